Context: an optimization exercise on an open-source flow, tuned for small area, a short achievable clock period and few clock cycles per item. The choices shown serve that exercise and are no tape-out recipe.
The RTL was checked by simulation tests, not by an equivalence proof against the original design.
The runs stand in the order in which they began. Some may have run side by side, so a run need not build on the results above it, and the first need not be the original design.
The series may have gaps, and a smaller design here may also do less where the tests do not look.
Power and IR drop assume default switching activity.

$ cat run.sh
#!/bin/bash
# synth_recipe.tcl (not shown) runs the flow's synth.tcl, then flattens the netlist and writes it again
# the make line also repeats each setting of config.mk as NAME=value (left out here)
make -C /OpenROAD-flow-scripts/flow DESIGN_CONFIG=/design/flow/config.mk WORK_HOME=/design/flow/orfs CLKGATE_MAP_FILE= SYNTH_SCRIPT=/design/flow/synth_recipe.tcl finish
$ cat config.mk
export PLATFORM = sky130hd
export DESIGN_NAME = mips_core
export DESIGN_NICKNAME = mips_core
export VERILOG_FILES = /design/flow/design.v
export SDC_FILE = /design/flow/constraint.sdc
export NUM_CORES = 4
export LEC_CHECK = 0
export CAP_MARGIN = 20
export CORE_MARGIN = 2
export CORE_UTILIZATION = 30
export PLACE_DENSITY = 0.45
export SLEW_MARGIN = 20
$ cat constraint.sdc
create_clock -name core_clock -period 5.5 [get_ports {clk}]
set_input_delay 1.1000 -clock core_clock [delete_from_list [all_inputs] [get_ports {clk}]]
set_output_delay 1.1000 -clock core_clock [all_outputs]
set_load 0.01 [all_outputs]
$ cat design.v
package mips_pkg;
	localparam int xlen = 32;
	localparam int reg_addr_w = 5;
	localparam logic [5:0] op_rtype = 6'b000000;
	localparam logic [5:0] op_lw    = 6'b100011;
	localparam logic [5:0] op_sw    = 6'b101011;
	localparam logic [5:0] funct_add = 6'b100000;
	localparam logic [5:0] funct_sub = 6'b100010;
	localparam logic [5:0] funct_and = 6'b100100;
	localparam logic [5:0] funct_or  = 6'b100101;
	localparam logic [5:0] funct_slt = 6'b101010;
	localparam logic [5:0] funct_nor = 6'b100111;
	localparam logic [3:0] alu_and = 4'b0000;
	localparam logic [3:0] alu_or  = 4'b0001;
	localparam logic [3:0] alu_add = 4'b0010;
	localparam logic [3:0] alu_sub = 4'b0110;
	localparam logic [3:0] alu_slt = 4'b0111;
	localparam logic [3:0] alu_nor = 4'b1100;
	localparam logic [1:0] fwd_reg = 2'b00;
	localparam logic [1:0] fwd_mem = 2'b01;
	localparam logic [1:0] fwd_wb  = 2'b10;
	typedef union packed {
		struct packed {
			logic [5:0] op;
			logic [4:0] rs;
			logic [4:0] rt;
			logic [4:0] rd;
			logic [4:0] shamt;
			logic [5:0] funct;
		} r;
		struct packed {
			logic [5:0] op;
			logic [4:0] rs;
			logic [4:0] rt;
			logic [15:0] imm;
		} i;
	} instr_t;
endpackage
`timescale 1ns/1ps
import mips_pkg::*;
module reg_file (
	input  logic                  clk,
	input  logic                  rst,
	input  logic [reg_addr_w-1:0] ra1,
	input  logic [reg_addr_w-1:0] ra2,
	input  logic [reg_addr_w-1:0] wa,
	input  logic                  we,
	input  logic [xlen-1:0]       wd,
	output logic [xlen-1:0]       rd1,
	output logic [xlen-1:0]       rd2
);
	logic [xlen-1:0] regs [1:31];
	always_ff @(posedge clk or posedge rst) begin
		if (rst) begin
			for (int k = 1; k < 32; k++) begin
				regs[k] <= '0;
			end
		end else if (we && wa != '0) begin
			regs[wa] <= wd;
		end
	end
	assign rd1 = (ra1 == '0) ? '0 : (we && wa == ra1) ? wd : regs[ra1];
	assign rd2 = (ra2 == '0) ? '0 : (we && wa == ra2) ? wd : regs[ra2];
endmodule
`timescale 1ns/1ps
import mips_pkg::*;
module instr_decode (
	input  logic                  clk,
	input  logic                  rst,
	input  logic [xlen-1:0]       instr,
	input  logic                  wb_en,
	input  logic [reg_addr_w-1:0] wb_addr,
	input  logic [xlen-1:0]       wb_data,
	output logic [xlen-1:0]       pc,
	output logic [reg_addr_w-1:0] ex_rs,
	output logic [reg_addr_w-1:0] ex_rt,
	output logic [reg_addr_w-1:0] ex_rd,
	output logic [xlen-1:0]       ex_rd1,
	output logic [xlen-1:0]       ex_rd2,
	output logic [xlen-1:0]       ex_imm,
	output logic                  ex_reg_dst,
	output logic                  ex_alu_src,
	output logic [1:0]            ex_alu_op,
	output logic                  ex_mem_read,
	output logic                  ex_mem_write,
	output logic                  ex_reg_write,
	output logic                  ex_mem_to_reg
);
	mips_pkg::instr_t id_instr;
	logic id_valid;
	logic stall;
	logic bubble;
	logic [xlen-1:0] rd1;
	logic [xlen-1:0] rd2;
	logic reg_dst, alu_src, mem_read, mem_write, reg_write, mem_to_reg;
	logic [1:0] alu_op;
	always_ff @(posedge clk or posedge rst) begin
		if (rst) begin
			pc <= '0;
			id_valid <= 1'b0;
		end else if (!stall) begin
			pc <= pc + xlen'(4);
			id_valid <= 1'b1;
		end
	end
	always_ff @(posedge clk) begin
		if (!stall) begin
			id_instr <= instr;
		end
	end
	always_comb begin
		reg_dst = 1'b0;
		alu_src = 1'b0;
		mem_read = 1'b0;
		mem_write = 1'b0;
		reg_write = 1'b0;
		mem_to_reg = 1'b0;
		alu_op = 2'b00;
		case (id_instr.i.op)
			op_rtype: begin
				reg_dst = 1'b1;
				reg_write = 1'b1;
				alu_op = 2'b10;
			end
			op_lw: begin
				alu_src = 1'b1;
				mem_read = 1'b1;
				reg_write = 1'b1;
				mem_to_reg = 1'b1;
			end
			op_sw: begin
				alu_src = 1'b1;
				mem_write = 1'b1;
			end
			default: ;
		endcase
	end
	assign stall = id_valid && ex_mem_read &&
		(ex_rt == id_instr.r.rs || ex_rt == id_instr.r.rt);
	assign bubble = stall || !id_valid;
	reg_file u_regs (
		.clk(clk), .rst(rst),
		.ra1(id_instr.r.rs), .ra2(id_instr.r.rt),
		.wa(wb_addr), .we(wb_en), .wd(wb_data),
		.rd1(rd1), .rd2(rd2)
	);
	always_ff @(posedge clk or posedge rst) begin
		if (rst) begin
			{ex_reg_dst, ex_alu_src, ex_mem_read, ex_mem_write} <= '0;
			{ex_reg_write, ex_mem_to_reg} <= '0;
			ex_alu_op <= 2'b00;
		end else begin
			ex_reg_dst <= reg_dst;
			ex_alu_src <= alu_src;
			ex_alu_op <= alu_op;
			ex_mem_read <= mem_read && !bubble;
			ex_mem_write <= mem_write && !bubble;
			ex_reg_write <= reg_write && !bubble;
			ex_mem_to_reg <= mem_to_reg;
		end
	end
	always_ff @(posedge clk) begin
		ex_rs <= id_instr.r.rs;
		ex_rt <= id_instr.r.rt;
		ex_rd <= id_instr.r.rd;
		ex_rd1 <= rd1;
		ex_rd2 <= rd2;
		ex_imm <= {{(xlen-16){id_instr.i.imm[15]}}, id_instr.i.imm};
	end
endmodule
`timescale 1ns/1ps
import mips_pkg::*;
module exec_stage (
	input  logic                  clk,
	input  logic                  rst,
	input  logic [reg_addr_w-1:0] ex_rs,
	input  logic [reg_addr_w-1:0] ex_rt,
	input  logic [reg_addr_w-1:0] ex_rd,
	input  logic [xlen-1:0]       ex_rd1,
	input  logic [xlen-1:0]       ex_rd2,
	input  logic [xlen-1:0]       ex_imm,
	input  logic                  ex_reg_dst,
	input  logic                  ex_alu_src,
	input  logic [1:0]            ex_alu_op,
	input  logic                  ex_mem_read,
	input  logic                  ex_mem_write,
	input  logic                  ex_reg_write,
	input  logic                  ex_mem_to_reg,
	input  logic                  wb_en,
	input  logic [reg_addr_w-1:0] wb_addr,
	input  logic [xlen-1:0]       wb_data,
	output logic [xlen-1:0]       mem_alu_result,
	output logic [xlen-1:0]       mem_store_data,
	output logic [reg_addr_w-1:0] mem_dest,
	output logic                  mem_reg_write,
	output logic                  mem_mem_read,
	output logic                  mem_mem_write,
	output logic                  mem_mem_to_reg
);
	mips_pkg::instr_t imm_view;
	logic [1:0] sel_a, sel_b;
	logic [xlen-1:0] opnd_a, opnd_b, fwd_b, alu_res;
	logic [3:0] alu_ctrl;
	function automatic logic [1:0] fwd_select(input logic [reg_addr_w-1:0] src,
		input logic mem_we, input logic [reg_addr_w-1:0] mem_a,
		input logic wb_we, input logic [reg_addr_w-1:0] wb_a);
		logic [1:0] sel;
		sel = fwd_reg;
		if (mem_we && mem_a != '0 && mem_a == src)
			sel = fwd_mem;
		else if (wb_we && wb_a != '0 && wb_a == src)
			sel = fwd_wb;
		fwd_select = sel;
	endfunction
	assign sel_a = fwd_select(ex_rs, mem_reg_write, mem_dest, wb_en, wb_addr);
	assign sel_b = fwd_select(ex_rt, mem_reg_write, mem_dest, wb_en, wb_addr);
	assign opnd_a = (sel_a == fwd_mem) ? mem_alu_result :
		(sel_a == fwd_wb) ? wb_data : ex_rd1;
	assign fwd_b = (sel_b == fwd_mem) ? mem_alu_result :
		(sel_b == fwd_wb) ? wb_data : ex_rd2;
	assign opnd_b = ex_alu_src ? ex_imm : fwd_b;
	assign imm_view = ex_imm;
	always_comb begin
		alu_ctrl = alu_add;
		if (ex_alu_op[1]) begin
			case (imm_view.r.funct[3:0])
				funct_add[3:0]: alu_ctrl = alu_add;
				funct_sub[3:0]: alu_ctrl = alu_sub;
				funct_and[3:0]: alu_ctrl = alu_and;
				funct_or[3:0]:  alu_ctrl = alu_or;
				funct_slt[3:0]: alu_ctrl = alu_slt;
				funct_nor[3:0]: alu_ctrl = alu_nor;
				default:        alu_ctrl = 4'b1111;
			endcase
		end
	end
	always_comb begin
		case (alu_ctrl)
			alu_and: alu_res = opnd_a & opnd_b;
			alu_or:  alu_res = opnd_a | opnd_b;
			alu_add: alu_res = opnd_a + opnd_b;
			alu_sub: alu_res = opnd_a - opnd_b;
			alu_slt: alu_res = xlen'($signed(opnd_a) < $signed(opnd_b));
			alu_nor: alu_res = ~(opnd_a | opnd_b);
			default: alu_res = '0;
		endcase
	end
	always_ff @(posedge clk or posedge rst) begin
		if (rst) begin
			{mem_reg_write, mem_mem_read, mem_mem_write, mem_mem_to_reg} <= '0;
		end else begin
			mem_reg_write <= ex_reg_write;
			mem_mem_read <= ex_mem_read;
			mem_mem_write <= ex_mem_write;
			mem_mem_to_reg <= ex_mem_to_reg;
		end
	end
	always_ff @(posedge clk) begin
		mem_alu_result <= alu_res;
		mem_store_data <= fwd_b;
		mem_dest <= ex_reg_dst ? ex_rd : ex_rt;
	end
endmodule
`timescale 1ns/1ps
import mips_pkg::*;
module mem_writeback #(
	parameter int dmem_depth = 64
) (
	input  logic                  clk,
	input  logic                  rst,
	input  logic [xlen-1:0]       mem_alu_result,
	input  logic [xlen-1:0]       mem_store_data,
	input  logic [reg_addr_w-1:0] mem_dest,
	input  logic                  mem_reg_write,
	input  logic                  mem_mem_read,
	input  logic                  mem_mem_write,
	input  logic                  mem_mem_to_reg,
	output logic                  wb_en,
	output logic [reg_addr_w-1:0] wb_addr,
	output logic [xlen-1:0]       wb_data
);
	localparam int aw = $clog2(dmem_depth);
	logic [xlen-1:0] dmem [dmem_depth];
	logic [aw-1:0] word_idx;
	logic [xlen-1:0] load_data;
	logic [xlen-1:0] wb_load, wb_alu;
	logic wb_mem_to_reg;
	assign word_idx = mem_alu_result[aw+1:2];
	always_ff @(posedge clk or posedge rst) begin
		if (rst) begin
			for (int k = 0; k < dmem_depth; k++) begin
				dmem[k] <= '0;
			end
		end else if (mem_mem_write) begin
			dmem[word_idx] <= mem_store_data;
		end
	end
	assign load_data = mem_mem_read ? dmem[word_idx] : '0;
	always_ff @(posedge clk or posedge rst) begin
		if (rst) begin
			wb_en <= 1'b0;
			wb_mem_to_reg <= 1'b0;
		end else begin
			wb_en <= mem_reg_write;
			wb_mem_to_reg <= mem_mem_to_reg;
		end
	end
	always_ff @(posedge clk) begin
		wb_addr <= mem_dest;
		wb_load <= load_data;
		wb_alu <= mem_alu_result;
	end
	assign wb_data = wb_mem_to_reg ? wb_load : wb_alu;
endmodule
`timescale 1ns/1ps
import mips_pkg::*;
module mips_core #(
	parameter int dmem_depth = 64
) (
	input  logic                  clk,
	input  logic                  rst,
	output logic [xlen-1:0]       pc,
	input  logic [xlen-1:0]       instr,
	output logic                  wb_en,
	output logic [reg_addr_w-1:0] wb_addr,
	output logic [xlen-1:0]       wb_data
);
	logic [reg_addr_w-1:0] ex_rs;
	logic [reg_addr_w-1:0] ex_rt;
	logic [reg_addr_w-1:0] ex_rd;
	logic [xlen-1:0]       ex_rd1;
	logic [xlen-1:0]       ex_rd2;
	logic [xlen-1:0]       ex_imm;
	logic                  ex_reg_dst;
	logic                  ex_alu_src;
	logic [1:0]            ex_alu_op;
	logic                  ex_mem_read;
	logic                  ex_mem_write;
	logic                  ex_reg_write;
	logic                  ex_mem_to_reg;
	logic [xlen-1:0]       mem_alu_result;
	logic [xlen-1:0]       mem_store_data;
	logic [reg_addr_w-1:0] mem_dest;
	logic                  mem_reg_write;
	logic                  mem_mem_read;
	logic                  mem_mem_write;
	logic                  mem_mem_to_reg;
	instr_decode u_decode (
		.clk(clk), .rst(rst), .instr(instr),
		.wb_en(wb_en), .wb_addr(wb_addr), .wb_data(wb_data),
		.pc(pc), .ex_rs(ex_rs), .ex_rt(ex_rt), .ex_rd(ex_rd),
		.ex_rd1(ex_rd1), .ex_rd2(ex_rd2), .ex_imm(ex_imm),
		.ex_reg_dst(ex_reg_dst), .ex_alu_src(ex_alu_src), .ex_alu_op(ex_alu_op),
		.ex_mem_read(ex_mem_read), .ex_mem_write(ex_mem_write),
		.ex_reg_write(ex_reg_write), .ex_mem_to_reg(ex_mem_to_reg)
	);
	exec_stage u_exec (
		.clk(clk), .rst(rst),
		.ex_rs(ex_rs), .ex_rt(ex_rt), .ex_rd(ex_rd),
		.ex_rd1(ex_rd1), .ex_rd2(ex_rd2), .ex_imm(ex_imm),
		.ex_reg_dst(ex_reg_dst), .ex_alu_src(ex_alu_src), .ex_alu_op(ex_alu_op),
		.ex_mem_read(ex_mem_read), .ex_mem_write(ex_mem_write),
		.ex_reg_write(ex_reg_write), .ex_mem_to_reg(ex_mem_to_reg),
		.wb_en(wb_en), .wb_addr(wb_addr), .wb_data(wb_data),
		.mem_alu_result(mem_alu_result), .mem_store_data(mem_store_data),
		.mem_dest(mem_dest), .mem_reg_write(mem_reg_write),
		.mem_mem_read(mem_mem_read), .mem_mem_write(mem_mem_write),
		.mem_mem_to_reg(mem_mem_to_reg)
	);
	mem_writeback #(.dmem_depth(dmem_depth)) u_mem_wb (
		.clk(clk), .rst(rst),
		.mem_alu_result(mem_alu_result), .mem_store_data(mem_store_data),
		.mem_dest(mem_dest), .mem_reg_write(mem_reg_write),
		.mem_mem_read(mem_mem_read), .mem_mem_write(mem_mem_write),
		.mem_mem_to_reg(mem_mem_to_reg),
		.wb_en(wb_en), .wb_addr(wb_addr), .wb_data(wb_data)
	);
endmodule
==> results of run 1 <==
## layout make-up
class                   count  area, um2  area share, %
flip-flops and latches   3343      82800           47.1
repair buffers            818       8130           4.62
clock buffers             602      11300           6.41
inverters                 155        586          0.333
multi-input cells        8320      63600           36.2
diodes                     34       85.1         0.0484
clock inverters            86       1020          0.580
well taps                6655       8330           4.74
## metrics by stage
stage	setup WS, ps	hold WS [ps]	util, %	cell area [um2]	TNS [ps]
after detailed placement	388	328	32.9	163000	0
final	300	325	35.4	176000	0
after global placement	435	326	32.8	163000	0
after floorplan	-38510	323	-	150000	-
after CTS	202	323	35.3	176000	0
after global routing	-13.8	335	35.4	176000	-13.8
## cell families after synthesis
group	count (synthesis)
AOI/OAI and AO/OA	3585
DFF	3343
and+or+nand+nor	2428
muxes	2130
buffers and inverters	1417
adders and majority gates	103
xor gates and xnor gates	71
other	2
## layer usage
layer  wire, um  vias up  GRT usage [%]
met1     319000    64400           40.1
met5        295        -              0
li1           -    48300              -
met2     353000     7195           47.6
met4      55000       46           17.3
met3      72600     2249           7.12
## path summary, 6_finish.rpt
| check | end | slack [ps] | cells past startpoint |
|---|---|---|---|
| worst max-delay path | wb_data[29] | 300 | 6 |
| worst min-delay path | u_decode.ex_rd[1] | 320 | 0 |
| worst max register to register | u_exec.mem_alu_result[30] | 310 | 20 |
| worst min register to register | u_decode.ex_rd[1] | 320 | 0 |
| max in group asynchronous | u_mem_wb.dmem[22][5] | 3230 | 5 |
| min in group asynchronous | u_decode.u_regs.regs[16][0] | 1180 | 3 |
## power by group through the flow
stage	clock [uW]	sequential, uW	combinational [uW]
floorplan	0	25600	1430
global placement	0	25700	2830
detailed placement	0	25600	2830
CTS	26100	25200	2840
global route	27100	25200	3020
finish	25900	25200	2890
## timing repair
| action | in CTS | in global routing |
|---|---|---|
| endpoints found under the setup margin | 0 | 3 |
| gates resized for setup | 0 | 2 |
| hold buffers | 0 | 0 |
## worst max-delay path: stages, from the launching register on
cell	delay [ps]
dfrtp_4	730
buf_12	280
buf_4	400
mux2i_4	320
buf_4	450
inv_1	250
clkdlybuf4s50_1	550
## synth_stat cells, types with 16 or more instances
master,count
or4_1,25
a21oi_1,745
o21a_1,51
nand4_1,305
nand3_1,131
edfxtp_1,32
nand2_1,796
xnor2_1,45
mux2_2,2053
xor2_1,26
nor2b_1,25
dfrtp_1,3083
buf_2,157
nor4_1,24
ha_1,101
a22oi_1,1068
buf_1,269
mux2i_1,60
a211oi_1,23
a222oi_1,58
dfxtp_1,228
nor3_1,150
and3_1,23
a22o_1,398
o21ai_0,636
clkbuf_1,830
a221oi_1,438
nand2b_1,22
o21ai_1,22
nor2_1,860
mux2_1,17
o22ai_1,16
inv_1,153
==> flow_summary.yaml, run 1 <==
finish:
  final_cells: 20000
  reg_top3: "u_mem_wb.dmem (2048), u_decode.u_regs.regs (992)"
  largest_reg_flops: 2048
  drive_above_1_share_pct: 27.5
  largest_register: "u_mem_wb.dmem"
  nets: 13100
  final_common_cell: "dfrtp_1"
  final_cell_mix: "dfrtp_1, mux2_2, a22oi_1, a21oi_1, nand2_1"
  nFillCells: 49600
  syn_to_final_growth_pct: 17.5
worst_setup_path:
  worstSetupPathType: "flip-flop to output port"
  end_kind: "output port"
  worstPathArrival_ps: 4100
  crit_fanout: 33
  rr_startpoint: "u_mem_wb.wb_addr[1]"
  crit_start: "u_mem_wb.wb_mem_to_reg"
  worst_setup_path_start_kind: "flip-flop"
  crit_required_ps: 4400
sta:
  fmax_mhz: 192
  fin_worst_skew_ps: 101
  max_slew_margin_pct: 9.88
  report.final.slew_viol_count: 0
  setup_violations: 0
  timing_worst_slew_pin_value_ps: 1340
  period_needed_ps: 5200
  hold_viol: 0
  fin_crit_sh_pct: 94.5
placed_design:
  io_buffers: 101
  dp.cells: 19300
  finalWeightedCongestion: 0.921
  dp_hpwl_um: 489000
detailed_routing:
  wl_per_cell_um: 40.0
  drt_iter0_markers: 17900
  detail_route.wirelength_um: 801000
  viasPerCell: 6.11
  first_pass_iters: 10
  ant_nets: 0
  drc: 0
  num_vias: 122000
yosys:
  netlist_area_um2: 150000
  synth_compound_area_share_pct: 16.5
  synth.distinct_cells: 92
  yosys.area.top_type: "dfrtp_1"
  synthAdderAreaFrac_pct: 0.871
  synth_xor_area_share_pct: 0.416
  ys_seq_elements: 3343
  synth_mux_area_share_pct: 16.0
  synth-async-reset-ratio_pct: 92.2
  synth_edf_count: 32
  synth-simple-area-share_pct: 7.24
  synth_comb_area_leader: "compound AO/OA/AOI/OAI gates"
  yosys-top-cells-area: "dfrtp_1, mux2_2, a22oi_1, dfxtp_1, a221oi_1"
  yosys_warnings: 6
  yosysSeqAreaShare_pct: 55.2
  syn_inst: 13100
  synth_top_area_share_pct: 51.6
  ys.flop_type: "dfrtp_1"
  synth.avg_cell_area_um2: 11.4
grt:
  overflow: 0
  antenna_found_initial: 60
  grtUsageTotal_pct: 30.9
  grt_max_degree: 111
  grt_pass1_vias: 117000
  grt_pass1_wl_um: 1070000
pwr:
  seq_power_share_pct: 46.7
  combinationalPowerShare_pct: 5.3
  pwr_density_cell_nw_per_um2: 307
  p_sw_uw: 13700
  pwr-share-clk_pct: 47.9
  switching_share_pct: 25.4
  total_power_uw: 53900
  p_int_uw: 40300
  p_leak_uw: 0.0810
  peakVddDrop_mv: 0.255
clocking:
  clock_sinks: 3343
  cts_made_buffers: 374
  htreeDepth: 5
  cts_setup_buffers: 0
  cts_root_buffer: "clkbuf_16"
  ctsLongestPathBuffers: 4
  cts_tree: "built"
  clk_latency_ps: 1060
  path_clk_slew_ps: 60
flow_run:
  drv_cap: 0
min_path:
  hold_path_class: "flip-flop to flip-flop"
  hold_start: "u_decode.id_instr[12]"
floorplanning:
  die_w_um: 710
  core_area_um2: 497000
  rows: 259
  initial_utilization_pct: 30.1
  ioPinCount: 104
  die_h_um: 710
  die_area_um2: 505000
run_status:
  status: "finished clean"
Testbench counts, summed over its fixed seeds: cycles 11,733, instructions 11,354.
==> inputs of run 2 (changes only) <==
==> design.v (replaced) <==
package mips_pkg;
	localparam int xlen = 32;
	localparam int reg_addr_w = 5;
	localparam logic [5:0] op_rtype = 6'b000000;
	localparam logic [5:0] op_lw    = 6'b100011;
	localparam logic [5:0] op_sw    = 6'b101011;
	localparam logic [5:0] funct_add = 6'b100000;
	localparam logic [5:0] funct_sub = 6'b100010;
	localparam logic [5:0] funct_and = 6'b100100;
	localparam logic [5:0] funct_or  = 6'b100101;
	localparam logic [5:0] funct_slt = 6'b101010;
	localparam logic [5:0] funct_nor = 6'b100111;
	localparam logic [3:0] alu_and = 4'b0000;
	localparam logic [3:0] alu_or  = 4'b0001;
	localparam logic [3:0] alu_add = 4'b0010;
	localparam logic [3:0] alu_sub = 4'b0110;
	localparam logic [3:0] alu_slt = 4'b0111;
	localparam logic [3:0] alu_nor = 4'b1100;
	localparam logic [1:0] fwd_reg = 2'b00;
	localparam logic [1:0] fwd_mem = 2'b01;
	localparam logic [1:0] fwd_wb  = 2'b10;
	typedef union packed {
		struct packed {
			logic [5:0] op;
			logic [4:0] rs;
			logic [4:0] rt;
			logic [4:0] rd;
			logic [4:0] shamt;
			logic [5:0] funct;
		} r;
		struct packed {
			logic [5:0] op;
			logic [4:0] rs;
			logic [4:0] rt;
			logic [15:0] imm;
		} i;
	} instr_t;
endpackage
`timescale 1ns/1ps
import mips_pkg::*;
module reg_file (
	input  logic                  clk,
	input  logic                  rst,
	input  logic [reg_addr_w-1:0] ra1,
	input  logic [reg_addr_w-1:0] ra2,
	input  logic [reg_addr_w-1:0] wa,
	input  logic                  we,
	input  logic [xlen-1:0]       wd,
	output logic [xlen-1:0]       rd1,
	output logic [xlen-1:0]       rd2
);
	logic [31:1] valid;
	logic [31:1] wsel;
	logic [xlen-1:0] regs [1:31];
	logic wt1, wt2;
	logic [31:0] s1, s2;
	always_comb begin
		for (int k = 1; k < 32; k++) begin
			wsel[k] = we && wa == reg_addr_w'(k);
		end
	end
	always_ff @(posedge clk or posedge rst) begin
		if (rst) begin
			valid <= '0;
		end else begin
			valid <= valid | wsel;
		end
	end
	for (genvar k = 1; k < 32; k++) begin : g_reg
		always_ff @(posedge clk) begin
			if (wsel[k]) begin
				regs[k] <= wd;
			end
		end
	end
	assign wt1 = we && wa == ra1;
	assign wt2 = we && wa == ra2;
	always_comb begin
		s1[0] = wt1;
		s2[0] = wt2;
		for (int k = 1; k < 32; k++) begin
			s1[k] = valid[k] && ra1 == reg_addr_w'(k) && !wt1;
			s2[k] = valid[k] && ra2 == reg_addr_w'(k) && !wt2;
		end
	end
	for (genvar i = 0; i < xlen; i++) begin : g_bit
		logic [31:0] col;
		assign col[0] = wd[i];
		for (genvar k = 1; k < 32; k++) begin : g_col
			assign col[k] = regs[k][i];
		end
		aor_tree #(.n(32)) u_rd1 (.d(col), .s(s1), .y(rd1[i]));
		aor_tree #(.n(32)) u_rd2 (.d(col), .s(s2), .y(rd2[i]));
	end
endmodule
`timescale 1ns/1ps
module cg_inv (input logic a, output logic y); assign y = ~a; endmodule
module cg_nand2 (input logic a, b, output logic y); assign y = ~(a & b); endmodule
module cg_nand3 (input logic a, b, c, output logic y); assign y = ~(a & b & c); endmodule
module cg_nand4 (input logic a, b, c, d, output logic y); assign y = ~(a & b & c & d); endmodule
module cg_nor2 (input logic a, b, output logic y); assign y = ~(a | b); endmodule
module cg_nor3 (input logic a, b, c, output logic y); assign y = ~(a | b | c); endmodule
module cg_nand2b (input logic a, bn, output logic y); assign y = ~(a & ~bn); endmodule
module cg_nor2b (input logic a, bn, output logic y); assign y = ~(a | ~bn); endmodule
module cg_xor2 (input logic a, b, output logic y); assign y = a ^ b; endmodule
module cg_xnor2 (input logic a, b, output logic y); assign y = ~(a ^ b); endmodule
module cg_aoi21 (input logic a, b, c, output logic y); assign y = ~((a & b) | c); endmodule
module cg_oai21 (input logic a, b, c, output logic y); assign y = ~((a | b) & c); endmodule
module cg_aoi22 (input logic a1, a2, b1, b2, output logic y);
	assign y = ~((a1 & a2) | (b1 & b2));
endmodule
module cg_aoi222 (input logic a1, a2, b1, b2, c1, c2, output logic y);
	assign y = ~((a1 & a2) | (b1 & b2) | (c1 & c2));
endmodule
module aor_tree #(
	parameter int n = 32
) (
	input  logic [n-1:0] d,
	input  logic [n-1:0] s,
	output logic         y
);
	function automatic integer fan(input integer l);
		fan = (l == 1) ? 3 : (l % 2 == 0) ? 4 : 3;
	endfunction
	function automatic integer cnt(input integer l);
		integer c, i;
		c = n;
		for (i = 1; i <= l; i = i + 1) c = (c + fan(i) - 1) / fan(i);
		cnt = c;
	endfunction
	function automatic integer levels(input integer dummy);
		integer l;
		levels = 0;
		for (l = 8; l >= 1; l = l - 1) if (cnt(l) == 1) levels = l;
	endfunction
	localparam int nl = levels(0);
	logic [n-1:0] v [nl+1];
	for (genvar k = 0; k < cnt(1); k++) begin : g_l1
		localparam int b = 3 * k;
		localparam int sz = (n - b >= 3) ? 3 : n - b;
		if (sz == 3) begin : g3
			cg_aoi222 u (.a1(d[b]), .a2(s[b]), .b1(d[b+1]), .b2(s[b+1]),
				.c1(d[b+2]), .c2(s[b+2]), .y(v[1][k]));
		end else if (sz == 2) begin : g2
			cg_aoi22 u (.a1(d[b]), .a2(s[b]), .b1(d[b+1]), .b2(s[b+1]), .y(v[1][k]));
		end else begin : g1
			cg_nand2 u (.a(d[b]), .b(s[b]), .y(v[1][k]));
		end
	end
	for (genvar l = 2; l <= nl; l++) begin : g_lv
		for (genvar k = 0; k < cnt(l); k++) begin : g_n
			localparam int f = fan(l);
			localparam int b = f * k;
			localparam int sz = (cnt(l-1) - b >= f) ? f : cnt(l-1) - b;
			if (l % 2 == 0) begin : g_nand
				if (sz == 4) begin : g4
					cg_nand4 u (.a(v[l-1][b]), .b(v[l-1][b+1]), .c(v[l-1][b+2]),
						.d(v[l-1][b+3]), .y(v[l][k]));
				end else if (sz == 3) begin : g3
					cg_nand3 u (.a(v[l-1][b]), .b(v[l-1][b+1]), .c(v[l-1][b+2]),
						.y(v[l][k]));
				end else if (sz == 2) begin : g2
					cg_nand2 u (.a(v[l-1][b]), .b(v[l-1][b+1]), .y(v[l][k]));
				end else begin : g1
					cg_inv u (.a(v[l-1][b]), .y(v[l][k]));
				end
			end else begin : g_nor
				if (sz == 3) begin : g3
					cg_nor3 u (.a(v[l-1][b]), .b(v[l-1][b+1]), .c(v[l-1][b+2]),
						.y(v[l][k]));
				end else if (sz == 2) begin : g2
					cg_nor2 u (.a(v[l-1][b]), .b(v[l-1][b+1]), .y(v[l][k]));
				end else begin : g1
					cg_inv u (.a(v[l-1][b]), .y(v[l][k]));
				end
			end
		end
	end
	if (nl % 2 == 1) begin : g_out_inv
		cg_inv u (.a(v[nl][0]), .y(y));
	end else begin : g_out
		assign y = v[nl][0];
	end
endmodule
`timescale 1ns/1ps
import mips_pkg::*;
module ks_add #(
	parameter bit sub = 1'b0
) (
	input  logic [31:0] a,
	input  logic [31:0] b,
	output logic [31:0] s
);
	logic [31:0] g [6];
	logic [31:0] p [6];
	logic [31:0] x;
	for (genvar i = 0; i < 32; i++) begin : g_l0
		if (sub) begin : g_s
			cg_nand2b u_g (.a(a[i]), .bn(b[i]), .y(g[0][i]));
			cg_nor2b u_p (.a(a[i]), .bn(b[i]), .y(p[0][i]));
			cg_xnor2 u_x (.a(a[i]), .b(b[i]), .y(x[i]));
		end else begin : g_a
			cg_nand2 u_g (.a(a[i]), .b(b[i]), .y(g[0][i]));
			cg_nor2 u_p (.a(a[i]), .b(b[i]), .y(p[0][i]));
			cg_xor2 u_x (.a(a[i]), .b(b[i]), .y(x[i]));
		end
	end
	logic [31:0] g0;
	assign g0 = sub ? {g[0][31:1], p[0][0]} : g[0];
	for (genvar l = 1; l <= 5; l++) begin : g_lv
		localparam int d = 1 << (l - 1);
		for (genvar i = 0; i < 32; i++) begin : g_n
			logic gi, pi, gj, pj;
			assign gi = (l == 1) ? g0[i] : g[l-1][i];
			assign pi = p[l-1][i];
			if (i >= d) begin : g_c
				assign gj = (l == 1) ? g0[i-d] : g[l-1][i-d];
				assign pj = p[l-1][i-d];
				if (l % 2 == 1) begin : g_t
					cg_oai21 u_g (.a(pi), .b(gj), .c(gi), .y(g[l][i]));
					if (i >= 2 * d) begin : g_pp
						cg_nor2 u_p (.a(pi), .b(pj), .y(p[l][i]));
					end else begin : g_pz
						assign p[l][i] = 1'b0;
					end
				end else begin : g_i
					cg_aoi21 u_g (.a(pi), .b(gj), .c(gi), .y(g[l][i]));
					if (i >= 2 * d) begin : g_pp
						cg_nand2 u_p (.a(pi), .b(pj), .y(p[l][i]));
					end else begin : g_pz
						assign p[l][i] = 1'b1;
					end
				end
			end else begin : g_pass
				cg_inv u_g (.a(gi), .y(g[l][i]));
				assign p[l][i] = ~pi;
			end
		end
	end
	for (genvar i = 1; i < 32; i++) begin : g_sum
		cg_xor2 u_s (.a(x[i]), .b(g[5][i-1]), .y(s[i]));
	end
	if (sub) begin : g_s0s
		cg_xor2 u_s0 (.a(a[0]), .b(b[0]), .y(s[0]));
	end else begin : g_s0a
		assign s[0] = x[0];
	end
endmodule
module alu (
	input  logic [xlen-1:0] a,
	input  logic [xlen-1:0] b,
	input  logic            op_add,
	input  logic            op_sub,
	input  logic            op_and,
	input  logic            op_or,
	input  logic            op_nor,
	input  logic            op_slt,
	input  logic            op_pass_b,
	output logic [xlen-1:0] res
);
	logic [xlen-1:0] sum, diff, orv;
	logic lt;
	ks_add #(.sub(1'b0)) u_sum (.a(a), .b(b), .s(sum));
	ks_add #(.sub(1'b1)) u_diff (.a(a), .b(b), .s(diff));
	assign orv = a | b;
	assign lt = (a[xlen-1] != b[xlen-1]) ? a[xlen-1] : diff[xlen-1];
	assign res = (sum & {xlen{op_add}}) | (diff & {xlen{op_sub}}) |
		(a & b & {xlen{op_and}}) | (orv & {xlen{op_or}}) |
		(~orv & {xlen{op_nor}}) | (b & {xlen{op_pass_b}}) |
		{{(xlen-1){1'b0}}, lt & op_slt};
endmodule
`timescale 1ns/1ps
import mips_pkg::*;
module data_mem (
	input  logic            clk,
	input  logic            rst,
	input  logic [5:0]      addr,
	input  logic            re,
	input  logic            we,
	input  logic [xlen-1:0] wd,
	output logic [xlen-1:0] rd
);
	logic [63:0] valid;
	logic [63:0] wsel;
	logic [63:0] rsel;
	logic [xlen-1:0] words [64];
	always_comb begin
		for (int k = 0; k < 64; k++) begin
			wsel[k] = we && addr == 6'(k);
			rsel[k] = re && valid[k] && addr == 6'(k);
		end
	end
	always_ff @(posedge clk or posedge rst) begin
		if (rst) begin
			valid <= '0;
		end else begin
			valid <= valid | wsel;
		end
	end
	for (genvar k = 0; k < 64; k++) begin : g_word
		always_ff @(posedge clk) begin
			if (wsel[k]) begin
				words[k] <= wd;
			end
		end
	end
	for (genvar i = 0; i < xlen; i++) begin : g_bit
		logic [63:0] col;
		for (genvar k = 0; k < 64; k++) begin : g_col
			assign col[k] = words[k][i];
		end
		aor_tree #(.n(64)) u_rd (.d(col), .s(rsel), .y(rd[i]));
	end
endmodule
`timescale 1ns/1ps
import mips_pkg::*;
module mips_core #(
	parameter int dmem_depth = 64
) (
	input  logic                  clk,
	input  logic                  rst,
	output logic [xlen-1:0]       pc,
	input  logic [xlen-1:0]       instr,
	output logic                  wb_en,
	output logic [reg_addr_w-1:0] wb_addr,
	output logic [xlen-1:0]       wb_data
);
	logic [29:0] pc_w;
	logic stall;
	assign pc = {pc_w, 2'b00};
	always_ff @(posedge clk or posedge rst) begin
		if (rst) begin
			pc_w <= '0;
		end else if (!stall) begin
			pc_w <= pc_w + 30'd1;
		end
	end
	logic f_is_r, f_is_lw, f_is_sw, f_we;
	logic [4:0] f_dest;
	assign f_is_r = instr[31:26] == op_rtype;
	assign f_is_lw = instr[31:26] == op_lw;
	assign f_is_sw = instr[31:26] == op_sw;
	assign f_dest = f_is_r ? instr[15:11] : instr[20:16];
	assign f_we = (f_is_r || f_is_lw) && f_dest != '0;
	logic d_is_r, d_is_lw, d_is_sw, d_we;
	logic [4:0] d_rs, d_rt, d_dest;
	logic [7:0] d_imm;
	always_ff @(posedge clk or posedge rst) begin
		if (rst) begin
			{d_is_r, d_is_lw, d_is_sw, d_we} <= '0;
		end else if (!stall) begin
			d_is_r <= f_is_r;
			d_is_lw <= f_is_lw;
			d_is_sw <= f_is_sw;
			d_we <= f_we;
		end
	end
	always_ff @(posedge clk) begin
		if (!stall) begin
			d_rs <= instr[25:21];
			d_rt <= instr[20:16];
			d_dest <= f_dest;
			d_imm <= instr[7:0];
		end
	end
	logic e_we, e_lw, e_sw;
	logic e_add, e_sub, e_and, e_or, e_nor, e_slt;
	logic [4:0] e_dest;
	logic [7:0] e_imm;
	logic [xlen-1:0] e_a, e_b;
	logic e_fb_late;
	logic m_we, m_lw, m_sw, m_sdlate;
	logic [4:0] m_dest;
	logic [5:0] m_addr;
	logic [xlen-1:0] m_x;
	logic d_use_rs;
	logic e_hit_rs, e_hit_rt, m_hit_rs, m_hit_rt;
	logic fa_m, fa_w, fb_m, fb_w, fb_late;
	logic [xlen-1:0] rf_a, rf_b;
	logic [3:0] fn;
	logic w_en;
	logic [4:0] w_addr;
	logic [xlen-1:0] w_data;
	logic [xlen-1:0] opa, opb, res, wb_next;
	logic [7:0] addr8;
	assign d_use_rs = d_is_r || d_is_lw || d_is_sw;
	assign e_hit_rs = e_we && e_dest == d_rs;
	assign e_hit_rt = e_we && e_dest == d_rt;
	assign m_hit_rs = m_we && m_dest == d_rs;
	assign m_hit_rt = m_we && m_dest == d_rt;
	assign stall = e_lw && ((d_use_rs && e_hit_rs) || (d_is_r && e_hit_rt));
	assign fa_m = e_hit_rs && !e_lw;
	assign fa_w = m_hit_rs && !e_hit_rs;
	assign fb_m = e_hit_rt && !e_lw;
	assign fb_late = e_hit_rt && e_lw;
	assign fb_w = m_hit_rt && !e_hit_rt;
	reg_file u_regs (
		.clk(clk), .rst(rst),
		.ra1(d_rs), .ra2(d_rt),
		.wa(w_addr), .we(w_en), .wd(w_data),
		.rd1(rf_a), .rd2(rf_b)
	);
	assign fn = d_imm[3:0];
	always_ff @(posedge clk or posedge rst) begin
		if (rst) begin
			{e_we, e_lw, e_sw} <= '0;
			{e_add, e_sub, e_and, e_or, e_nor, e_slt} <= '0;
		end else begin
			e_we <= d_we && !stall;
			e_lw <= d_is_lw && !stall;
			e_sw <= d_is_sw && !stall;
			e_add <= d_is_r && fn == funct_add[3:0];
			e_sub <= d_is_r && fn == funct_sub[3:0];
			e_and <= d_is_r && fn == funct_and[3:0];
			e_or <= d_is_r && fn == funct_or[3:0];
			e_nor <= d_is_r && fn == funct_nor[3:0];
			e_slt <= d_is_r && fn == funct_slt[3:0];
		end
	end
	always_ff @(posedge clk) begin
		e_dest <= d_dest;
		e_imm <= d_imm;
		e_fb_late <= fb_late;
		e_a <= (res & {xlen{fa_m}}) | (wb_next & {xlen{fa_w}}) |
			(rf_a & {xlen{!(fa_m || fa_w)}});
		e_b <= (res & {xlen{fb_m}}) | (wb_next & {xlen{fb_w}}) |
			(rf_b & {xlen{!(fb_m || fb_w || fb_late)}});
	end
	assign opa = e_a;
	assign opb = e_b;
	alu u_alu (
		.a(opa), .b(opb),
		.op_add(e_add), .op_sub(e_sub), .op_and(e_and), .op_or(e_or),
		.op_nor(e_nor), .op_slt(e_slt), .op_pass_b(e_sw),
		.res(res)
	);
	assign addr8 = opa[7:0] + e_imm;
	always_ff @(posedge clk or posedge rst) begin
		if (rst) begin
			{m_we, m_lw, m_sw} <= '0;
		end else begin
			m_we <= e_we;
			m_lw <= e_lw;
			m_sw <= e_sw;
		end
	end
	always_ff @(posedge clk) begin
		m_dest <= e_dest;
		m_addr <= addr8[7:2];
		m_x <= res;
		m_sdlate <= e_fb_late;
	end
	logic [xlen-1:0] ld_data, st_data;
	assign st_data = m_sdlate ? w_data : m_x;
	data_mem u_dmem (
		.clk(clk), .rst(rst),
		.addr(m_addr), .re(m_lw), .we(m_sw), .wd(st_data),
		.rd(ld_data)
	);
	always_ff @(posedge clk or posedge rst) begin
		if (rst) begin
			wb_en <= 1'b0;
			w_en <= 1'b0;
		end else begin
			wb_en <= m_we;
			w_en <= m_we;
		end
	end
	assign wb_next = ld_data | m_x;
	always_ff @(posedge clk) begin
		wb_addr <= m_dest;
		wb_data <= wb_next;
		w_addr <= m_dest;
		w_data <= wb_next;
	end
endmodule
--- a/config.mk
+++ b/config.mk
@@ -7,6 +7,8 @@
 export LEC_CHECK = 0
 export CAP_MARGIN = 20
 export CORE_MARGIN = 2
-export CORE_UTILIZATION = 30
-export PLACE_DENSITY = 0.45
+export CORE_UTILIZATION = 40
+export PLACE_DENSITY = 0.55
+export SETUP_SLACK_MARGIN = 2.5
 export SLEW_MARGIN = 20
+export SYNTH_HIERARCHICAL = 1
==> flow_summary.yaml, run 2 <==
run_status:
  status: "finished clean"
worst_setup_path:
  crit_end: "e_b[31]"
  crit_start: "m_lw"
  crit_fanout: 8
  crit_required_ps: 6220
  end_kind: "flip-flop"
  reg2reg_depth: 11
  worstSetupPathType: "flip-flop to flip-flop"
  worstPathArrival_ps: 4450
  worst_setup_path_start_kind: "flip-flop"
  rr_startpoint: "m_lw"
  r2r_slack_ps: 1770
  r2r_end: "e_b[31]"
yosys:
  yosys_warnings: 23
  ys.flop_type: "edfxtp_1"
  ys_seq_elements: 3364
  synth_comb_area_leader: "compound AO/OA/AOI/OAI gates"
  synth_xor_area_share_pct: 1.30
  synth.most_common_cell: "edfxtp_1"
  yosys-top-cells-area: "edfxtp_1, a222oi_1, dfrtp_1, dfxtp_1, nand4_1"
  synth_top_area_share_pct: 71.1
  syn_inst: 7428
  yosysSeqAreaShare_pct: 76.3
  yosys.area.top_type: "edfxtp_1"
  synth_edf_count: 3063
  synthAdderAreaFrac_pct: 0.0871
  synth-async-reset-ratio_pct: 4.22
  synth_common_cells: "edfxtp_1, a222oi_1, nand2_1"
  synth.distinct_cells: 74
  synth-simple-area-share_pct: 7.39
  synth_mux_area_share_pct: 0.352
  synth.avg_cell_area_um2: 17.4
  netlist_area_um2: 129000
  synth_compound_area_share_pct: 13.6
finish:
  final_common_cell: "edfxtp_1"
  finalInstanceArea_um2: 158000
  reg_top3: "u_dmem.words (2048), u_regs.regs (992), u_dmem.valid (64)"
  nFillCells: 26700
  largest_reg_flops: 2048
  largest_register: "u_dmem.words"
  final_cell_mix: "edfxtp_1, a222oi_1, buf_4, clkbuf_16, nand4_1"
  nets: 8555
  drive_above_1_share_pct: 24.1
  syn_to_final_growth_pct: 22.0
grt:
  grt_pass1_wl_um: 668000
  overflow: 0
  grt_max_degree: 65
  grt_pass1_vias: 83700
  grtUsageTotal_pct: 29.1
  antenna_found_initial: 17
clocking:
  cts_tree: "built"
  clock_sinks: 3364
  cts_root_buffer: "clkbuf_16"
  cts_made_buffers: 347
  ctsLongestPathBuffers: 4
  htreeDepth: 5
  clk_latency_ps: 960
  path_clk_slew_ps: 60
detailed_routing:
  viasPerCell: 6.77
  num_vias: 88800
  detail_route.wirelength_um: 499000
  ant_nets: 0
  drt_iter0_markers: 19600
  wl_per_cell_um: 38.1
  drc: 0
  first_pass_iters: 15
pwr:
  p_int_uw: 41900
  p_sw_uw: 11500
  peakVddDrop_mv: 0.295
  combinationalPowerShare_pct: 3.6
  pwr-share-clk_pct: 43.5
  pwr_density_cell_nw_per_um2: 338
  seq_power_share_pct: 52.9
  total_power_uw: 53400
  switching_share_pct: 21.5
  p_leak_uw: 0.0516
min_path:
  hold_path_class: "flip-flop to flip-flop"
  hold_depth: 0
  hold_start: "e_fb_late"
sta:
  fmax_mhz: 268
  fin_worst_skew_ps: 96.9
  timing_worst_slew_pin_value_ps: 1310
  fin_crit_sh_pct: 67.8
  hold_viol: 0
  setup_violations: 0
  rsz0062_at_grt: "true"
  period_needed_ps: 3730
  finalSetupTns_ps: 0
  report.final.slew_viol_count: 0
  max_slew_margin_pct: 12.4
placed_design:
  io_buffers: 98
  finalWeightedCongestion: 0.916
  dp_hpwl_um: 271000
  dpl_cell_area_um2: 139000
floorplanning:
  rows: 208
  die_w_um: 573
  die_area_um2: 328000
  ioPinCount: 104
  die_h_um: 573
  core_area_um2: 321000
  initial_utilization_pct: 40.2
flow_run:
  drv_cap: 0
run 2: Yosys stat by module (local to each module, per instance), a selection:
module / cells inside / flops+latches
cg_aoi222: 1 / 0
data_mem: 2385 / 2112
cg_nor3: 1 / 0
cg_nor2: 1 / 0
alu: 244 / 0
cg_aoi21: 1 / 0
cg_nand3: 1 / 0
cg_aoi22: 1 / 0
cg_nand2: 1 / 0
cg_nand2b: 1 / 0
cg_xor2: 1 / 0
cg_nor2b: 1 / 0
cg_xnor2: 1 / 0
run 2: layout make-up:
| cell class | count | area, um2 | share of cell area (%) |
|---|---|---|---|
| Sequential cell | 3364 | 98800 | 62.7 |
| Multi-Input combinational cell | 3820 | 32700 | 20.7 |
| Clock buffer | 451 | 9370 | 5.94 |
| Timing Repair Buffer | 810 | 9070 | 5.75 |
| Tap cell | 4305 | 5390 | 3.41 |
| Clock inverter | 178 | 1720 | 1.09 |
| Inverter | 169 | 647 | 0.410 |
| Antenna cell | 9 | 22.5 | 0.0143 |
run 2: layer usage:
layer / share of wire [%] / global-route usage, % / vias to the layer above
met1: 36 / 38.4 / 45600
met5: 0.018 / 0.132 / -
met3: 13 / 8.12 / 1158
li1: - / - / 35200
met2: 44 / 43.1 / 6778
met4: 6.8 / 17.0 / 6
run 2: per-stage QoR:
| stage | setup WS, ps | hold slack, ps | std cells | utilization (%) |
|---|---|---|---|---|
| 2_1_floorplan | 2480 | 310 | 7429 | - |
| 3_3_place_gp | 880 | 310 | 12000 | 43.3 |
| 3_5_place_dp | 813 | 326 | 12100 | 43.3 |
| 4_1_cts | 1950 | 340 | 13000 | 48.7 |
| 5_1_grt | 1830 | 346 | 13100 | 49.1 |
| 6_report | 1770 | 336 | 13100 | 49.1 |
run 2: worst min-delay path by stage:
| stage | slack (ps) | end |
|---|---|---|
| floorplan | 310 | m_sdlate |
| global placement | 310 | m_sdlate |
| detailed placement | 330 | m_sdlate |
| CTS | 340 | m_sdlate |
| global route | 350 | m_sdlate |
| finish | 340 | m_sdlate |
run 2: worst max-delay path, stage by stage (launching register included):
cell and delay, ps:
dfrtp_2 480, nor3b_4 230, buf_6 160, and3_4 260
a222oi_1 660, nand4_1 670, nor3_2 410, nand2_4 130
nor2_4 160, nand2_1 70, o21ai_1 140, o21ai_0 110
run 2: logic make-up (layout without fill, tap and decap cells):
| family | after synthesis | in the layout |
|---|---|---|
| flip-flops | 3364 | 3364 |
| buffers and inverters | 289 | 1608 |
| AO/OA/AOI/OAI | 1895 | 1895 |
| AND/OR/NAND/NOR | 1639 | 1683 |
| multiplexers | 40 | 40 |
| other | 1 | 11 |
| XOR/XNOR | 191 | 191 |
| adder cells (fa/ha/maj) | 9 | 9 |
run 2: repair_timing:
item	in CTS	in global routing
pin swaps	462	214
setup buffers	244	77
setup endpoints to repair	1026	141
hold buffers	0	0
resized for setup	798	156
cloned	80	10
run 2: power groups by stage:
stage / Combinational (uW) / Sequential [uW] / Clock (uW)
global route: 2010 / 28200 / 24400
global placement: 1600 / 28800 / 0
floorplan: 823 / 28700 / 0
detailed placement: 1640 / 28800 / 0
CTS: 1840 / 28200 / 23400
finish: 1930 / 28200 / 23200
Testbench counts for the RTL of run 2, summed over its fixed seeds: cycles 11,637, instructions 11,354.
==> inputs of run 3 (changes only) <==
--- a/design.v
+++ b/design.v
@@ -41,29 +41,31 @@
 module reg_file (
 	input  logic                  clk,
 	input  logic                  rst,
-	input  logic [reg_addr_w-1:0] ra1,
-	input  logic [reg_addr_w-1:0] ra2,
+	input  logic [reg_addr_w-1:0] ra1_n,
+	input  logic [reg_addr_w-1:0] ra2_n,
+	input  logic [reg_addr_w-1:0] wa_n,
 	input  logic [reg_addr_w-1:0] wa,
-	input  logic                  we,
 	input  logic [xlen-1:0]       wd,
 	output logic [xlen-1:0]       rd1,
 	output logic [xlen-1:0]       rd2
 );
 	logic [31:1] valid;
 	logic [31:1] wsel;
+	logic [31:1] valid_n;
 	logic [xlen-1:0] regs [1:31];
-	logic wt1, wt2;
+	logic wt1_n, wt2_n;
 	logic [31:0] s1, s2;
 	always_comb begin
 		for (int k = 1; k < 32; k++) begin
-			wsel[k] = we && wa == reg_addr_w'(k);
+			wsel[k] = wa == reg_addr_w'(k);
 		end
 	end
+	assign valid_n = valid | wsel;
 	always_ff @(posedge clk or posedge rst) begin
 		if (rst) begin
 			valid <= '0;
 		end else begin
-			valid <= valid | wsel;
+			valid <= valid_n;
 		end
 	end
 	for (genvar k = 1; k < 32; k++) begin : g_reg
@@ -73,14 +75,14 @@
 			end
 		end
 	end
-	assign wt1 = we && wa == ra1;
-	assign wt2 = we && wa == ra2;
-	always_comb begin
-		s1[0] = wt1;
-		s2[0] = wt2;
+	assign wt1_n = wa_n == ra1_n;
+	assign wt2_n = wa_n == ra2_n;
+	always_ff @(posedge clk) begin
+		s1[0] <= wt1_n;
+		s2[0] <= wt2_n;
 		for (int k = 1; k < 32; k++) begin
-			s1[k] = valid[k] && ra1 == reg_addr_w'(k) && !wt1;
-			s2[k] = valid[k] && ra2 == reg_addr_w'(k) && !wt2;
+			s1[k] <= valid_n[k] && ra1_n == reg_addr_w'(k) && !wt1_n;
+			s2[k] <= valid_n[k] && ra2_n == reg_addr_w'(k) && !wt2_n;
 		end
 	end
 	for (genvar i = 0; i < xlen; i++) begin : g_bit
@@ -246,55 +248,61 @@
 		assign s[0] = x[0];
 	end
 endmodule
-module alu (
-	input  logic [xlen-1:0] a,
-	input  logic [xlen-1:0] b,
-	input  logic            op_add,
-	input  logic            op_sub,
-	input  logic            op_and,
-	input  logic            op_or,
-	input  logic            op_nor,
-	input  logic            op_slt,
-	input  logic            op_pass_b,
-	output logic [xlen-1:0] res
+module alu_out (
+	input  logic [xlen-1:0] sum,
+	input  logic [xlen-1:0] diff,
+	input  logic            sel_sum,
+	input  logic            sel_diff,
+	input  logic            sel_lt,
+	input  logic [xlen-1:0] rest_n,
+	output logic [xlen-1:0] y
 );
-	logic [xlen-1:0] sum, diff, orv;
-	logic lt;
-	ks_add #(.sub(1'b0)) u_sum (.a(a), .b(b), .s(sum));
-	ks_add #(.sub(1'b1)) u_diff (.a(a), .b(b), .s(diff));
-	assign orv = a | b;
-	assign lt = (a[xlen-1] != b[xlen-1]) ? a[xlen-1] : diff[xlen-1];
-	assign res = (sum & {xlen{op_add}}) | (diff & {xlen{op_sub}}) |
-		(a & b & {xlen{op_and}}) | (orv & {xlen{op_or}}) |
-		(~orv & {xlen{op_nor}}) | (b & {xlen{op_pass_b}}) |
-		{{(xlen-1){1'b0}}, lt & op_slt};
+	logic [xlen-1:0] ns, nd;
+	logic nl;
+	for (genvar i = 0; i < xlen; i++) begin : g_bit
+		cg_nand2 u_s (.a(sum[i]), .b(sel_sum), .y(ns[i]));
+		cg_nand2 u_d (.a(diff[i]), .b(sel_diff), .y(nd[i]));
+		if (i == 0) begin : g_lt
+			cg_nand2 u_l (.a(diff[xlen-1]), .b(sel_lt), .y(nl));
+			cg_nand4 u_o (.a(ns[i]), .b(nd[i]), .c(nl), .d(rest_n[i]), .y(y[i]));
+		end else begin : g_o
+			cg_nand3 u_o (.a(ns[i]), .b(nd[i]), .c(rest_n[i]), .y(y[i]));
+		end
+	end
 endmodule
 `timescale 1ns/1ps
 import mips_pkg::*;
 module data_mem (
 	input  logic            clk,
 	input  logic            rst,
-	input  logic [5:0]      addr,
-	input  logic            re,
+	input  logic [5:0]      ra_n,
+	input  logic            re_n,
+	input  logic [5:0]      wa,
 	input  logic            we,
 	input  logic [xlen-1:0] wd,
 	output logic [xlen-1:0] rd
 );
 	logic [63:0] valid;
+	logic [63:0] valid_n;
 	logic [63:0] wsel;
 	logic [63:0] rsel;
 	logic [xlen-1:0] words [64];
 	always_comb begin
 		for (int k = 0; k < 64; k++) begin
-			wsel[k] = we && addr == 6'(k);
-			rsel[k] = re && valid[k] && addr == 6'(k);
+			wsel[k] = we && wa == 6'(k);
 		end
 	end
+	assign valid_n = valid | wsel;
 	always_ff @(posedge clk or posedge rst) begin
 		if (rst) begin
 			valid <= '0;
 		end else begin
-			valid <= valid | wsel;
+			valid <= valid_n;
+		end
+	end
+	always_ff @(posedge clk) begin
+		for (int k = 0; k < 64; k++) begin
+			rsel[k] <= re_n && valid_n[k] && ra_n == 6'(k);
 		end
 	end
 	for (genvar k = 0; k < 64; k++) begin : g_word
@@ -369,20 +377,18 @@
 	logic [7:0] e_imm;
 	logic [xlen-1:0] e_a, e_b;
 	logic e_fb_late;
-	logic m_we, m_lw, m_sw, m_sdlate;
+	logic m_we, m_sw, m_sdlate;
 	logic [4:0] m_dest;
 	logic [5:0] m_addr;
 	logic [xlen-1:0] m_x;
+	logic [4:0] w_addr;
+	logic [xlen-1:0] w_data;
 	logic d_use_rs;
 	logic e_hit_rs, e_hit_rt, m_hit_rs, m_hit_rt;
-	logic fa_m, fa_w, fb_m, fb_w, fb_late;
+	logic fa_m, fa_w, fa_r, fb_m, fb_w, fb_r, fb_late;
 	logic [xlen-1:0] rf_a, rf_b;
 	logic [3:0] fn;
-	logic w_en;
-	logic [4:0] w_addr;
-	logic [xlen-1:0] w_data;
-	logic [xlen-1:0] opa, opb, res, wb_next;
-	logic [7:0] addr8;
+	logic [4:0] ra1_n, ra2_n, wa_n;
 	assign d_use_rs = d_is_r || d_is_lw || d_is_sw;
 	assign e_hit_rs = e_we && e_dest == d_rs;
 	assign e_hit_rt = e_we && e_dest == d_rt;
@@ -391,13 +397,18 @@
 	assign stall = e_lw && ((d_use_rs && e_hit_rs) || (d_is_r && e_hit_rt));
 	assign fa_m = e_hit_rs && !e_lw;
 	assign fa_w = m_hit_rs && !e_hit_rs;
+	assign fa_r = !e_hit_rs && !m_hit_rs;
 	assign fb_m = e_hit_rt && !e_lw;
 	assign fb_late = e_hit_rt && e_lw;
 	assign fb_w = m_hit_rt && !e_hit_rt;
+	assign fb_r = !e_hit_rt && !m_hit_rt;
+	assign ra1_n = stall ? d_rs : instr[25:21];
+	assign ra2_n = stall ? d_rt : instr[20:16];
+	assign wa_n = m_we ? m_dest : 5'd0;
 	reg_file u_regs (
 		.clk(clk), .rst(rst),
-		.ra1(d_rs), .ra2(d_rt),
-		.wa(w_addr), .we(w_en), .wd(w_data),
+		.ra1_n(ra1_n), .ra2_n(ra2_n), .wa_n(wa_n),
+		.wa(w_addr), .wd(w_data),
 		.rd1(rf_a), .rd2(rf_b)
 	);
 	assign fn = d_imm[3:0];
@@ -417,60 +428,75 @@
 			e_slt <= d_is_r && fn == funct_slt[3:0];
 		end
 	end
+	logic [xlen-1:0] sum, diff, orv, lg, wbn;
+	logic eqs, lt_early;
+	logic [xlen-1:0] rest_x, rest_a, rest_b;
+	logic [xlen-1:0] e_a_d, e_b_d, m_x_d;
+	logic [7:0] addr8;
+	ks_add #(.sub(1'b0)) u_sum (.a(e_a), .b(e_b), .s(sum));
+	ks_add #(.sub(1'b1)) u_diff (.a(e_a), .b(e_b), .s(diff));
+	assign orv = e_a | e_b;
+	assign lg = (e_a & e_b & {xlen{e_and}}) | (orv & {xlen{e_or}}) |
+		(~orv & {xlen{e_nor}}) | (e_b & {xlen{e_sw}});
+	assign eqs = e_a[xlen-1] == e_b[xlen-1];
+	assign lt_early = e_a[xlen-1] && !e_b[xlen-1];
+	assign rest_x = lg | {{(xlen-1){1'b0}}, lt_early && e_slt};
+	assign rest_a = (lg & {xlen{fa_m}}) | (wbn & {xlen{fa_w}}) | (rf_a & {xlen{fa_r}}) |
+		{{(xlen-1){1'b0}}, lt_early && e_slt && fa_m};
+	assign rest_b = (lg & {xlen{fb_m}}) | (wbn & {xlen{fb_w}}) | (rf_b & {xlen{fb_r}}) |
+		{{(xlen-1){1'b0}}, lt_early && e_slt && fb_m};
+	alu_out u_out_x (.sum(sum), .diff(diff), .sel_sum(e_add), .sel_diff(e_sub),
+		.sel_lt(e_slt && eqs), .rest_n(~rest_x), .y(m_x_d));
+	alu_out u_out_a (.sum(sum), .diff(diff), .sel_sum(e_add && fa_m),
+		.sel_diff(e_sub && fa_m), .sel_lt(e_slt && eqs && fa_m), .rest_n(~rest_a),
+		.y(e_a_d));
+	alu_out u_out_b (.sum(sum), .diff(diff), .sel_sum(e_add && fb_m),
+		.sel_diff(e_sub && fb_m), .sel_lt(e_slt && eqs && fb_m), .rest_n(~rest_b),
+		.y(e_b_d));
 	always_ff @(posedge clk) begin
 		e_dest <= d_dest;
 		e_imm <= d_imm;
 		e_fb_late <= fb_late;
-		e_a <= (res & {xlen{fa_m}}) | (wb_next & {xlen{fa_w}}) |
-			(rf_a & {xlen{!(fa_m || fa_w)}});
-		e_b <= (res & {xlen{fb_m}}) | (wb_next & {xlen{fb_w}}) |
-			(rf_b & {xlen{!(fb_m || fb_w || fb_late)}});
-	end
-	assign opa = e_a;
-	assign opb = e_b;
-	alu u_alu (
-		.a(opa), .b(opb),
-		.op_add(e_add), .op_sub(e_sub), .op_and(e_and), .op_or(e_or),
-		.op_nor(e_nor), .op_slt(e_slt), .op_pass_b(e_sw),
-		.res(res)
-	);
-	assign addr8 = opa[7:0] + e_imm;
+		e_a <= e_a_d;
+		e_b <= e_b_d;
+	end
+	assign addr8 = e_a[7:0] + e_imm;
 	always_ff @(posedge clk or posedge rst) begin
 		if (rst) begin
-			{m_we, m_lw, m_sw} <= '0;
+			{m_we, m_sw} <= '0;
 		end else begin
 			m_we <= e_we;
-			m_lw <= e_lw;
 			m_sw <= e_sw;
 		end
 	end
 	always_ff @(posedge clk) begin
 		m_dest <= e_dest;
 		m_addr <= addr8[7:2];
-		m_x <= res;
+		m_x <= m_x_d;
 		m_sdlate <= e_fb_late;
 	end
 	logic [xlen-1:0] ld_data, st_data;
 	assign st_data = m_sdlate ? w_data : m_x;
 	data_mem u_dmem (
 		.clk(clk), .rst(rst),
-		.addr(m_addr), .re(m_lw), .we(m_sw), .wd(st_data),
+		.ra_n(addr8[7:2]), .re_n(e_lw),
+		.wa(m_addr), .we(m_sw), .wd(st_data),
 		.rd(ld_data)
 	);
+	assign wbn = ld_data | m_x;
 	always_ff @(posedge clk or posedge rst) begin
 		if (rst) begin
 			wb_en <= 1'b0;
-			w_en <= 1'b0;
+			w_addr <= '0;
+			w_data <= '0;
 		end else begin
 			wb_en <= m_we;
-			w_en <= m_we;
+			w_addr <= m_we ? m_dest : 5'd0;
+			w_data <= wbn & {xlen{m_we}};
 		end
 	end
-	assign wb_next = ld_data | m_x;
 	always_ff @(posedge clk) begin
 		wb_addr <= m_dest;
-		wb_data <= wb_next;
-		w_addr <= m_dest;
-		w_data <= wb_next;
+		wb_data <= wbn;
 	end
 endmodule
--- a/config.mk
+++ b/config.mk
@@ -7,8 +7,10 @@
 export LEC_CHECK = 0
 export CAP_MARGIN = 20
 export CORE_MARGIN = 2
-export CORE_UTILIZATION = 40
-export PLACE_DENSITY = 0.55
-export SETUP_SLACK_MARGIN = 2.5
+export CORE_UTILIZATION = 35
+export CTS_CLUSTER_DIAMETER = 100
+export CTS_CLUSTER_SIZE = 25
+export PLACE_DENSITY = 0.5
+export SETUP_SLACK_MARGIN = 2.7
 export SLEW_MARGIN = 20
 export SYNTH_HIERARCHICAL = 1
==> flow_summary.yaml, run 3 <==
clocking:
  clock_sinks: 3528
  cts_made_buffers: 170
  clk_latency_ps: 970
  htreeDepth: 4
  cts_root_buffer: "clkbuf_16"
  cts_hold_buf: 0
  cts_tree: "built"
  ctsLongestPathBuffers: 4
  path_clk_slew_ps: 110
min_path:
  hold_path_class: "flip-flop to flip-flop"
  hold_start: "d_imm[4]"
floorplanning:
  die_area_um2: 386000
  core_area_um2: 379000
  initial_utilization_pct: 35.2
  rows: 226
  ioPinCount: 104
  die_h_um: 622
  die_w_um: 622
detailed_routing:
  drc: 0
  num_vias: 88200
  wl_per_cell_um: 36.6
  detail_route.wirelength_um: 511000
  ant_nets: 0
  first_pass_iters: 12
  viasPerCell: 6.32
  drt_iter0_markers: 17000
sta:
  rsz0062_at_grt: "true"
  period_needed_ps: 3160
  worst_slack_ps: 2340
  finalSetupTns_ps: 0
  fmax_mhz: 317
  timing_worst_slew_pin_value_ps: 1180
  fin_worst_skew_ps: 100
  fin_crit_sh_pct: 57.4
  setup_violations: 0
  hold-worst-slack_ps: 320
  report.final.slew_viol_count: 0
  max_slew_margin_pct: 21.0
  hold_viol: 0
finish:
  final_cells: 14000
  final_common_cell: "edfxtp_1"
  drive_above_1_share_pct: 20.2
  largest_register: "u_dmem.words"
  reg_top3: "u_dmem.words (2048), u_regs.regs (992)"
  nets: 8831
  final_cell_mix: "edfxtp_1, a222oi_1, buf_4, nand2_1, nand4_1"
  syn_to_final_growth_pct: 16.6
  largest_reg_flops: 2048
yosys:
  ys.flop_type: "edfxtp_1"
  synth.avg_cell_area_um2: 16.9
  synthAdderAreaFrac_pct: 0.0937
  yosys_warnings: 24
  synth.most_common_cell: "edfxtp_1"
  synth.distinct_cells: 74
  synth_compound_area_share_pct: 13.1
  synth_common_cells: "edfxtp_1, a222oi_1, nand2_1"
  yosys-top-cells-area: "edfxtp_1, a222oi_1, dfxtp_1, dfrtp_1, nand4_1"
  synth-async-reset-ratio_pct: 5.05
  syn_inst: 7894
  synth_comb_area_leader: "compound AO/OA/AOI/OAI gates"
  synth-simple-area-share_pct: 7.76
  synth_mux_area_share_pct: 0.374
  yosys.area.top_type: "edfxtp_1"
  synth_edf_count: 3053
  ys_seq_elements: 3528
  netlist_area_um2: 134000
  synth_top_area_share_pct: 68.7
  yosysSeqAreaShare_pct: 76.5
  synth_xor_area_share_pct: 1.25
grt:
  grt_max_degree: 65
  grt_pass1_wl_um: 687000
  overflow: 0
  busiest_layer: "met2"
  grt_pass1_vias: 84200
  grtUsageMet3_pct: 4.41
  grtUsageTotal_pct: 25.2
  antenna_found_initial: 29
  grt_use_met2_pct: 41.6
  grt_use_met1_pct: 32.2
worst_setup_path:
  crit_start: "u_dmem.rsel[27]"
  worst_setup_path_start_kind: "flip-flop"
  worstPathArrival_ps: 3890
  end_kind: "flip-flop"
  worstSetupPathType: "flip-flop to flip-flop"
  rr_startpoint: "u_dmem.rsel[27]"
  crit_required_ps: 6240
  crit_fanout: 7
placed_design:
  post-place-ws_ps: 1660
  dp.cells: 13200
  io_buffers: 98
  finalWeightedCongestion: 0.940
  dp_hpwl_um: 300000
pwr:
  pwr_density_cell_nw_per_um2: 299
  p_leak_uw: 0.0506
  peakVddDrop_mv: 0.271
flow_run:
  drv_cap: 0
run_status:
  status: "finished clean"
## run 3: stage by stage
step | utilization, % | instance area [um2] | total power [uW]
floorplan | - | 134000 | 31100
global placement | 37.9 | 144000 | 32100
detailed placement | 37.9 | 144000 | 32100
CTS | 40.5 | 154000 | 46700
global route | 41.0 | 156000 | 47800
finish | 41.0 | 156000 | 46600
## run 3: where the power goes
part	leakage, uW	total [uW]	switching, uW	internal [uW]
clock network	0.00241	14800	8680	6130
registers	0.0310	29500	175	29300
logic	0.0172	2290	1710	574
## run 3: cells by family after synthesis
family                     count (synthesis)
buffers and inverters                    318
other                                      1
muxes                                     45
and+or+nand+nor                         1900
DFF                                     3528
AOI/OAI and AO/OA                       1901
adders and majority gates                 10
xor gates and xnor gates                 191
## run 3: worst max-delay path, cell delays in order (launching register included)
cell      delay [ps]
dfxtp_2          350
buf_12           140
buf_8            130
buf_4            130
buf_6            110
a222oi_1         310
nand4_1          430
nor3_4           590
nand2_4          160
nor2_4           190
buf_4            130
inv_1            210
## run 3: worst paths after layout
kind	cells past startpoint	slack, ps	end
max	11	2340	wb_data[21]
min reg2reg	0	320	e_imm[4]
max reg2reg	11	2340	wb_data[21]
max in group asynchronous	3	3220	u_dmem.valid[21]
min in group asynchronous	3	1260	u_regs.valid[10]
min	0	320	e_imm[4]
## run 3: per-module statistics from Yosys, one instance, submodules excluded, excerpt
module	flip-flops and latches	times used	area (um2)	cells inside
cg_nand2b	0	30	6.26	1
cg_nor2	0	134	3.75	1
cg_nor3	0	128	10.0	1
cg_nand4	0	291	6.26	1
cg_nand3	0	157	5.00	1
mips_core	265	1	10500	1032
## run 3: final cells by class
| cell class | instances | area [um2] |
|---|---|---|
| fill | 34100 | 224000 |
| multi-input combinational | 4063 | 32800 |
| clock buffer | 250 | 4620 |
| inverter | 217 | 857 |
| sequential | 3528 | 102000 |
| timing repair inverter | 3 | 26.3 |
| timing repair buffer | 804 | 8200 |
| tap | 5016 | 6280 |
| antenna | 52 | 130 |
| clock inverter | 27 | 390 |
## run 3: layer usage
layer / share of wire (%) / wire [um]
met1: 38 / 193000
met2: 48 / 244000
met3: 9.3 / 47600
met4: 5.3 / 27200
met5: 0 / 0
## run 3: timing repair
| item | 4_1_cts | 5_1_grt |
|---|---|---|
| cloned | 26 | 9 |
| setup endpoints to repair | 2503 | 346 |
| pin swaps | 245 | 196 |
| setup buffers | 272 | 92 |
| resized for setup | 569 | 216 |
Testbench counts for the RTL of run 3, summed over its fixed seeds: cycles 11,637, instructions 11,354.
==> inputs of run 4 (changes only) <==
--- a/design.v
+++ b/design.v
@@ -46,8 +46,8 @@
 	input  logic [reg_addr_w-1:0] wa_n,
 	input  logic [reg_addr_w-1:0] wa,
 	input  logic [xlen-1:0]       wd,
-	output logic [xlen-1:0]       rd1,
-	output logic [xlen-1:0]       rd2
+	output logic [xlen-1:0]       rd1_n,
+	output logic [xlen-1:0]       rd2_n
 );
 	logic [31:1] valid;
 	logic [31:1] wsel;
@@ -91,8 +91,8 @@
 		for (genvar k = 1; k < 32; k++) begin : g_col
 			assign col[k] = regs[k][i];
 		end
-		aor_tree #(.n(32)) u_rd1 (.d(col), .s(s1), .y(rd1[i]));
-		aor_tree #(.n(32)) u_rd2 (.d(col), .s(s2), .y(rd2[i]));
+		aor_tree #(.n(32), .inv(1'b1)) u_rd1 (.d(col), .s(s1), .e(1'b0), .y(rd1_n[i]));
+		aor_tree #(.n(32), .inv(1'b1)) u_rd2 (.d(col), .s(s2), .e(1'b0), .y(rd2_n[i]));
 	end
 endmodule
 `timescale 1ns/1ps
@@ -115,10 +115,13 @@
 	assign y = ~((a1 & a2) | (b1 & b2) | (c1 & c2));
 endmodule
 module aor_tree #(
-	parameter int n = 32
+	parameter int n = 32,
+	parameter bit use_e = 1'b0,
+	parameter bit inv = 1'b0
 ) (
 	input  logic [n-1:0] d,
 	input  logic [n-1:0] s,
+	input  logic         e,
 	output logic         y
 );
 	function automatic integer fan(input integer l);
@@ -145,6 +148,8 @@
 				.c1(d[b+2]), .c2(s[b+2]), .y(v[1][k]));
 		end else if (sz == 2) begin : g2
 			cg_aoi22 u (.a1(d[b]), .a2(s[b]), .b1(d[b+1]), .b2(s[b+1]), .y(v[1][k]));
+		end else if (use_e) begin : g1e
+			cg_aoi21 u (.a(d[b]), .b(s[b]), .c(e), .y(v[1][k]));
 		end else begin : g1
 			cg_nand2 u (.a(d[b]), .b(s[b]), .y(v[1][k]));
 		end
@@ -178,7 +183,7 @@
 			end
 		end
 	end
-	if (nl % 2 == 1) begin : g_out_inv
+	if ((nl % 2 == 1) != inv) begin : g_out_inv
 		cg_inv u (.a(v[nl][0]), .y(y));
 	end else begin : g_out
 		assign y = v[nl][0];
@@ -280,6 +285,7 @@
 	input  logic [5:0]      wa,
 	input  logic            we,
 	input  logic [xlen-1:0] wd,
+	input  logic [xlen-1:0] ex,
 	output logic [xlen-1:0] rd
 );
 	logic [63:0] valid;
@@ -317,7 +323,7 @@
 		for (genvar k = 0; k < 64; k++) begin : g_col
 			assign col[k] = words[k][i];
 		end
-		aor_tree #(.n(64)) u_rd (.d(col), .s(rsel), .y(rd[i]));
+		aor_tree #(.n(64), .use_e(1'b1)) u_rd (.d(col), .s(rsel), .e(ex[i]), .y(rd[i]));
 	end
 endmodule
 `timescale 1ns/1ps
@@ -386,7 +392,7 @@
 	logic d_use_rs;
 	logic e_hit_rs, e_hit_rt, m_hit_rs, m_hit_rt;
 	logic fa_m, fa_w, fa_r, fb_m, fb_w, fb_r, fb_late;
-	logic [xlen-1:0] rf_a, rf_b;
+	logic [xlen-1:0] rf_a_n, rf_b_n;
 	logic [3:0] fn;
 	logic [4:0] ra1_n, ra2_n, wa_n;
 	assign d_use_rs = d_is_r || d_is_lw || d_is_sw;
@@ -409,7 +415,7 @@
 		.clk(clk), .rst(rst),
 		.ra1_n(ra1_n), .ra2_n(ra2_n), .wa_n(wa_n),
 		.wa(w_addr), .wd(w_data),
-		.rd1(rf_a), .rd2(rf_b)
+		.rd1_n(rf_a_n), .rd2_n(rf_b_n)
 	);
 	assign fn = d_imm[3:0];
 	always_ff @(posedge clk or posedge rst) begin
@@ -430,7 +436,7 @@
 	end
 	logic [xlen-1:0] sum, diff, orv, lg, wbn;
 	logic eqs, lt_early;
-	logic [xlen-1:0] rest_x, rest_a, rest_b;
+	logic [xlen-1:0] rest_x, early_a, early_b, rest_a_n, rest_b_n;
 	logic [xlen-1:0] e_a_d, e_b_d, m_x_d;
 	logic [7:0] addr8;
 	ks_add #(.sub(1'b0)) u_sum (.a(e_a), .b(e_b), .s(sum));
@@ -441,17 +447,21 @@
 	assign eqs = e_a[xlen-1] == e_b[xlen-1];
 	assign lt_early = e_a[xlen-1] && !e_b[xlen-1];
 	assign rest_x = lg | {{(xlen-1){1'b0}}, lt_early && e_slt};
-	assign rest_a = (lg & {xlen{fa_m}}) | (wbn & {xlen{fa_w}}) | (rf_a & {xlen{fa_r}}) |
+	assign early_a = (lg & {xlen{fa_m}}) | (~rf_a_n & {xlen{fa_r}}) |
 		{{(xlen-1){1'b0}}, lt_early && e_slt && fa_m};
-	assign rest_b = (lg & {xlen{fb_m}}) | (wbn & {xlen{fb_w}}) | (rf_b & {xlen{fb_r}}) |
+	assign early_b = (lg & {xlen{fb_m}}) | (~rf_b_n & {xlen{fb_r}}) |
 		{{(xlen-1){1'b0}}, lt_early && e_slt && fb_m};
+	for (genvar i = 0; i < xlen; i++) begin : g_rest
+		cg_aoi21 u_ra (.a(wbn[i]), .b(fa_w), .c(early_a[i]), .y(rest_a_n[i]));
+		cg_aoi21 u_rb (.a(wbn[i]), .b(fb_w), .c(early_b[i]), .y(rest_b_n[i]));
+	end
 	alu_out u_out_x (.sum(sum), .diff(diff), .sel_sum(e_add), .sel_diff(e_sub),
 		.sel_lt(e_slt && eqs), .rest_n(~rest_x), .y(m_x_d));
 	alu_out u_out_a (.sum(sum), .diff(diff), .sel_sum(e_add && fa_m),
-		.sel_diff(e_sub && fa_m), .sel_lt(e_slt && eqs && fa_m), .rest_n(~rest_a),
+		.sel_diff(e_sub && fa_m), .sel_lt(e_slt && eqs && fa_m), .rest_n(rest_a_n),
 		.y(e_a_d));
 	alu_out u_out_b (.sum(sum), .diff(diff), .sel_sum(e_add && fb_m),
-		.sel_diff(e_sub && fb_m), .sel_lt(e_slt && eqs && fb_m), .rest_n(~rest_b),
+		.sel_diff(e_sub && fb_m), .sel_lt(e_slt && eqs && fb_m), .rest_n(rest_b_n),
 		.y(e_b_d));
 	always_ff @(posedge clk) begin
 		e_dest <= d_dest;
@@ -475,15 +485,14 @@
 		m_x <= m_x_d;
 		m_sdlate <= e_fb_late;
 	end
-	logic [xlen-1:0] ld_data, st_data;
+	logic [xlen-1:0] st_data;
 	assign st_data = m_sdlate ? w_data : m_x;
 	data_mem u_dmem (
 		.clk(clk), .rst(rst),
 		.ra_n(addr8[7:2]), .re_n(e_lw),
 		.wa(m_addr), .we(m_sw), .wd(st_data),
-		.rd(ld_data)
+		.ex(m_x), .rd(wbn)
 	);
-	assign wbn = ld_data | m_x;
 	always_ff @(posedge clk or posedge rst) begin
 		if (rst) begin
 			wb_en <= 1'b0;
==> flow_summary.yaml, run 4 <==
finish:
  postLayoutCoreUtil_pct: 39.7
  drive_above_1_share_pct: 17.7
  nFillCells: 34400
  largest_register: "u_dmem.words"
  syn_to_final_growth_pct: 13.2
  largest_reg_flops: 2048
  reg_top3: "u_dmem.words (2048), u_regs.regs (992)"
  final_common_cell: "edfxtp_1"
  final_cell_mix: "edfxtp_1, a222oi_1, buf_4, nand2_1, nand4_1"
  nets: 8388
floorplanning:
  initial_utilization_pct: 35.1
  die_w_um: 620
  rows: 226
  die_h_um: 620
  die_area_um2: 385000
  core_area_um2: 379000
  ioPinCount: 104
worst_setup_path:
  worstSetupPathType: "flip-flop to flip-flop"
  r2r_end: "e_b[24]"
  r2r_slack_ps: 2600
  critPathMaxStageDelay_ps: 610
  worstPathArrival_ps: 3680
  path_cells: "buf_4, a222oi_1, nand4_1, nor3_2, o22ai_1, a21oi_2, nand3_1"
  critPathSlowestCell: "nand4_1"
  rr_startpoint: "w_data[24]"
  crit_required_ps: 6280
  worst_setup_path_start_kind: "flip-flop"
  reg2reg_depth: 7
  crit_fanout: 34
  end_kind: "flip-flop"
sta:
  setup_violations: 0
  worst_slack_ps: 2600
  max_slew_margin_pct: 24.9
  fmax_mhz: 344
  fin_crit_sh_pct: 52.8
  timing_worst_slew_pin_value_ps: 1130
  finalSetupTns_ps: 0
  hold_viol: 0
  rsz0062_at_grt: "true"
  fin_worst_skew_ps: 76.7
  report.final.slew_viol_count: 0
  period_needed_ps: 2900
min_path:
  hold_depth: 0
  hold_path_class: "flip-flop to flip-flop"
  min_to: "e_dest[3]"
  hold_start: "d_dest[3]"
clocking:
  cts_made_buffers: 166
  path_clk_slew_ps: 100
  cts_root_buffer: "clkbuf_16"
  ctsLongestPathBuffers: 4
  cts_tree: "built"
  clk_latency_ps: 910
  htreeDepth: 4
  clock_sinks: 3528
  cts_hold_buf: 0
detailed_routing:
  routed.top_layer: "met5"
  first_pass_iters: 22
  num_vias: 86000
  wl_met3_um: 48600
  ant_nets: 0
  viasPerCell: 6.38
  met1_length_um: 196000
  wl_per_cell_um: 35.9
  wl_met2_um: 219000
  detail_route.wirelength_um: 484000
  drc: 0
  drt_iter0_markers: 16700
placed_design:
  io_buffers: 98
  post-place-ws_ps: 913
  finalWeightedCongestion: 0.896
  dp_hpwl_um: 288000
yosys:
  netlist_area_um2: 133000
  syn_inst: 7675
  yosys_warnings: 26
  synth.avg_cell_area_um2: 17.3
grt:
  overflow: 0
  grt_max_degree: 65
  grt_pass1_vias: 81800
  grt_pass1_wl_um: 654000
  grtUsageTotal_pct: 24.1
  antenna_found_initial: 28
pwr:
  total_power_uw: 46200
  peakVddDrop_mv: 0.318
  pwr_density_cell_nw_per_um2: 307
  p_leak_uw: 0.0476
flow_run:
  drv_cap: 0
run_status:
  status: "finished clean"
[run 4: final cells by class]
class,count,area (um2),area share (%)
tap,5016,6280,4.17
clock buffer,236,4470,2.97
timing repair buffer,577,4970,3.30
clock inverter,21,211,0.141
inverter,127,497,0.330
multi-input combinational,3944,31700,21.1
sequential,3528,102000,68.0
antenna,16,40.0,0.0266
[run 4: per-stage QoR]
| step | instance area (um2) | std cells | hold slack, ps |
|---|---|---|---|
| floorplan | 133000 | 7676 | 310 |
| global placement | 143000 | 13000 | 329 |
| detailed placement | 143000 | 13000 | 329 |
| CTS | 149000 | 13400 | 352 |
| global route | 150000 | 13500 | 360 |
| finish | 150000 | 13500 | 351 |
[run 4: worst max path at each step]
stage                     slack [ps]                    to        from
final                           2600               e_b[24]  w_data[24]
after global routing            2610  u_dmem.words[24][13]    m_sdlate
after CTS                       2640   u_dmem.words[9][21]        m_sw
after detailed placement         910         u_regs.s1[31]   e_dest[1]
after global placement           940         u_regs.s1[31]   e_dest[1]
after floorplan                 2500   u_dmem.words[10][0]   m_addr[4]
[run 4: worst max-delay path: cells and delay by family (launching register included)]
family	cells	cell delay, ps
and+or+nand+nor	3	1260
AOI/OAI and AO/OA	3	780
DFF	1	390
buffers and inverters	1	280
[run 4: what timing repair did]
action | in CTS | in global routing
gates cloned | 4 | 3
setup endpoints to repair | 1615 | 357
pin swaps | 93 | 82
setup buffers | 102 | 57
gates resized for setup | 276 | 143
[run 4: per-layer routing]
metal | vias up | track usage (%)
met1 | 45200 | 33.7
met5 | - | 0.0379
met4 | 4 | 9.30
li1 | 34900 | -
met2 | 5107 | 37.6
met3 | 728 | 4.13
[run 4: report_power, final]
group / total [uW] / internal [uW] / switching (uW)
clock: 14200 / 5810 / 8380
sequential: 29600 / 29400 / 181
combinational: 2470 / 568 / 1900
total: 46200 / 35800 / 10500
Testbench counts for the RTL of run 4, summed over its fixed seeds: cycles 11,637, instructions 11,354.
==> inputs of run 5 (changes only) <==
--- a/design.v
+++ b/design.v
@@ -192,16 +192,18 @@
 `timescale 1ns/1ps
 import mips_pkg::*;
 module ks_add #(
-	parameter bit sub = 1'b0
+	parameter bit sub = 1'b0,
+	parameter int w = 32
 ) (
-	input  logic [31:0] a,
-	input  logic [31:0] b,
-	output logic [31:0] s
+	input  logic [w-1:0] a,
+	input  logic [w-1:0] b,
+	output logic [w-1:0] s
 );
-	logic [31:0] g [6];
-	logic [31:0] p [6];
-	logic [31:0] x;
-	for (genvar i = 0; i < 32; i++) begin : g_l0
+	localparam int lv = $clog2(w);
+	logic [w-1:0] g [lv+1];
+	logic [w-1:0] p [lv+1];
+	logic [w-1:0] x;
+	for (genvar i = 0; i < w; i++) begin : g_l0
 		if (sub) begin : g_s
 			cg_nand2b u_g (.a(a[i]), .bn(b[i]), .y(g[0][i]));
 			cg_nor2b u_p (.a(a[i]), .bn(b[i]), .y(p[0][i]));
@@ -212,11 +214,11 @@
 			cg_xor2 u_x (.a(a[i]), .b(b[i]), .y(x[i]));
 		end
 	end
-	logic [31:0] g0;
-	assign g0 = sub ? {g[0][31:1], p[0][0]} : g[0];
-	for (genvar l = 1; l <= 5; l++) begin : g_lv
+	logic [w-1:0] g0;
+	assign g0 = sub ? {g[0][w-1:1], p[0][0]} : g[0];
+	for (genvar l = 1; l <= lv; l++) begin : g_lv
 		localparam int d = 1 << (l - 1);
-		for (genvar i = 0; i < 32; i++) begin : g_n
+		for (genvar i = 0; i < w; i++) begin : g_n
 			logic gi, pi, gj, pj;
 			assign gi = (l == 1) ? g0[i] : g[l-1][i];
 			assign pi = p[l-1][i];
@@ -244,8 +246,8 @@
 			end
 		end
 	end
-	for (genvar i = 1; i < 32; i++) begin : g_sum
-		cg_xor2 u_s (.a(x[i]), .b(g[5][i-1]), .y(s[i]));
+	for (genvar i = 1; i < w; i++) begin : g_sum
+		cg_xor2 u_s (.a(x[i]), .b(g[lv][i-1]), .y(s[i]));
 	end
 	if (sub) begin : g_s0s
 		cg_xor2 u_s0 (.a(a[0]), .b(b[0]), .y(s[0]));
@@ -390,16 +392,27 @@
 	logic [4:0] w_addr;
 	logic [xlen-1:0] w_data;
 	logic d_use_rs;
+	logic [4:0] ra1_n, ra2_n, wa_n;
 	logic e_hit_rs, e_hit_rt, m_hit_rs, m_hit_rt;
 	logic fa_m, fa_w, fa_r, fb_m, fb_w, fb_r, fb_late;
 	logic [xlen-1:0] rf_a_n, rf_b_n;
 	logic [3:0] fn;
-	logic [4:0] ra1_n, ra2_n, wa_n;
 	assign d_use_rs = d_is_r || d_is_lw || d_is_sw;
-	assign e_hit_rs = e_we && e_dest == d_rs;
-	assign e_hit_rt = e_we && e_dest == d_rt;
-	assign m_hit_rs = m_we && m_dest == d_rs;
-	assign m_hit_rt = m_we && m_dest == d_rt;
+	logic h_e_rs, h_e_rt, h_m_rs, h_m_rt;
+	always_ff @(posedge clk or posedge rst) begin
+		if (rst) begin
+			{h_e_rs, h_e_rt, h_m_rs, h_m_rt} <= '0;
+		end else begin
+			h_e_rs <= d_we && !stall && d_dest == ra1_n;
+			h_e_rt <= d_we && !stall && d_dest == ra2_n;
+			h_m_rs <= e_we && e_dest == ra1_n;
+			h_m_rt <= e_we && e_dest == ra2_n;
+		end
+	end
+	assign e_hit_rs = h_e_rs;
+	assign e_hit_rt = h_e_rt;
+	assign m_hit_rs = h_m_rs;
+	assign m_hit_rt = h_m_rt;
 	assign stall = e_lw && ((d_use_rs && e_hit_rs) || (d_is_r && e_hit_rt));
 	assign fa_m = e_hit_rs && !e_lw;
 	assign fa_w = m_hit_rs && !e_hit_rs;
@@ -470,7 +483,7 @@
 		e_a <= e_a_d;
 		e_b <= e_b_d;
 	end
-	assign addr8 = e_a[7:0] + e_imm;
+	ks_add #(.sub(1'b0), .w(8)) u_addr (.a(e_a[7:0]), .b(e_imm), .s(addr8));
 	always_ff @(posedge clk or posedge rst) begin
 		if (rst) begin
 			{m_we, m_sw} <= '0;
==> flow/run.sh (new file) <==
#!/bin/bash
# The standard layout, with one change: after placement the port buffers
# (which placement inserts as delay-cell buffers) become plain buf_4 cells.
set -euo pipefail
here=$(pwd)
bash standard.sh place > "$here/flow_place.log" 2>&1
res=$here/orfs/results/$FLOW_PLATFORM/mips_core/base
openroad -no_init -exit -threads "${NUM_CORES:-4}" \
	-log "$here/flow_swap_io.log" "$here/flow/swap_io.tcl" > "$here/flow_swap_io.out" 2>&1
bash standard.sh finish > "$here/flow_finish.log" 2>&1
==> flow/swap_io.tcl (new file) <==
# Replace the delay-cell port buffers in 3_place.odb by buf_4 and legalize.
set plat $::env(FLOW_HOME)/platforms/$::env(FLOW_PLATFORM)
set res [pwd]/orfs/results/$::env(FLOW_PLATFORM)/mips_core/base
read_lef $plat/lef/sky130_fd_sc_hd.tlef
read_lef $plat/lef/sky130_fd_sc_hd_merged.lef
read_liberty $plat/lib/sky130_fd_sc_hd__tt_025C_1v80.lib
read_db $res/3_place.odb
set db [ord::get_db]
set buf [$db findMaster sky130_fd_sc_hd__buf_4]
set n 0
foreach bt [[ord::get_db_block] getBTerms] {
	set net [$bt getNet]
	if {$net eq "NULL"} { continue }
	foreach it [$net getITerms] {
		set inst [$it getInst]
		set m [[$inst getMaster] getName]
		if {[regexp {^sky130_fd_sc_hd__(clkdlybuf4s|dlygate4sd)} $m]} {
			puts "swap [$inst getName] $m"
			$inst swapMaster $buf
			incr n
		}
	}
}
puts "swapped $n port buffers"
# narrower cells keep the placement legal
check_placement -verbose
write_db $res/3_place.odb
==> standard.sh (new file) <==
#!/bin/bash
# synth_recipe.tcl (not shown) runs the flow's synth.tcl, then flattens the netlist and writes it again
# the make line also repeats each setting of config.mk as NAME=value (left out here)
make -C /OpenROAD-flow-scripts/flow DESIGN_CONFIG=/design/flow/config.mk WORK_HOME=/design/flow/orfs CLKGATE_MAP_FILE= SYNTH_SCRIPT=/design/flow/synth_recipe.tcl "${@:-finish}"
--- a/config.mk
+++ b/config.mk
@@ -11,6 +11,6 @@
 export CTS_CLUSTER_DIAMETER = 100
 export CTS_CLUSTER_SIZE = 25
 export PLACE_DENSITY = 0.5
-export SETUP_SLACK_MARGIN = 2.7
+export SETUP_SLACK_MARGIN = 3.0
 export SLEW_MARGIN = 20
 export SYNTH_HIERARCHICAL = 1
removed: run.sh
==> flow_summary.yaml, run 5 <==
yosys:
  yosys_warnings: 31
  syn_inst: 7699
  synth.avg_cell_area_um2: 17.3
  netlist_area_um2: 133000
sta:
  rsz0062_at_grt: "true"
  fmax_mhz: 336
  timing_worst_slew_pin_value_ps: 1100
  fin_worst_skew_ps: 123
  finalSetupTns_ps: 0
  worst_slack_ps: 2520
  fin_crit_sh_pct: 54.1
  period_needed_ps: 2980
  hold_viol: 0
  report.final.slew_viol_count: 0
  setup_violations: 0
  max_slew_margin_pct: 26.6
clocking:
  clock_sinks: 3532
  cts_root_buffer: "clkbuf_16"
  htreeDepth: 4
  cts_tree: "built"
  cts_made_buffers: 169
  cts_hold_buf: 0
  clk_latency_ps: 960
  ctsLongestPathBuffers: 4
  path_clk_slew_ps: 100
finish:
  nets: 8596
  finalInstanceArea_um2: 154000
  largest_reg_flops: 2048
  largest_register: "u_dmem.words"
  reg_top3: "u_dmem.words (2048), u_regs.regs (992)"
  syn_to_final_growth_pct: 15.9
  drive_above_1_share_pct: 21.9
  postLayoutCoreUtil_pct: 40.7
  final_common_cell: "edfxtp_1"
  final_cell_mix: "edfxtp_1, a222oi_1, buf_4, nand2_1, nand4_1"
pwr:
  pwr_density_cell_nw_per_um2: 304
  p_leak_uw: 0.0494
  peakVddDrop_mv: 0.283
min_path:
  hold_path_class: "primary input to flip-flop"
grt:
  grt_use_met1_pct: 32.9
  grt_pass1_wl_um: 679000
  grt_pass1_vias: 83500
  grtUsageMet3_pct: 3.98
  antenna_found_initial: 27
  grt_max_degree: 65
  overflow: 0
  busiest_layer: "met2"
  grt_use_met2_pct: 41.0
  grtUsageTotal_pct: 25.2
worst_setup_path:
  reg2reg_depth: 7
  worst_setup_path_start_kind: "flip-flop"
  worstPathArrival_ps: 3810
  crit_required_ps: 6340
  crit_fanout: 8
  rr_startpoint: "u_dmem.rsel[18]"
  crit_end: "e_b[31]"
  crit_start: "u_dmem.rsel[18]"
  r2r_slack_ps: 2520
  r2r_end: "e_b[31]"
  worstSetupPathType: "flip-flop to flip-flop"
  end_kind: "flip-flop"
floorplanning:
  rows: 226
  ioPinCount: 104
  initial_utilization_pct: 35.2
  die_h_um: 621
  die_area_um2: 385000
  die_w_um: 621
  core_area_um2: 379000
detailed_routing:
  viasPerCell: 6.34
  detail_route.wirelength_um: 504000
  num_vias: 86700
  drt_iter0_markers: 16700
  wl_per_cell_um: 36.9
  first_pass_iters: 14
  drc: 0
  ant_nets: 0
run_status:
  status: "finished clean"
placed_design:
  dpl_cell_area_um2: 143000
  post-place-ws_ps: 1630
  dp_hpwl_um: 293000
  finalWeightedCongestion: 0.932
  io_buffers: 98
flow_run:
  drv_cap: 0
## run 5: timing repair
action / 4_1_cts / 5_1_grt
gates cloned: 32 / 3
gates resized for setup: 611 / 153
setup endpoints to repair: 3071 / 1328
pin swaps: 326 / 156
setup buffers: 264 / 64
## run 5: final cells by class
type	count	area [um2]
Inverter	135	518
Timing Repair Buffer	753	7760
Clock buffer	246	4630
Antenna cell	13	32.5
Multi-Input combinational cell	3967	32300
Clock inverter	21	352
Fill cell	34300	225000
Tap cell	5016	6280
Sequential cell	3532	103000
## run 5: worst max-delay path, stage by stage (launching register included)
cell and delay [ps]:
dfxtp_4 430, buf_12 180, a222oi_1 370, nand4_1 740, nor3_4 690, nand2_2 180
a21oi_2 180, nand3_1 80
## run 5: routing by layer
metal | share of wire (%) | routed length, um
met3 | 9.2 | 46200
met1 | 38 | 192000
met4 | 5.6 | 28500
met5 | 0.017 | 88
met2 | 47 | 238000
## run 5: worst min-delay path by stage
| stage | startpoint | end | slack [ps] | cells after the start |
|---|---|---|---|---|
| after floorplan | e_fb_late | m_sdlate | 310 | 0 |
| after global placement | e_fb_late | m_sdlate | 320 | 0 |
| after detailed placement | e_fb_late | m_sdlate | 330 | 0 |
| after CTS | instr[2] | d_imm[2] | 260 | 1 |
| after global routing | instr[2] | d_imm[2] | 290 | 1 |
| final | instr[2] | d_imm[2] | 320 | 1 |
## run 5: report_power, final
part | switching (uW) | internal (uW) | leakage [uW]
Clock | 8610 | 6050 | 0.00238
Sequential | 205 | 29400 | 0.0313
Combinational | 2030 | 691 | 0.0157
Total | 10800 | 36100 | 0.0494
## run 5: stage by stage
stage,hold slack (ps),cells,power (uW)
2_1_floorplan,310,7700,31300
3_3_place_gp,316,13000,32600
3_5_place_dp,329,13000,32600
4_1_cts,262,13600,47100
5_1_grt,291,13700,48200
6_report,324,13700,47000
Testbench counts for the RTL of run 5, summed over its fixed seeds: cycles 11,637, instructions 11,354.
==> inputs of run 6 (changes only) <==
==> flow/run.sh (replaced) <==
#!/bin/bash
# The standard layout with one extra step between global placement
# (with its resizing) and detailed placement, in flow/tweak.tcl:
#  - the port buffers, which global placement inserts as delay cells, become
#    plain buf_4 cells;
#  - the second level of the register file and data memory read trees
#    (nand4 gates fed by a222oi gates, which drive the trees' long wires)
#    goes from nand4_1 to nand4_2.
# Detailed placement then legalizes as usual. Each step logs to its own file.
set -euo pipefail
here=$(pwd)
res=$here/orfs/results/$FLOW_PLATFORM/mips_core/base
bash standard.sh "$res/3_4_place_resized.odb" > "$here/flow_to_resized.log" 2>&1
openroad -no_init -exit -log "$here/flow_tweak.log" "$here/flow/tweak.tcl" > "$here/flow_tweak.out" 2>&1
bash standard.sh finish > "$here/flow_finish.log" 2>&1
==> flow/tweak.tcl (new file) <==
set plat $::env(FLOW_HOME)/platforms/$::env(FLOW_PLATFORM)
set res [pwd]/orfs/results/$::env(FLOW_PLATFORM)/mips_core/base
read_lef $plat/lef/sky130_fd_sc_hd.tlef
read_lef $plat/lef/sky130_fd_sc_hd_merged.lef
read_liberty $plat/lib/sky130_fd_sc_hd__tt_025C_1v80.lib
read_db $res/3_4_place_resized.odb
set db [ord::get_db]
set block [ord::get_db_block]

# port buffers: delay cells to buf_4
set buf [$db findMaster sky130_fd_sc_hd__buf_4]
set n 0
foreach bt [$block getBTerms] {
	set net [$bt getNet]
	if {$net eq "NULL"} { continue }
	foreach it [$net getITerms] {
		set inst [$it getInst]
		set m [[$inst getMaster] getName]
		if {[regexp {^sky130_fd_sc_hd__(clkdlybuf4s|dlygate4sd)} $m]} {
			$inst swapMaster $buf
			incr n
		}
	}
}
puts "port buffers swapped: $n"

# read tree second level: nand4_1 fed by a222oi_1 to nand4_2
set nand4 [$db findMaster sky130_fd_sc_hd__nand4_2]
set n 0
foreach inst [$block getInsts] {
	if {[[$inst getMaster] getName] ne "sky130_fd_sc_hd__nand4_1"} { continue }
	set fed 0
	foreach it [$inst getITerms] {
		if {![$it isInputSignal]} { continue }
		set net [$it getNet]
		if {$net eq "NULL"} { continue }
		foreach o [$net getITerms] {
			if {[$o isOutputSignal] && [[[$o getInst] getMaster] getName] eq "sky130_fd_sc_hd__a222oi_1"} {
				set fed 1
			}
		}
	}
	if {$fed} {
		$inst swapMaster $nand4
		incr n
	}
}
puts "tree nand4 upsized: $n"
write_db $res/3_4_place_resized.odb
--- a/config.mk
+++ b/config.mk
@@ -11,6 +11,6 @@
 export CTS_CLUSTER_DIAMETER = 100
 export CTS_CLUSTER_SIZE = 25
 export PLACE_DENSITY = 0.5
-export SETUP_SLACK_MARGIN = 3.0
+export SETUP_SLACK_MARGIN = 2.8
 export SLEW_MARGIN = 20
 export SYNTH_HIERARCHICAL = 1
removed: flow/swap_io.tcl
==> flow_summary.yaml, run 6 <==
min_path:
  hold_path_class: "primary input to asynchronous set/reset pin"
clocking:
  clk_latency_ps: 940
  cts_made_buffers: 171
  clock_sinks: 3532
  cts_tree: "built"
  ctsLongestPathBuffers: 4
  cts_hold_buf: 0
  path_clk_slew_ps: 110
  cts_root_buffer: "clkbuf_16"
  htreeDepth: 4
finish:
  final_common_cell: "edfxtp_1"
  drive_above_1_share_pct: 20.8
  seq_area_um2: 102000
  reg_top3: "u_dmem.words (2048), u_regs.regs (992)"
  nFillCells: 34400
  multiInputGateArea_um2: 33400
  largest_register: "u_dmem.words"
  final_cells: 13400
  largest_reg_flops: 2048
  syn_to_final_growth_pct: 13.7
  finalInstanceArea_um2: 151000
  final_cell_mix: "edfxtp_1, a222oi_1, nand2_1, buf_4, nand4_2"
  nets: 8287
  postLayoutCoreUtil_pct: 40.0
worst_setup_path:
  critPathMaxStageDelay_ps: 650
  crit_fanout: 32
  reg2reg_depth: 6
  worstSetupPathType: "flip-flop to flip-flop"
  critPathBufInv: 0
  worstPathArrival_ps: 3600
  rr_startpoint: "u_dmem.rsel[21]"
  crit_start: "u_dmem.rsel[21]"
  worst_setup_path_start_kind: "flip-flop"
  end_kind: "flip-flop"
  critPathTopFamily: "simple AND/OR/NAND/NOR gates"
  critPathSlowestCell: "a222oi_1"
  r2r_end: "e_b[27]"
  r2r_slack_ps: 2710
  crit_required_ps: 6300
  path_cells: "a222oi_1, nand4_2, nor3_4, nand2_2, a21oi_2, nand3_1"
detailed_routing:
  first_pass_iters: 13
  drc: 0
  wl_per_cell_um: 36.0
  num_vias: 85300
  detail_route.wirelength_um: 483000
  viasPerCell: 6.36
  ant_nets: 0
  drt_iter0_markers: 15500
run_status:
  status: "finished clean"
floorplanning:
  die_area_um2: 385000
  ioPinCount: 104
  die_w_um: 621
  die_h_um: 621
  core_area_um2: 379000
  rows: 226
  initial_utilization_pct: 35.2
flow_run:
  drv_cap: 0
sta:
  fin_crit_sh_pct: 50.8
  fmax_mhz: 358
  fin_worst_skew_ps: 92.2
  rsz0062_at_grt: "false"
  hold_viol: 0
  setup_violations: 0
  timing_worst_slew_pin_value_ps: 1220
  finalSetupTns_ps: 0
  report.final.slew_viol_count: 0
  max_slew_margin_pct: 18.6
  period_needed_ps: 2790
yosys:
  netlist_area_um2: 133000
  synth.avg_cell_area_um2: 17.3
  syn_inst: 7699
  yosys_warnings: 31
grt:
  grt_pass1_wl_um: 658000
  antenna_found_initial: 24
  overflow: 0
  grtUsageTotal_pct: 24.2
  grt_max_degree: 65
  grt_pass1_vias: 82900
placed_design:
  dpl_cell_area_um2: 145000
  finalWeightedCongestion: 0.912
  dp.cells: 13000
  io_buffers: 98
  dp_hpwl_um: 283000
pwr:
  switching_share_pct: 22.8
  p_int_uw: 36200
  pwr-share-clk_pct: 31.7
  total_power_uw: 46900
  p_sw_uw: 10700
  pwr_density_cell_nw_per_um2: 310
  peakVddDrop_mv: 0.252
  p_leak_uw: 0.0472
  combinationalPowerShare_pct: 5.2
  seq_power_share_pct: 63.1
-- run 6: final cells by class --
cell class	instances	share of cell area (%)
Clock buffer	264	3.14
Timing Repair Buffer	448	2.39
Tap cell	5016	4.14
Multi-Input combinational cell	3961	22.1
Inverter	135	0.348
Sequential cell	3532	67.6
Antenna cell	27	0.0446
Clock inverter	28	0.246
-- run 6: worst max path at each step --
stage	cells after the start	to
after floorplan	5	u_dmem.words[10][0]
after global placement	9	u_regs.s1[22]
after detailed placement	9	u_regs.s1[31]
after CTS	10	u_regs.s2[29]
after global routing	7	e_b[4]
final	6	e_b[27]
-- run 6: routing by layer --
metal,share of wire (%),GRT usage [%],up-vias
li1,-,-,34800
met2,48,40.2,4827
met1,39,31.8,44900
met5,0.0027,0,-
met3,9.0,3.84,824
met4,3.8,9.04,2
-- run 6: power groups by stage --
stage | combinational (uW) | sequential [uW] | clock, uW
4_1_cts | 2400 | 29600 | 15100
5_1_grt | 2540 | 29600 | 16000
3_5_place_dp | 2320 | 30200 | 0
2_1_floorplan | 1130 | 30100 | 0
3_3_place_gp | 2280 | 30200 | 0
6_report | 2430 | 29600 | 14800
-- run 6: repair_timing --
item | in CTS | in global routing
setup buffers | 51 | 18
pin swaps | 78 | 30
gates resized for setup | 184 | 69
endpoints found under the setup margin | 2259 | 541
gates cloned | 6 | 1
-- run 6: metrics by stage --
| stage | setup WS, ps | hold WS [ps] |
|---|---|---|
| after global routing | 2810 | 322 |
| after detailed placement | 1530 | 313 |
| after global placement | 1600 | 312 |
| after floorplan | 2500 | 310 |
| after CTS | 2750 | 285 |
| final | 2710 | 325 |
==> inputs of run 7 (changes only) <==
--- a/config.mk
+++ b/config.mk
@@ -7,10 +7,10 @@
 export LEC_CHECK = 0
 export CAP_MARGIN = 20
 export CORE_MARGIN = 2
-export CORE_UTILIZATION = 35
+export CORE_UTILIZATION = 40
 export CTS_CLUSTER_DIAMETER = 100
 export CTS_CLUSTER_SIZE = 25
-export PLACE_DENSITY = 0.5
+export PLACE_DENSITY = 0.6
 export SETUP_SLACK_MARGIN = 2.8
 export SLEW_MARGIN = 20
 export SYNTH_HIERARCHICAL = 1
==> flow_summary.yaml, run 7 <==
run_status:
  status: "finished clean"
finish:
  postLayoutCoreUtil_pct: 45.4
  final_common_cell: "edfxtp_1"
  drive_above_1_share_pct: 20.7
  seq_area_um2: 102000
  reg_top3: "u_dmem.words (2048), u_regs.regs (992)"
  final_cells: 12800
  multiInputGateArea_um2: 33300
  nFillCells: 28200
  syn_to_final_growth_pct: 12.9
  nets: 8310
  largest_reg_flops: 2048
  largest_register: "u_dmem.words"
  final_cell_mix: "edfxtp_1, a222oi_1, buf_4, nand2_1, nand4_2"
floorplanning:
  die_h_um: 581
  rows: 211
  die_area_um2: 338000
  core_area_um2: 331000
  ioPinCount: 104
  die_w_um: 581
  initial_utilization_pct: 40.3
worst_setup_path:
  end_kind: "flip-flop"
  worstSetupPathType: "flip-flop to flip-flop"
  worstPathArrival_ps: 3550
  critPathMaxStageDelay_ps: 640
  crit_fanout: 19
  critPathSlowestCell: "nor3_4"
  crit_required_ps: 6250
  worst_setup_path_start_kind: "flip-flop"
  path_cells: "buf_6, a222oi_1, nand4_2, nor3_4, nand2_4, a21oi_2, nand3_1"
sta:
  finalSetupTns_ps: 0
  timing_worst_slew_pin_value_ps: 1100
  hold_viol: 0
  max_slew_margin_pct: 26.4
  period_needed_ps: 2800
  setup_violations: 0
  fmax_mhz: 357
  rsz0062_at_grt: "true"
  fin_worst_skew_ps: 77.1
  report.final.slew_viol_count: 0
  fin_crit_sh_pct: 50.9
clocking:
  clk_latency_ps: 920
  cts_root_buffer: "clkbuf_16"
  htreeDepth: 4
  clock_sinks: 3532
  cts_tree: "built"
  path_clk_slew_ps: 100
  ctsLongestPathBuffers: 4
  cts_hold_buf: 0
  cts_made_buffers: 169
detailed_routing:
  viasPerCell: 6.76
  first_pass_iters: 14
  ant_nets: 0
  drt_iter0_markers: 17500
  num_vias: 86200
  wl_per_cell_um: 35.8
  detail_route.wirelength_um: 456000
  drc: 0
pwr:
  p_sw_uw: 10300
  pwr_density_cell_nw_per_um2: 307
  total_power_uw: 46100
  pwr-share-clk_pct: 30.7
  p_leak_uw: 0.0470
  p_int_uw: 35900
  seq_power_share_pct: 64.2
  combinationalPowerShare_pct: 5.1
  peakVddDrop_mv: 0.264
  switching_share_pct: 22.2
yosys:
  netlist_area_um2: 133000
  yosys_warnings: 31
  syn_inst: 7699
  synth.avg_cell_area_um2: 17.3
placed_design:
  io_buffers: 98
  dp.cells: 12400
  dp_hpwl_um: 272000
  finalWeightedCongestion: 0.921
grt:
  grt_max_degree: 65
  grt_pass1_vias: 82600
  antenna_found_initial: 12
  grt_pass1_wl_um: 626000
  grtUsageTotal_pct: 25.9
  overflow: 0
flow_run:
  drv_cap: 0
min_path:
  hold_path_class: "primary input to asynchronous set/reset pin"
==> run 7: routing by layer <==
layer  share of wire [%]  wire length [um]  track usage, %
met1                  37            168000            34.2
met2                  48            217000            42.5
met3                  11             50700            4.36
met4                 4.4             20000            10.6
met5              0.0042                19               0
==> run 7: repair_timing <==
| action | 4_1_cts | 5_1_grt |
|---|---|---|
| resized for setup | 149 | 63 |
| setup buffers | 59 | 28 |
| setup endpoints to repair | 2219 | 250 |
| pin swaps | 68 | 42 |
| cloned | 11 | 0 |
==> run 7: path summary, 6_finish.rpt <==
kind	start	endpoint	slack [ps]	depth (start not counted)
worst min register to register	e_fb_late	m_sdlate	340	0
min in group core_clock	e_fb_late	m_sdlate	340	0
worst max-delay path	u_dmem.rsel[18]	e_b[28]	2700	7
max in group asynchronous	rst	w_data[22]	4020	3
worst max register to register	u_dmem.rsel[18]	e_b[28]	2700	7
worst min-delay path	rst	pc_w[15]	300	2
==> run 7: power by group through the flow <==
stage / logic (uW) / registers (uW) / clock network [uW]
6_report: 2370 / 29600 / 14100
3_3_place_gp: 2200 / 30200 / 0
5_1_grt: 2470 / 29600 / 15100
4_1_cts: 2320 / 29600 / 14300
2_1_floorplan: 1130 / 30100 / 0
3_5_place_dp: 2250 / 30200 / 0
==> run 7: layout make-up <==
class                   instances  area share, %
flip-flops and latches       3532           68.1
multi-input cells            3965           22.2
well taps                    4366           3.63
clock buffers                 258           3.08
repair buffers                469           2.58
inverters                     135          0.348
clock inverters                13         0.0949
diodes                         15         0.0250
==> run 7: critical path: cells and delay by family (launching register included) <==
family                 cells  cell delay (ps)
AO/OA/AOI/OAI              2              650
flip-flops                 1              460
AND/OR/NAND/NOR            4             1260
buffers and inverters      1              250
==> run 7: metrics by stage <==
step / instance area, um2 / hold WS (ps) / worst slack (ps)
detailed placement: 144000 / 320 / 1590
CTS: 150000 / 263 / 2750
floorplan: 133000 / 310 / 2500
global placement: 142000 / 318 / 1640
global route: 150000 / 305 / 2790
finish: 150000 / 299 / 2700
==> inputs of run 8 (changes only) <==
--- a/design.v
+++ b/design.v
@@ -46,8 +46,10 @@
 	input  logic [reg_addr_w-1:0] wa_n,
 	input  logic [reg_addr_w-1:0] wa,
 	input  logic [xlen-1:0]       wd,
-	output logic [xlen-1:0]       rd1_n,
-	output logic [xlen-1:0]       rd2_n
+	input  logic                  g1,
+	input  logic                  g2,
+	output logic [xlen-1:0]       rd1_gn,
+	output logic [xlen-1:0]       rd2_gn
 );
 	logic [31:1] valid;
 	logic [31:1] wsel;
@@ -91,8 +93,8 @@
 		for (genvar k = 1; k < 32; k++) begin : g_col
 			assign col[k] = regs[k][i];
 		end
-		aor_tree #(.n(32), .inv(1'b1)) u_rd1 (.d(col), .s(s1), .e(1'b0), .y(rd1_n[i]));
-		aor_tree #(.n(32), .inv(1'b1)) u_rd2 (.d(col), .s(s2), .e(1'b0), .y(rd2_n[i]));
+		rf_tree u_rd1 (.d(col), .s(s1), .g(g1), .gn(rd1_gn[i]));
+		rf_tree u_rd2 (.d(col), .s(s2), .g(g2), .gn(rd2_gn[i]));
 	end
 endmodule
 `timescale 1ns/1ps
@@ -108,86 +110,66 @@
 module cg_xnor2 (input logic a, b, output logic y); assign y = ~(a ^ b); endmodule
 module cg_aoi21 (input logic a, b, c, output logic y); assign y = ~((a & b) | c); endmodule
 module cg_oai21 (input logic a, b, c, output logic y); assign y = ~((a | b) & c); endmodule
+module cg_oai31 (input logic a, b, c, d, output logic y); assign y = ~((a | b | c) & d); endmodule
+module cg_aoi221 (input logic a1, a2, b1, b2, c, output logic y);
+	assign y = ~((a1 & a2) | (b1 & b2) | c);
+endmodule
+module cg_and2 (input logic a, b, output logic y); assign y = a & b; endmodule
 module cg_aoi22 (input logic a1, a2, b1, b2, output logic y);
 	assign y = ~((a1 & a2) | (b1 & b2));
 endmodule
 module cg_aoi222 (input logic a1, a2, b1, b2, c1, c2, output logic y);
 	assign y = ~((a1 & a2) | (b1 & b2) | (c1 & c2));
 endmodule
-module aor_tree #(
-	parameter int n = 32,
-	parameter bit use_e = 1'b0,
-	parameter bit inv = 1'b0
-) (
-	input  logic [n-1:0] d,
-	input  logic [n-1:0] s,
-	input  logic         e,
-	output logic         y
+module rf_tree (
+	input  logic [31:0] d,
+	input  logic [31:0] s,
+	input  logic        g,
+	output logic        gn
 );
-	function automatic integer fan(input integer l);
-		fan = (l == 1) ? 3 : (l % 2 == 0) ? 4 : 3;
-	endfunction
-	function automatic integer cnt(input integer l);
-		integer c, i;
-		c = n;
-		for (i = 1; i <= l; i = i + 1) c = (c + fan(i) - 1) / fan(i);
-		cnt = c;
-	endfunction
-	function automatic integer levels(input integer dummy);
-		integer l;
-		levels = 0;
-		for (l = 8; l >= 1; l = l - 1) if (cnt(l) == 1) levels = l;
-	endfunction
-	localparam int nl = levels(0);
-	logic [n-1:0] v [nl+1];
-	for (genvar k = 0; k < cnt(1); k++) begin : g_l1
-		localparam int b = 3 * k;
-		localparam int sz = (n - b >= 3) ? 3 : n - b;
-		if (sz == 3) begin : g3
-			cg_aoi222 u (.a1(d[b]), .a2(s[b]), .b1(d[b+1]), .b2(s[b+1]),
-				.c1(d[b+2]), .c2(s[b+2]), .y(v[1][k]));
-		end else if (sz == 2) begin : g2
-			cg_aoi22 u (.a1(d[b]), .a2(s[b]), .b1(d[b+1]), .b2(s[b+1]), .y(v[1][k]));
-		end else if (use_e) begin : g1e
-			cg_aoi21 u (.a(d[b]), .b(s[b]), .c(e), .y(v[1][k]));
-		end else begin : g1
-			cg_nand2 u (.a(d[b]), .b(s[b]), .y(v[1][k]));
-		end
-	end
-	for (genvar l = 2; l <= nl; l++) begin : g_lv
-		for (genvar k = 0; k < cnt(l); k++) begin : g_n
-			localparam int f = fan(l);
-			localparam int b = f * k;
-			localparam int sz = (cnt(l-1) - b >= f) ? f : cnt(l-1) - b;
-			if (l % 2 == 0) begin : g_nand
-				if (sz == 4) begin : g4
-					cg_nand4 u (.a(v[l-1][b]), .b(v[l-1][b+1]), .c(v[l-1][b+2]),
-						.d(v[l-1][b+3]), .y(v[l][k]));
-				end else if (sz == 3) begin : g3
-					cg_nand3 u (.a(v[l-1][b]), .b(v[l-1][b+1]), .c(v[l-1][b+2]),
-						.y(v[l][k]));
-				end else if (sz == 2) begin : g2
-					cg_nand2 u (.a(v[l-1][b]), .b(v[l-1][b+1]), .y(v[l][k]));
-				end else begin : g1
-					cg_inv u (.a(v[l-1][b]), .y(v[l][k]));
-				end
-			end else begin : g_nor
-				if (sz == 3) begin : g3
-					cg_nor3 u (.a(v[l-1][b]), .b(v[l-1][b+1]), .c(v[l-1][b+2]),
-						.y(v[l][k]));
-				end else if (sz == 2) begin : g2
-					cg_nor2 u (.a(v[l-1][b]), .b(v[l-1][b+1]), .y(v[l][k]));
-				end else begin : g1
-					cg_inv u (.a(v[l-1][b]), .y(v[l][k]));
-				end
-			end
-		end
-	end
-	if ((nl % 2 == 1) != inv) begin : g_out_inv
-		cg_inv u (.a(v[nl][0]), .y(y));
-	end else begin : g_out
-		assign y = v[nl][0];
-	end
+	logic [10:0] v;
+	logic [2:0] x;
+	for (genvar k = 0; k < 10; k++) begin : g_l1
+		cg_aoi222 u (.a1(d[3*k]), .a2(s[3*k]), .b1(d[3*k+1]), .b2(s[3*k+1]),
+			.c1(d[3*k+2]), .c2(s[3*k+2]), .y(v[k]));
+	end
+	cg_aoi22 u_l1 (.a1(d[30]), .a2(s[30]), .b1(d[31]), .b2(s[31]), .y(v[10]));
+	cg_nand4 u_x0 (.a(v[0]), .b(v[1]), .c(v[2]), .d(v[3]), .y(x[0]));
+	cg_nand4 u_x1 (.a(v[4]), .b(v[5]), .c(v[6]), .d(v[7]), .y(x[1]));
+	cg_nand3 u_x2 (.a(v[8]), .b(v[9]), .c(v[10]), .y(x[2]));
+	cg_oai31 u_g (.a(x[0]), .b(x[1]), .c(x[2]), .d(g), .y(gn));
+endmodule
+module dm_tree (
+	input  logic [63:0] d,
+	input  logic [63:0] s,
+	input  logic        e,
+	input  logic        ga,
+	input  logic        gb,
+	output logic        y,
+	output logic        ga1,
+	output logic        ga2,
+	output logic        gb1,
+	output logic        gb2
+);
+	logic [21:0] v;
+	logic [5:0] x;
+	logic y1, y2;
+	for (genvar k = 0; k < 21; k++) begin : g_l1
+		cg_aoi222 u (.a1(d[3*k]), .a2(s[3*k]), .b1(d[3*k+1]), .b2(s[3*k+1]),
+			.c1(d[3*k+2]), .c2(s[3*k+2]), .y(v[k]));
+	end
+	cg_aoi21 u_l1 (.a(d[63]), .b(s[63]), .c(e), .y(v[21]));
+	for (genvar k = 0; k < 5; k++) begin : g_l2
+		cg_nand4 u (.a(v[4*k]), .b(v[4*k+1]), .c(v[4*k+2]), .d(v[4*k+3]), .y(x[k]));
+	end
+	cg_nand2 u_l2 (.a(v[20]), .b(v[21]), .y(x[5]));
+	cg_nor3 u_y1 (.a(x[0]), .b(x[1]), .c(x[2]), .y(y1));
+	cg_nor3 u_y2 (.a(x[3]), .b(x[4]), .c(x[5]), .y(y2));
+	cg_nand2 u_y (.a(y1), .b(y2), .y(y));
+	cg_oai31 u_ga1 (.a(x[0]), .b(x[1]), .c(x[2]), .d(ga), .y(ga1));
+	cg_oai31 u_ga2 (.a(x[3]), .b(x[4]), .c(x[5]), .d(ga), .y(ga2));
+	cg_oai31 u_gb1 (.a(x[0]), .b(x[1]), .c(x[2]), .d(gb), .y(gb1));
+	cg_oai31 u_gb2 (.a(x[3]), .b(x[4]), .c(x[5]), .d(gb), .y(gb2));
 endmodule
 `timescale 1ns/1ps
 import mips_pkg::*;
@@ -255,27 +237,51 @@
 		assign s[0] = x[0];
 	end
 endmodule
-module alu_out (
+module alu_fwd (
 	input  logic [xlen-1:0] sum,
 	input  logic [xlen-1:0] diff,
 	input  logic            sel_sum,
 	input  logic            sel_diff,
 	input  logic            sel_lt,
-	input  logic [xlen-1:0] rest_n,
+	input  logic [xlen-1:0] early,
+	input  logic [xlen-1:0] t1,
+	input  logic [xlen-1:0] t2,
+	input  logic [xlen-1:0] t3,
 	output logic [xlen-1:0] y
 );
-	logic [xlen-1:0] ns, nd;
-	logic nl;
-	for (genvar i = 0; i < xlen; i++) begin : g_bit
-		cg_nand2 u_s (.a(sum[i]), .b(sel_sum), .y(ns[i]));
-		cg_nand2 u_d (.a(diff[i]), .b(sel_diff), .y(nd[i]));
-		if (i == 0) begin : g_lt
-			cg_nand2 u_l (.a(diff[xlen-1]), .b(sel_lt), .y(nl));
-			cg_nand4 u_o (.a(ns[i]), .b(nd[i]), .c(nl), .d(rest_n[i]), .y(y[i]));
-		end else begin : g_o
-			cg_nand3 u_o (.a(ns[i]), .b(nd[i]), .c(rest_n[i]), .y(y[i]));
-		end
-	end
+	logic [xlen-1:0] q;
+	logic t30, early0_n;
+	for (genvar i = 1; i < xlen; i++) begin : g_bit
+		cg_aoi221 u_q (.a1(sum[i]), .a2(sel_sum), .b1(diff[i]), .b2(sel_diff),
+			.c(early[i]), .y(q[i]));
+		cg_nand4 u_y (.a(q[i]), .b(t1[i]), .c(t2[i]), .d(t3[i]), .y(y[i]));
+	end
+	cg_aoi222 u_q0 (.a1(sum[0]), .a2(sel_sum), .b1(diff[0]), .b2(sel_diff),
+		.c1(diff[xlen-1]), .c2(sel_lt), .y(q[0]));
+	cg_inv u_e0 (.a(early[0]), .y(early0_n));
+	cg_and2 u_t0 (.a(t3[0]), .b(early0_n), .y(t30));
+	cg_nand4 u_y0 (.a(q[0]), .b(t1[0]), .c(t2[0]), .d(t30), .y(y[0]));
+endmodule
+module alu_res (
+	input  logic [xlen-1:0] sum,
+	input  logic [xlen-1:0] diff,
+	input  logic            sel_sum,
+	input  logic            sel_diff,
+	input  logic            sel_lt,
+	input  logic [xlen-1:0] early,
+	output logic [xlen-1:0] y
+);
+	logic [xlen-1:0] q;
+	logic early0_n;
+	for (genvar i = 1; i < xlen; i++) begin : g_bit
+		cg_aoi221 u_q (.a1(sum[i]), .a2(sel_sum), .b1(diff[i]), .b2(sel_diff),
+			.c(early[i]), .y(q[i]));
+		cg_inv u_y (.a(q[i]), .y(y[i]));
+	end
+	cg_aoi222 u_q0 (.a1(sum[0]), .a2(sel_sum), .b1(diff[0]), .b2(sel_diff),
+		.c1(diff[xlen-1]), .c2(sel_lt), .y(q[0]));
+	cg_inv u_e0 (.a(early[0]), .y(early0_n));
+	cg_nand2 u_y0 (.a(q[0]), .b(early0_n), .y(y[0]));
 endmodule
 `timescale 1ns/1ps
 import mips_pkg::*;
@@ -288,7 +294,13 @@
 	input  logic            we,
 	input  logic [xlen-1:0] wd,
 	input  logic [xlen-1:0] ex,
-	output logic [xlen-1:0] rd
+	output logic [xlen-1:0] rd,
+	input  logic            ga,
+	input  logic            gb,
+	output logic [xlen-1:0] ga1,
+	output logic [xlen-1:0] ga2,
+	output logic [xlen-1:0] gb1,
+	output logic [xlen-1:0] gb2
 );
 	logic [63:0] valid;
 	logic [63:0] valid_n;
@@ -325,7 +337,8 @@
 		for (genvar k = 0; k < 64; k++) begin : g_col
 			assign col[k] = words[k][i];
 		end
-		aor_tree #(.n(64), .use_e(1'b1)) u_rd (.d(col), .s(rsel), .e(ex[i]), .y(rd[i]));
+		dm_tree u_rd (.d(col), .s(rsel), .e(ex[i]), .ga(ga), .gb(gb), .y(rd[i]),
+			.ga1(ga1[i]), .ga2(ga2[i]), .gb1(gb1[i]), .gb2(gb2[i]));
 	end
 endmodule
 `timescale 1ns/1ps
@@ -395,7 +408,7 @@
 	logic [4:0] ra1_n, ra2_n, wa_n;
 	logic e_hit_rs, e_hit_rt, m_hit_rs, m_hit_rt;
 	logic fa_m, fa_w, fa_r, fb_m, fb_w, fb_r, fb_late;
-	logic [xlen-1:0] rf_a_n, rf_b_n;
+	logic [xlen-1:0] rf_a_gn, rf_b_gn;
 	logic [3:0] fn;
 	assign d_use_rs = d_is_r || d_is_lw || d_is_sw;
 	logic h_e_rs, h_e_rt, h_m_rs, h_m_rt;
@@ -428,7 +441,7 @@
 		.clk(clk), .rst(rst),
 		.ra1_n(ra1_n), .ra2_n(ra2_n), .wa_n(wa_n),
 		.wa(w_addr), .wd(w_data),
-		.rd1_n(rf_a_n), .rd2_n(rf_b_n)
+		.g1(fa_r), .g2(fb_r), .rd1_gn(rf_a_gn), .rd2_gn(rf_b_gn)
 	);
 	assign fn = d_imm[3:0];
 	always_ff @(posedge clk or posedge rst) begin
@@ -449,7 +462,8 @@
 	end
 	logic [xlen-1:0] sum, diff, orv, lg, wbn;
 	logic eqs, lt_early;
-	logic [xlen-1:0] rest_x, early_a, early_b, rest_a_n, rest_b_n;
+	logic [xlen-1:0] early_x, early_a, early_b;
+	logic [xlen-1:0] wa1, wa2, wb1, wb2;
 	logic [xlen-1:0] e_a_d, e_b_d, m_x_d;
 	logic [7:0] addr8;
 	ks_add #(.sub(1'b0)) u_sum (.a(e_a), .b(e_b), .s(sum));
@@ -459,23 +473,17 @@
 		(~orv & {xlen{e_nor}}) | (e_b & {xlen{e_sw}});
 	assign eqs = e_a[xlen-1] == e_b[xlen-1];
 	assign lt_early = e_a[xlen-1] && !e_b[xlen-1];
-	assign rest_x = lg | {{(xlen-1){1'b0}}, lt_early && e_slt};
-	assign early_a = (lg & {xlen{fa_m}}) | (~rf_a_n & {xlen{fa_r}}) |
-		{{(xlen-1){1'b0}}, lt_early && e_slt && fa_m};
-	assign early_b = (lg & {xlen{fb_m}}) | (~rf_b_n & {xlen{fb_r}}) |
-		{{(xlen-1){1'b0}}, lt_early && e_slt && fb_m};
-	for (genvar i = 0; i < xlen; i++) begin : g_rest
-		cg_aoi21 u_ra (.a(wbn[i]), .b(fa_w), .c(early_a[i]), .y(rest_a_n[i]));
-		cg_aoi21 u_rb (.a(wbn[i]), .b(fb_w), .c(early_b[i]), .y(rest_b_n[i]));
-	end
-	alu_out u_out_x (.sum(sum), .diff(diff), .sel_sum(e_add), .sel_diff(e_sub),
-		.sel_lt(e_slt && eqs), .rest_n(~rest_x), .y(m_x_d));
-	alu_out u_out_a (.sum(sum), .diff(diff), .sel_sum(e_add && fa_m),
-		.sel_diff(e_sub && fa_m), .sel_lt(e_slt && eqs && fa_m), .rest_n(rest_a_n),
-		.y(e_a_d));
-	alu_out u_out_b (.sum(sum), .diff(diff), .sel_sum(e_add && fb_m),
-		.sel_diff(e_sub && fb_m), .sel_lt(e_slt && eqs && fb_m), .rest_n(rest_b_n),
-		.y(e_b_d));
+	assign early_x = lg | {{(xlen-1){1'b0}}, lt_early && e_slt};
+	assign early_a = early_x & {xlen{fa_m}};
+	assign early_b = early_x & {xlen{fb_m}};
+	alu_res u_out_x (.sum(sum), .diff(diff), .sel_sum(e_add), .sel_diff(e_sub),
+		.sel_lt(e_slt && eqs), .early(early_x), .y(m_x_d));
+	alu_fwd u_out_a (.sum(sum), .diff(diff), .sel_sum(e_add && fa_m),
+		.sel_diff(e_sub && fa_m), .sel_lt(e_slt && eqs && fa_m), .early(early_a),
+		.t1(wa1), .t2(wa2), .t3(rf_a_gn), .y(e_a_d));
+	alu_fwd u_out_b (.sum(sum), .diff(diff), .sel_sum(e_add && fb_m),
+		.sel_diff(e_sub && fb_m), .sel_lt(e_slt && eqs && fb_m), .early(early_b),
+		.t1(wb1), .t2(wb2), .t3(rf_b_gn), .y(e_b_d));
 	always_ff @(posedge clk) begin
 		e_dest <= d_dest;
 		e_imm <= d_imm;
@@ -504,7 +512,8 @@
 		.clk(clk), .rst(rst),
 		.ra_n(addr8[7:2]), .re_n(e_lw),
 		.wa(m_addr), .we(m_sw), .wd(st_data),
-		.ex(m_x), .rd(wbn)
+		.ex(m_x), .rd(wbn),
+		.ga(fa_w), .gb(fb_w), .ga1(wa1), .ga2(wa2), .gb1(wb1), .gb2(wb2)
 	);
 	always_ff @(posedge clk or posedge rst) begin
 		if (rst) begin
--- a/flow/run.sh
+++ b/flow/run.sh
@@ -3,6 +3,7 @@
 # (with its resizing) and detailed placement, in flow/tweak.tcl:
 #  - the port buffers, which global placement inserts as delay cells, become
 #    plain buf_4 cells;
+#  - flip-flops driving output port buffers go from drive 1 to 2;
 #  - the second level of the register file and data memory read trees
 #    (nand4 gates fed by a222oi gates, which drive the trees' long wires)
 #    goes from nand4_1 to nand4_2.
--- a/flow/tweak.tcl
+++ b/flow/tweak.tcl
@@ -24,6 +24,32 @@
 }
 puts "port buffers swapped: $n"
 
+# flip-flops that drive an output port buffer: drive strength 1 to 2
+set n 0
+foreach bt [$block getBTerms] {
+	if {[$bt getIoType] ne "OUTPUT"} { continue }
+	set net [$bt getNet]
+	if {$net eq "NULL"} { continue }
+	foreach it [$net getITerms] {
+		set obuf [$it getInst]
+		foreach bi [$obuf getITerms] {
+			if {![$bi isInputSignal]} { continue }
+			set bnet [$bi getNet]
+			if {$bnet eq "NULL"} { continue }
+			foreach d [$bnet getITerms] {
+				if {![$d isOutputSignal]} { continue }
+				set ff [$d getInst]
+				set m [[$ff getMaster] getName]
+				if {[regexp {^(sky130_fd_sc_hd__df[a-z]+)_1$} $m -> base]} {
+					$ff swapMaster [$db findMaster ${base}_2]
+					incr n
+				}
+			}
+		}
+	}
+}
+puts "output flip-flops upsized: $n"
+
 # read tree second level: nand4_1 fed by a222oi_1 to nand4_2
 set nand4 [$db findMaster sky130_fd_sc_hd__nand4_2]
 set n 0
--- a/config.mk
+++ b/config.mk
@@ -7,10 +7,10 @@
 export LEC_CHECK = 0
 export CAP_MARGIN = 20
 export CORE_MARGIN = 2
-export CORE_UTILIZATION = 40
+export CORE_UTILIZATION = 35
 export CTS_CLUSTER_DIAMETER = 100
 export CTS_CLUSTER_SIZE = 25
-export PLACE_DENSITY = 0.6
+export PLACE_DENSITY = 0.5
 export SETUP_SLACK_MARGIN = 2.8
 export SLEW_MARGIN = 20
 export SYNTH_HIERARCHICAL = 1
==> flow_summary.yaml, run 8 <==
grt:
  overflow: 0
  grt_max_degree: 65
  grt_pass1_vias: 84100
  grt_pass1_wl_um: 684000
  antenna_found_initial: 25
  grtUsageTotal_pct: 25.0
placed_design:
  dp_hpwl_um: 303000
  finalWeightedCongestion: 0.945
  io_buffers: 98
  post-place-ws_ps: 1720
finish:
  drive_above_1_share_pct: 23.8
  multiInputGateArea_um2: 35200
  nets: 8334
  largest_register: "u_dmem.words"
  largest_reg_flops: 2048
  syn_to_final_growth_pct: 13.9
  nFillCells: 34800
  postLayoutCoreUtil_pct: 40.0
  final_common_cell: "edfxtp_1"
  final_cell_mix: "edfxtp_1, a222oi_1, buf_4, nand2_1, nand4_2"
  seq_area_um2: 102000
  reg_top3: "u_dmem.words (2048), u_regs.regs (992)"
floorplanning:
  ioPinCount: 104
  die_w_um: 625
  die_area_um2: 391000
  initial_utilization_pct: 35.1
  core_area_um2: 385000
  die_h_um: 625
  rows: 228
pwr:
  total_power_uw: 47000
  switching_share_pct: 23.0
  p_leak_uw: 0.0480
  p_sw_uw: 10800
  p_int_uw: 36100
  pwr-share-clk_pct: 31.9
  seq_power_share_pct: 63.0
  peakVddDrop_mv: 0.251
  combinationalPowerShare_pct: 5.1
  pwr_density_cell_nw_per_um2: 305
sta:
  fin_crit_sh_pct: 51.8
  report.final.slew_viol_count: 0
  fmax_mhz: 351
  worst_slack_ps: 2650
  finalSetupTns_ps: 0
  fin_worst_skew_ps: 85.7
  hold_viol: 0
  timing_worst_slew_pin_value_ps: 1240
  rsz0062_at_grt: "true"
  period_needed_ps: 2850
  setup_violations: 0
  max_slew_margin_pct: 17.6
clocking:
  clock_sinks: 3532
  cts_made_buffers: 171
  cts_root_buffer: "clkbuf_16"
  clk_latency_ps: 960
  path_clk_slew_ps: 90
  cts_hold_buf: 0
  htreeDepth: 4
  ctsLongestPathBuffers: 4
  cts_tree: "built"
min_path:
  hold_path_class: "primary input to flip-flop"
  min_to: "d_imm[7]"
  hold_start: "instr[7]"
  hold_depth: 1
detailed_routing:
  drc: 0
  num_vias: 86800
  viasPerCell: 6.43
  detail_route.wirelength_um: 508000
  wl_per_cell_um: 37.7
  drt_iter0_markers: 16400
  ant_nets: 0
  first_pass_iters: 13
run_status:
  status: "finished clean"
worst_setup_path:
  critPathMaxStageDelay_ps: 840
  worstSetupPathType: "flip-flop to flip-flop"
  path_cells: "buf_4, mux2_2, buf_4"
  crit_fanout: 37
  worstPathArrival_ps: 3510
  crit_required_ps: 6150
  rr_startpoint: "m_sdlate"
  worst_setup_path_start_kind: "flip-flop"
  r2r_slack_ps: 2650
  reg2reg_depth: 3
  critPathTopFamily: "buffers and inverters"
  critPathSlowestCell: "mux2_2"
  cpMostUsedCell: "buf_4"
  end_kind: "flip-flop"
  critPathBufInv: 2
  r2r_end: "u_dmem.words[23][19]"
yosys:
  synth.avg_cell_area_um2: 17.5
  syn_inst: 7710
  yosys_warnings: 23
  netlist_area_um2: 135000
flow_run:
  drv_cap: 0
## run 8: how the worst max path moves through the flow
stage / start / to / slack [ps] / cells past startpoint
after CTS: m_sdlate / u_dmem.words[35][29] / 2680 / 3
after global routing: m_sdlate / u_dmem.words[24][30] / 2650 / 3
final: m_sdlate / u_dmem.words[23][19] / 2650 / 3
after global placement: e_lw / u_regs.s1[31] / 1820 / 9
after detailed placement: e_lw / u_regs.s1[31] / 1720 / 9
after floorplan: e_add / e_a[0] / 2480 / 4
## run 8: metal layers
metal / vias up / part of all wire (%) / GRT usage (%)
li1: 35300 / - / -
met5: - / 0.0035 / 0.0617
met4: 2 / 4.8 / 10.4
met1: 45600 / 39 / 32.6
met2: 5005 / 47 / 41.1
met3: 901 / 9.4 / 4.41
## run 8: metrics by stage
stage | hold slack [ps] | instance area (um2) | std cells
6_report | 313 | 154000 | 13500
2_1_floorplan | 310 | 135000 | 7711
4_1_cts | 234 | 153000 | 13500
3_5_place_dp | 314 | 147000 | 13100
3_3_place_gp | 320 | 145000 | 13100
5_1_grt | 254 | 154000 | 13500
## run 8: cell type report
cell class                      instances  area share [%]
Inverter                              203           0.498
Timing Repair Buffer                  479            2.49
Sequential cell                      3532            66.6
Tap cell                             5060            4.11
Clock inverter                         29           0.322
Antenna cell                           18          0.0293
Multi-Input combinational cell       3909            22.9
Clock buffer                          264            3.06
## run 8: power groups by stage
stage | clock [uW] | combinational (uW) | sequential [uW]
6_report | 15000 | 2390 | 29600
5_1_grt | 16200 | 2500 | 29600
4_1_cts | 15300 | 2350 | 29600
3_5_place_dp | 0 | 2250 | 30200
3_3_place_gp | 0 | 2200 | 30200
2_1_floorplan | 0 | 1150 | 30100
## run 8: timing repair
action	CTS	global route
pin swaps	43	15
setup buffers	81	6
gates resized for setup	154	95
endpoints found under the setup margin	2420	680
cloned	6	0
Testbench counts for the RTL of run 8, summed over its fixed seeds: cycles 11,637, instructions 11,354.
==> inputs of run 9 (changes only) <==
--- a/design.v
+++ b/design.v
@@ -44,7 +44,8 @@
 	input  logic [reg_addr_w-1:0] ra1_n,
 	input  logic [reg_addr_w-1:0] ra2_n,
 	input  logic [reg_addr_w-1:0] wa_n,
-	input  logic [reg_addr_w-1:0] wa,
+	input  logic [7:0]            wlo,
+	input  logic [3:0]            whi,
 	input  logic [xlen-1:0]       wd,
 	input  logic                  g1,
 	input  logic                  g2,
@@ -59,7 +60,7 @@
 	logic [31:0] s1, s2;
 	always_comb begin
 		for (int k = 1; k < 32; k++) begin
-			wsel[k] = wa == reg_addr_w'(k);
+			wsel[k] = wlo[k % 8] && whi[k / 8];
 		end
 	end
 	assign valid_n = valid | wsel;
@@ -71,10 +72,14 @@
 		end
 	end
 	for (genvar k = 1; k < 32; k++) begin : g_reg
+		logic [xlen-1:0] nxt;
+		logic wsel_n;
+		cg_inv u_wn (.a(wsel[k]), .y(wsel_n));
+		for (genvar i = 0; i < xlen; i++) begin : g_b
+			cg_a22o u_m (.a1(wsel[k]), .a2(wd[i]), .b1(wsel_n), .b2(regs[k][i]), .y(nxt[i]));
+		end
 		always_ff @(posedge clk) begin
-			if (wsel[k]) begin
-				regs[k] <= wd;
-			end
+			regs[k] <= nxt;
 		end
 	end
 	assign wt1_n = wa_n == ra1_n;
@@ -115,6 +120,9 @@
 	assign y = ~((a1 & a2) | (b1 & b2) | c);
 endmodule
 module cg_and2 (input logic a, b, output logic y); assign y = a & b; endmodule
+module cg_a22o (input logic a1, a2, b1, b2, output logic y);
+	assign y = (a1 & a2) | (b1 & b2);
+endmodule
 module cg_aoi22 (input logic a1, a2, b1, b2, output logic y);
 	assign y = ~((a1 & a2) | (b1 & b2));
 endmodule
@@ -142,6 +150,8 @@
 module dm_tree (
 	input  logic [63:0] d,
 	input  logic [63:0] s,
+	input  logic        dp,
+	input  logic        sp,
 	input  logic        e,
 	input  logic        ga,
 	input  logic        gb,
@@ -158,7 +168,7 @@
 		cg_aoi222 u (.a1(d[3*k]), .a2(s[3*k]), .b1(d[3*k+1]), .b2(s[3*k+1]),
 			.c1(d[3*k+2]), .c2(s[3*k+2]), .y(v[k]));
 	end
-	cg_aoi21 u_l1 (.a(d[63]), .b(s[63]), .c(e), .y(v[21]));
+	cg_aoi221 u_l1 (.a1(d[63]), .a2(s[63]), .b1(dp), .b2(sp), .c(e), .y(v[21]));
 	for (genvar k = 0; k < 5; k++) begin : g_l2
 		cg_nand4 u (.a(v[4*k]), .b(v[4*k+1]), .c(v[4*k+2]), .d(v[4*k+3]), .y(x[k]));
 	end
@@ -290,9 +300,9 @@
 	input  logic            rst,
 	input  logic [5:0]      ra_n,
 	input  logic            re_n,
-	input  logic [5:0]      wa,
-	input  logic            we,
-	input  logic [xlen-1:0] wd,
+	input  logic [7:0]      plo,
+	input  logic [7:0]      phi,
+	input  logic [xlen-1:0] pd,
 	input  logic [xlen-1:0] ex,
 	output logic [xlen-1:0] rd,
 	input  logic            ga,
@@ -306,10 +316,24 @@
 	logic [63:0] valid_n;
 	logic [63:0] wsel;
 	logic [63:0] rsel;
+	logic rsel_p, pmatch;
+	logic [7:0] slo, shi;
+	logic [xlen-1:0] sd;
 	logic [xlen-1:0] words [64];
+	always_ff @(posedge clk or posedge rst) begin
+		if (rst) begin
+			slo <= '0;
+		end else begin
+			slo <= plo;
+		end
+	end
+	always_ff @(posedge clk) begin
+		shi <= phi;
+		sd <= pd;
+	end
 	always_comb begin
 		for (int k = 0; k < 64; k++) begin
-			wsel[k] = we && wa == 6'(k);
+			wsel[k] = slo[k % 8] && shi[k / 8];
 		end
 	end
 	assign valid_n = valid | wsel;
@@ -320,16 +344,22 @@
 			valid <= valid_n;
 		end
 	end
+	assign pmatch = plo[ra_n[2:0]] && phi[ra_n[5:3]];
 	always_ff @(posedge clk) begin
 		for (int k = 0; k < 64; k++) begin
-			rsel[k] <= re_n && valid_n[k] && ra_n == 6'(k);
+			rsel[k] <= re_n && valid_n[k] && ra_n == 6'(k) && !pmatch;
 		end
+		rsel_p <= re_n && pmatch;
 	end
 	for (genvar k = 0; k < 64; k++) begin : g_word
+		logic [xlen-1:0] nxt;
+		logic wsel_n;
+		cg_inv u_wn (.a(wsel[k]), .y(wsel_n));
+		for (genvar i = 0; i < xlen; i++) begin : g_b
+			cg_a22o u_m (.a1(wsel[k]), .a2(sd[i]), .b1(wsel_n), .b2(words[k][i]), .y(nxt[i]));
+		end
 		always_ff @(posedge clk) begin
-			if (wsel[k]) begin
-				words[k] <= wd;
-			end
+			words[k] <= nxt;
 		end
 	end
 	for (genvar i = 0; i < xlen; i++) begin : g_bit
@@ -337,7 +367,8 @@
 		for (genvar k = 0; k < 64; k++) begin : g_col
 			assign col[k] = words[k][i];
 		end
-		dm_tree u_rd (.d(col), .s(rsel), .e(ex[i]), .ga(ga), .gb(gb), .y(rd[i]),
+		dm_tree u_rd (.d(col), .s(rsel), .dp(sd[i]), .sp(rsel_p), .e(ex[i]),
+			.ga(ga), .gb(gb), .y(rd[i]),
 			.ga1(ga1[i]), .ga2(ga2[i]), .gb1(gb1[i]), .gb2(gb2[i]));
 	end
 endmodule
@@ -398,11 +429,12 @@
 	logic [7:0] e_imm;
 	logic [xlen-1:0] e_a, e_b;
 	logic e_fb_late;
-	logic m_we, m_sw, m_sdlate;
+	logic m_we, m_sdlate;
 	logic [4:0] m_dest;
-	logic [5:0] m_addr;
+	logic [7:0] m_wlo, m_whi;
 	logic [xlen-1:0] m_x;
-	logic [4:0] w_addr;
+	logic [7:0] w_lo;
+	logic [3:0] w_hi;
 	logic [xlen-1:0] w_data;
 	logic d_use_rs;
 	logic [4:0] ra1_n, ra2_n, wa_n;
@@ -440,7 +472,7 @@
 	reg_file u_regs (
 		.clk(clk), .rst(rst),
 		.ra1_n(ra1_n), .ra2_n(ra2_n), .wa_n(wa_n),
-		.wa(w_addr), .wd(w_data),
+		.wlo(w_lo), .whi(w_hi), .wd(w_data),
 		.g1(fa_r), .g2(fb_r), .rd1_gn(rf_a_gn), .rd2_gn(rf_b_gn)
 	);
 	assign fn = d_imm[3:0];
@@ -494,15 +526,16 @@
 	ks_add #(.sub(1'b0), .w(8)) u_addr (.a(e_a[7:0]), .b(e_imm), .s(addr8));
 	always_ff @(posedge clk or posedge rst) begin
 		if (rst) begin
-			{m_we, m_sw} <= '0;
+			m_we <= 1'b0;
+			m_wlo <= '0;
 		end else begin
 			m_we <= e_we;
-			m_sw <= e_sw;
+			m_wlo <= e_sw ? 8'(1) << addr8[4:2] : 8'd0;
 		end
 	end
 	always_ff @(posedge clk) begin
 		m_dest <= e_dest;
-		m_addr <= addr8[7:2];
+		m_whi <= 8'(1) << addr8[7:5];
 		m_x <= m_x_d;
 		m_sdlate <= e_fb_late;
 	end
@@ -511,18 +544,20 @@
 	data_mem u_dmem (
 		.clk(clk), .rst(rst),
 		.ra_n(addr8[7:2]), .re_n(e_lw),
-		.wa(m_addr), .we(m_sw), .wd(st_data),
+		.plo(m_wlo), .phi(m_whi), .pd(st_data),
 		.ex(m_x), .rd(wbn),
 		.ga(fa_w), .gb(fb_w), .ga1(wa1), .ga2(wa2), .gb1(wb1), .gb2(wb2)
 	);
 	always_ff @(posedge clk or posedge rst) begin
 		if (rst) begin
 			wb_en <= 1'b0;
-			w_addr <= '0;
+			w_lo <= '0;
+			w_hi <= '0;
 			w_data <= '0;
 		end else begin
 			wb_en <= m_we;
-			w_addr <= m_we ? m_dest : 5'd0;
+			w_lo <= m_we ? 8'(1) << m_dest[2:0] : 8'd0;
+			w_hi <= 4'(1) << m_dest[4:3];
 			w_data <= wbn & {xlen{m_we}};
 		end
 	end
--- a/config.mk
+++ b/config.mk
@@ -8,6 +8,7 @@
 export CAP_MARGIN = 20
 export CORE_MARGIN = 2
 export CORE_UTILIZATION = 35
+export CTS_BUF_LIST = sky130_fd_sc_hd__clkbuf_8 sky130_fd_sc_hd__clkbuf_16
 export CTS_CLUSTER_DIAMETER = 100
 export CTS_CLUSTER_SIZE = 25
 export PLACE_DENSITY = 0.5
==> flow_summary.yaml, run 9 <==
finish:
  nFillCells: 35600
  drive_above_1_share_pct: 18.7
  largest_reg_flops: 2048
  nets: 11800
  final_cell_mix: "dfxtp_1, a22o_1, a222oi_1, buf_4, nand2_1"
  syn_to_final_growth_pct: 15.4
  reg_top3: "u_dmem.words (2048), u_regs.regs (992)"
  final_cells: 16800
  finalInstanceArea_um2: 155000
  largest_register: "u_dmem.words"
  final_common_cell: "dfxtp_1"
grt:
  overflow: 0
  grtUsageTotal_pct: 31.1
  grt_max_degree: 67
  grt_pass1_vias: 113000
  antenna_found_initial: 20
  grt_pass1_wl_um: 883000
worst_setup_path:
  worst_setup_path_start_kind: "flip-flop"
  crit_fanout: 6
  worstPathArrival_ps: 3710
  end_kind: "flip-flop"
  worstSetupPathType: "flip-flop to flip-flop"
  crit_required_ps: 6340
detailed_routing:
  first_pass_iters: 13
  drt_iter0_markers: 22500
  ant_nets: 0
  wl_per_cell_um: 38.2
  detail_route.wirelength_um: 643000
  drc: 0
  num_vias: 119000
  viasPerCell: 7.05
clocking:
  htreeDepth: 4
  cts_made_buffers: 171
  clk_latency_ps: 980
  ctsLongestPathBuffers: 4
  cts_tree: "built"
  path_clk_slew_ps: 110
  clock_sinks: 3597
  cts_root_buffer: "clkbuf_16"
placed_design:
  dp_hpwl_um: 397000
  dp.cells: 16400
  dpl_cell_area_um2: 146000
  finalWeightedCongestion: 1.01
  io_buffers: 98
floorplanning:
  ioPinCount: 104
  rows: 227
  die_area_um2: 388000
  initial_utilization_pct: 35.1
  die_h_um: 623
  die_w_um: 623
  core_area_um2: 382000
yosys:
  yosys_warnings: 25
  syn_inst: 11000
  netlist_area_um2: 134000
  synth.avg_cell_area_um2: 12.2
sta:
  fmax_mhz: 348
  period_needed_ps: 2870
  rsz0062_at_grt: "true"
  setup_violations: 0
  fin_crit_sh_pct: 52.2
  fin_worst_skew_ps: 68.9
  report.final.slew_viol_count: 0
  timing_worst_slew_pin_value_ps: 1400
  max_slew_margin_pct: 6.57
  finalSetupTns_ps: 0
  hold_viol: 0
flow_run:
  drv_cap: 0
min_path:
  hold_path_class: "primary input to asynchronous set/reset pin"
run_status:
  status: "finished clean"
run 9: final cells by class:
cell class / count / area, um2 / area share (%)
Clock inverter: 63 / 515 / 0.333
Timing Repair Buffer: 641 / 5470 / 3.53
Multi-Input combinational cell: 7052 / 63400 / 41.0
Clock buffer: 177 / 4400 / 2.84
Sequential cell: 3597 / 73600 / 47.5
Tap cell: 5038 / 6300 / 4.07
Antenna cell: 5 / 12.5 / 0.00809
Inverter: 263 / 1020 / 0.662
run 9: layer usage:
metal | GRT usage (%) | part of all wire, %
met1 | 41.6 | 41
met2 | 46.0 | 42
met3 | 7.57 | 11
met4 | 16.7 | 6.2
met5 | 0.0247 | 0.012
run 9: through the flow:
| step | hold WS (ps) | setup WS [ps] | util [%] |
|---|---|---|---|
| after global routing | 330 | 2590 | 40.5 |
| after global placement | 316 | 1490 | 37.7 |
| after CTS | 279 | 2610 | 40.1 |
| after floorplan | 310 | 1790 | - |
| after detailed placement | 315 | 1460 | 38.2 |
| final | 329 | 2630 | 40.5 |
run 9: worst max-delay path, cell delays in order, from the launching register on:
cell and delay, ps:
dfxtp_2 390, nand2_8 80, o21ai_4 180, inv_2 70, o21ai_4 200, xor2_4 280
mux4_2 560, mux2_4 380, buf_12 150, buf_16 140, a2111oi_4 280
run 9: path summary, 6_finish.rpt:
path | from | depth (start not counted) | slack [ps] | endpoint
worst max-delay path | e_imm[0] | 10 | 2630 | u_dmem.rsel[45]
worst min-delay path | rst | 2 | 330 | w_data[31]
worst max register to register | e_imm[0] | 10 | 2630 | u_dmem.rsel[45]
worst min register to register | m_whi[7] | 0 | 330 | u_dmem.shi[7]
max in group asynchronous | rst | 3 | 4070 | u_dmem.slo[2]
min in group core_clock | m_whi[7] | 0 | 330 | u_dmem.shi[7]
run 9: repair_timing:
| item | CTS | global route |
|---|---|---|
| gates resized for setup | 244 | 178 |
| setup endpoints to repair | 616 | 424 |
| gates cloned | 12 | 4 |
| hold buffers | 0 | 0 |
| setup buffers | 103 | 46 |
| pin swaps | 83 | 87 |
Testbench counts for the RTL of run 9, summed over its fixed seeds: cycles 11,637, instructions 11,354.
Power of run 9 is not shown: the default activity estimate is doubtful for this run.
==> inputs of run 10 (changes only) <==
--- a/design.v
+++ b/design.v
@@ -303,6 +303,8 @@
 	input  logic [7:0]      plo,
 	input  logic [7:0]      phi,
 	input  logic [xlen-1:0] pd,
+	input  logic [5:0]      pa,
+	input  logic            pv,
 	input  logic [xlen-1:0] ex,
 	output logic [xlen-1:0] rd,
 	input  logic            ga,
@@ -316,7 +318,8 @@
 	logic [63:0] valid_n;
 	logic [63:0] wsel;
 	logic [63:0] rsel;
-	logic rsel_p, pmatch;
+	logic rsel_p;
+	logic [63:0] pend;
 	logic [7:0] slo, shi;
 	logic [xlen-1:0] sd;
 	logic [xlen-1:0] words [64];
@@ -344,12 +347,16 @@
 			valid <= valid_n;
 		end
 	end
-	assign pmatch = plo[ra_n[2:0]] && phi[ra_n[5:3]];
+	always_comb begin
+		for (int k = 0; k < 64; k++) begin
+			pend[k] = plo[k % 8] && phi[k / 8];
+		end
+	end
 	always_ff @(posedge clk) begin
 		for (int k = 0; k < 64; k++) begin
-			rsel[k] <= re_n && valid_n[k] && ra_n == 6'(k) && !pmatch;
+			rsel[k] <= re_n && valid_n[k] && !pend[k] && ra_n == 6'(k);
 		end
-		rsel_p <= re_n && pmatch;
+		rsel_p <= re_n && pv && ra_n == pa;
 	end
 	for (genvar k = 0; k < 64; k++) begin : g_word
 		logic [xlen-1:0] nxt;
@@ -432,6 +439,8 @@
 	logic m_we, m_sdlate;
 	logic [4:0] m_dest;
 	logic [7:0] m_wlo, m_whi;
+	logic [5:0] m_addr;
+	logic m_sw;
 	logic [xlen-1:0] m_x;
 	logic [7:0] w_lo;
 	logic [3:0] w_hi;
@@ -527,15 +536,18 @@
 	always_ff @(posedge clk or posedge rst) begin
 		if (rst) begin
 			m_we <= 1'b0;
+			m_sw <= 1'b0;
 			m_wlo <= '0;
 		end else begin
 			m_we <= e_we;
+			m_sw <= e_sw;
 			m_wlo <= e_sw ? 8'(1) << addr8[4:2] : 8'd0;
 		end
 	end
 	always_ff @(posedge clk) begin
 		m_dest <= e_dest;
 		m_whi <= 8'(1) << addr8[7:5];
+		m_addr <= addr8[7:2];
 		m_x <= m_x_d;
 		m_sdlate <= e_fb_late;
 	end
@@ -544,7 +556,7 @@
 	data_mem u_dmem (
 		.clk(clk), .rst(rst),
 		.ra_n(addr8[7:2]), .re_n(e_lw),
-		.plo(m_wlo), .phi(m_whi), .pd(st_data),
+		.plo(m_wlo), .phi(m_whi), .pd(st_data), .pa(m_addr), .pv(m_sw),
 		.ex(m_x), .rd(wbn),
 		.ga(fa_w), .gb(fb_w), .ga1(wa1), .ga2(wa2), .gb1(wb1), .gb2(wb2)
 	);
==> flow_summary.yaml, run 10 <==
run_status:
  status: "finished clean"
floorplanning:
  die_area_um2: 388000
  die_w_um: 623
  rows: 227
  die_h_um: 623
  ioPinCount: 104
  initial_utilization_pct: 35.1
  core_area_um2: 382000
yosys:
  yosys_warnings: 25
  netlist_area_um2: 134000
  syn_inst: 11100
  synth.avg_cell_area_um2: 12.1
grt:
  overflow: 0
  grt_max_degree: 66
  grt_pass1_wl_um: 887000
  grt_pass1_vias: 113000
  grtUsageTotal_pct: 31.2
  antenna_found_initial: 28
detailed_routing:
  ant_nets: 0
  first_pass_iters: 14
  viasPerCell: 7.09
  wl_per_cell_um: 38.1
  detail_route.wirelength_um: 643000
  drt_iter0_markers: 23300
  num_vias: 120000
  drc: 0
sta:
  rsz0062_at_grt: "true"
  fmax_mhz: 356
  worst_slack_ps: 2690
  timing_worst_slew_pin_value_ps: 1280
  period_needed_ps: 2810
  fin_worst_skew_ps: 86.7
  max_slew_margin_pct: 14.6
  hold_viol: 0
  finalSetupTns_ps: 0
  report.final.slew_viol_count: 0
  setup_violations: 0
  fin_crit_sh_pct: 51.0
worst_setup_path:
  crit_fanout: 32
  worst_setup_path_start_kind: "flip-flop"
  rr_startpoint: "u_dmem.rsel[3]"
  crit_required_ps: 6320
  worstSetupPathType: "flip-flop to flip-flop"
  end_kind: "flip-flop"
  crit_start: "u_dmem.rsel[3]"
  worstPathArrival_ps: 3630
clocking:
  cts_hold_buf: 0
  cts_tree: "built"
  cts_made_buffers: 172
  path_clk_slew_ps: 110
  clk_latency_ps: 970
  htreeDepth: 4
  cts_root_buffer: "clkbuf_16"
  ctsLongestPathBuffers: 4
  clock_sinks: 3604
finish:
  largest_reg_flops: 2048
  nets: 11800
  reg_top3: "u_dmem.words (2048), u_regs.regs (992)"
  drive_above_1_share_pct: 17.7
  nFillCells: 35700
  syn_to_final_growth_pct: 14.5
  final_cells: 16900
  largest_register: "u_dmem.words"
  seq_area_um2: 73700
  postLayoutCoreUtil_pct: 40.2
  final_common_cell: "dfxtp_1"
  final_cell_mix: "dfxtp_1, a22o_1, a222oi_1, buf_4, nand2_1"
  multiInputGateArea_um2: 62800
flow_run:
  drv_cap: 0
min_path:
  hold_start: "e_fb_late"
  hold_path_class: "flip-flop to flip-flop"
placed_design:
  dp.cells: 16500
  io_buffers: 98
  post-place-ws_ps: 1990
  finalWeightedCongestion: 0.995
  dp_hpwl_um: 402000
## run 10: layout make-up
type	instances	area share, %
multi-input cells	7126	40.9
well taps	5038	4.10
diodes	17	0.0277
flip-flops and latches	3604	48.0
inverters	248	0.626
repair buffers	600	3.20
clock buffers	176	2.85
clock inverters	63	0.345
## run 10: worst paths after layout
| check | to | slack [ps] | depth (start not counted) |
|---|---|---|---|
| worst max-delay path | w_data[1] | 2690 | 6 |
| max in group asynchronous | u_dmem.slo[0] | 4230 | 3 |
| worst min-delay path | m_sdlate | 330 | 0 |
| worst min register to register | m_sdlate | 330 | 0 |
| worst max register to register | w_data[1] | 2690 | 6 |
| min in group asynchronous | wb_en | 380 | 2 |
## run 10: repair_timing
action,CTS,global route
endpoints found under the setup margin,721,260
cloned,0,0
gates resized for setup,213,130
pin swaps,57,53
setup buffers,72,32
## run 10: layer usage
layer	part of all wire, %	vias up	global-route usage [%]
li1	-	48700	-
met1	41	61600	42.1
met2	43	8149	46.8
met3	11	1171	7.25
met4	5.4	12	15.0
met5	0.020	-	0.123
## run 10: worst max-delay path: stages, from the launching register on
cell      delay (ps)
dfxtp_1          320
buf_4            280
a222oi_1         600
nand4_2          480
nor3_4           560
nand2_1          200
and2_1           200
## run 10: metrics by stage
step                hold slack, ps  area (um2)
CTS                            307      152000
detailed placement             319      146000
floorplan                      310      134000
global route                   339      154000
finish                         334      154000
global placement               324      144000
Testbench counts for the RTL of run 10, summed over its fixed seeds: cycles 11,637, instructions 11,354.
Power of run 10 is not shown: the default activity estimate is doubtful for this run.
==> inputs of run 11 (changes only) <==
--- a/design.v
+++ b/design.v
@@ -47,10 +47,8 @@
 	input  logic [7:0]            wlo,
 	input  logic [3:0]            whi,
 	input  logic [xlen-1:0]       wd,
-	input  logic                  g1,
-	input  logic                  g2,
-	output logic [xlen-1:0]       rd1_gn,
-	output logic [xlen-1:0]       rd2_gn
+	output logic [xlen-1:0]       rd1_n,
+	output logic [xlen-1:0]       rd2_n
 );
 	logic [31:1] valid;
 	logic [31:1] wsel;
@@ -98,8 +96,10 @@
 		for (genvar k = 1; k < 32; k++) begin : g_col
 			assign col[k] = regs[k][i];
 		end
-		rf_tree u_rd1 (.d(col), .s(s1), .g(g1), .gn(rd1_gn[i]));
-		rf_tree u_rd2 (.d(col), .s(s2), .g(g2), .gn(rd2_gn[i]));
+		aor_tree #(.n(32), .inv(1'b1)) u_rd1 (.d(col), .s(s1), .e(1'b0), .dp(1'b0), .sp(1'b0),
+			.y(rd1_n[i]));
+		aor_tree #(.n(32), .inv(1'b1)) u_rd2 (.d(col), .s(s2), .e(1'b0), .dp(1'b0), .sp(1'b0),
+			.y(rd2_n[i]));
 	end
 endmodule
 `timescale 1ns/1ps
@@ -115,11 +115,9 @@
 module cg_xnor2 (input logic a, b, output logic y); assign y = ~(a ^ b); endmodule
 module cg_aoi21 (input logic a, b, c, output logic y); assign y = ~((a & b) | c); endmodule
 module cg_oai21 (input logic a, b, c, output logic y); assign y = ~((a | b) & c); endmodule
-module cg_oai31 (input logic a, b, c, d, output logic y); assign y = ~((a | b | c) & d); endmodule
 module cg_aoi221 (input logic a1, a2, b1, b2, c, output logic y);
 	assign y = ~((a1 & a2) | (b1 & b2) | c);
 endmodule
-module cg_and2 (input logic a, b, output logic y); assign y = a & b; endmodule
 module cg_a22o (input logic a1, a2, b1, b2, output logic y);
 	assign y = (a1 & a2) | (b1 & b2);
 endmodule
@@ -129,57 +127,85 @@
 module cg_aoi222 (input logic a1, a2, b1, b2, c1, c2, output logic y);
 	assign y = ~((a1 & a2) | (b1 & b2) | (c1 & c2));
 endmodule
-module rf_tree (
-	input  logic [31:0] d,
-	input  logic [31:0] s,
-	input  logic        g,
-	output logic        gn
-);
-	logic [10:0] v;
-	logic [2:0] x;
-	for (genvar k = 0; k < 10; k++) begin : g_l1
-		cg_aoi222 u (.a1(d[3*k]), .a2(s[3*k]), .b1(d[3*k+1]), .b2(s[3*k+1]),
-			.c1(d[3*k+2]), .c2(s[3*k+2]), .y(v[k]));
-	end
-	cg_aoi22 u_l1 (.a1(d[30]), .a2(s[30]), .b1(d[31]), .b2(s[31]), .y(v[10]));
-	cg_nand4 u_x0 (.a(v[0]), .b(v[1]), .c(v[2]), .d(v[3]), .y(x[0]));
-	cg_nand4 u_x1 (.a(v[4]), .b(v[5]), .c(v[6]), .d(v[7]), .y(x[1]));
-	cg_nand3 u_x2 (.a(v[8]), .b(v[9]), .c(v[10]), .y(x[2]));
-	cg_oai31 u_g (.a(x[0]), .b(x[1]), .c(x[2]), .d(g), .y(gn));
-endmodule
-module dm_tree (
-	input  logic [63:0] d,
-	input  logic [63:0] s,
-	input  logic        dp,
-	input  logic        sp,
-	input  logic        e,
-	input  logic        ga,
-	input  logic        gb,
-	output logic        y,
-	output logic        ga1,
-	output logic        ga2,
-	output logic        gb1,
-	output logic        gb2
+module aor_tree #(
+	parameter int n = 32,
+	parameter bit use_e = 1'b0,
+	parameter bit use_p = 1'b0,
+	parameter bit inv = 1'b0
+) (
+	input  logic [n-1:0] d,
+	input  logic [n-1:0] s,
+	input  logic         e,
+	input  logic         dp,
+	input  logic         sp,
+	output logic         y
 );
-	logic [21:0] v;
-	logic [5:0] x;
-	logic y1, y2;
-	for (genvar k = 0; k < 21; k++) begin : g_l1
-		cg_aoi222 u (.a1(d[3*k]), .a2(s[3*k]), .b1(d[3*k+1]), .b2(s[3*k+1]),
-			.c1(d[3*k+2]), .c2(s[3*k+2]), .y(v[k]));
-	end
-	cg_aoi221 u_l1 (.a1(d[63]), .a2(s[63]), .b1(dp), .b2(sp), .c(e), .y(v[21]));
-	for (genvar k = 0; k < 5; k++) begin : g_l2
-		cg_nand4 u (.a(v[4*k]), .b(v[4*k+1]), .c(v[4*k+2]), .d(v[4*k+3]), .y(x[k]));
-	end
-	cg_nand2 u_l2 (.a(v[20]), .b(v[21]), .y(x[5]));
-	cg_nor3 u_y1 (.a(x[0]), .b(x[1]), .c(x[2]), .y(y1));
-	cg_nor3 u_y2 (.a(x[3]), .b(x[4]), .c(x[5]), .y(y2));
-	cg_nand2 u_y (.a(y1), .b(y2), .y(y));
-	cg_oai31 u_ga1 (.a(x[0]), .b(x[1]), .c(x[2]), .d(ga), .y(ga1));
-	cg_oai31 u_ga2 (.a(x[3]), .b(x[4]), .c(x[5]), .d(ga), .y(ga2));
-	cg_oai31 u_gb1 (.a(x[0]), .b(x[1]), .c(x[2]), .d(gb), .y(gb1));
-	cg_oai31 u_gb2 (.a(x[3]), .b(x[4]), .c(x[5]), .d(gb), .y(gb2));
+	function automatic integer fan(input integer l);
+		fan = (l == 1) ? 3 : (l % 2 == 0) ? 4 : 3;
+	endfunction
+	function automatic integer cnt(input integer l);
+		integer c, i;
+		c = n;
+		for (i = 1; i <= l; i = i + 1) c = (c + fan(i) - 1) / fan(i);
+		cnt = c;
+	endfunction
+	function automatic integer levels(input integer dummy);
+		integer l;
+		levels = 0;
+		for (l = 8; l >= 1; l = l - 1) if (cnt(l) == 1) levels = l;
+	endfunction
+	localparam int nl = levels(0);
+	logic [n-1:0] v [nl+1];
+	for (genvar k = 0; k < cnt(1); k++) begin : g_l1
+		localparam int b = 3 * k;
+		localparam int sz = (n - b >= 3) ? 3 : n - b;
+		if (sz == 3) begin : g3
+			cg_aoi222 u (.a1(d[b]), .a2(s[b]), .b1(d[b+1]), .b2(s[b+1]),
+				.c1(d[b+2]), .c2(s[b+2]), .y(v[1][k]));
+		end else if (sz == 2) begin : g2
+			cg_aoi22 u (.a1(d[b]), .a2(s[b]), .b1(d[b+1]), .b2(s[b+1]), .y(v[1][k]));
+		end else if (use_e && use_p) begin : g1p
+			cg_aoi221 u (.a1(d[b]), .a2(s[b]), .b1(dp), .b2(sp), .c(e), .y(v[1][k]));
+		end else if (use_e) begin : g1e
+			cg_aoi21 u (.a(d[b]), .b(s[b]), .c(e), .y(v[1][k]));
+		end else begin : g1
+			cg_nand2 u (.a(d[b]), .b(s[b]), .y(v[1][k]));
+		end
+	end
+	for (genvar l = 2; l <= nl; l++) begin : g_lv
+		for (genvar k = 0; k < cnt(l); k++) begin : g_n
+			localparam int f = fan(l);
+			localparam int b = f * k;
+			localparam int sz = (cnt(l-1) - b >= f) ? f : cnt(l-1) - b;
+			if (l % 2 == 0) begin : g_nand
+				if (sz == 4) begin : g4
+					cg_nand4 u (.a(v[l-1][b]), .b(v[l-1][b+1]), .c(v[l-1][b+2]),
+						.d(v[l-1][b+3]), .y(v[l][k]));
+				end else if (sz == 3) begin : g3
+					cg_nand3 u (.a(v[l-1][b]), .b(v[l-1][b+1]), .c(v[l-1][b+2]),
+						.y(v[l][k]));
+				end else if (sz == 2) begin : g2
+					cg_nand2 u (.a(v[l-1][b]), .b(v[l-1][b+1]), .y(v[l][k]));
+				end else begin : g1
+					cg_inv u (.a(v[l-1][b]), .y(v[l][k]));
+				end
+			end else begin : g_nor
+				if (sz == 3) begin : g3
+					cg_nor3 u (.a(v[l-1][b]), .b(v[l-1][b+1]), .c(v[l-1][b+2]),
+						.y(v[l][k]));
+				end else if (sz == 2) begin : g2
+					cg_nor2 u (.a(v[l-1][b]), .b(v[l-1][b+1]), .y(v[l][k]));
+				end else begin : g1
+					cg_inv u (.a(v[l-1][b]), .y(v[l][k]));
+				end
+			end
+		end
+	end
+	if ((nl % 2 == 1) != inv) begin : g_out_inv
+		cg_inv u (.a(v[nl][0]), .y(y));
+	end else begin : g_out
+		assign y = v[nl][0];
+	end
 endmodule
 `timescale 1ns/1ps
 import mips_pkg::*;
@@ -247,51 +273,27 @@
 		assign s[0] = x[0];
 	end
 endmodule
-module alu_fwd (
-	input  logic [xlen-1:0] sum,
-	input  logic [xlen-1:0] diff,
-	input  logic            sel_sum,
-	input  logic            sel_diff,
-	input  logic            sel_lt,
-	input  logic [xlen-1:0] early,
-	input  logic [xlen-1:0] t1,
-	input  logic [xlen-1:0] t2,
-	input  logic [xlen-1:0] t3,
-	output logic [xlen-1:0] y
-);
-	logic [xlen-1:0] q;
-	logic t30, early0_n;
-	for (genvar i = 1; i < xlen; i++) begin : g_bit
-		cg_aoi221 u_q (.a1(sum[i]), .a2(sel_sum), .b1(diff[i]), .b2(sel_diff),
-			.c(early[i]), .y(q[i]));
-		cg_nand4 u_y (.a(q[i]), .b(t1[i]), .c(t2[i]), .d(t3[i]), .y(y[i]));
-	end
-	cg_aoi222 u_q0 (.a1(sum[0]), .a2(sel_sum), .b1(diff[0]), .b2(sel_diff),
-		.c1(diff[xlen-1]), .c2(sel_lt), .y(q[0]));
-	cg_inv u_e0 (.a(early[0]), .y(early0_n));
-	cg_and2 u_t0 (.a(t3[0]), .b(early0_n), .y(t30));
-	cg_nand4 u_y0 (.a(q[0]), .b(t1[0]), .c(t2[0]), .d(t30), .y(y[0]));
-endmodule
-module alu_res (
+module alu_out (
 	input  logic [xlen-1:0] sum,
 	input  logic [xlen-1:0] diff,
 	input  logic            sel_sum,
 	input  logic            sel_diff,
 	input  logic            sel_lt,
-	input  logic [xlen-1:0] early,
+	input  logic [xlen-1:0] rest_n,
 	output logic [xlen-1:0] y
 );
-	logic [xlen-1:0] q;
-	logic early0_n;
-	for (genvar i = 1; i < xlen; i++) begin : g_bit
-		cg_aoi221 u_q (.a1(sum[i]), .a2(sel_sum), .b1(diff[i]), .b2(sel_diff),
-			.c(early[i]), .y(q[i]));
-		cg_inv u_y (.a(q[i]), .y(y[i]));
-	end
-	cg_aoi222 u_q0 (.a1(sum[0]), .a2(sel_sum), .b1(diff[0]), .b2(sel_diff),
-		.c1(diff[xlen-1]), .c2(sel_lt), .y(q[0]));
-	cg_inv u_e0 (.a(early[0]), .y(early0_n));
-	cg_nand2 u_y0 (.a(q[0]), .b(early0_n), .y(y[0]));
+	logic [xlen-1:0] ns, nd;
+	logic nl;
+	for (genvar i = 0; i < xlen; i++) begin : g_bit
+		cg_nand2 u_s (.a(sum[i]), .b(sel_sum), .y(ns[i]));
+		cg_nand2 u_d (.a(diff[i]), .b(sel_diff), .y(nd[i]));
+		if (i == 0) begin : g_lt
+			cg_nand2 u_l (.a(diff[xlen-1]), .b(sel_lt), .y(nl));
+			cg_nand4 u_o (.a(ns[i]), .b(nd[i]), .c(nl), .d(rest_n[i]), .y(y[i]));
+		end else begin : g_o
+			cg_nand3 u_o (.a(ns[i]), .b(nd[i]), .c(rest_n[i]), .y(y[i]));
+		end
+	end
 endmodule
 `timescale 1ns/1ps
 import mips_pkg::*;
@@ -306,13 +308,7 @@
 	input  logic [5:0]      pa,
 	input  logic            pv,
 	input  logic [xlen-1:0] ex,
-	output logic [xlen-1:0] rd,
-	input  logic            ga,
-	input  logic            gb,
-	output logic [xlen-1:0] ga1,
-	output logic [xlen-1:0] ga2,
-	output logic [xlen-1:0] gb1,
-	output logic [xlen-1:0] gb2
+	output logic [xlen-1:0] rd
 );
 	logic [63:0] valid;
 	logic [63:0] valid_n;
@@ -374,9 +370,8 @@
 		for (genvar k = 0; k < 64; k++) begin : g_col
 			assign col[k] = words[k][i];
 		end
-		dm_tree u_rd (.d(col), .s(rsel), .dp(sd[i]), .sp(rsel_p), .e(ex[i]),
-			.ga(ga), .gb(gb), .y(rd[i]),
-			.ga1(ga1[i]), .ga2(ga2[i]), .gb1(gb1[i]), .gb2(gb2[i]));
+		aor_tree #(.n(64), .use_e(1'b1), .use_p(1'b1)) u_rd (.d(col), .s(rsel), .e(ex[i]),
+			.dp(sd[i]), .sp(rsel_p), .y(rd[i]));
 	end
 endmodule
 `timescale 1ns/1ps
@@ -449,7 +444,7 @@
 	logic [4:0] ra1_n, ra2_n, wa_n;
 	logic e_hit_rs, e_hit_rt, m_hit_rs, m_hit_rt;
 	logic fa_m, fa_w, fa_r, fb_m, fb_w, fb_r, fb_late;
-	logic [xlen-1:0] rf_a_gn, rf_b_gn;
+	logic [xlen-1:0] rf_a_n, rf_b_n;
 	logic [3:0] fn;
 	assign d_use_rs = d_is_r || d_is_lw || d_is_sw;
 	logic h_e_rs, h_e_rt, h_m_rs, h_m_rt;
@@ -482,7 +477,7 @@
 		.clk(clk), .rst(rst),
 		.ra1_n(ra1_n), .ra2_n(ra2_n), .wa_n(wa_n),
 		.wlo(w_lo), .whi(w_hi), .wd(w_data),
-		.g1(fa_r), .g2(fb_r), .rd1_gn(rf_a_gn), .rd2_gn(rf_b_gn)
+		.rd1_n(rf_a_n), .rd2_n(rf_b_n)
 	);
 	assign fn = d_imm[3:0];
 	always_ff @(posedge clk or posedge rst) begin
@@ -503,8 +498,7 @@
 	end
 	logic [xlen-1:0] sum, diff, orv, lg, wbn;
 	logic eqs, lt_early;
-	logic [xlen-1:0] early_x, early_a, early_b;
-	logic [xlen-1:0] wa1, wa2, wb1, wb2;
+	logic [xlen-1:0] rest_x, early_a, early_b, rest_a_n, rest_b_n;
 	logic [xlen-1:0] e_a_d, e_b_d, m_x_d;
 	logic [7:0] addr8;
 	ks_add #(.sub(1'b0)) u_sum (.a(e_a), .b(e_b), .s(sum));
@@ -514,17 +508,23 @@
 		(~orv & {xlen{e_nor}}) | (e_b & {xlen{e_sw}});
 	assign eqs = e_a[xlen-1] == e_b[xlen-1];
 	assign lt_early = e_a[xlen-1] && !e_b[xlen-1];
-	assign early_x = lg | {{(xlen-1){1'b0}}, lt_early && e_slt};
-	assign early_a = early_x & {xlen{fa_m}};
-	assign early_b = early_x & {xlen{fb_m}};
-	alu_res u_out_x (.sum(sum), .diff(diff), .sel_sum(e_add), .sel_diff(e_sub),
-		.sel_lt(e_slt && eqs), .early(early_x), .y(m_x_d));
-	alu_fwd u_out_a (.sum(sum), .diff(diff), .sel_sum(e_add && fa_m),
-		.sel_diff(e_sub && fa_m), .sel_lt(e_slt && eqs && fa_m), .early(early_a),
-		.t1(wa1), .t2(wa2), .t3(rf_a_gn), .y(e_a_d));
-	alu_fwd u_out_b (.sum(sum), .diff(diff), .sel_sum(e_add && fb_m),
-		.sel_diff(e_sub && fb_m), .sel_lt(e_slt && eqs && fb_m), .early(early_b),
-		.t1(wb1), .t2(wb2), .t3(rf_b_gn), .y(e_b_d));
+	assign rest_x = lg | {{(xlen-1){1'b0}}, lt_early && e_slt};
+	assign early_a = (lg & {xlen{fa_m}}) | (~rf_a_n & {xlen{fa_r}}) |
+		{{(xlen-1){1'b0}}, lt_early && e_slt && fa_m};
+	assign early_b = (lg & {xlen{fb_m}}) | (~rf_b_n & {xlen{fb_r}}) |
+		{{(xlen-1){1'b0}}, lt_early && e_slt && fb_m};
+	for (genvar i = 0; i < xlen; i++) begin : g_rest
+		cg_aoi21 u_ra (.a(wbn[i]), .b(fa_w), .c(early_a[i]), .y(rest_a_n[i]));
+		cg_aoi21 u_rb (.a(wbn[i]), .b(fb_w), .c(early_b[i]), .y(rest_b_n[i]));
+	end
+	alu_out u_out_x (.sum(sum), .diff(diff), .sel_sum(e_add), .sel_diff(e_sub),
+		.sel_lt(e_slt && eqs), .rest_n(~rest_x), .y(m_x_d));
+	alu_out u_out_a (.sum(sum), .diff(diff), .sel_sum(e_add && fa_m),
+		.sel_diff(e_sub && fa_m), .sel_lt(e_slt && eqs && fa_m), .rest_n(rest_a_n),
+		.y(e_a_d));
+	alu_out u_out_b (.sum(sum), .diff(diff), .sel_sum(e_add && fb_m),
+		.sel_diff(e_sub && fb_m), .sel_lt(e_slt && eqs && fb_m), .rest_n(rest_b_n),
+		.y(e_b_d));
 	always_ff @(posedge clk) begin
 		e_dest <= d_dest;
 		e_imm <= d_imm;
@@ -557,8 +557,7 @@
 		.clk(clk), .rst(rst),
 		.ra_n(addr8[7:2]), .re_n(e_lw),
 		.plo(m_wlo), .phi(m_whi), .pd(st_data), .pa(m_addr), .pv(m_sw),
-		.ex(m_x), .rd(wbn),
-		.ga(fa_w), .gb(fb_w), .ga1(wa1), .ga2(wa2), .gb1(wb1), .gb2(wb2)
+		.ex(m_x), .rd(wbn)
 	);
 	always_ff @(posedge clk or posedge rst) begin
 		if (rst) begin
==> flow_summary.yaml, run 11 <==
run_status:
  status: "finished clean"
detailed_routing:
  first_pass_iters: 11
  viasPerCell: 7.00
  num_vias: 117000
  drc: 0
  drt_iter0_markers: 21400
  wl_per_cell_um: 37.6
  ant_nets: 0
  detail_route.wirelength_um: 630000
clocking:
  clk_latency_ps: 1020
  cts_made_buffers: 174
  cts_root_buffer: "clkbuf_16"
  clock_sinks: 3604
  htreeDepth: 4
  cts_tree: "built"
  ctsLongestPathBuffers: 4
  path_clk_slew_ps: 110
sta:
  hold_viol: 0
  setup_violations: 0
  report.final.slew_viol_count: 0
  timing_worst_slew_pin_value_ps: 1220
  hold-worst-slack_ps: 120
  max_slew_margin_pct: 18.4
  fin_worst_skew_ps: 90.9
  worst_slack_ps: 2510
  fin_crit_sh_pct: 54.3
  finalSetupTns_ps: 0
  fmax_mhz: 335
  rsz0062_at_grt: "true"
  period_needed_ps: 2990
worst_setup_path:
  critPathSlowestCell: "a222oi_1"
  critPathTopFamily: "simple AND/OR/NAND/NOR gates"
  path_cells: "buf_12, a222oi_1, nand4_2, nor3_4, nand2_4, a21oi_2, nand3_1"
  critPathMaxStageDelay_ps: 950
  r2r_slack_ps: 2510
  worstSetupPathType: "flip-flop to flip-flop"
  end_kind: "flip-flop"
  worstPathArrival_ps: 3860
  worst_setup_path_start_kind: "flip-flop"
  crit_required_ps: 6370
  crit_fanout: 14
  critPathBufInv: 1
grt:
  grt_pass1_wl_um: 870000
  antenna_found_initial: 16
  grt_max_degree: 66
  grt_pass1_vias: 113000
  grtUsageTotal_pct: 31.1
  overflow: 0
yosys:
  yosys_warnings: 33
  synth.avg_cell_area_um2: 12.0
  netlist_area_um2: 132000
  syn_inst: 11100
finish:
  syn_to_final_growth_pct: 14.4
  nets: 11700
  reg_top3: "u_dmem.words (2048), u_regs.regs (992)"
  final_cell_mix: "dfxtp_1, a22o_1, a222oi_1, nand2_1, buf_4"
  largest_register: "u_dmem.words"
  drive_above_1_share_pct: 16.4
  largest_reg_flops: 2048
  final_common_cell: "dfxtp_1"
  final_cells: 16800
flow_run:
  drv_cap: 0
floorplanning:
  die_w_um: 619
  die_h_um: 619
  die_area_um2: 383000
  ioPinCount: 104
  core_area_um2: 376000
  rows: 225
  initial_utilization_pct: 35.2
placed_design:
  dp_hpwl_um: 382000
  dp.cells: 16400
  finalWeightedCongestion: 0.988
  io_buffers: 98
  post-place-ws_ps: 1910
min_path:
  hold_path_class: "primary input to asynchronous set/reset pin"
-- run 11: area by class of cell --
| class | count | area (um2) |
|---|---|---|
| Antenna cell | 12 | 30.0 |
| Tap cell | 4994 | 6250 |
| Sequential cell | 3604 | 73700 |
| Multi-Input combinational cell | 7173 | 60900 |
| Timing Repair Buffer | 557 | 4670 |
| Inverter | 183 | 712 |
| Fill cell | 35500 | 225000 |
| Clock inverter | 59 | 567 |
| Clock buffer | 180 | 4480 |
-- run 11: repair_timing --
| action | CTS | global route |
|---|---|---|
| setup buffers | 47 | 16 |
| hold endpoints to repair | 0 | 0 |
| pin swaps | 143 | 114 |
| gates cloned | 3 | 1 |
| resized for setup | 281 | 140 |
| hold buffers | 0 | 0 |
| setup endpoints to repair | 486 | 252 |
-- run 11: routing by layer --
metal / wire, um / share of wire, % / global-route usage [%] / vias up
met5: 45 / 0.0071 / 0 / -
met3: 60300 / 9.6 / 6.39 / 1519
met4: 47900 / 7.6 / 21.2 / 6
li1: - / - / - / 48200
met1: 243000 / 39 / 38.9 / 59700
met2: 278000 / 44 / 48.2 / 7840
-- run 11: stage by stage --
step	utilization [%]	cell area, um2
floorplan	-	132000
global placement	37.8	142000
global route	40.3	151000
detailed placement	38.3	144000
CTS	40.0	150000
finish	40.3	151000
-- run 11: worst register-to-register path, delay by kind of cell (launching register included) --
family	cells	cell delay (ps)
simple gates	4	1190
compound gates	2	1150
flops	1	370
buf+inv	1	150
-- run 11: worst paths after layout --
check	from	to	cells after the start
worst max-delay path	u_dmem.rsel[27]	e_b[15]	7
worst min-delay path	rst	u_dmem.valid[13]	2
worst max register to register	u_dmem.rsel[27]	e_b[15]	7
worst min register to register	e_fb_late	m_sdlate	0
max in group asynchronous	rst	pc_w[29]	3
min in group core_clock	instr[5]	d_imm[5]	1
Testbench counts for the RTL of run 11, summed over its fixed seeds: cycles 11,637, instructions 11,354.
Power of run 11 is not shown: the default activity estimate is doubtful for this run.
==> inputs of run 12 (changes only) <==
==> design.v: back to that of run 5 <==
==> flow_summary.yaml, run 12 <==
grt:
  grt_max_degree: 65
  overflow: 0
  grt_pass1_wl_um: 658000
  grtUsageTotal_pct: 24.2
  grt_pass1_vias: 82700
  antenna_found_initial: 29
placed_design:
  post-place-ws_ps: 1550
  dp_hpwl_um: 283000
  finalWeightedCongestion: 0.912
  io_buffers: 98
sta:
  worst_slack_ps: 2780
  fin_worst_skew_ps: 61.6
  setup_violations: 0
  rsz0062_at_grt: "false"
  hold_viol: 0
  period_needed_ps: 2720
  report.final.slew_viol_count: 0
  timing_worst_slew_pin_value_ps: 1200
  fin_crit_sh_pct: 49.5
  finalSetupTns_ps: 0
  max_slew_margin_pct: 20.2
  fmax_mhz: 367
floorplanning:
  initial_utilization_pct: 35.2
  die_area_um2: 385000
  die_w_um: 621
  ioPinCount: 104
  core_area_um2: 379000
  die_h_um: 621
  rows: 226
clocking:
  clk_latency_ps: 930
  cts_tree: "built"
  clock_sinks: 3532
  ctsLongestPathBuffers: 4
  htreeDepth: 4
  cts_made_buffers: 170
  cts_root_buffer: "clkbuf_16"
  cts_hold_buf: 0
  path_clk_slew_ps: 110
detailed_routing:
  ant_nets: 0
  drc: 0
  wl_per_cell_um: 36.0
  num_vias: 85200
  drt_iter0_markers: 15400
  detail_route.wirelength_um: 483000
  viasPerCell: 6.35
  first_pass_iters: 17
yosys:
  syn_inst: 7699
  netlist_area_um2: 133000
  synth.avg_cell_area_um2: 17.3
  yosys_warnings: 31
pwr:
  p_leak_uw: 0.0475
  pwr_density_cell_nw_per_um2: 307
  peakVddDrop_mv: 0.337
finish:
  final_common_cell: "edfxtp_1"
  drive_above_1_share_pct: 21.4
  nFillCells: 34500
  reg_top3: "u_dmem.words (2048), u_regs.regs (992)"
  final_cell_mix: "edfxtp_1, a222oi_1, nand2_1, buf_4, nand4_2"
  nets: 8287
  syn_to_final_growth_pct: 13.7
  largest_reg_flops: 2048
  largest_register: "u_dmem.words"
flow_run:
  drv_cap: 0
run_status:
  status: "finished clean"
worst_setup_path:
  worstPathArrival_ps: 3510
  cp_num_cells: 7
  worstSetupPathType: "flip-flop to flip-flop"
  critPathBufInv: 1
  critPathTopFamily: "simple AND/OR/NAND/NOR gates"
  reg2reg_depth: 7
  path_cells: "buf_4, a222oi_1, nand4_2, nor3_2, o22ai_1, a21oi_2, nand3_1"
  worst_setup_path_start_kind: "flip-flop"
  crit_required_ps: 6290
  critPathSlowestCell: "nor3_2"
  critPathMaxStageDelay_ps: 680
  end_kind: "flip-flop"
  crit_fanout: 32
min_path:
  hold_path_class: "primary input to asynchronous set/reset pin"
run 12: cell type report:
| cell class | instances | area [um2] | share of cell area [%] |
|---|---|---|---|
| inverters | 135 | 527 | 0.348 |
| repair buffers | 449 | 3660 | 2.42 |
| well taps | 5016 | 6280 | 4.14 |
| multi-input cells | 3961 | 33500 | 22.1 |
| clock inverters | 115 | 632 | 0.417 |
| diodes | 36 | 90.1 | 0.0595 |
| flip-flops and latches | 3532 | 102000 | 67.6 |
| clock buffers | 174 | 4350 | 2.88 |
run 12: where the power goes:
part	total, uW	switching, uW	internal (uW)
Sequential	29600	197	29400
Clock	14500	8640	5890
Combinational	2420	1870	551
Total	46600	10700	35900
run 12: worst paths after layout:
check | start | endpoint | slack [ps]
setup / recovery | u_regs.s1[21] | e_a[23] | 2780
hold / removal | rst | u_dmem.valid[31] | 330
setup reg to reg | u_regs.s1[21] | e_a[23] | 2780
hold reg to reg | e_fb_late | m_sdlate | 340
max in group asynchronous | rst | u_dmem.valid[36] | 4190
min in group core_clock | e_fb_late | m_sdlate | 340
run 12: layer usage:
layer,vias up,track usage [%],wire length [um]
met5,-,0,26
met4,4,9.05,19400
met3,858,4.22,43700
met2,4701,40.3,231000
met1,44800,31.6,189000
li1,34800,-,-
run 12: per-stage QoR:
step / area [um2] / hold WS, ps / power [uW] / instances / utilization, %
2_1_floorplan: 133000 / 310 / 31300 / 7700 / -
3_3_place_gp: 143000 / 312 / 32500 / 13000 / 37.7
3_5_place_dp: 145000 / 318 / 32500 / 13000 / 38.2
4_1_cts: 151000 / 283 / 46800 / 13400 / 39.8
5_1_grt: 151000 / 314 / 47800 / 13400 / 40.0
6_report: 151000 / 326 / 46600 / 13400 / 40.0
run 12: repair_timing:
item                                    in CTS  in global routing
setup buffers                               53                 17
resized for setup                          169                 87
endpoints found under the setup margin    2268                740
cloned                                       6                  1
pin swaps                                   73                 41
run 12: worst register-to-register path: cells and delay by family, from the launching register on:
family / cells / cell delay, ps
AO/OA/AOI/OAI: 3 / 960
AND/OR/NAND/NOR: 3 / 1060
flip-flops: 1 / 310
buffers and inverters: 1 / 300
Testbench counts for the RTL of run 12, summed over its fixed seeds: cycles 11,637, instructions 11,354.
==> inputs of run 13 (changes only) <==
--- a/design.v
+++ b/design.v
@@ -46,8 +46,8 @@
 	input  logic [reg_addr_w-1:0] wa_n,
 	input  logic [reg_addr_w-1:0] wa,
 	input  logic [xlen-1:0]       wd,
-	output logic [xlen-1:0]       rd1_n,
-	output logic [xlen-1:0]       rd2_n
+	output logic [xlen-1:0]       rd1,
+	output logic [xlen-1:0]       rd2
 );
 	logic [31:1] valid;
 	logic [31:1] wsel;
@@ -91,8 +91,8 @@
 		for (genvar k = 1; k < 32; k++) begin : g_col
 			assign col[k] = regs[k][i];
 		end
-		aor_tree #(.n(32), .inv(1'b1)) u_rd1 (.d(col), .s(s1), .e(1'b0), .y(rd1_n[i]));
-		aor_tree #(.n(32), .inv(1'b1)) u_rd2 (.d(col), .s(s2), .e(1'b0), .y(rd2_n[i]));
+		aor_tree #(.n(32), .lf(2)) u_rd1 (.d(col), .s(s1), .e(1'b0), .y(rd1[i]));
+		aor_tree #(.n(32), .lf(2)) u_rd2 (.d(col), .s(s2), .e(1'b0), .y(rd2[i]));
 	end
 endmodule
 `timescale 1ns/1ps
@@ -116,6 +116,7 @@
 endmodule
 module aor_tree #(
 	parameter int n = 32,
+	parameter int lf = 3,
 	parameter bit use_e = 1'b0,
 	parameter bit inv = 1'b0
 ) (
@@ -125,13 +126,15 @@
 	output logic         y
 );
 	function automatic integer fan(input integer l);
-		fan = (l == 1) ? 3 : (l % 2 == 0) ? 4 : 3;
+		fan = (l == 1) ? lf : (l % 2 == 0) ? 4 : 3;
 	endfunction
+	localparam int nleaf = (n + lf - 1) / lf;
+	localparam int n1 = nleaf + ((use_e && lf == 2) ? 1 : 0);
 	function automatic integer cnt(input integer l);
 		integer c, i;
-		c = n;
-		for (i = 1; i <= l; i = i + 1) c = (c + fan(i) - 1) / fan(i);
-		cnt = c;
+		c = n1;
+		for (i = 2; i <= l; i = i + 1) c = (c + fan(i) - 1) / fan(i);
+		cnt = (l == 0) ? n : c;
 	endfunction
 	function automatic integer levels(input integer dummy);
 		integer l;
@@ -140,9 +143,12 @@
 	endfunction
 	localparam int nl = levels(0);
 	logic [n-1:0] v [nl+1];
-	for (genvar k = 0; k < cnt(1); k++) begin : g_l1
-		localparam int b = 3 * k;
-		localparam int sz = (n - b >= 3) ? 3 : n - b;
+	if (use_e && lf == 2) begin : g_le
+		cg_inv u (.a(e), .y(v[1][nleaf]));
+	end
+	for (genvar k = 0; k < nleaf; k++) begin : g_l1
+		localparam int b = lf * k;
+		localparam int sz = (n - b >= lf) ? lf : n - b;
 		if (sz == 3) begin : g3
 			cg_aoi222 u (.a1(d[b]), .a2(s[b]), .b1(d[b+1]), .b2(s[b+1]),
 				.c1(d[b+2]), .c2(s[b+2]), .y(v[1][k]));
@@ -325,7 +331,7 @@
 		for (genvar k = 0; k < 64; k++) begin : g_col
 			assign col[k] = words[k][i];
 		end
-		aor_tree #(.n(64), .use_e(1'b1)) u_rd (.d(col), .s(rsel), .e(ex[i]), .y(rd[i]));
+		aor_tree #(.n(64), .lf(2), .use_e(1'b1)) u_rd (.d(col), .s(rsel), .e(ex[i]), .y(rd[i]));
 	end
 endmodule
 `timescale 1ns/1ps
@@ -395,7 +401,7 @@
 	logic [4:0] ra1_n, ra2_n, wa_n;
 	logic e_hit_rs, e_hit_rt, m_hit_rs, m_hit_rt;
 	logic fa_m, fa_w, fa_r, fb_m, fb_w, fb_r, fb_late;
-	logic [xlen-1:0] rf_a_n, rf_b_n;
+	logic [xlen-1:0] rf_a, rf_b;
 	logic [3:0] fn;
 	assign d_use_rs = d_is_r || d_is_lw || d_is_sw;
 	logic h_e_rs, h_e_rt, h_m_rs, h_m_rt;
@@ -428,7 +434,7 @@
 		.clk(clk), .rst(rst),
 		.ra1_n(ra1_n), .ra2_n(ra2_n), .wa_n(wa_n),
 		.wa(w_addr), .wd(w_data),
-		.rd1_n(rf_a_n), .rd2_n(rf_b_n)
+		.rd1(rf_a), .rd2(rf_b)
 	);
 	assign fn = d_imm[3:0];
 	always_ff @(posedge clk or posedge rst) begin
@@ -460,9 +466,9 @@
 	assign eqs = e_a[xlen-1] == e_b[xlen-1];
 	assign lt_early = e_a[xlen-1] && !e_b[xlen-1];
 	assign rest_x = lg | {{(xlen-1){1'b0}}, lt_early && e_slt};
-	assign early_a = (lg & {xlen{fa_m}}) | (~rf_a_n & {xlen{fa_r}}) |
+	assign early_a = (lg & {xlen{fa_m}}) | (rf_a & {xlen{fa_r}}) |
 		{{(xlen-1){1'b0}}, lt_early && e_slt && fa_m};
-	assign early_b = (lg & {xlen{fb_m}}) | (~rf_b_n & {xlen{fb_r}}) |
+	assign early_b = (lg & {xlen{fb_m}}) | (rf_b & {xlen{fb_r}}) |
 		{{(xlen-1){1'b0}}, lt_early && e_slt && fb_m};
 	for (genvar i = 0; i < xlen; i++) begin : g_rest
 		cg_aoi21 u_ra (.a(wbn[i]), .b(fa_w), .c(early_a[i]), .y(rest_a_n[i]));
==> flow/run.sh (replaced) <==
#!/bin/bash
# The standard layout with two extra steps:
#  after the floorplan (flow/tweak_fp.tcl): the read tree leaves (a22oi),
#    which synthesis maps at drive 2, go to drive 1 (timing repair later
#    upsizes any that need it);
#  between global placement (with its resizing) and detailed placement
#    (flow/tweak.tcl):
#  - the port buffers, which global placement inserts as delay cells, become
#    plain buf_4 cells;
#  - flip-flops driving output port buffers go from drive 1 to 2;
#  - nand4 gates fed by the tree leaves go from drive 1 to 2.
# Each step logs to its own file.
set -euo pipefail
here=$(pwd)
res=$here/orfs/results/$FLOW_PLATFORM/mips_core/base
bash standard.sh "$res/2_floorplan.odb" > "$here/flow_to_floorplan.log" 2>&1
openroad -no_init -exit -log "$here/flow_tweak_fp.log" "$here/flow/tweak_fp.tcl" > "$here/flow_tweak_fp.out" 2>&1
bash standard.sh "$res/3_4_place_resized.odb" > "$here/flow_to_resized.log" 2>&1
openroad -no_init -exit -log "$here/flow_tweak.log" "$here/flow/tweak.tcl" > "$here/flow_tweak.out" 2>&1
bash standard.sh finish > "$here/flow_finish.log" 2>&1
--- a/flow/tweak.tcl
+++ b/flow/tweak.tcl
@@ -50,7 +50,7 @@
 }
 puts "output flip-flops upsized: $n"
 
-# read tree second level: nand4_1 fed by a222oi_1 to nand4_2
+# read tree second level: nand4_1 fed by a22oi_1 or a222oi_1 to nand4_2
 set nand4 [$db findMaster sky130_fd_sc_hd__nand4_2]
 set n 0
 foreach inst [$block getInsts] {
@@ -61,7 +61,7 @@
 		set net [$it getNet]
 		if {$net eq "NULL"} { continue }
 		foreach o [$net getITerms] {
-			if {[$o isOutputSignal] && [[[$o getInst] getMaster] getName] eq "sky130_fd_sc_hd__a222oi_1"} {
+			if {[$o isOutputSignal] && [regexp {^sky130_fd_sc_hd__a222?oi_1$} [[[$o getInst] getMaster] getName]]} {
 				set fed 1
 			}
 		}
==> flow/tweak_fp.tcl (new file) <==
set plat $::env(FLOW_HOME)/platforms/$::env(FLOW_PLATFORM)
set res [pwd]/orfs/results/$::env(FLOW_PLATFORM)/mips_core/base
read_lef $plat/lef/sky130_fd_sc_hd.tlef
read_lef $plat/lef/sky130_fd_sc_hd_merged.lef
read_liberty $plat/lib/sky130_fd_sc_hd__tt_025C_1v80.lib
read_db $res/2_floorplan.odb
set db [ord::get_db]
set a22oi [$db findMaster sky130_fd_sc_hd__a22oi_1]
set n 0
foreach inst [[ord::get_db_block] getInsts] {
	if {[[$inst getMaster] getName] eq "sky130_fd_sc_hd__a22oi_2"} {
		$inst swapMaster $a22oi
		incr n
	}
}
puts "a22oi downsized: $n"
write_db $res/2_floorplan.odb
==> flow_summary.yaml, run 13 <==
run_status:
  status: "finished clean"
grt:
  grt_pass1_wl_um: 681000
  overflow: 0
  grt_pass1_vias: 84200
  grt_max_degree: 65
  grtUsageTotal_pct: 22.6
  antenna_found_initial: 29
detailed_routing:
  ant_nets: 0
  viasPerCell: 5.93
  detail_route.wirelength_um: 500000
  num_vias: 89100
  drc: 0
  drt_iter0_markers: 12100
  first_pass_iters: 8
  wl_per_cell_um: 33.3
finish:
  final_common_cell: "edfxtp_1"
  drive_above_1_share_pct: 21.2
  final_cell_mix: "edfxtp_1, a22oi_1, nand4_2, buf_4, nand2_1"
  reg_top3: "u_dmem.words (2048), u_regs.regs (992)"
  syn_to_final_growth_pct: 7.25
  largest_register: "u_dmem.words"
  largest_reg_flops: 2048
  nFillCells: 38900
  nets: 9390
worst_setup_path:
  worstPathArrival_ps: 3590
  worstSetupPathType: "flip-flop to flip-flop"
  path_cells: "buf_4, a22oi_1, nand4_2, nor3_4, nand3_2, a21oi_2, nand3_1"
  r2r_slack_ps: 2760
  crit_required_ps: 6350
  critPathSlowestCell: "nor3_4"
  critPathBufInv: 1
  end_kind: "flip-flop"
  crit_fanout: 32
  critPathTopFamily: "simple AND/OR/NAND/NOR gates"
  critPathMaxStageDelay_ps: 650
  worst_setup_path_start_kind: "flip-flop"
floorplanning:
  rows: 238
  die_w_um: 652
  core_area_um2: 419000
  die_area_um2: 425000
  die_h_um: 652
  initial_utilization_pct: 35.1
  ioPinCount: 104
clocking:
  clk_latency_ps: 960
  ctsLongestPathBuffers: 4
  clock_sinks: 3532
  cts_hold_buf: 0
  htreeDepth: 4
  cts_made_buffers: 170
  cts_tree: "built"
  path_clk_slew_ps: 100
  cts_root_buffer: "clkbuf_16"
sta:
  rsz0062_at_grt: "true"
  setup_violations: 0
  report.final.slew_viol_count: 0
  fmax_mhz: 364
  hold-worst-slack_ps: 254
  period_needed_ps: 2740
  fin_crit_sh_pct: 49.9
  finalSetupTns_ps: 0
  hold_viol: 0
  timing_worst_slew_pin_value_ps: 1080
  max_slew_margin_pct: 27.7
  worst_slack_ps: 2760
  fin_worst_skew_ps: 108
pwr:
  pwr_density_cell_nw_per_um2: 298
  p_leak_uw: 0.0486
  peakVddDrop_mv: 0.234
  total_power_uw: 46900
placed_design:
  dp_hpwl_um: 302000
  finalWeightedCongestion: 0.919
  io_buffers: 98
  post-place-ws_ps: 1440
min_path:
  hold_path_class: "primary input to asynchronous set/reset pin"
flow_run:
  drv_cap: 0
yosys:
  syn_inst: 8745
  netlist_area_um2: 147000
  synth.avg_cell_area_um2: 16.8
  yosys_warnings: 31
## run 13: final timing paths
check | startpoint | endpoint | cells past startpoint
worst min-delay path | rst | u_dmem.valid[4] | 2
worst max-delay path | u_dmem.rsel[12] | e_a[26] | 7
worst max register to register | u_dmem.rsel[12] | e_a[26] | 7
worst min register to register | e_fb_late | m_sdlate | 0
min in group core_clock | e_fb_late | m_sdlate | 0
max in group asynchronous | rst | u_dmem.valid[61] | 3
## run 13: layout make-up
cell class,instances,area (um2),area share (%)
inverter,294,1120,0.713
tap,5520,6910,4.38
clock inverter,127,756,0.479
multi-input combinational,4849,38100,24.2
antenna,17,42.5,0.0270
sequential,3532,102000,64.9
timing repair buffer,505,3940,2.50
clock buffer,176,4390,2.79
## run 13: power by group
part	switching, uW	internal, uW	total [uW]
sequential	216	29400	29600
combinational	1940	572	2510
clock	8730	6060	14800
## run 13: per-stage QoR
| step | util [%] | instances | area (um2) |
|---|---|---|---|
| final | 37.6 | 15000 | 158000 |
| after global routing | 37.6 | 15000 | 158000 |
| after floorplan | - | 8746 | 147000 |
| after global placement | 35.2 | 14600 | 147000 |
| after CTS | 37.5 | 15000 | 157000 |
| after detailed placement | 35.9 | 14600 | 150000 |
## run 13: routing by layer
layer | routed length (um) | GRT usage (%)
met1 | 208000 | 31.9
met2 | 227000 | 35.2
met3 | 45300 | 3.92
met4 | 19500 | 7.57
met5 | 20 | 0
## run 13: what timing repair did
item	4_1_cts	5_1_grt
setup buffers	67	21
pin swaps	47	14
endpoints found under the setup margin	2097	369
gates resized for setup	174	102
gates cloned	7	0
Testbench counts for the RTL of run 13, summed over its fixed seeds: cycles 11,637, instructions 11,354.
==> inputs of run 14 (changes only) <==
==> design.v: back to that of run 5 <==
==> flow/run.sh (replaced) <==
#!/bin/bash
# The standard layout with one extra step between global placement
# (with its resizing) and detailed placement, in flow/tweak.tcl:
#  - the port buffers, which global placement inserts as delay cells, become
#    plain buf_4 cells;
#  - flip-flops driving output port buffers go from drive 1 to 2;
#  - the second level of the register file and data memory read trees
#    (nand4 gates fed by a222oi gates, which drive the trees' long wires)
#    goes from nand4_1 to nand4_2.
# Detailed placement then legalizes as usual. Each step logs to its own file.
set -euo pipefail
here=$(pwd)
res=$here/orfs/results/$FLOW_PLATFORM/mips_core/base
bash standard.sh "$res/3_4_place_resized.odb" > "$here/flow_to_resized.log" 2>&1
openroad -no_init -exit -log "$here/flow_tweak.log" "$here/flow/tweak.tcl" > "$here/flow_tweak.out" 2>&1
bash standard.sh finish > "$here/flow_finish.log" 2>&1
--- a/flow/tweak.tcl
+++ b/flow/tweak.tcl
@@ -50,7 +50,7 @@
 }
 puts "output flip-flops upsized: $n"
 
-# read tree second level: nand4_1 fed by a22oi_1 or a222oi_1 to nand4_2
+# read tree second level: nand4_1 fed by a222oi_1 to nand4_2
 set nand4 [$db findMaster sky130_fd_sc_hd__nand4_2]
 set n 0
 foreach inst [$block getInsts] {
@@ -61,7 +61,7 @@
 		set net [$it getNet]
 		if {$net eq "NULL"} { continue }
 		foreach o [$net getITerms] {
-			if {[$o isOutputSignal] && [regexp {^sky130_fd_sc_hd__a222?oi_1$} [[[$o getInst] getMaster] getName]]} {
+			if {[$o isOutputSignal] && [[[$o getInst] getMaster] getName] eq "sky130_fd_sc_hd__a222oi_1"} {
 				set fed 1
 			}
 		}
--- a/config.mk
+++ b/config.mk
@@ -12,6 +12,6 @@
 export CTS_CLUSTER_DIAMETER = 100
 export CTS_CLUSTER_SIZE = 25
 export PLACE_DENSITY = 0.5
-export SETUP_SLACK_MARGIN = 2.8
+export SETUP_SLACK_MARGIN = 2.9
 export SLEW_MARGIN = 20
 export SYNTH_HIERARCHICAL = 1
removed: flow/tweak_fp.tcl
==> flow_summary.yaml, run 14 <==
sta:
  fin_worst_skew_ps: 127
  finalSetupTns_ps: 0
  period_needed_ps: 2690
  rsz0062_at_grt: "true"
  setup_violations: 0
  fmax_mhz: 372
  fin_crit_sh_pct: 48.9
  report.final.slew_viol_count: 0
  hold_viol: 0
  timing_worst_slew_pin_value_ps: 1180
  max_slew_margin_pct: 21.4
grt:
  grtUsageTotal_pct: 24.7
  grt_max_degree: 65
  grt_use_met1_pct: 31.8
  grtUsageMet3_pct: 4.21
  grt_pass1_vias: 83700
  busiest_layer: "met2"
  overflow: 0
  grt_use_met2_pct: 40.9
  antenna_found_initial: 25
  grt_pass1_wl_um: 668000
worst_setup_path:
  critPathMaxStageDelay_ps: 740
  worst_setup_path_start_kind: "flip-flop"
  worstSetupPathType: "flip-flop to flip-flop"
  crit_fanout: 32
  end_kind: "flip-flop"
  r2r_slack_ps: 2810
  crit_required_ps: 6070
  critPathSlowestCell: "or3b_4"
  reg2reg_depth: 3
  worstPathArrival_ps: 3260
  r2r_end: "u_dmem.words[11][15]"
  path_cells: "or3b_4, nor2_4, buf_4"
  rr_startpoint: "m_sw"
clocking:
  cts_root_buffer: "clkbuf_16"
  ctsLongestPathBuffers: 4
  clk_latency_ps: 980
  clock_sinks: 3532
  cts_made_buffers: 170
  htreeDepth: 4
  cts_tree: "built"
  cts_hold_buf: 0
  path_clk_slew_ps: 100
detailed_routing:
  first_pass_iters: 12
  drc: 0
  wl_per_cell_um: 36.3
  drt_iter0_markers: 16300
  detail_route.wirelength_um: 493000
  num_vias: 86200
  ant_nets: 0
  viasPerCell: 6.35
finish:
  drive_above_1_share_pct: 23.2
  seq_area_um2: 102000
  reg_top3: "u_dmem.words (2048), u_regs.regs (992)"
  final_common_cell: "edfxtp_1"
  nets: 8432
  nFillCells: 34300
  final_cell_mix: "edfxtp_1, a222oi_1, buf_4, nand2_1, nand4_2"
  syn_to_final_growth_pct: 15.4
  final_cells: 13600
  multiInputGateArea_um2: 34100
  largest_register: "u_dmem.words"
  largest_reg_flops: 2048
  postLayoutCoreUtil_pct: 40.6
placed_design:
  io_buffers: 98
  finalWeightedCongestion: 0.929
  dp_hpwl_um: 288000
  dp.cells: 13000
floorplanning:
  rows: 226
  die_w_um: 621
  die_area_um2: 385000
  ioPinCount: 104
  die_h_um: 621
  initial_utilization_pct: 35.2
  core_area_um2: 379000
yosys:
  syn_inst: 7699
  netlist_area_um2: 133000
  yosys_warnings: 31
  synth.avg_cell_area_um2: 17.3
pwr:
  p_leak_uw: 0.0486
  pwr_density_cell_nw_per_um2: 304
  peakVddDrop_mv: 0.261
min_path:
  hold_path_class: "primary input to asynchronous set/reset pin"
flow_run:
  drv_cap: 0
run_status:
  status: "finished clean"
[run 14: where the power goes]
group	total [uW]	internal (uW)	switching, uW
Clock	14600	5950	8660
Combinational	2520	632	1890
Sequential	29600	29400	229
Total	46800	36000	10800
[run 14: critical path, delay by kind of cell, from the launching register on]
family | cells | cell delay, ps
flops | 1 | 660
simple gates | 2 | 1000
buf+inv | 1 | 570
[run 14: metal layers]
layer | up-vias | wire length, um
met1 | 45200 | 187000
met5 | - | 65
met4 | 8 | 24000
met2 | 5092 | 236000
met3 | 830 | 45700
li1 | 35100 | -
[run 14: per-stage QoR]
stage,hold slack (ps),power (uW),setup WS (ps),area (um2)
after floorplan,310,31300,2500,133000
after global placement,319,32500,1660,143000
after detailed placement,316,32500,1730,145000
after CTS,226,47000,2670,153000
after global routing,271,48000,2770,154000
final,258,46800,2810,154000
[run 14: what timing repair did]
action / CTS / global route
gates resized for setup: 319 / 141
endpoints found under the setup margin: 3021 / 1319
pin swaps: 141 / 87
setup buffers: 146 / 44
cloned: 21 / 4
[run 14: area by class of cell]
class | instances | share of cell area (%)
Timing Repair Buffer | 577 | 3.37
Multi-Input combinational cell | 3978 | 22.2
Tap cell | 5016 | 4.08
Clock inverter | 119 | 0.462
Sequential cell | 3532 | 66.7
Inverter | 135 | 0.338
Clock buffer | 174 | 2.83
Antenna cell | 49 | 0.0798
[run 14: how the worst max path moves through the flow]
| stage | end | slack, ps | depth (start not counted) | from |
|---|---|---|---|---|
| CTS | u_dmem.words[12][4] | 2670 | 4 | m_addr[0] |
| global route | u_dmem.words[31][30] | 2770 | 3 | m_sdlate |
| detailed placement | u_regs.s2[28] | 1730 | 10 | e_lw |
| finish | u_dmem.words[11][15] | 2810 | 3 | m_sw |
| floorplan | u_dmem.words[10][0] | 2500 | 5 | m_addr[4] |
| global placement | u_regs.s2[27] | 1660 | 10 | e_lw |
Testbench counts for the RTL of run 14, summed over its fixed seeds: cycles 11,637, instructions 11,354.
==> inputs of run 15 (changes only) <==
--- a/flow/run.sh
+++ b/flow/run.sh
@@ -13,4 +13,7 @@
 res=$here/orfs/results/$FLOW_PLATFORM/mips_core/base
 bash standard.sh "$res/3_4_place_resized.odb" > "$here/flow_to_resized.log" 2>&1
 openroad -no_init -exit -log "$here/flow_tweak.log" "$here/flow/tweak.tcl" > "$here/flow_tweak.out" 2>&1
+# clock tree: the standard arguments and settings, plus one static
+# (root) layer, which shortens the insertion delay
+export CTS_ARGS="-sink_clustering_enable -repair_clock_nets -sink_clustering_size 25 -sink_clustering_max_diameter 100 -buf_list {sky130_fd_sc_hd__clkbuf_8 sky130_fd_sc_hd__clkbuf_16} -num_static_layers 1"
 bash standard.sh finish > "$here/flow_finish.log" 2>&1
==> flow_summary.yaml, run 15 <==
sta:
  hold_viol: 0
  period_needed_ps: 2690
  setup_violations: 0
  max_slew_margin_pct: 22.0
  rsz0062_at_grt: "true"
  fin_crit_sh_pct: 48.8
  timing_worst_slew_pin_value_ps: 1170
  report.final.slew_viol_count: 0
  finalSetupTns_ps: 0
  fin_worst_skew_ps: 112
  fmax_mhz: 372
grt:
  grt_max_degree: 65
  busiest_layer: "met2"
  grt_pass1_wl_um: 669000
  overflow: 0
  grtUsageTotal_pct: 24.8
  grt_use_met1_pct: 31.7
  antenna_found_initial: 25
  grt_pass1_vias: 83700
  grt_use_met2_pct: 41.0
  grtUsageMet3_pct: 4.35
detailed_routing:
  num_vias: 86500
  drt_iter0_markers: 16200
  drc: 0
  wl_per_cell_um: 36.3
  detail_route.wirelength_um: 493000
  viasPerCell: 6.36
  first_pass_iters: 13
  ant_nets: 0
floorplanning:
  die_area_um2: 385000
  ioPinCount: 104
  core_area_um2: 379000
  initial_utilization_pct: 35.2
  die_w_um: 621
  die_h_um: 621
  rows: 226
clocking:
  cts_made_buffers: 170
  cts_tree: "built"
  clock_sinks: 3532
  cts_hold_buf: 0
  clk_latency_ps: 970
  ctsLongestPathBuffers: 4
  cts_root_buffer: "clkbuf_16"
  path_clk_slew_ps: 110
  htreeDepth: 4
min_path:
  hold_path_class: "primary input to asynchronous set/reset pin"
yosys:
  synth.avg_cell_area_um2: 17.3
  netlist_area_um2: 133000
  syn_inst: 7699
  yosys_warnings: 31
placed_design:
  dp_hpwl_um: 288000
  finalWeightedCongestion: 0.929
  io_buffers: 98
worst_setup_path:
  crit_required_ps: 6330
  end_kind: "flip-flop"
  critPathTopFamily: "simple AND/OR/NAND/NOR gates"
  worstPathArrival_ps: 3520
  critPathBufInv: 1
  path_cells: "buf_4, a222oi_1, nand4_2, nor3_2, o22ai_1, a21oi_2, nand3_1"
  critPathSlowestCell: "nor3_2"
  worstSetupPathType: "flip-flop to flip-flop"
  crit_fanout: 32
  critPathMaxStageDelay_ps: 640
  worst_setup_path_start_kind: "flip-flop"
finish:
  nFillCells: 34200
  nets: 8437
  final_cell_mix: "edfxtp_1, a222oi_1, buf_4, nand2_1, nand4_2"
  drive_above_1_share_pct: 23.4
  reg_top3: "u_dmem.words (2048), u_regs.regs (992)"
  postLayoutCoreUtil_pct: 40.6
  syn_to_final_growth_pct: 15.5
  final_common_cell: "edfxtp_1"
  largest_reg_flops: 2048
  largest_register: "u_dmem.words"
pwr:
  pwr_density_cell_nw_per_um2: 304
  peakVddDrop_mv: 0.263
  p_leak_uw: 0.0486
run_status:
  status: "finished clean"
flow_run:
  drv_cap: 0
==> run 15: repair_timing <==
action / in CTS / in global routing
gates resized for setup: 327 / 158
setup buffers: 159 / 36
cloned: 22 / 3
setup endpoints to repair: 2973 / 1130
pin swaps: 148 / 87
==> run 15: final timing paths <==
| path | startpoint | end | slack, ps | depth (start not counted) |
|---|---|---|---|---|
| worst max-delay path | u_regs.s2[21] | e_b[30] | 2810 | 7 |
| worst min-delay path | rst | pc_w[0] | 260 | 2 |
| worst max register to register | u_regs.s2[21] | e_b[30] | 2810 | 7 |
| worst min register to register | e_fb_late | m_sdlate | 330 | 0 |
| max in group asynchronous | rst | u_dmem.valid[27] | 4110 | 3 |
| min in group core_clock | instr[1] | d_imm[1] | 300 | 1 |
==> run 15: report_power, final <==
part	internal [uW]	leakage, uW	switching, uW	total, uW
clock	5960	0.00281	8690	14600
combinational	632	0.0146	1890	2530
sequential	29400	0.0312	224	29600
==> run 15: cell type report <==
cell class                 instances  area (um2)  share of cell area [%]
antenna                           54         135                  0.0878
clock buffer                     174        4340                    2.82
clock inverter                   121         749                   0.487
inverter                         135         519                   0.338
multi-input combinational       3977       34100                    22.2
sequential                      3532      102000                    66.6
tap                             5016        6280                    4.08
timing repair buffer             583        5250                    3.41
==> run 15: per-stage QoR <==
step,setup WS (ps),std cells,power (uW),instance area [um2],hold WS [ps]
floorplan,2500,7700,31300,133000,310
global placement,1660,13000,32500,143000,319
detailed placement,1730,13000,32500,145000,316
CTS,2710,13500,47000,153000,226
global route,2770,13600,48100,154000,273
finish,2810,13600,46800,154000,265
==> run 15: per-layer routing <==
metal / wire (um) / vias up
met5: 26 / -
li1: - / 35100
met1: 186000 / 45500
met4: 24300 / 4
met2: 237000 / 5023
met3: 46100 / 828
==> inputs of run 16 (changes only) <==
==> flow/run.sh (replaced) <==
#!/bin/bash
# The standard layout with two extra steps. After the floorplan, in
# flow/tweak_fp.tcl: a21oi, a22oi and nor2b gates that synthesis maps at
# drive 2 or 4 (single-gate modules) go to drive 1, timing repair upsizes
# where needed. Then one step between global placement
# (with its resizing) and detailed placement, in flow/tweak.tcl:
#  - the port buffers, which global placement inserts as delay cells, become
#    plain buf_4 cells;
#  - flip-flops driving output port buffers go from drive 1 to 2;
#  - the second level of the register file and data memory read trees
#    (nand4 gates fed by a222oi gates, which drive the trees' long wires)
#    goes from nand4_1 to nand4_2.
# Detailed placement then legalizes as usual. Each step logs to its own file.
set -euo pipefail
here=$(pwd)
res=$here/orfs/results/$FLOW_PLATFORM/mips_core/base
bash standard.sh "$res/2_floorplan.odb" > "$here/flow_to_floorplan.log" 2>&1
openroad -no_init -exit -log "$here/flow_tweak_fp.log" "$here/flow/tweak_fp.tcl" > "$here/flow_tweak_fp.out" 2>&1
bash standard.sh "$res/3_4_place_resized.odb" > "$here/flow_to_resized.log" 2>&1
openroad -no_init -exit -log "$here/flow_tweak.log" "$here/flow/tweak.tcl" > "$here/flow_tweak.out" 2>&1
bash standard.sh finish > "$here/flow_finish.log" 2>&1
==> flow/tweak_fp.tcl (new file) <==
set plat $::env(FLOW_HOME)/platforms/$::env(FLOW_PLATFORM)
set res [pwd]/orfs/results/$::env(FLOW_PLATFORM)/mips_core/base
read_lef $plat/lef/sky130_fd_sc_hd.tlef
read_lef $plat/lef/sky130_fd_sc_hd_merged.lef
read_liberty $plat/lib/sky130_fd_sc_hd__tt_025C_1v80.lib
read_db $res/2_floorplan.odb
set db [ord::get_db]
# gates that synthesis maps one by one (each its own module) at more than
# the smallest drive: back to drive 1; timing repair upsizes where needed
set n 0
foreach inst [[ord::get_db_block] getInsts] {
	set m [[$inst getMaster] getName]
	if {[regexp {^sky130_fd_sc_hd__(a21oi|a22oi|nor2b)_[24]$} $m -> base]} {
		$inst swapMaster [$db findMaster sky130_fd_sc_hd__${base}_1]
		incr n
	}
}
puts "gates downsized: $n"
write_db $res/2_floorplan.odb
--- a/config.mk
+++ b/config.mk
@@ -12,6 +12,6 @@
 export CTS_CLUSTER_DIAMETER = 100
 export CTS_CLUSTER_SIZE = 25
 export PLACE_DENSITY = 0.5
-export SETUP_SLACK_MARGIN = 2.9
+export SETUP_SLACK_MARGIN = 2.8
 export SLEW_MARGIN = 20
 export SYNTH_HIERARCHICAL = 1
==> flow_summary.yaml, run 16 <==
run_status:
  status: "finished clean"
floorplanning:
  core_area_um2: 379000
  die_area_um2: 385000
  ioPinCount: 104
  rows: 226
  die_h_um: 621
  die_w_um: 621
  initial_utilization_pct: 35.2
worst_setup_path:
  crit_required_ps: 6300
  worst_setup_path_start_kind: "flip-flop"
  reg2reg_depth: 7
  r2r_slack_ps: 2680
  r2r_end: "e_a[30]"
  crit_fanout: 33
  worstSetupPathType: "flip-flop to flip-flop"
  worstPathArrival_ps: 3620
  end_kind: "flip-flop"
  rr_startpoint: "w_data[30]"
finish:
  final_cell_mix: "edfxtp_1, a222oi_1, buf_4, nand2_1, nand4_2"
  reg_top3: "u_dmem.words (2048), u_regs.regs (992)"
  nets: 8357
  largest_register: "u_dmem.words"
  syn_to_final_growth_pct: 13.0
  final_cells: 13500
  nFillCells: 34500
  largest_reg_flops: 2048
  drive_above_1_share_pct: 18.5
  final_common_cell: "edfxtp_1"
  finalInstanceArea_um2: 151000
sta:
  rsz0062_at_grt: "true"
  fin_crit_sh_pct: 51.3
  period_needed_ps: 2820
  fmax_mhz: 355
  hold-worst-slack_ps: 341
  finalSetupTns_ps: 0
  setup_violations: 0
  fin_worst_skew_ps: 59.6
  hold_viol: 0
  report.final.slew_viol_count: 0
  timing_worst_slew_pin_value_ps: 1230
  max_slew_margin_pct: 17.7
grt:
  grtUsageTotal_pct: 24.9
  grt_max_degree: 65
  grt_use_met1_pct: 36.2
  grt_pass1_vias: 81300
  grt_pass1_wl_um: 669000
  busiest_layer: "met1"
  antenna_found_initial: 21
  overflow: 0
  grtUsageMet3_pct: 6.41
  grt_use_met2_pct: 36.1
yosys:
  yosys_warnings: 31
  syn_inst: 7699
  synth.avg_cell_area_um2: 17.3
  netlist_area_um2: 133000
placed_design:
  finalWeightedCongestion: 0.958
  io_buffers: 98
  dp_hpwl_um: 295000
  dp.cells: 13100
  dpl_cell_area_um2: 144000
clocking:
  cts_hold_buf: 0
  cts_made_buffers: 167
  path_clk_slew_ps: 100
  htreeDepth: 4
  cts_tree: "built"
  clk_latency_ps: 930
  ctsLongestPathBuffers: 4
  clock_sinks: 3532
  cts_root_buffer: "clkbuf_16"
detailed_routing:
  drc: 0
  ant_nets: 0
  first_pass_iters: 13
  drt_iter0_markers: 18700
  wl_per_cell_um: 37.1
  num_vias: 87200
  viasPerCell: 6.48
  detail_route.wirelength_um: 499000
flow_run:
  drv_cap: 0
pwr:
  p_leak_uw: 0.0475
  pwr_density_cell_nw_per_um2: 307
  total_power_uw: 46200
  peakVddDrop_mv: 0.249
min_path:
  hold_depth: 0
  hold_start: "e_fb_late"
  hold_path_class: "flip-flop to flip-flop"
  min_to: "m_sdlate"
[run 16: layout make-up]
cell class | count | area, um2 | share of cell area (%)
timing repair buffer | 521 | 4250 | 2.82
clock buffer | 170 | 4250 | 2.83
clock inverter | 101 | 556 | 0.369
inverter | 135 | 514 | 0.342
multi-input combinational | 3962 | 32300 | 21.4
sequential | 3532 | 102000 | 68.0
tap | 5016 | 6280 | 4.17
antenna | 21 | 52.6 | 0.0349
[run 16: through the flow]
stage / util, % / setup WS (ps)
floorplan: - / 2500
global placement: 37.4 / 1620
detailed placement: 37.9 / 1560
CTS: 39.5 / 2640
global route: 39.7 / 2780
finish: 39.7 / 2680
[run 16: worst max-delay path by stage]
| stage | startpoint | endpoint |
|---|---|---|
| CTS | m_addr[3] | u_dmem.words[25][23] |
| global placement | e_lw | u_regs.s1[31] |
| finish | w_data[30] | e_a[30] |
| detailed placement | e_lw | u_regs.s1[31] |
| global route | m_sdlate | u_dmem.words[63][0] |
| floorplan | m_addr[4] | u_dmem.words[10][0] |
[run 16: repair_timing]
item                                    in CTS  in global routing
pin swaps                                   83                 68
cloned                                       8                  0
setup buffers                               70                 37
resized for setup                          149                109
endpoints found under the setup margin    1618               1231
[run 16: per-layer routing]
layer / up-vias / share of wire, %
met3: 704 / 13
met2: 5718 / 42
met1: 45800 / 41
met5: - / 0.0062
li1: 34900 / -
met4: 4 / 3.7
[run 16: report_power, final]
group / switching [uW] / internal [uW]
clock network: 8450 / 5760
logic: 1880 / 533
registers: 199 / 29400
[run 16: critical path, cell delays in order (launching register included)]
cell,delay [ps]
dfrtp_1,430
buf_4,290
a222oi_1,470
nand4_2,390
nor3_2,610
o22ai_1,180
a21oi_1,190
nand3_1,110

## port drivers added, routing unchanged
The results above use ideal ports. As a check the final layouts listed here were re-extracted and re-timed, cells and wires unchanged.
Step 1: set_driving_cell puts a clkbuf_16 on clk and a buf_2 on each other input, an assumption about the parent block.
Step 2, shift: input delay + t, output delay - t, t = (earliest + latest rising clock arrival at the registers) / 2. This alone moves slack from input paths to output paths.
a / b / c = ideal ports / drivers / drivers and shift; a / b = the first two.
| run | t, ns | setup WS [ns] | slew at the worst register clock pin (ns) |
|---|---|---|---|
| run 1 | 1.133 | 0.300 / 0.183 / 0.312 | 0.07 / 0.07 |
| run 2 | 1.012 | 1.770 / 1.770 / 1.770 | 0.07 / 0.07 |
| run 3 | 1.030 | 2.341 / 2.341 / 2.273 | 0.11 / 0.11 |
| run 4 | 0.973 | 2.595 / 2.595 / 2.425 | 0.11 / 0.11 |
| run 5 | 1.004 | 2.524 / 2.524 / 2.524 | 0.11 / 0.11 |
| run 6 | 0.999 | 2.708 / 2.708 / 2.708 | 0.11 / 0.11 |
| run 7 | 0.988 | 2.701 / 2.701 / 2.701 | 0.11 / 0.11 |
| run 8 | 1.026 | 2.649 / 2.649 / 2.649 | 0.11 / 0.11 |
| run 9 | 1.056 | 2.630 / 2.630 / 2.630 | 0.12 / 0.12 |
| run 10 | 1.058 | 2.695 / 2.695 / 2.695 | 0.12 / 0.12 |
| run 11 | 1.087 | 2.513 / 2.513 / 2.513 | 0.11 / 0.11 |
| run 12 | 1.006 | 2.778 / 2.778 / 2.772 | 0.11 / 0.11 |
| run 13 | 1.015 | 2.756 / 2.742 / 2.717 | 0.11 / 0.11 |
| run 14 | 1.038 | 2.812 / 2.706 / 2.812 | 0.11 / 0.11 |
| run 15 | 1.026 | 2.815 / 2.724 / 2.815 | 0.11 / 0.11 |
| run 16 | 1.008 | 2.681 / 2.681 / 2.681 | 0.11 / 0.11 |
After both steps setup and hold are still met in every run listed. For run 4, which loses most, drivers alone change the setup slack by 0.000 ns; drivers and shift together by -0.170 ns. Setup slack includes reset recovery checks.
